Context: an optimization exercise on an open-source flow, tuned for small area and a short achievable clock period. The choices shown serve that exercise and are no tape-out recipe. At most, simulation tests tie the RTL to the original design; equivalence was not proved. The runs stand in the order in which they began. Some may have run side by side, so a run need not build on the results above it, and the first need not be the original design. Some runs may be left out. An edit can pass the tests and still lose a function that they never use. Only the layout flow was run in runs 3, 4, 7 to 10 and 12; the RTL was not checked for function there. Power is estimated from default activity; no workload was simulated.

`flow/run.sh`:
```
#!/bin/bash
# synth_recipe.tcl (not shown) runs the flow's synth.tcl, then flattens the netlist and writes it again
# the make line also repeats each setting of config.mk as NAME=value (left out here)
make -C /OpenROAD-flow-scripts/flow DESIGN_CONFIG=/design/flow/config.mk WORK_HOME=/design/flow/orfs CLKGATE_MAP_FILE= SYNTH_SCRIPT=/design/flow/synth_recipe.tcl finish
```
`flow/constraint.sdc`:
```
create_clock -name core_clock -period 7.0 [get_ports {clk_pcie}]
set_input_delay 1.4000 -clock core_clock [delete_from_list [all_inputs] [get_ports {clk_pcie}]]
set_output_delay 1.4000 -clock core_clock [all_outputs]
set_load 0.01 [all_outputs]
```
`flow/design.v`:
```
package cfg_pkg;
    localparam logic [15:0] RW_MAGIC          = 16'h6745;
    localparam logic [15:0] RO_MAGIC          = 16'h2301;
    localparam logic [31:0] CL_PERIOD_DEFAULT = 32'd62500;
    localparam logic [31:0] AUTO_WR_DATA      = 32'hff000406;
    localparam logic [159:0] RW_RESET = {
        CL_PERIOD_DEFAULT,       
        16'h0000,                
        4'hf,                    
        2'b00,                   
        10'd0,                   
        32'd0,                   
        32'd20,                  
        16'h0000,                
        RW_MAGIC                 
    };
endpackage
`timescale 1ns/10ps
module pcie_cfg_top (
    input  logic          clk_pcie,
    input  logic          rst,
    input  logic          i_cmd_valid,
    input  logic [63:0]   i_cmd,
    output logic          o_cmd_ready,
    output logic          o_rsp_valid,
    output logic [31:0]   o_rsp,
    input  logic          i_rsp_ready,
    output logic [49:0]   o_mgmt,
    input  logic [32:0]   i_mgmt,
    input  logic [47:0]   i_status,
    output logic [15:0]   o_pcie_id
);
    logic [159:0] rw_q;
    logic         rd_en_q;
    logic         mwr_en_q;
    logic         res_v;
    logic [31:0]  res;
    logic [9:0]   res_addr;
    logic [3:0]   res_be;
    logic [31:0]  cl_cnt;
    logic         done;
    logic         busy;
    logic         launch;
    logic         timer_run;
    logic         auto_wr;
    logic [1:0]   mgmt_en;
    logic [49:0]  cmd_in;
    logic [49:0]  hd;
    logic         hd_v;
    logic [49:0]  cring [15];
    logic [3:0]   c_rp;
    logic [3:0]   c_wp;
    logic [3:0]   c_rc;
    logic         wr_en_q;
    logic [15:0]  hd_val;
    logic [15:0]  hd_msk;
    logic [15:0]  hd_addr;
    logic [1:0]   hd_typ;
    logic         c_full;
    logic         c_push;
    logic         c_rne;
    logic         rsp_hold;
    logic         pop;
    logic         cmd_rd;
    logic         cmd_wr;
    logic         hfree;
    logic         c_take;
    logic         c_push_ring;
    assign cmd_in  = {i_cmd[63:16], i_cmd[13:12]};
    assign hd_val  = hd[49:34];
    assign hd_msk  = hd[33:18];
    assign hd_addr = hd[17:2];
    assign hd_typ  = hd[1:0];
    assign c_full      = hd_v & (c_rc == 4'd15);
    assign o_cmd_ready = ~c_full;
    assign c_push      = i_cmd_valid & ~c_full;
    assign c_rne       = (c_rc != 4'd0);
    assign pop    = hd_v & ~rsp_hold & ~(rw_q[18] & busy);
    assign cmd_rd = pop & hd_typ[0];
    assign cmd_wr = pop & hd_typ[1] & hd_addr[15];
    assign hfree       = ~hd_v | (pop & ~(hd_typ[1] & hd_addr[15]));
    assign c_take      = hfree & c_rne;
    assign c_push_ring = c_push & ~(hfree & ~c_rne);
    always_ff @(posedge clk_pcie)
    begin
        if (hfree)
        begin
            hd <= c_rne ? cring[c_rp] : cmd_in;
        end
        if ((c_rc != 4'd15) | wr_en_q)
        begin
            cring[c_wp] <= cmd_in;
        end
    end
    always_ff @(posedge clk_pcie)
    begin
        if (rst)
        begin
            hd_v    <= 1'b0;
            c_rp    <= '0;
            c_wp    <= '0;
            c_rc    <= '0;
            wr_en_q <= 1'b0;
        end
        else
        begin
            hd_v    <= hfree ? (c_rne | c_push) : ~pop;
            wr_en_q <= cmd_wr;
            if (c_take)
            begin
                c_rp <= (c_rp == 4'd14) ? 4'd0 : c_rp + 4'd1;
            end
            if (c_push_ring)
            begin
                c_wp <= (c_wp == 4'd14) ? 4'd0 : c_wp + 4'd1;
            end
            if (c_push_ring & ~c_take)
            begin
                c_rc <= c_rc + 4'd1;
            end
            else if (c_take & ~c_push_ring)
            begin
                c_rc <= c_rc - 4'd1;
            end
        end
    end
    logic [7:0]   rw_b [20];
    logic [7:0]   ro_b [24];
    logic [7:0]   rd_b [32];
    logic [5:0]   o_hi;
    logic         rd_small;
    logic [7:0]   rd_lo;
    logic [7:0]   rd_hi;
    logic [31:0]  rsp_word;
    logic [191:0] ro;
    assign ro = {
        res,
        16'h0000,
        res_be, res_v, 1'b0, res_addr,
        16'h0000,
        i_status[15:0],
        i_status[31:16],
        i_status[34:32], i_status[39:35], i_status[47:40],
        32'd24,
        14'h0000, mgmt_en,
        cfg_pkg::RO_MAGIC
    };
    always_comb
    begin
        for (int k = 0; k < 32; k++)
        begin
            if (hd_addr[15])
            begin
                rd_b[k] = (k < 20) ? rw_q[8*(k % 20) +: 8] : 8'h00;
            end
            else
            begin
                rd_b[k] = (k < 24) ? ro[8*(k % 24) +: 8] : 8'h00;
            end
        end
    end
    assign rd_small = (hd_addr[14:5] == 10'd0);
    assign o_hi     = {1'b0, hd_addr[4:0]} + 6'd1;
    assign rd_lo    = rd_small ? rd_b[hd_addr[4:0]] : 8'h00;
    assign rd_hi    = (rd_small & ~o_hi[5]) ? rd_b[o_hi[4:0]] : 8'h00;
    assign rsp_word = {hd_addr, rd_lo, rd_hi};
    logic [31:0]  rhd;
    logic         rhd_v;
    logic [31:0]  rring [15];
    logic [3:0]   r_rp;
    logic [3:0]   r_wp;
    logic [3:0]   r_rc;
    logic         rsp_push_q;
    logic         rfree;
    logic         r_take;
    assign rsp_hold = (r_rc == 4'd15) | ((r_rc == 4'd14) & rhd_v & ~rsp_push_q);
    assign rfree    = ~rhd_v | i_rsp_ready;
    assign r_take   = rfree & (r_rc != 4'd0);
    assign o_rsp       = rhd;
    assign o_rsp_valid = rhd_v;
    always_ff @(posedge clk_pcie)
    begin
        if (r_take)
        begin
            rhd <= rring[r_rp];
        end
        if (r_rc != 4'd15)
        begin
            rring[r_wp] <= rsp_word;
        end
    end
    always_ff @(posedge clk_pcie)
    begin
        if (rst)
        begin
            rhd_v      <= 1'b0;
            r_rp       <= '0;
            r_wp       <= '0;
            r_rc       <= '0;
            rsp_push_q <= 1'b0;
        end
        else
        begin
            rsp_push_q <= cmd_rd;
            rhd_v      <= rfree ? (r_rc != 4'd0) : 1'b1;
            if (r_take)
            begin
                r_rp <= (r_rp == 4'd14) ? 4'd0 : r_rp + 4'd1;
            end
            if (cmd_rd)
            begin
                r_wp <= (r_wp == 4'd14) ? 4'd0 : r_wp + 4'd1;
            end
            if (cmd_rd & ~r_take)
            begin
                r_rc <= r_rc + 4'd1;
            end
            else if (r_take & ~cmd_rd)
            begin
                r_rc <= r_rc - 4'd1;
            end
        end
    end
    logic         wr_small;
    logic [159:0] rw_wr;
    assign wr_small = (hd_addr[14:5] == 10'd0);
    always_comb
    begin
        logic       lo_hit;
        logic       hi_hit;
        logic [7:0] bm;
        logic [7:0] bv;
        for (int k = 0; k < 20; k++)
        begin
            lo_hit = wr_en_q & wr_small & (hd_addr[4:0] == 5'(k));
            hi_hit = wr_en_q & wr_small & (k > 0) & (hd_addr[4:0] == 5'((k + 31) % 32));
            bm = lo_hit ? hd_msk[15:8] : (hi_hit ? hd_msk[7:0] : 8'h00);
            bv = lo_hit ? hd_val[15:8] : hd_val[7:0];
            rw_wr[8*k +: 8] = (rw_q[8*k +: 8] & ~bm) | (bv & bm);
        end
    end
    always_ff @(posedge clk_pcie)
    begin
        if (rst)
        begin
            rw_q <= cfg_pkg::RW_RESET;
        end
        else
        begin
            rw_q <= rw_wr;
            if (launch)
            begin
                rw_q[16] <= 1'b0;
                rw_q[17] <= 1'b0;
            end
            if (auto_wr)
            begin
                rw_q[17]      <= 1'b1;
                rw_q[95:64]   <= cfg_pkg::AUTO_WR_DATA;
                rw_q[105:96]  <= 10'd1;
                rw_q[106]     <= 1'b0;
                rw_q[107]     <= 1'b0;
                rw_q[111:108] <= {rw_q[19], 1'b0, rw_q[20], rw_q[20]};
            end
        end
    end
    assign done      = i_mgmt[32];
    assign busy      = rw_q[16] | rw_q[17] | rd_en_q | mwr_en_q;
    assign launch    = (rw_q[16] | rw_q[17]) & ~rd_en_q & ~mwr_en_q;
    assign timer_run = (rw_q[19] | rw_q[20]) & ~busy & ~pop & ~wr_en_q;
    assign auto_wr   = timer_run & (cl_cnt >= rw_q[159:128]);
    assign mgmt_en   = {mwr_en_q & ~done, rd_en_q & ~done};
    assign o_mgmt = {mgmt_en[0], mgmt_en[1], rw_q[95:64], rw_q[105:96], rw_q[111:108],
                     rw_q[106], rw_q[107]};
    always_ff @(posedge clk_pcie)
    begin
        if (rst)
        begin
            rd_en_q  <= 1'b0;
            mwr_en_q <= 1'b0;
            res_v    <= 1'b0;
            res      <= '0;
            res_addr <= '0;
            res_be   <= '0;
        end
        else if (done && (rd_en_q || mwr_en_q))
        begin
            rd_en_q  <= 1'b0;
            mwr_en_q <= 1'b0;
            res_v    <= 1'b1;
            res      <= i_mgmt[31:0];
            res_addr <= rw_q[105:96];
            res_be   <= rw_q[111:108];
        end
        else if (launch)
        begin
            rd_en_q  <= rw_q[16];
            mwr_en_q <= ~rw_q[16];
            res_v    <= 1'b0;
        end
    end
    always_ff @(posedge clk_pcie)
    begin
        if (rst)
        begin
            cl_cnt <= '0;
        end
        else if (auto_wr)
        begin
            cl_cnt <= '0;
        end
        else if (timer_run)
        begin
            cl_cnt <= cl_cnt + 32'd1;
        end
    end
    assign o_pcie_id = {i_status[34:32], i_status[39:35], i_status[47:40]};
endmodule
```
`flow/config.mk`:
```
export PLATFORM = sky130hd
export DESIGN_NAME = pcie_cfg_top
export DESIGN_NICKNAME = pcie_cfg_top
export VERILOG_FILES = /design/flow/design.v
export SDC_FILE = /design/flow/constraint.sdc
export NUM_CORES = 4
export LEC_CHECK = 0
export CAP_MARGIN = 20
export CORE_MARGIN = 2
export CORE_UTILIZATION = 40
export SLEW_MARGIN = 20
```
==> notes.md, run 1 <==
status=timing/DRC/antenna clean; Cell Area, Placed=between 70,000 and 80,000 sq um; Syn Inst Count=~4,600; drc violations=0; max_slew headroom=18.87%; Rows=~150; largest area contributor in the synthesized netlist=edfxtp_1; maximum VDD drop=~0.00027 V; Syn Std Cell Area=68,740 sq um; ys async rst share=0%; # nets final=~4,900; Setup crit start kind=flip-flop; CTS tree=done; Internal Pwr Total=~19 mW; Max Cap Viol=0; vias per inst=approximately 6; RSZ-0062 raised after global routing=no; Post-synth EDFFs=between 1,000 and 1,500; cts hold-fix bufs=0; pre-CTS setup slack=between 1500 and 2000 ps; Avg Inst Size Synth=roughly 15 sq um; Worst Slack Setup Final=~1900 ps; initial antenna violation count=27; Max Freq=slightly below 200 MHz; postcts setup bufs=0; combinational group share of total power=25.8%; placed cells=about 6,800; Sw Share=about a third; minimum clock period=5124 ps; I/O Buffers=around 230; sequential element share of the synthesized area=between 60% and 70%; Post-synth top flop=edfxtp_1; clock share of power=between 30% and 40%; setup tns final=0 ps; layout cell share with drive strength beyond 1=a little under a fifth; Seq pwr share=between 40% and 50%; Worst Max-Slew Pin Slew=~1200 ps; largest net degree at the start of global routing=approximately 170; Post-DRT Antenna Nets=0; Net Count, Synth=about 4,800; switching power=between 9 and 10 mW; Synth Warn #=2; die area=175,200 sq um; design area=~79,000 sq um; Synth-to-Final Area Change=14.60%; worst hold slack=~460 ps; Hold WC Path Type=flip-flop to flip-flop; average routed wire per standard cell=roughly 31 microns; worst-path maximum fanout=40; Initial DRC Count=roughly 5,500; Critical Path AT=around 5600 ps; Final Non-Filler Cells=7,120; RePlAce Congestion=around 1; post-cts sizing count=0; Cell Pwr Density=357.7 nW/um^2; total track usage=24.93%; Root Driver=clkbuf_16; DRT Wirelength=220.9 mm; first-pass GRT wire length=312.9 mm; Core ar.=about 170,000 sq um; CTS Sinks=1,585; fin. max-slew vios=0; vias in the first global route=41,940; clk buf depth=3; final core utilization=46.02%; Die Span Y=418.5 microns; top cell type's share of synthesized area=~57%; Yosys cell types=~90; H-tree Lvls=4; worst skew pair latency=~800 ps; Power Total=approximately 28 mW; total global routing overflow=0; DR pass1 iterations=7; Period Utilization, post-route=between 70% and 80%; P_leak=roughly 25 nW; dpl hpwl=approximately 130 mm; final hold vios=0; Worst-path clk slew=about 60 ps; Setup-failing EPs final=0; CP endpoint kind=flip-flop; Die W=418.5 microns; Synth Register Bits=between 1,500 and 2,000; Crit Path Category=flip-flop to flip-flop; # IOs=about 250; Starting Density=about two fifths; clk_skew=35.52 ps; CP required=7460 ps; ranking of synthesized cells by area=edfxtp_1, mux4_2, dfxtp_1, mux2i_1, nand2_1; Inserted Clock Buffers=roughly 170; Via Count=approximately 43,000
==> critical path: stages, from the launching register on <==
cell      delay (ps)
edfxtp_1         320
buf_4            460
nand4_1          410
clkinv_1         120
buf_4            230
ha_1             440
nand2_1          340
nor3_2          1040
a22oi_1          220
nand4_1          150
nor3_1           200
a211oi_2         820
==> cells in the mapped netlist (13+ instances only) <==
library cell and instances:
ha_1 41, nor4_1 34, a21oi_1 145, a31oi_1 24, xor2_1 18, nand2b_1 18
inv_1 66, mux2_2 101, mux2i_1 196, o21ai_0 140, nand2_1 482, and3_1 23
dfxtp_1 273, a22oi_1 171, clkbuf_1 212, buf_4 77, xnor2_1 13, a221oi_1 35
a32oi_1 21, a211oi_1 70, mux4_2 328, edfxtp_1 1312, buf_2 69, o211ai_1 21
nor2b_1 22, nand3_1 61, a22o_1 21, buf_1 31, nand4_1 41, nor3_1 104
nor2_1 212
==> layout by cell type (no fill, tap or decap), types with 128 or more instances in the layout <==
cell type        synthesis  routed
edfxtp_1              1312    1312
mux2i_1                196     196
a22oi_1                171     171
nand2_1                482     482
o21ai_0                140     139
dfxtp_1                273     265
clkdlybuf4s50_1          0     233
clkbuf_16                0     171
buf_4                   77     128
a21oi_1                145     144
nor2_1                 212     193
mux4_2                 328     328
==> registers in the layout (all words and copies together) (netlist names), 10 cells and up, named ones only <==
register / count
cl_cnt: 32
rring: 480
rhd: 32
hd: 50
cring: 750
rw_q: 14
res_addr: 10
res: 32
==> power groups by stage <==
stage               logic, mW  clock network, mW  registers (mW)
global route             7.66               9.20            12.3
global placement         7.20                  0            12.4
detailed placement       7.23                  0            12.4
finish                   7.27               8.66            12.3
CTS                      7.25               8.82            12.2
floorplan                4.81                  0            11.8
==> area by class of cell <==
type / count / area [sq um]
well taps: 2233 / 2794
fillers: 14710 / 92390
inverters: 68 / 255.2
multi-input cells: 2560 / 22080
repair buffers: 368 / 3418
clock inverters: 90 / 880.8
clock buffers: 211 / 4439
diodes: 5 / 12.51
flip-flops and latches: 1585 / 44890
==> final timing paths <==
path / endpoint / startpoint / slack [ps] / cells after the start
worst max-delay path: rring[12][7] / hd[5] / 1880 / 11
worst min-delay path: res_addr[7] / res_addr[7] / 460 / 2
worst max register to register: rring[12][7] / hd[5] / 1880 / 11
worst min register to register: res_addr[7] / res_addr[7] / 460 / 2
==> kinds of logic (layout without fill, tap and decap cells) <==
logic type	after synthesis	after routing	share of synthesized area, %
flip-flops	1585	1585	65.27
AND/OR/NAND/NOR	1086	1086	7.460
AO/OA/AOI/OAI	775	775	7.718
multiplexers	625	625	15.26
buffers and inverters	461	737	3.098
adder cells (fa/ha/maj)	43	43	0.8046
XOR/XNOR	31	31	0.3950
other	0	5	0
==> layer usage <==
metal  track usage (%)  share of wire (%)
met1             34.46                 41
met5                 0              0.098
met4             9.160                4.0
met3             5.965                9.0
met2             38.31                 46
==> run 2: changes to the inputs <==
--- a/flow/config.mk
+++ b/flow/config.mk
@@ -5,7 +5,9 @@
 export SDC_FILE = /design/flow/constraint.sdc
 export NUM_CORES = 4
 export LEC_CHECK = 0
+export ABC_CLOCK_PERIOD_IN_PS = 3000
 export CAP_MARGIN = 20
 export CORE_MARGIN = 2
 export CORE_UTILIZATION = 40
+export SETUP_SLACK_MARGIN = 3.8
 export SLEW_MARGIN = 20
==> run 2 against run 1 <==
Net effect:
- still clean on timing, DRC and antenna
- synthesized cell count unchanged
- sequential power about the same
- register-to-register slack improved by 1900 ps
- clock skew decreased by 1.1 ps
- clock-buffer cell count shrank 10
- global-route usage rose by 0.54 points
- hold slack got worse by 2.5 ps
- cell count grew 1.7%
- flip-flop and latch count did not move
- first-iteration DRC count is 3.5% higher
- setup slack improved by 1900 ps
- critical path depth is 3 higher
- critical endpoint is now rring[3][3]
- highest routed layer unchanged
==> notes.md, run 2 <==
CP endpoint kind=flip-flop (unchanged); Critical Path AT=3810 ps (was 5580 ps); first-pass GRT wire length=317.6 mm (was 312.9 mm); worst skew pair latency=820 ps (was 800 ps); largest net degree at the start of global routing=100 (was 167); largest area contributor in the synthesized netlist=edfxtp_1 (unchanged); design area=80,670 sq um (was 78,770 sq um); total track usage=25.47% (was 24.93%); top cell type's share of synthesized area=57.32% (unchanged); worst path cell trace=buf_12 > nand4_1 > buf_6 > clkinv_8 > ha_4 > buf_6 > buf_6 > a211o_1 > a22oi_2 > nand4_1 > a2111oi_4 > a221oi_4 > buf_12 > buf_6 (was buf_4 > nand4_1 > clkinv_1 > buf_4 > ha_1 > nand2_1 > nor3_2 > a22oi_1 > nand4_1 > nor3_1 > a211oi_2); P_leak=26.51 nW (was 25.42 nW); most frequent cells in the layout=edfxtp_1, nand2_1, mux4_2, dfxtp_1, buf_4 (was edfxtp_1, nand2_1, mux4_2, dfxtp_1, clkdlybuf4s50_1); max reg flops=750 (unchanged); fin. max-slew vios=0 (unchanged); Setup-failing EPs final=0 (unchanged); initial antenna violation count=24 (was 27); status=timing/DRC/antenna clean (unchanged); # IOs=249 (unchanged); Post-synth top flop=edfxtp_1 (unchanged); Post-DRT Antenna Nets=0 (unchanged); Synth Register Bits=1,585 (unchanged); die area=175,200 sq um (unchanged); Max Freq=306.8 MHz (was 195.1 MHz); Die W=418.5 microns (unchanged); Cell Area, Placed=73,560 sq um (was 73,430 sq um); minimum clock period=3259 ps (was 5124 ps); Period Utilization, post-route=46.56% (was 73.20%); combinational group share of total power=27.3% (was 25.8%); crit-path most repeated cell=buf_6; clock share of power=29.6% (was 30.7%); Regs by FF count=cring (750), rring (480), hd (50) (unchanged); # nets final=5,060 (was 4,941); Synth-to-Final Area Change=17.36% (was 14.60%); CTS Sinks=1,585 (unchanged); vias in the first global route=42,150 (was 41,940); Rows=152 (unchanged); ys async rst share=0% (unchanged); layout cell share with drive strength beyond 1=23.80% (was 18.37%); Initial DRC Count=5,731 (was 5,539); Avg Inst Size Synth=14.92 sq um (unchanged); Die Span Y=418.5 microns (unchanged); Via Count=43,950 (was 43,350); total global routing overflow=0 (unchanged); Hold WC Path Type=flip-flop to flip-flop (unchanged); largest register by flop count=cring (unchanged); maximum VDD drop=0.0002758 V (was 0.0002713 V); Crit Path Category=flip-flop to flip-flop (unchanged); RePlAce Congestion=0.9838 (was 1.001); DRT Wirelength=227.2 mm (was 220.9 mm); top-count cell post-synth=edfxtp_1 (unchanged); I/O Buffers=234 (unchanged); RSZ-0062 raised after global routing=yes (was no); worst-path maximum fanout=8 (was 40); switching power=9.340 mW (was 9.067 mW); clk_skew=34.41 ps (was 35.52 ps); top cell family by delay on the critical path=compound AO/OA/AOI/OAI gates (was simple AND/OR/NAND/NOR gates); clk buf depth=3 (unchanged); Net Count, Synth=4,798 (unchanged); Worst Max-Slew Pin Slew=1174 ps (was 1206 ps); Yosys cell types=91 (unchanged); Synth Warn #=2 (unchanged); cts hold-fix bufs=0 (unchanged); leading cell types by count after synthesis=edfxtp_1, nand2_1, mux4_2, dfxtp_1 (unchanged); WP buf/inv=7 (was 3); average routed wire per standard cell=31.38 microns (was 31.03 microns); dpl hpwl=137.0 mm (was 134.6 mm); drc violations=0 (unchanged); Sw Share=32.63% (was 32.18%); sequential element share of the synthesized area=65.27% (unchanged); Root Driver=clkbuf_16 (unchanged); vias per inst=6.071 (was 6.089); setup tns final=0 ps (unchanged); CP required=7550 ps (was 7460 ps); H-tree Lvls=4 (unchanged); Setup crit start kind=flip-flop (unchanged); Syn Std Cell Area=68,740 sq um (unchanged); Syn Inst Count=4,606 (unchanged); Post-synth EDFFs=1,312 (unchanged); Seq pwr share=43.1% (was 43.5%); Worst-path clk slew=60 ps (about the same); Internal Pwr Total=19.28 mW (was 19.11 mW); CTS tree=done (unchanged); DR pass1 iterations=6 (was 7); max_slew headroom=21.73% (was 18.87%); CP max stage cell=a2111oi_4 (was nor3_2); final hold vios=0 (unchanged); Inserted Clock Buffers=163 (was 166); ranking of synthesized cells by area=edfxtp_1, mux4_2, dfxtp_1, mux2i_1, nand2_1 (unchanged); Core ar.=171,200 sq um (unchanged); Cell Pwr Density=354.8 nW/um^2 (was 357.7 nW/um^2); Max Cap Viol=0 (unchanged); Max stage delay on crit path=440 ps (was 1040 ps); commonest non-fill, non-tap cell in the layout=edfxtp_1 (unchanged); Starting Density=40.16% (unchanged)
run 2: power by group through the flow:
stage / registers, mW / clock network, mW / logic, mW
floorplan: 11.8 / 0 / 4.91
global placement: 12.6 / 0 / 6.87
detailed placement: 12.7 / 0 / 6.88
CTS: 12.4 / 8.62 / 7.53
global route: 12.4 / 8.98 / 8.24
finish: 12.3 / 8.48 / 7.82
run 2: worst register-to-register path, delay by kind of cell (launching register included):
family | cells | cell delay, ps
compound gates | 4 | 1050
simple gates | 2 | 320
flops | 1 | 410
buf+inv | 7 | 930
fa+ha+maj | 1 | 310
run 2: worst paths after layout:
| path | end | cells past startpoint | slack (ps) | startpoint |
|---|---|---|---|---|
| max | rring[3][3] | 14 | 3740 | hd[3] |
| min | res_be[3] | 2 | 460 | res_be[3] |
| max reg2reg | rring[3][3] | 14 | 3740 | hd[3] |
| min reg2reg | res_be[3] | 2 | 460 | res_be[3] |
run 2: cells by family (layout without fill, tap and decap cells):
family,after synthesis,count (layout),share of synthesized area [%]
buf+inv,461,852,3.098
simple gates,1086,1091,7.460
flops,1585,1585,65.27
mux,625,625,15.26
compound gates,775,778,7.718
xor+xnor,31,31,0.3950
fa+ha+maj,43,43,0.8046
other cells,0,1,0
run 2: final cells by class:
class | count | area (sq um)
clock buffers | 201 | 4273
inverters | 68 | 279.0
multi-input cells | 2568 | 22890
flip-flops and latches | 1585 | 45050
clock inverters | 101 | 890.9
diodes | 1 | 2.502
fillers | 14750 | 90490
well taps | 2233 | 2794
repair buffers | 482 | 4489
run 2: timing repair:
item / in CTS / in global routing
pin swaps: 30 / 20
hold endpoints to repair: 0 / 0
resized for setup: 364 / 68
cloned: 7 / 5
endpoints found under the setup margin: 531 / 337
setup buffers: 82 / 33
run 2: stage by stage:
| step | util (%) | std cells | hold WS (ps) | total power [mW] | setup WS, ps |
|---|---|---|---|---|---|
| global placement | 42.95 | 6807 | 439.3 | 19.51 | 1820 |
| global route | 47.13 | 7238 | 473.7 | 29.61 | 3670 |
| finish | 47.13 | 7239 | 456.1 | 28.62 | 3741 |
| CTS | 46.79 | 7199 | 455.5 | 28.52 | 3380 |
| detailed placement | 42.98 | 6808 | 448.2 | 19.57 | 2091 |
| floorplan | - | 4606 | 433.8 | 16.70 | 2995 |
run 2: metal layers:
| metal | up-vias | track usage [%] | part of all wire, % |
|---|---|---|---|
| met5 | - | 0 | 0.055 |
| met4 | 18 | 10.21 | 4.3 |
| met3 | 476 | 5.534 | 8.7 |
| met2 | 2188 | 39.51 | 46 |
| met1 | 22610 | 34.89 | 41 |
| li1 | 18660 | - | - |
==> run 3: changes to the inputs <==
--- a/flow/design.v
+++ b/flow/design.v
@@ -48,8 +48,9 @@
     logic [49:0]  hd;
     logic         hd_v;
     logic [49:0]  cring [15];
-    logic [3:0]   c_rp;
-    logic [3:0]   c_wp;
+    logic [14:0]  c_rp;
+    logic [14:0]  c_wp;
+    logic [49:0]  c_rd;
     logic [3:0]   c_rc;
     logic         wr_en_q;
     logic [15:0]  hd_val;
@@ -85,11 +86,22 @@
     begin
         if (hfree)
         begin
-            hd <= c_rne ? cring[c_rp] : cmd_in;
+            hd <= c_rne ? c_rd : cmd_in;
         end
-        if ((c_rc != 4'd15) | wr_en_q)
+        for (int i = 0; i < 15; i++)
         begin
-            cring[c_wp] <= cmd_in;
+            if (c_wp[i] & ((c_rc != 4'd15) | wr_en_q))
+            begin
+                cring[i] <= cmd_in;
+            end
+        end
+    end
+    always_comb
+    begin
+        c_rd = '0;
+        for (int i = 0; i < 15; i++)
+        begin
+            c_rd = c_rd | (cring[i] & {50{c_rp[i]}});
         end
     end
     always_ff @(posedge clk_pcie)
@@ -97,8 +109,8 @@
         if (rst)
         begin
             hd_v    <= 1'b0;
-            c_rp    <= '0;
-            c_wp    <= '0;
+            c_rp    <= 15'd1;
+            c_wp    <= 15'd1;
             c_rc    <= '0;
             wr_en_q <= 1'b0;
         end
@@ -108,11 +120,11 @@
             wr_en_q <= cmd_wr;
             if (c_take)
             begin
-                c_rp <= (c_rp == 4'd14) ? 4'd0 : c_rp + 4'd1;
+                c_rp <= {c_rp[13:0], c_rp[14]};
             end
             if (c_push_ring)
             begin
-                c_wp <= (c_wp == 4'd14) ? 4'd0 : c_wp + 4'd1;
+                c_wp <= {c_wp[13:0], c_wp[14]};
             end
             if (c_push_ring & ~c_take)
             begin
@@ -167,8 +179,9 @@
     logic [31:0]  rhd;
     logic         rhd_v;
     logic [31:0]  rring [15];
-    logic [3:0]   r_rp;
-    logic [3:0]   r_wp;
+    logic [14:0]  r_rp;
+    logic [14:0]  r_wp;
+    logic [31:0]  r_rd;
     logic [3:0]   r_rc;
     logic         rsp_push_q;
     logic         rfree;
@@ -182,11 +195,22 @@
     begin
         if (r_take)
         begin
-            rhd <= rring[r_rp];
+            rhd <= r_rd;
         end
-        if (r_rc != 4'd15)
+        for (int i = 0; i < 15; i++)
+        begin
+            if (r_wp[i] & (r_rc != 4'd15))
+            begin
+                rring[i] <= rsp_word;
+            end
+        end
+    end
+    always_comb
+    begin
+        r_rd = '0;
+        for (int i = 0; i < 15; i++)
         begin
-            rring[r_wp] <= rsp_word;
+            r_rd = r_rd | (rring[i] & {32{r_rp[i]}});
         end
     end
     always_ff @(posedge clk_pcie)
@@ -194,8 +218,8 @@
         if (rst)
         begin
             rhd_v      <= 1'b0;
-            r_rp       <= '0;
-            r_wp       <= '0;
+            r_rp       <= 15'd1;
+            r_wp       <= 15'd1;
             r_rc       <= '0;
             rsp_push_q <= 1'b0;
         end
@@ -205,11 +229,11 @@
             rhd_v      <= rfree ? (r_rc != 4'd0) : 1'b1;
             if (r_take)
             begin
-                r_rp <= (r_rp == 4'd14) ? 4'd0 : r_rp + 4'd1;
+                r_rp <= {r_rp[13:0], r_rp[14]};
             end
             if (cmd_rd)
             begin
-                r_wp <= (r_wp == 4'd14) ? 4'd0 : r_wp + 4'd1;
+                r_wp <= {r_wp[13:0], r_wp[14]};
             end
             if (cmd_rd & ~r_take)
             begin
==> run 3 against run 2 <==
Net effect:
- still clean
- non-clock buffer count up 35
- hold slack worse by 3.5 ps
- combinational power decreased by 9.8%
- die area is 2.7% lower
- critical path depth shrank 1
- largest cell class unchanged
==> notes.md, run 3 <==
setup tns final=0 ps (unchanged); Setup-failing EPs final=0 (unchanged); Final Non-Filler Cells=7,456 (was 7,239); worst skew pair latency=810 ps (was 820 ps); final hold vios=0 (unchanged); combinational group share of total power=25.1% (was 27.3%); sequential element share of the synthesized area=68.29% (was 65.27%); Inserted Clock Buffers=165 (was 163); Period Utilization, post-route=47.61% (was 46.56%); average routed wire per standard cell=32.72 microns (was 31.38 microns); RSZ-0062 raised after global routing=yes (unchanged); status=timing/DRC/antenna clean (unchanged); Die Span Y=412.9 microns (was 418.5 microns); Via Count=47,660 (was 43,950); commonest non-fill, non-tap cell in the layout=edfxtp_1 (unchanged); Yosys cell types=83 (was 91); CP endpoint kind=flip-flop (unchanged); Hold WC Path Type=flip-flop to flip-flop (unchanged); max reg flops=750 (unchanged); largest area contributor in the synthesized netlist=edfxtp_1 (unchanged); Max Freq=300.0 MHz (was 306.8 MHz); CTS tree=done (unchanged); top-count cell post-synth=edfxtp_1 (unchanged); fin. max-slew vios=0 (unchanged); Rows=150 (was 152); Setup crit start kind=flip-flop (unchanged); WP buf/inv=6 (was 7); switching power=9.259 mW (was 9.340 mW); most frequent cells in the layout=edfxtp_1, a22oi_1, nand2_1, a21oi_1, dfxtp_1 (was edfxtp_1, nand2_1, mux4_2, dfxtp_1, buf_4); Critical path destination=rring[12][3] (was rring[3][3]); first-pass GRT wire length=338.9 mm (was 317.6 mm); Initial DRC Count=7,082 (was 5,731); CP required=7560 ps (was 7550 ps); total global routing overflow=0 (unchanged); placed cells=7,014 (was 6,808); Max stage delay on crit path=510 ps (was 440 ps); Net Count, Synth=5,086 (was 4,798); top cell type's share of synthesized area=58.92% (was 57.32%); Seq pwr share=43.5% (was 43.1%); clock share of power=31.4% (was 29.6%); CTS Sinks=1,625 (was 1,585); Worst Max-Slew Pin Slew=1277 ps (was 1174 ps); reg-to-reg slack, setup=3670 ps (was 3740 ps); Synth Warn #=4 (was 2); Crit Path Category=flip-flop to flip-flop (unchanged); die area=170,400 sq um (was 175,200 sq um); DRT Wirelength=243.9 mm (was 227.2 mm); Synth Register Bits=1,625 (was 1,585); Syn Inst Count=4,895 (was 4,606); Sw Share=33.05% (was 32.63%); Cell Area, Placed=71,460 sq um (was 73,560 sq um); Syn Std Cell Area=66,860 sq um (was 68,740 sq um); worst path cell trace=nand4_1 > buf_8 > inv_8 > ha_4 > clkinvlp_4 > and3_4 > buf_12 > a22oi_2 > nand4_1 > a2111oi_4 > a211oi_4 > buf_6 > buf_16 (was buf_12 > nand4_1 > buf_6 > clkinv_8 > ha_4 > buf_6 > buf_6 > a211o_1 > a22oi_2 > nand4_1 > a2111oi_4 > a221oi_4 > buf_12 > buf_6); register area=45,820 sq um (was 45,050 sq um); leading cell types by count after synthesis=edfxtp_1, a22oi_1, nand2_1, clkbuf_1, dfxtp_1 (was edfxtp_1, nand2_1, mux4_2, dfxtp_1); H-tree Lvls=4 (unchanged); I/O Buffers=234 (unchanged); vias in the first global route=44,480 (was 42,150); RePlAce Congestion=0.9977 (was 0.9838); top cell family by delay on the critical path=buffers and inverters (was compound AO/OA/AOI/OAI gates); Critical path origin=hd[2] (was hd[3]); layout cell share with drive strength beyond 1=18.35% (was 23.80%); largest net degree at the start of global routing=172 (was 100); Die W=412.9 microns (was 418.5 microns); final core utilization=47.62% (was 47.13%); reg2reg end=rring[12][3] (was rring[3][3]); Max Cap Viol=0 (unchanged); worst-path maximum fanout=7 (was 8); clk buf depth=3 (unchanged); Avg Inst Size Synth=13.66 sq um (was 14.92 sq um); # nets final=5,309 (was 5,060); largest register by flop count=cring (unchanged); vias per inst=6.392 (was 6.071); Post-DRT Antenna Nets=0 (unchanged); clk_skew=38.99 ps (was 34.41 ps); CP max stage cell=edfxtp_1 (was a2111oi_4); Cell Pwr Density=353.0 nW/um^2 (was 354.8 nW/um^2); reg2reg start=hd[2] (was hd[3]); drc violations=0 (unchanged); design area=79,360 sq um (was 80,670 sq um); crit-path most repeated cell=nand4_1 (was buf_6); Post-synth EDFFs=1,312 (unchanged); Worst path depth=13 (was 14); dpl hpwl=141.9 mm (was 137.0 mm); minimum clock period=3333 ps (was 3259 ps); total track usage=27.77% (was 25.47%); initial antenna violation count=18 (was 24); ys async rst share=0% (unchanged); Power Total=28.02 mW (was 28.62 mW); R2R cell count=13 (was 14); # IOs=249 (unchanged); Regs by FF count=cring (750), rring (480), hd (50) (unchanged); Worst-path clk slew=60 ps (about the same); # fillers=14,530 (was 14,750); Critical Path AT=3890 ps (was 3810 ps); DR pass1 iterations=7 (was 6); P_leak=26.12 nW (was 26.51 nW); maximum VDD drop=0.0003187 V (was 0.0002758 V); ranking of synthesized cells by area=edfxtp_1, dfxtp_1, a22oi_1, a221oi_1, a22o_1 (was edfxtp_1, mux4_2, dfxtp_1, mux2i_1, nand2_1); Internal Pwr Total=18.76 mW (was 19.28 mW); Post-synth top flop=edfxtp_1 (unchanged); area of the multi-input gates=20,280 sq um (was 22,890 sq um); Starting Density=40.12% (was 40.16%); max_slew headroom=14.89% (was 21.73%); Synth-to-Final Area Change=18.69% (was 17.36%); Core ar.=166,700 sq um (was 171,200 sq um); Root Driver=clkbuf_16 (unchanged)
[run 3: cells by family (layout without fill, tap and decap cells)]
logic type / Yosys count / count (layout) / synth area share, %
adder cells (fa/ha/maj): 42 / 42 / 0.8084
other: 0 / 4 / 0
AND/OR/NAND/NOR: 1096 / 1099 / 8.104
buffers and inverters: 522 / 869 / 3.409
AO/OA/AOI/OAI: 1347 / 1350 / 15.26
XOR/XNOR: 31 / 31 / 0.4061
flip-flops: 1625 / 1625 / 68.29
multiplexers: 232 / 232 / 3.722
[run 3: final cells by class]
type / instances / share of cell area [%]
multi-input cells: 2754 / 25.56
repair buffers: 517 / 6.215
clock inverters: 86 / 1.113
inverters: 55 / 0.2885
flip-flops and latches: 1625 / 57.74
clock buffers: 211 / 5.598
diodes: 4 / 0.01261
well taps: 2204 / 3.475
[run 3: metal layers]
| metal | global-route usage, % | part of all wire, % | vias to the layer above |
|---|---|---|---|
| li1 | - | - | 20010 |
| met1 | 38.35 | 40 | 24340 |
| met2 | 42.56 | 45 | 2772 |
| met3 | 7.015 | 11 | 513 |
| met4 | 9.643 | 3.8 | 24 |
| met5 | 0 | 0.071 | - |
[run 3: metrics by stage]
| stage | setup slack [ps] | hold WS, ps |
|---|---|---|
| 2_1_floorplan | 3534 | 433.8 |
| 5_1_grt | 3661 | 470.9 |
| 4_1_cts | 3695 | 453.1 |
| 3_5_place_dp | 2120 | 444.8 |
| 6_report | 3667 | 452.6 |
| 3_3_place_gp | 2165 | 439.4 |
[run 3: how the worst min path moves through the flow]
stage,startpoint,endpoint,slack (ps),cells past startpoint
final,r_rp[2],r_rp[2],450,2
after global routing,r_rp[2],r_rp[2],470,2
after CTS,r_rp[2],r_rp[2],450,2
after detailed placement,r_rp[2],r_rp[2],440,2
after global placement,r_rp[2],r_rp[2],440,2
after floorplan,res_addr[0],res_addr[0],430,2
[run 3: tightest hold or removal path, cell delays in order (launching register included)]
cell     delay (ps)
dfxtp_2         310
nand2_1          50
a21oi_1          50
[run 3: timing repair]
| item | 4_1_cts | 5_1_grt |
|---|---|---|
| resized for setup | 398 | 99 |
| hold buffers | 0 | 0 |
| pin swaps | 42 | 41 |
| setup buffers | 86 | 41 |
| gates cloned | 8 | 4 |
| setup endpoints to repair | 530 | 385 |
[run 3: power groups by stage]
stage	registers, mW	logic (mW)	clock network [mW]
final	12.2	7.05	8.79
after global routing	12.2	7.29	9.25
after CTS	12.2	6.61	8.90
after detailed placement	12.5	5.87	0
after global placement	12.5	5.82	0
after floorplan	12.1	3.44	0
==> run 4: changes to the inputs <==
--- a/flow/config.mk
+++ b/flow/config.mk
@@ -9,5 +9,7 @@
 export CAP_MARGIN = 20
 export CORE_MARGIN = 2
 export CORE_UTILIZATION = 40
+export CTS_BUF_LIST = sky130_fd_sc_hd__clkbuf_4 sky130_fd_sc_hd__clkbuf_8
+export CTS_CLUSTER_SIZE = 30
 export SETUP_SLACK_MARGIN = 3.8
 export SLEW_MARGIN = 20
==> run 4 against run 3 <==
Net effect:
- hold slack got worse by 10 ps
- sequential share of layout area rose by 0.061 points
- die area did not move
- clock-buffer cell count rose by 181
- setup slack improved by 23 ps
- clock power fell by 5.6%
- non-clock buffer count rose by 5
- via count rose by 1.0%
- critical path depth fell by 2
- synthesized cell count did not move
- critical path type unchanged
- largest power group unchanged
- power fell by 2.3%
==> notes.md, run 4 <==
reg2reg start=hd[3] (was hd[2]); Max Freq=302.1 MHz (was 300.0 MHz); DR pass1 iterations=8 (was 7); Cell Area, Placed=71,460 sq um (unchanged); Internal Pwr Total=18.14 mW (was 18.76 mW); Setup crit start kind=flip-flop (unchanged); # IOs=249 (unchanged); Syn Std Cell Area=66,860 sq um (unchanged); Rows=150 (unchanged); Root Driver=clkbuf_8 (was clkbuf_16); RePlAce Congestion=0.9977 (unchanged); clk buf depth=4 (was 3); final core utilization=47.57% (was 47.62%); Avg Inst Size Synth=13.66 sq um (unchanged); DRT Wirelength=246.4 mm (was 243.9 mm); worst skew pair latency=1020 ps (was 810 ps); # fillers=14,660 (was 14,530); CP required=7690 ps (was 7560 ps); Synth-to-Final Area Change=18.56% (was 18.69%); clock share of power=30.3% (was 31.4%); Synth Register Bits=1,625 (unchanged); total global routing overflow=0 (unchanged); dpl hpwl=141.9 mm (unchanged); Setup-failing EPs final=0 (unchanged); Core ar.=166,700 sq um (unchanged); Die W=412.9 microns (unchanged); switching power=9.242 mW (was 9.259 mW); total track usage=28.00% (was 27.77%); Die Span Y=412.9 microns (unchanged); design area=79,280 sq um (was 79,360 sq um); layout cell share with drive strength beyond 1=21.25% (was 18.35%); largest register by flop count=cring (unchanged); final hold vios=0 (unchanged); R2R cell count=11 (was 13); reg2reg end=rring[7][6] (was rring[12][3]); max reg flops=750 (unchanged); top-count cell post-synth=edfxtp_1 (unchanged); first-pass GRT wire length=341.7 mm (was 338.9 mm); commonest non-fill, non-tap cell in the layout=edfxtp_1 (unchanged); vias per inst=6.300 (was 6.392); Period Utilization, post-route=47.29% (was 47.61%); leading cell types by count after synthesis=edfxtp_1, a22oi_1, nand2_1, clkbuf_1, dfxtp_1 (unchanged); H-tree Lvls=5 (was 4); Max Cap Viol=0 (unchanged); Cell Pwr Density=345.4 nW/um^2 (was 353.0 nW/um^2); most frequent cells in the layout=edfxtp_1, a22oi_1, nand2_1, clkbuf_8, a21oi_1 (was edfxtp_1, a22oi_1, nand2_1, a21oi_1, dfxtp_1); average routed wire per standard cell=32.24 microns (was 32.72 microns); drc violations=0 (unchanged); max_slew headroom=14.73% (was 14.89%); CTS Sinks=1,625 (unchanged); Critical path destination=rring[7][6] (was rring[12][3]); Seq pwr share=44.4% (was 43.5%); sequential element share of the synthesized area=68.29% (unchanged); Starting Density=40.12% (unchanged); status=timing/DRC/antenna clean (unchanged); Regs by FF count=cring (750), rring (480), hd (50) (unchanged); setup tns final=0 ps (unchanged); minimum clock period=3310 ps (was 3333 ps); CTS tree=done (unchanged); clk_skew=80.40 ps (was 38.99 ps); Post-DRT Antenna Nets=0 (unchanged); largest net degree at the start of global routing=172 (unchanged); Critical Path AT=4000 ps (was 3890 ps); CP endpoint kind=flip-flop (unchanged); # nets final=5,433 (was 5,309); die area=170,400 sq um (unchanged); top cell type's share of synthesized area=58.92% (unchanged); Net Count, Synth=5,086 (unchanged); Sw Share=33.75% (was 33.05%); Via Count=48,140 (was 47,660); worst-path maximum fanout=15 (was 7); reg-to-reg slack, setup=3690 ps (was 3670 ps); I/O Buffers=234 (unchanged); Yosys cell types=83 (unchanged); ranking of synthesized cells by area=edfxtp_1, dfxtp_1, a22oi_1, a221oi_1, a22o_1 (unchanged); fin. max-slew vios=0 (unchanged); initial antenna violation count=21 (was 18); Hold WC Path Type=flip-flop to flip-flop (unchanged); Initial DRC Count=6,940 (was 7,082); Post-synth EDFFs=1,312 (unchanged); Critical path origin=hd[3] (was hd[2]); Syn Inst Count=4,895 (unchanged); Inserted Clock Buffers=285 (was 165); P_leak=26.38 nW (was 26.12 nW); Crit Path Category=flip-flop to flip-flop (unchanged); ys async rst share=0% (unchanged); vias in the first global route=45,640 (was 44,480); largest area contributor in the synthesized netlist=edfxtp_1 (unchanged); Post-synth top flop=edfxtp_1 (unchanged); maximum VDD drop=0.0002620 V (was 0.0003187 V); RSZ-0062 raised after global routing=yes (unchanged); Synth Warn #=4 (unchanged); combinational group share of total power=25.3% (was 25.1%); Worst Max-Slew Pin Slew=1279 ps (was 1277 ps); Worst-path clk slew=60 ps (about the same)
==> run 4: stage by stage <==
stage	setup WS [ps]	hold slack (ps)	total power, mW	std cells
2_1_floorplan	3534	433.8	15.49	4895
3_3_place_gp	2165	439.4	18.31	7010
3_5_place_dp	2120	444.8	18.40	7014
4_1_cts	3670	442.7	27.15	7595
5_1_grt	3666	460.6	28.19	7637
6_report	3690	442.5	27.38	7642
==> run 4: repair_timing <==
action / 4_1_cts / 5_1_grt
gates cloned: 9 / 4
setup buffers: 97 / 33
hold endpoints to repair: 0 / 0
hold buffers: 0 / 0
setup endpoints to repair: 562 / 350
gates resized for setup: 484 / 59
pin swaps: 41 / 40
==> run 4: area by class of cell <==
cell class	count	area, sq um	share of cell area [%]
antenna	8	20.02	0.02525
clock buffer	392	4813	6.072
clock inverter	83	434.2	0.5477
inverter	55	229.0	0.2888
multi-input combinational	2753	20240	25.53
sequential	1625	45820	57.80
tap	2204	2758	3.478
timing repair buffer	522	4961	6.258
==> run 4: worst min path at each step <==
stage	cells past startpoint	to	start	slack, ps
after CTS	2	r_wp[6]	r_wp[5]	440
after global placement	2	r_rp[2]	r_rp[2]	440
after global routing	2	r_wp[6]	r_wp[5]	460
final	2	r_wp[6]	r_wp[5]	440
after floorplan	2	res_addr[0]	res_addr[0]	430
after detailed placement	2	r_rp[2]	r_rp[2]	440
==> run 4: power by group through the flow <==
stage	Sequential (mW)	Combinational, mW	Clock, mW
finish	12.2	6.91	8.30
global route	12.2	7.14	8.84
CTS	12.2	6.54	8.43
detailed placement	12.5	5.87	0
global placement	12.5	5.82	0
floorplan	12.1	3.44	0
==> run 4: routing by layer <==
metal | vias to the layer above | GRT usage, % | routed length [microns]
met1 | 24430 | 38.23 | 99560
met2 | 2865 | 42.65 | 111000
met5 | - | 0 | 162
met4 | 24 | 11.32 | 9376
li1 | 20260 | - | -
met3 | 566 | 7.106 | 26340
==> run 4: kinds of logic after synthesis <==
logic type                 after synthesis  share of synthesized area (%)
buffers and inverters                  522                          3.409
muxes                                  232                          3.722
DFF                                   1625                          68.29
AOI/OAI and AO/OA                     1347                          15.26
xor gates and xnor gates                31                         0.4061
adders and majority gates               42                         0.8084
and+or+nand+nor                       1096                          8.104
==> run 4: worst max-delay path, cell delays in order (launching register included) <==
cell and delay [ps]:
edfxtp_1 370, buf_6 150, nand4_1 140, buf_8 160
inv_8 40, ha_4 330, clkinvlp_4 200, and3_4 270
buf_4 160, a222oi_1 650, nand4_1 200, o21a_4 320
==> run 5: changes to the inputs <==
--- a/flow/design.v
+++ b/flow/design.v
@@ -16,6 +16,40 @@
     };
 endpackage
 `timescale 1ns/10ps
+module cfg_trit_enc (
+    input  logic [5:0] i_mv,      
+    output logic [4:0] o_code
+);
+    logic ma, va, mb, vb, mc, vc;
+    assign {mc, vc, mb, vb, ma, va} = i_mv;
+    always_comb
+    begin
+        case ({mc, mb, ma})
+            3'b111:  o_code = {2'b11, vc, vb, va};
+            3'b011:  o_code = {3'b100, vb, va};
+            3'b101:  o_code = {3'b101, vc, va};
+            3'b110:  o_code = {3'b010, vc, vb};
+            3'b001:  o_code = {4'b0110, va};
+            3'b010:  o_code = {4'b0111, vb};
+            3'b100:  o_code = {4'b0000, vc};
+            default: o_code = 5'b00100;
+        endcase
+    end
+endmodule
+module cfg_trit_dec (
+    input  logic [4:0] i_code,
+    output logic [5:0] o_mv       
+);
+    logic [4:0] c;
+    assign c = i_code;
+    assign o_mv[1] = c[4] | (c[3] & c[2] & ~c[1]);
+    assign o_mv[0] = c[0];
+    assign o_mv[3] = (c[4] & c[3]) | (c[4] & ~c[2]) | (~c[4] & c[3] & ~c[2]) | (~c[4] & c[3] & c[1]);
+    assign o_mv[2] = c[4] ? c[1] : c[0];
+    assign o_mv[5] = (c[4] & c[3]) | (c[4] & c[2]) | (~c[4] & c[3] & ~c[2]) | (~c[4] & ~c[3] & ~c[2] & ~c[1]);
+    assign o_mv[4] = (c[4] & c[3]) ? c[2] : ((c[4] | c[3]) ? c[1] : c[0]);
+endmodule
+`timescale 1ns/10ps
 module pcie_cfg_top (
     input  logic          clk_pcie,
     input  logic          rst,
@@ -44,13 +78,13 @@
     logic         timer_run;
     logic         auto_wr;
     logic [1:0]   mgmt_en;
-    logic [49:0]  cmd_in;
-    logic [49:0]  hd;
+    logic [44:0]  cmd_in;
+    logic [44:0]  hd;
     logic         hd_v;
-    logic [49:0]  cring [15];
+    logic [44:0]  cring [15];
     logic [14:0]  c_rp;
     logic [14:0]  c_wp;
-    logic [49:0]  c_rd;
+    logic [44:0]  c_rd;
     logic [3:0]   c_rc;
     logic         wr_en_q;
     logic [15:0]  hd_val;
@@ -67,9 +101,26 @@
     logic         hfree;
     logic         c_take;
     logic         c_push_ring;
-    assign cmd_in  = {i_cmd[63:16], i_cmd[13:12]};
-    assign hd_val  = hd[49:34];
-    assign hd_msk  = hd[33:18];
+    logic [26:0]  cmd_code;
+    logic [26:0]  hd_code;
+    for (genvar g = 0; g < 5; g++)
+    begin : g_tenc
+        cfg_trit_enc u_enc (
+            .i_mv({i_cmd[32+3*g+2], i_cmd[48+3*g+2], i_cmd[32+3*g+1], i_cmd[48+3*g+1],
+                   i_cmd[32+3*g], i_cmd[48+3*g]}),    
+            .o_code(cmd_code[5*g +: 5])
+        );
+        cfg_trit_dec u_dec (
+            .i_code(hd_code[5*g +: 5]),
+            .o_mv({hd_msk[3*g+2], hd_val[3*g+2], hd_msk[3*g+1], hd_val[3*g+1],
+                   hd_msk[3*g], hd_val[3*g]})
+        );
+    end
+    assign cmd_code[26:25] = {i_cmd[47], i_cmd[47] & i_cmd[63]};
+    assign hd_msk[15]      = hd_code[26];
+    assign hd_val[15]      = hd_code[25];
+    assign cmd_in  = {cmd_code, i_cmd[31:16], i_cmd[13:12]};
+    assign hd_code = hd[44:18];
     assign hd_addr = hd[17:2];
     assign hd_typ  = hd[1:0];
     assign c_full      = hd_v & (c_rc == 4'd15);
@@ -101,7 +152,7 @@
         c_rd = '0;
         for (int i = 0; i < 15; i++)
         begin
-            c_rd = c_rd | (cring[i] & {50{c_rp[i]}});
+            c_rd = c_rd | (cring[i] & {45{c_rp[i]}});
         end
     end
     always_ff @(posedge clk_pcie)
@@ -136,10 +187,6 @@
             end
         end
     end
-    logic [7:0]   rw_b [20];
-    logic [7:0]   ro_b [24];
-    logic [7:0]   rd_b [32];
-    logic [5:0]   o_hi;
     logic         rd_small;
     logic [7:0]   rd_lo;
     logic [7:0]   rd_hi;
@@ -157,24 +204,35 @@
         14'h0000, mgmt_en,
         cfg_pkg::RO_MAGIC
     };
+    logic [23:0]  rsel_rw;
+    logic [23:0]  rsel_ro;
+    assign rd_small = (hd_addr[14:5] == 10'd0);
     always_comb
     begin
-        for (int k = 0; k < 32; k++)
+        for (int k = 0; k < 24; k++)
+        begin
+            rsel_rw[k] = rd_small & hd_addr[15] & (hd_addr[4:0] == 5'(k)) & (k < 20);
+            rsel_ro[k] = rd_small & ~hd_addr[15] & (hd_addr[4:0] == 5'(k));
+        end
+        rd_lo = 8'h00;
+        rd_hi = 8'h00;
+        for (int k = 0; k < 24; k++)
         begin
-            if (hd_addr[15])
+            if (k < 20)
             begin
-                rd_b[k] = (k < 20) ? rw_q[8*(k % 20) +: 8] : 8'h00;
+                rd_lo = rd_lo | (rw_q[8*(k % 20) +: 8] & {8{rsel_rw[k]}});
             end
-            else
+            if (k < 19)
             begin
-                rd_b[k] = (k < 24) ? ro[8*(k % 24) +: 8] : 8'h00;
+                rd_hi = rd_hi | (rw_q[8*((k + 1) % 20) +: 8] & {8{rsel_rw[k]}});
+            end
+            rd_lo = rd_lo | (ro[8*k +: 8] & {8{rsel_ro[k]}});
+            if (k < 23)
+            begin
+                rd_hi = rd_hi | (ro[8*((k + 1) % 24) +: 8] & {8{rsel_ro[k]}});
             end
         end
     end
-    assign rd_small = (hd_addr[14:5] == 10'd0);
-    assign o_hi     = {1'b0, hd_addr[4:0]} + 6'd1;
-    assign rd_lo    = rd_small ? rd_b[hd_addr[4:0]] : 8'h00;
-    assign rd_hi    = (rd_small & ~o_hi[5]) ? rd_b[o_hi[4:0]] : 8'h00;
     assign rsp_word = {hd_addr, rd_lo, rd_hi};
     logic [31:0]  rhd;
     logic         rhd_v;
--- a/flow/config.mk
+++ b/flow/config.mk
@@ -8,8 +8,8 @@
 export ABC_CLOCK_PERIOD_IN_PS = 3000
 export CAP_MARGIN = 20
 export CORE_MARGIN = 2
-export CORE_UTILIZATION = 40
-export CTS_BUF_LIST = sky130_fd_sc_hd__clkbuf_4 sky130_fd_sc_hd__clkbuf_8
-export CTS_CLUSTER_SIZE = 30
+export CORE_UTILIZATION = 60
+export CTS_CLUSTER_DIAMETER = 90
+export CTS_CLUSTER_SIZE = 28
 export SETUP_SLACK_MARGIN = 3.8
 export SLEW_MARGIN = 20
==> run 5 against run 4 <==
Net effect:
- still clean on timing, DRC and antenna
- flip-flop and latch count down 80
- register-to-register slack better by 30 ps
- combinational power down 8.8%
- critical path depth down 1
- clock-buffer cell count down 285
- critical path type unchanged
- largest cell class unchanged
- highest routed layer unchanged
==> notes.md, run 5 <==
Post-synth EDFFs=1,232 (was 1,312); Setup-failing EPs final=0 (unchanged); design area=71,500 sq um (was 79,280 sq um); Synth Warn #=4 (unchanged); # nets final=5,156 (was 5,433); first-pass GRT wire length=308.4 mm (was 341.7 mm); clk_skew=37.28 ps (was 80.40 ps); I/O Buffers=234 (unchanged); max_slew headroom=19.71% (was 14.73%); layout cell share with drive strength beyond 1=13.02% (was 21.25%); commonest non-fill, non-tap cell in the layout=edfxtp_1 (unchanged); Critical Path AT=3800 ps (was 4000 ps); drc violations=0 (unchanged); status=timing/DRC/antenna clean (unchanged); Cell Area, Placed=67,600 sq um (was 71,460 sq um); most frequent cells in the layout=edfxtp_1, a22oi_1, nand2_1, nor2_1, dfxtp_1 (was edfxtp_1, a22oi_1, nand2_1, clkbuf_8, a21oi_1); RSZ-0062 raised after global routing=yes (unchanged); Post-DRT Antenna Nets=0 (unchanged); clk buf depth=3 (was 4); combinational group share of total power=27.6% (was 25.3%); # IOs=249 (unchanged); DR pass1 iterations=8 (unchanged); Max Cap Viol=0 (unchanged); final hold vios=0 (unchanged); metal2 WL=98.51 mm (was 111.0 mm); Yosys cell types=76 (was 83); worst-path maximum fanout=15 (unchanged); Die Span Y=330.9 microns (was 412.9 microns); Avg Inst Size Synth=13.19 sq um (was 13.66 sq um); H-tree Lvls=3 (was 5); final core utilization=67.73% (was 47.57%); CP required=7510 ps (was 7690 ps); Worst Slack Setup Final=3718 ps (was 3690 ps); Post-synth top flop=edfxtp_1 (unchanged); setup tns final=0 ps (unchanged); die area=109,500 sq um (was 170,400 sq um); metal3 WL=29.98 mm (was 26.34 mm); reg2reg start=hd[16] (was hd[3]); Die W=330.9 microns (was 412.9 microns); CTS tree=done (unchanged); fin. max-slew vios=0 (unchanged); Regs by FF count=cring (675), rring (480), hd (45) (was cring (750), rring (480), hd (50)); Syn Std Cell Area=64,120 sq um (was 66,860 sq um); Initial DRC Count=7,887 (was 6,940); CP endpoint kind=flip-flop (unchanged); Sw Share=34.64% (was 33.75%); top-count cell post-synth=edfxtp_1 (unchanged); vias in the first global route=43,140 (was 45,640); Period Utilization, post-route=46.89% (was 47.29%); Rows=119 (was 150); initial antenna violation count=12 (was 21); DR top layer=met5 (unchanged); Setup crit start kind=flip-flop (unchanged); largest register by flop count=cring (unchanged); largest area contributor in the synthesized netlist=edfxtp_1 (unchanged); Root Driver=clkbuf_16 (was clkbuf_8); Syn Inst Count=4,862 (was 4,895); pre-CTS setup slack=2034 ps (was 2120 ps); Synth-to-Final Area Change=11.51% (was 18.56%); ys async rst share=0% (unchanged); Hold Path Stages=2 (unchanged); DRT Wirelength=223.1 mm (was 246.4 mm); Core ar.=105,600 sq um (was 166,700 sq um); R2R cell count=10 (was 11); placed cells=6,179 (was 7,014); Seq pwr share=50.8% (was 44.4%); max reg flops=675 (was 750); clock share of power=21.6% (was 30.3%); reg-to-reg slack, setup=3720 ps (was 3690 ps); reg2reg end=rring[13][10] (was rring[7][6]); ranking of synthesized cells by area=edfxtp_1, dfxtp_1, a22oi_1, mux2i_1, nand2_1 (was edfxtp_1, dfxtp_1, a22oi_1, a221oi_1, a22o_1); Crit Path Category=flip-flop to flip-flop (unchanged); worst skew pair latency=710 ps (was 1020 ps); average routed wire per standard cell=34.81 microns (was 32.24 microns); Max Freq=304.7 MHz (was 302.1 MHz); worst hold slack=466.6 ps (was 442.5 ps); Starting Density=60.74% (was 40.12%); Min-Delay Startpoint=r_wp[10] (was r_wp[5]); Internal Pwr Total=14.91 mW (was 18.14 mW); dpl hpwl=128.0 mm (was 141.9 mm); top cell type's share of synthesized area=57.70% (was 58.92%); Cell Pwr Density=319.0 nW/um^2 (was 345.4 nW/um^2); minimum clock period=3282 ps (was 3310 ps); Via Count=47,010 (was 48,140); leading cell types by count after synthesis=edfxtp_1, a22oi_1, nand2_1, dfxtp_1, clkbuf_1 (was edfxtp_1, a22oi_1, nand2_1, clkbuf_1, dfxtp_1); switching power=7.899 mW (was 9.242 mW); Inserted Clock Buffers=70 (was 285); Synth Register Bits=1,545 (was 1,625); Worst Max-Slew Pin Slew=1204 ps (was 1279 ps); total global routing overflow=0 (unchanged); RePlAce Congestion=1.034 (was 0.9977); Net Count, Synth=5,051 (was 5,086); Final Non-Filler Cells=6,408 (was 7,642); Met1 Routed Length=81.23 mm (was 99.56 mm); total track usage=39.41% (was 28.00%); largest net degree at the start of global routing=94 (was 172); P_leak=23.13 nW (was 26.38 nW); Worst Hold Endpoint=r_wp[11] (was r_wp[6]); maximum VDD drop=0.0003149 V (was 0.0002620 V); Worst-path clk slew=110 ps (was 60 ps); Power Total=22.81 mW (was 27.38 mW); CTS Sinks=1,545 (was 1,625); Hold WC Path Type=flip-flop to flip-flop (unchanged); sequential element share of the synthesized area=67.47% (was 68.29%); vias per inst=7.337 (was 6.300); # fillers=7,552 (was 14,660); cts hold-fix bufs=0 (unchanged)
run 5: changes by cell type in the layout (fill, tap and decap cells not counted), moves of 74 or more:
| cell | before | now |
|---|---|---|
| o22ai_1 | 7 | 121 |
| a21oi_1 | 246 | 153 |
| mux2_2 | 99 | 24 |
| o21ai_0 | 37 | 152 |
| clkdlybuf4s50_1 | 116 | 190 |
| clkbuf_4 | 93 | 1 |
| clkbuf_8 | 299 | 0 |
| edfxtp_1 | 1312 | 1232 |
run 5: logic make-up after synthesis:
group           count (synthesis)  synth area share [%]
flops                        1545                 67.47
compound gates               1347                 15.42
simple gates                 1155                 8.670
buf+inv                       513                 3.556
mux                           220                 3.501
xor+xnor                       42                0.5737
fa+ha+maj                      40                0.8040
run 5: final cells by class:
type	instances	area (sq um)	area share, %
flip-flops and latches	1545	43430	60.75
multi-input cells	2811	19580	27.38
repair buffers	470	4343	6.074
clock buffers	107	1933	2.704
well taps	1391	1740	2.434
inverters	69	265.3	0.3710
clock inverters	13	203.9	0.2852
diodes	2	5.005	0.007000
run 5: worst max-delay path by stage:
stage | startpoint | end | slack (ps)
2_1_floorplan | i_rsp_ready | r_rc[3] | 3680
3_5_place_dp | hd[14] | rring[10][3] | 2030
4_1_cts | i_mgmt[32] | o_mgmt[48] | 3780
5_1_grt | hd[16] | rring[11][12] | 3710
3_3_place_gp | hd[14] | rring[9][15] | 2150
6_report | hd[16] | rring[13][10] | 3720
run 5: power by group through the flow:
stage	Combinational [mW]	Clock, mW	Sequential, mW
after floorplan	3.22	0	11.5
after global placement	5.45	0	11.9
after detailed placement	5.53	0	11.9
after CTS	5.98	4.94	11.6
after global routing	6.53	5.23	11.6
final	6.30	4.92	11.6
run 5: worst max-delay path: stages, from the launching register on:
cell      delay (ps)
edfxtp_1         490
buf_4            180
or4_4            570
or4_4            570
buf_12           170
buf_6            120
nor3_4           220
buf_6            190
a22oi_1          170
nand4_1          140
or4_4            260
run 5: timing repair:
action | CTS | global route
setup buffers | 64 | 33
setup endpoints to repair | 466 | 343
gates resized for setup | 300 | 104
pin swaps | 12 | 24
cloned | 1 | 6
run 5: layer usage:
metal	global-route usage [%]	vias to the layer above
met1	52.90	23210
met5	0	-
met2	59.89	3690
met3	11.73	759
li1	-	19340
met4	17.45	10
==> run 6: changes to the inputs <==
--- a/flow/config.mk
+++ b/flow/config.mk
@@ -8,8 +8,8 @@
 export ABC_CLOCK_PERIOD_IN_PS = 3000
 export CAP_MARGIN = 20
 export CORE_MARGIN = 2
-export CORE_UTILIZATION = 60
-export CTS_CLUSTER_DIAMETER = 90
-export CTS_CLUSTER_SIZE = 28
+export CORE_UTILIZATION = 40
+export CTS_CLUSTER_DIAMETER = 100
+export CTS_CLUSTER_SIZE = 25
 export SETUP_SLACK_MARGIN = 3.8
 export SLEW_MARGIN = 20
==> run 6 against run 5 <==
Net effect:
- first-iteration DRC count down 15%
- routed wire length increased by 1.4%
- sequential share of layout area fell by 0.46 points
- area after synthesis unchanged
- sequential power is essentially flat
- largest cell class unchanged
==> notes.md, run 6 <==
P_leak=22.94 nW (was 23.13 nW); Worst-path clk slew=90 ps (was 110 ps); Regs by FF count=cring (675), rring (480), hd (45) (unchanged); worst skew pair latency=750 ps (was 710 ps); I/O Buffers=234 (unchanged); Die W=404.4 microns (was 330.9 microns); die area=163,500 sq um (was 109,500 sq um); reg-to-reg slack, setup=3700 ps (was 3720 ps); largest net degree at the start of global routing=88 (was 94); ranking of synthesized cells by area=edfxtp_1, dfxtp_1, a22oi_1, mux2i_1, nand2_1 (unchanged); Internal Pwr Total=14.99 mW (was 14.91 mW); design area=72,070 sq um (was 71,500 sq um); Critical path origin=hd[8] (was hd[16]); CP max stage cell=a222oi_1 (was or4_4); worst-path maximum fanout=20 (was 15); clk buf depth=3 (unchanged); cts hold-fix bufs=0 (unchanged); maximum VDD drop=0.0003657 V (was 0.0003149 V); Cell Pwr Density=316.2 nW/um^2 (was 319.0 nW/um^2); Post-synth top flop=edfxtp_1 (unchanged); average routed wire per standard cell=32.02 microns (was 34.81 microns); clock share of power=22.7% (was 21.6%); Post-synth EDFFs=1,232 (unchanged); Initial DRC Count=6,698 (was 7,887); CP required=7440 ps (was 7510 ps); Syn Std Cell Area=64,120 sq um (unchanged); dpl hpwl=135.8 mm (was 128.0 mm); # nets final=5,133 (was 5,156); area of the multi-input gates=19,380 sq um (was 19,580 sq um); Die Span Y=404.4 microns (was 330.9 microns); RePlAce Congestion=0.9799 (was 1.034); max reg flops=675 (unchanged); status=timing/DRC/antenna clean (unchanged); largest area contributor in the synthesized netlist=edfxtp_1 (unchanged); Synth Register Bits=1,545 (unchanged); Setup crit start kind=flip-flop (unchanged); Synth-to-Final Area Change=12.41% (was 11.51%); Period Utilization, post-route=47.12% (was 46.89%); max_slew headroom=20.23% (was 19.71%); pre-CTS setup slack=2493 ps (was 2034 ps); vias in the first global route=42,210 (was 43,140); layout cell share with drive strength beyond 1=12.44% (was 13.02%); Min-Delay Startpoint=res[25] (was r_wp[10]); Max Cap Viol=0 (unchanged); Core ar.=158,700 sq um (was 105,600 sq um); top cell type's share of synthesized area=57.70% (unchanged); Syn Inst Count=4,862 (unchanged); Starting Density=40.39% (was 60.74%); worst path cell trace=nor4_1 > buf_4 > nand4_1 > buf_4 > nor3_2 > buf_4 > a222oi_1 > or4b_4 (was buf_4 > or4_4 > or4_4 > buf_12 > buf_6 > nor3_4 > buf_6 > a22oi_1 > nand4_1 > or4_4); Via Count=45,800 (was 47,010); Seq pwr share=50.8% (about the same); CP endpoint kind=flip-flop (unchanged); RSZ-0062 raised after global routing=yes (unchanged); vias per inst=6.482 (was 7.337); sequential element share of the synthesized area=67.47% (unchanged); register area=43,450 sq um (was 43,430 sq um); Power Total=22.79 mW (was 22.81 mW); Yosys cell types=76 (unchanged); final core utilization=45.40% (was 67.73%); Root Driver=clkbuf_16 (unchanged); final hold vios=0 (unchanged); Inserted Clock Buffers=76 (was 70); DR pass1 iterations=8 (unchanged); setup tns final=0 ps (unchanged); drc violations=0 (unchanged); initial antenna violation count=5 (was 12); Crit Path Category=flip-flop to flip-flop (unchanged); crit-path most repeated cell=buf_4 (was or4_4); Net Count, Synth=5,051 (unchanged); total global routing overflow=0 (unchanged); reg2reg start=hd[8] (was hd[16]); Avg Inst Size Synth=13.19 sq um (unchanged); Synth Warn #=4 (unchanged); Cell Area, Placed=68,500 sq um (was 67,600 sq um); DRT Wirelength=226.2 mm (was 223.1 mm); most frequent cells in the layout=edfxtp_1, a22oi_1, nand2_1, nor2_1, dfxtp_1 (unchanged); Max stage delay on crit path=850 ps (was 570 ps); Max Freq=303.2 MHz (was 304.7 MHz); fin. max-slew vios=0 (unchanged); Worst Max-Slew Pin Slew=1196 ps (was 1204 ps); commonest non-fill, non-tap cell in the layout=edfxtp_1 (unchanged); ys async rst share=0% (unchanged); largest register by flop count=cring (unchanged); CTS tree=done (unchanged); Critical Path AT=3740 ps (was 3800 ps); total track usage=26.59% (was 39.41%); switching power=7.806 mW (was 7.899 mW); Hold WC Path Type=flip-flop to flip-flop (unchanged); CTS Sinks=1,545 (unchanged); H-tree Lvls=3 (unchanged); first-pass GRT wire length=315.3 mm (was 308.4 mm); Post-DRT Antenna Nets=0 (unchanged); Setup-failing EPs final=0 (unchanged); Sw Share=34.25% (was 34.64%); combinational group share of total power=26.5% (was 27.6%); Final Non-Filler Cells=7,065 (was 6,408); clk_skew=57.95 ps (was 37.28 ps); worst hold slack=471.1 ps (was 466.6 ps); # IOs=249 (unchanged); Rows=146 (was 119); # fillers=14,080 (was 7,552); placed cells=6,867 (was 6,179); top-count cell post-synth=edfxtp_1 (unchanged); Worst Slack Setup Final=3701 ps (was 3718 ps); minimum clock period=3299 ps (was 3282 ps); leading cell types by count after synthesis=edfxtp_1, a22oi_1, nand2_1, dfxtp_1, clkbuf_1 (unchanged)
## run 6: cell counts after synthesis
No cell type changed its count.
## run 6: cell families (layout without fill, tap and decap cells)
family / after synthesis / after routing / synth area share [%]
and+or+nand+nor: 1155 / 1158 / 8.670
AOI/OAI and AO/OA: 1347 / 1347 / 15.42
buffers and inverters: 513 / 640 / 3.556
DFF: 1545 / 1545 / 67.47
muxes: 220 / 220 / 3.501
xor gates and xnor gates: 42 / 42 / 0.5737
other: 0 / 1 / 0
adders and majority gates: 40 / 40 / 0.8040
## run 6: area by class of cell
type,instances,area share (%)
diodes,1,0.003472
clock inverters,15,0.3403
repair buffers,445,5.639
inverters,69,0.3715
clock buffers,111,2.880
multi-input cells,2807,26.89
well taps,2072,3.597
flip-flops and latches,1545,60.28
## run 6: worst max-delay path: cells and delay by family, from the launching register on
| family | cells | cell delay, ps |
|---|---|---|
| flip-flops | 1 | 460 |
| buffers and inverters | 3 | 730 |
| AND/OR/NAND/NOR | 4 | 960 |
| AO/OA/AOI/OAI | 1 | 850 |
## run 6: path summary, 6_finish.rpt
check,to,cells past startpoint
min reg2reg,res[25],2
max reg2reg,rring[7][14],8
min,res[25],2
max,rring[7][14],8
## run 6: power by group through the flow
stage | logic (mW) | registers [mW] | clock network, mW
floorplan | 3.22 | 11.5 | 0
detailed placement | 5.39 | 11.9 | 0
finish | 6.04 | 11.6 | 5.18
CTS | 5.80 | 11.6 | 5.25
global placement | 5.34 | 11.9 | 0
global route | 6.39 | 11.6 | 5.52
## run 6: per-layer routing
metal	vias up	GRT usage, %	part of all wire, %
met3	396	5.616	10
li1	19300	-	-
met5	-	0	0.012
met4	4	8.484	3.7
met1	23350	37.51	41
met2	2749	41.00	45
## run 6: what timing repair did
action | in CTS | in global routing
setup endpoints to repair | 522 | 257
gates resized for setup | 340 | 42
cloned | 1 | 3
pin swaps | 9 | 8
setup buffers | 56 | 10
==> run 7: changes to the inputs <==
--- a/flow/design.v
+++ b/flow/design.v
@@ -85,6 +85,9 @@
     logic [14:0]  c_rp;
     logic [14:0]  c_wp;
     logic [44:0]  c_rd;
+    logic [44:0]  hd_d;
+    logic         hd_rw_ok;      
+    logic         hd_ro_ok;      
     logic [3:0]   c_rc;
     logic         wr_en_q;
     logic [15:0]  hd_val;
@@ -133,11 +136,14 @@
     assign hfree       = ~hd_v | (pop & ~(hd_typ[1] & hd_addr[15]));
     assign c_take      = hfree & c_rne;
     assign c_push_ring = c_push & ~(hfree & ~c_rne);
+    assign hd_d = c_rne ? c_rd : cmd_in;
     always_ff @(posedge clk_pcie)
     begin
         if (hfree)
         begin
-            hd <= c_rne ? c_rd : cmd_in;
+            hd       <= hd_d;
+            hd_rw_ok <= (hd_d[16:7] == 10'd0) & hd_d[17];
+            hd_ro_ok <= (hd_d[16:7] == 10'd0) & ~hd_d[17];
         end
         for (int i = 0; i < 15; i++)
         begin
@@ -187,7 +193,6 @@
             end
         end
     end
-    logic         rd_small;
     logic [7:0]   rd_lo;
     logic [7:0]   rd_hi;
     logic [31:0]  rsp_word;
@@ -206,13 +211,12 @@
     };
     logic [23:0]  rsel_rw;
     logic [23:0]  rsel_ro;
-    assign rd_small = (hd_addr[14:5] == 10'd0);
     always_comb
     begin
         for (int k = 0; k < 24; k++)
         begin
-            rsel_rw[k] = rd_small & hd_addr[15] & (hd_addr[4:0] == 5'(k)) & (k < 20);
-            rsel_ro[k] = rd_small & ~hd_addr[15] & (hd_addr[4:0] == 5'(k));
+            rsel_rw[k] = hd_rw_ok & (hd_addr[4:0] == 5'(k)) & (k < 20);
+            rsel_ro[k] = hd_ro_ok & (hd_addr[4:0] == 5'(k));
         end
         rd_lo = 8'h00;
         rd_hi = 8'h00;
@@ -305,7 +309,7 @@
     end
     logic         wr_small;
     logic [159:0] rw_wr;
-    assign wr_small = (hd_addr[14:5] == 10'd0);
+    assign wr_small = hd_rw_ok;
     always_comb
     begin
         logic       lo_hit;
==> run 7 against run 6 <==
Net effect:
- still clean on timing, DRC and antenna
- synthesized cell count fell by 0.16%
- via count fell by 2.2%
- clock skew fell by 5.3 ps
- critical path depth did not move
- combinational power rose by 3%
- area after synthesis fell by 0.88%
- clock-buffer cell count fell by 5
- die area fell by 0.88%
- largest cell class unchanged
- highest routed layer unchanged
==> notes.md, run 7 <==
status=timing/DRC/antenna clean (unchanged); Worst path depth=8 (unchanged); CTS tree=done (unchanged); CP max stage cell=nand3b_1 (was a222oi_1); WP buf/inv=2 (was 3); Max Cap Viol=0 (unchanged); fin. max-slew vios=0 (unchanged); commonest non-fill, non-tap cell in the layout=edfxtp_1 (unchanged); first-pass GRT wire length=309.9 mm (was 315.3 mm); # nets final=5,096 (was 5,133); Period Utilization, post-route=46.35% (was 47.12%); Regs by FF count=cring (675), rring (480), hd (45) (unchanged); setup tns final=0 ps (unchanged); largest register by flop count=cring (unchanged); Starting Density=40.22% (was 40.39%); worst path cell trace=clkbuf_8 > nand3b_1 > nor2_1 > a22oi_1 > nand4_1 > nor2_1 > o2111ai_1 > buf_4 (was nor4_1 > buf_4 > nand4_1 > buf_4 > nor3_2 > buf_4 > a222oi_1 > or4b_4); drc violations=0 (unchanged); CTS Sinks=1,547 (was 1,545); top cell type's share of synthesized area=58.31% (was 57.70%); Cell Pwr Density=324.6 nW/um^2 (was 316.2 nW/um^2); switching power=8.045 mW (was 7.806 mW); Via Count=44,770 (was 45,800); average routed wire per standard cell=31.17 microns (was 32.02 microns); Crit Path Category=flip-flop to flip-flop (unchanged); dpl hpwl=125.1 mm (was 135.8 mm); Seq pwr share=50.7% (was 50.8%); Critical path destination=rring[14][5] (was rring[7][14]); Post-synth top flop=edfxtp_1 (unchanged); Power Total=23.08 mW (was 22.79 mW); Inserted Clock Buffers=74 (was 76); Core ar.=158,000 sq um (was 158,700 sq um); sequential element share of the synthesized area=68.17% (was 67.47%); Critical Path AT=3700 ps (was 3740 ps); Net Count, Synth=5,043 (was 5,051); worst-path maximum fanout=49 (was 20); Max Freq=308.2 MHz (was 303.2 MHz); largest net degree at the start of global routing=155 (was 88); Worst Max-Slew Pin Slew=1181 ps (was 1196 ps); Hold Path Stages=2 (unchanged); Critical path origin=hd[3] (was hd[8]); RePlAce Congestion=1.015 (was 0.9799); die area=162,100 sq um (was 163,500 sq um); worst hold slack=468.5 ps (was 471.1 ps); CP endpoint kind=flip-flop (unchanged); initial antenna violation count=13 (was 5); P_leak=22.44 nW (was 22.94 nW); Die W=402.6 microns (was 404.4 microns); Synth-to-Final Area Change=11.89% (was 12.41%); RSZ-0062 raised after global routing=yes (unchanged); Worst-path clk slew=100 ps (was 90 ps); Max stage delay on crit path=430 ps (was 850 ps); max_slew headroom=21.26% (was 20.23%); cts hold-fix bufs=0 (unchanged); Die Span Y=402.6 microns (was 404.4 microns); layout cell share with drive strength beyond 1=10.70% (was 12.44%); worst skew pair latency=750 ps (about the same); Rows=146 (unchanged); maximum VDD drop=0.0002661 V (was 0.0003657 V); largest area contributor in the synthesized netlist=edfxtp_1 (unchanged); combinational group share of total power=27.0% (was 26.5%); I/O Buffers=234 (unchanged); Post-synth EDFFs=1,234 (was 1,232); Hold WC Path Type=flip-flop to flip-flop (unchanged); Sw Share=34.86% (was 34.25%); H-tree Lvls=3 (unchanged); Syn Inst Count=4,854 (was 4,862); reg2reg start=hd[3] (was hd[8]); total global routing overflow=0 (unchanged); DR pass1 iterations=7 (was 8); Post-DRT Antenna Nets=0 (unchanged); total track usage=26.23% (was 26.59%); Most Crowded Layer GR=met2 (unchanged); final hold vios=0 (unchanged); leading cell types by count after synthesis=edfxtp_1, a22oi_1, nand2_1, nor2_1, clkbuf_1 (was edfxtp_1, a22oi_1, nand2_1, dfxtp_1, clkbuf_1); ranking of synthesized cells by area=edfxtp_1, dfxtp_1, a22oi_1, nand2_1, mux2i_1 (was edfxtp_1, dfxtp_1, a22oi_1, mux2i_1, nand2_1); Setup-failing EPs final=0 (unchanged); clk buf depth=3 (unchanged); Min-Delay Startpoint=r_wp[5] (was res[25]); # IOs=249 (unchanged); clock share of power=22.3% (was 22.7%); Yosys cell types=82 (was 76); max reg flops=675 (unchanged); Synth Register Bits=1,547 (was 1,545); DRT Wirelength=219.2 mm (was 226.2 mm); Initial DRC Count=6,446 (was 6,698); pre-CTS setup slack=2542 ps (was 2493 ps); Internal Pwr Total=15.03 mW (was 14.99 mW); CP required=7460 ps (was 7440 ps); met2 Use GR=41.53% (was 41.00%); Synth Warn #=4 (unchanged); M3 GR Usage=5.496% (was 5.616%); vias in the first global route=42,010 (was 42,210); minimum clock period=3245 ps (was 3299 ps); top-count cell post-synth=edfxtp_1 (unchanged); R2R cell count=8 (unchanged); Worst Slack Setup Final=3755 ps (was 3701 ps); reg-to-reg slack, setup=3760 ps (was 3700 ps); clk_skew=52.62 ps (was 57.95 ps); Setup crit start kind=flip-flop (unchanged); crit-path most repeated cell=nor2_1 (was buf_4); met1 Resource Use GR=35.67% (was 37.51%); Root Driver=clkbuf_16 (unchanged); top cell family by delay on the critical path=simple AND/OR/NAND/NOR gates (unchanged); reg2reg end=rring[14][5] (was rring[7][14]); ys async rst share=0% (unchanged); Syn Std Cell Area=63,550 sq um (was 64,120 sq um); vias per inst=6.367 (was 6.482); most frequent cells in the layout=edfxtp_1, a22oi_1, nand2_1, nor2_1, dfxtp_1 (unchanged); Avg Inst Size Synth=13.09 sq um (was 13.19 sq um)
-- run 7: power groups by stage --
| stage | clock, mW | sequential, mW | combinational [mW] |
|---|---|---|---|
| finish | 5.15 | 11.7 | 6.22 |
| CTS | 5.24 | 11.7 | 5.98 |
| floorplan | 0 | 11.6 | 3.22 |
| global route | 5.54 | 11.8 | 6.51 |
| global placement | 0 | 12.0 | 5.79 |
| detailed placement | 0 | 12.0 | 5.85 |
-- run 7: tightest hold or removal path, delay by kind of cell, from the launching register on --
kind	cells	cell delay, ps
simple gates	1	60
flops	1	330
compound gates	1	50
-- run 7: worst min path at each step --
stage                          to
after floorplan            res[9]
after global placement    r_wp[5]
after detailed placement   res[9]
after CTS                 r_wp[6]
after global routing      r_wp[5]
final                     r_wp[6]
-- run 7: per-layer routing --
metal	wire, microns	vias up
met1	87100	22610
li1	-	19080
met5	109	-
met3	23090	447
met2	99990	2614
met4	8868	16
-- run 7: through the flow --
step	instance area [sq um]	cells	util [%]
after floorplan	63600	4854	-
after global placement	68120	6861	43.11
after detailed placement	68130	6861	43.12
after CTS	70900	7018	44.87
after global routing	71090	7026	44.99
final	71100	7032	45.00
-- run 7: kinds of logic (layout without fill, tap and decap cells) --
group	Yosys count	count (layout)	share of synthesized area [%]
fa+ha+maj	40	40	0.8112
simple gates	1166	1166	8.541
mux	147	147	2.345
buf+inv	511	610	3.479
xor+xnor	39	39	0.5375
flops	1547	1547	68.17
compound gates	1404	1405	16.12
other cells	0	6	0
-- run 7: final cells by class --
type	instances	area, sq um
Antenna cell	6	15.01
Tap cell	2072	2592
Inverter	61	235.2
Fill cell	14090	86910
Clock buffer	106	2003
Clock inverter	17	280.3
Multi-Input combinational cell	2797	18660
Timing Repair Buffer	426	3804
Sequential cell	1547	43510
-- run 7: repair_timing --
action	in CTS	in global routing
resized for setup	270	22
cloned	1	0
pin swaps	14	2
endpoints found under the setup margin	417	224
setup buffers	33	7
==> run 8: changes to the inputs <==
--- a/flow/design.v
+++ b/flow/design.v
@@ -209,34 +209,43 @@
         14'h0000, mgmt_en,
         cfg_pkg::RO_MAGIC
     };
-    logic [23:0]  rsel_rw;
-    logic [23:0]  rsel_ro;
+    logic [7:0]   rwb [34];
+    logic [7:0]   rob [34];
     always_comb
     begin
-        for (int k = 0; k < 24; k++)
+        for (int k = 0; k < 34; k++)
         begin
-            rsel_rw[k] = hd_rw_ok & (hd_addr[4:0] == 5'(k)) & (k < 20);
-            rsel_ro[k] = hd_ro_ok & (hd_addr[4:0] == 5'(k));
+            rwb[k] = (k < 20) ? rw_q[8*(k % 20) +: 8] : 8'h00;
+            rob[k] = (k < 24) ? ro[8*(k % 24) +: 8] : 8'h00;
         end
-        rd_lo = 8'h00;
-        rd_hi = 8'h00;
-        for (int k = 0; k < 24; k++)
+    end
+    logic [7:0]   xe_rw, xo_rw, xn_rw, xe_ro, xo_ro, xn_ro;
+    logic [7:0]   rwe [16], rwo [16], rwn [16], roe [16], roo [16], ron [16];
+    logic [7:0]   l_rw, l_ro, h_rw, h_ro;
+    always_comb
+    begin
+        for (int j = 0; j < 16; j++)
         begin
-            if (k < 20)
-            begin
-                rd_lo = rd_lo | (rw_q[8*(k % 20) +: 8] & {8{rsel_rw[k]}});
-            end
-            if (k < 19)
-            begin
-                rd_hi = rd_hi | (rw_q[8*((k + 1) % 20) +: 8] & {8{rsel_rw[k]}});
-            end
-            rd_lo = rd_lo | (ro[8*k +: 8] & {8{rsel_ro[k]}});
-            if (k < 23)
-            begin
-                rd_hi = rd_hi | (ro[8*((k + 1) % 24) +: 8] & {8{rsel_ro[k]}});
-            end
+            rwe[j] = rwb[2*j];
+            rwo[j] = rwb[2*j+1];
+            rwn[j] = rwb[2*j+2];
+            roe[j] = rob[2*j];
+            roo[j] = rob[2*j+1];
+            ron[j] = rob[2*j+2];
         end
     end
+    assign xe_rw = rwe[hd_addr[4:1]];
+    assign xo_rw = rwo[hd_addr[4:1]];
+    assign xn_rw = rwn[hd_addr[4:1]];
+    assign xe_ro = roe[hd_addr[4:1]];
+    assign xo_ro = roo[hd_addr[4:1]];
+    assign xn_ro = ron[hd_addr[4:1]];
+    assign l_rw = hd_addr[0] ? xo_rw : xe_rw;
+    assign h_rw = hd_addr[0] ? xn_rw : xo_rw;
+    assign l_ro = hd_addr[0] ? xo_ro : xe_ro;
+    assign h_ro = hd_addr[0] ? xn_ro : xo_ro;
+    assign rd_lo = ({8{hd_rw_ok}} & l_rw) | ({8{hd_ro_ok}} & l_ro);
+    assign rd_hi = ({8{hd_rw_ok}} & h_rw) | ({8{hd_ro_ok}} & h_ro);
     assign rsp_word = {hd_addr, rd_lo, rd_hi};
     logic [31:0]  rhd;
     logic         rhd_v;
==> run 8 against run 7 <==
Net effect:
- area after synthesis is 0.83% lower
- clock skew is 6.5 ps lower
- synthesized cell count is 2.4% lower
- still clean on timing, DRC and antenna
- clock-buffer cell count is 1 higher
- largest cell class unchanged
- utilization is 0.055 points lower
- sequential power hardly changed
- largest power group unchanged
- critical endpoint is now rring[3][0]
- design area is 1.2% lower
==> notes.md, run 8 <==
drc violations=0 (unchanged); worst skew pair latency=740 ps (was 750 ps); top cell type's share of synthesized area=58.80% (was 58.31%); clk_skew=46.15 ps (was 52.62 ps); reg-to-reg slack, setup=3760 ps (about the same); leading cell types by count after synthesis=edfxtp_1, nand2_1, a22oi_1, clkbuf_1, dfxtp_1 (was edfxtp_1, a22oi_1, nand2_1, nor2_1, clkbuf_1); clk buf depth=3 (unchanged); Cell Pwr Density=333.2 nW/um^2 (was 324.6 nW/um^2); sequential element share of the synthesized area=68.74% (was 68.17%); maximum VDD drop=0.0002288 V (was 0.0002661 V); P_leak=22.44 nW (about the same); ranking of synthesized cells by area=edfxtp_1, dfxtp_1, a22oi_1, mux2i_1, nand2_1 (was edfxtp_1, dfxtp_1, a22oi_1, nand2_1, mux2i_1); largest register by flop count=cring (unchanged); status=timing/DRC/antenna clean (unchanged); top-count cell post-synth=edfxtp_1 (unchanged); most frequent cells in the layout=edfxtp_1, nand2_1, a22oi_1, nor2_1, dfxtp_1 (was edfxtp_1, a22oi_1, nand2_1, nor2_1, dfxtp_1); Hold WC Path Type=flip-flop to flip-flop (unchanged); # nets final=4,978 (was 5,096); Core ar.=156,400 sq um (was 158,000 sq um); Starting Density=40.30% (was 40.22%); CP required=7460 ps (about the same); Setup-failing EPs final=0 (unchanged); Worst Slack Setup Final=3764 ps (was 3755 ps); DRT Wirelength=202.2 mm (was 219.2 mm); die area=160,700 sq um (was 162,100 sq um); Power Total=23.42 mW (was 23.08 mW); Regs by FF count=cring (675), rring (480), hd (45) (unchanged); Crit Path Category=flip-flop to flip-flop (unchanged); setup tns final=0 ps (unchanged); RePlAce Congestion=0.9272 (was 1.015); Worst Max-Slew Pin Slew=1215 ps (was 1181 ps); Post-synth top flop=edfxtp_1 (unchanged); Rows=145 (was 146); largest net degree at the start of global routing=79 (was 155); Die W=400.9 microns (was 402.6 microns); I/O Buffers=234 (unchanged); Max Freq=309.0 MHz (was 308.2 MHz); ys async rst share=0% (unchanged); final core utilization=44.94% (was 45.00%); Inserted Clock Buffers=73 (was 74); Syn Std Cell Area=63,020 sq um (was 63,550 sq um); total track usage=24.39% (was 26.23%); vias per inst=6.249 (was 6.367); final hold vios=0 (unchanged); pre-CTS setup slack=2640 ps (was 2542 ps); CTS Sinks=1,547 (unchanged); Net Count, Synth=4,928 (was 5,043); design area=70,280 sq um (was 71,100 sq um); Cell Area, Placed=67,550 sq um (was 68,130 sq um); Die Span Y=400.9 microns (was 402.6 microns); DR pass1 iterations=8 (was 7); Worst-path clk slew=110 ps (was 100 ps); Max Cap Viol=0 (unchanged); dpl hpwl=114.1 mm (was 125.1 mm); Post-DRT Antenna Nets=0 (unchanged); vias in the first global route=40,640 (was 42,010); RSZ-0062 raised after global routing=yes (unchanged); max_slew headroom=19.03% (was 21.26%); Initial DRC Count=5,825 (was 6,446); average routed wire per standard cell=29.33 microns (was 31.17 microns); fin. max-slew vios=0 (unchanged); Root Driver=clkbuf_16 (unchanged); CTS tree=done (unchanged); Syn Inst Count=4,739 (was 4,854); worst-path maximum fanout=28 (was 49); commonest non-fill, non-tap cell in the layout=edfxtp_1 (unchanged); first-pass GRT wire length=289.9 mm (was 309.9 mm); minimum clock period=3236 ps (was 3245 ps); max reg flops=675 (unchanged); layout cell share with drive strength beyond 1=9.975% (was 10.70%); Synth Register Bits=1,547 (unchanged); Period Utilization, post-route=46.23% (was 46.35%); # IOs=249 (unchanged); H-tree Lvls=3 (unchanged); Post-synth EDFFs=1,234 (unchanged); cts hold-fix bufs=0 (unchanged); total global routing overflow=0 (unchanged); Avg Inst Size Synth=13.30 sq um (was 13.09 sq um); initial antenna violation count=12 (was 13); largest area contributor in the synthesized netlist=edfxtp_1 (unchanged); CP endpoint kind=flip-flop (unchanged); Setup crit start kind=flip-flop (unchanged); Yosys cell types=77 (was 82); Synth Warn #=12 (was 4); Synth-to-Final Area Change=11.52% (was 11.89%); Critical Path AT=3700 ps (about the same); Via Count=43,080 (was 44,770)
run 8: cell types whose count changed in the layout (fill, tap and decap cells not counted), moves of 14 or more:
cell	before	now
a21oi_1	192	172
a222oi_1	92	108
a22oi_1	423	342
and3_1	100	81
buf_4	187	171
clkdlybuf4s50_1	183	169
dfxtp_1	238	267
dfxtp_4	38	12
dlygate4sd2_1	14	30
mux2i_1	132	147
nand2_1	419	379
nand3_1	54	71
nand4_1	89	74
run 8: worst max-delay path, stage by stage, from the launching register on:
cell and delay (ps):
edfxtp_1 430, buf_12 170, buf_6 200, nor4b_4 180
buf_12 200, a222oi_1 740, a41oi_2 270, a221oi_2 400
a31oi_4 110, buf_6 210
run 8: power breakdown:
group	switching, mW	internal (mW)	leakage, nW	total [mW]
Combinational	4.54	2.07	7.47	6.61
Clock	2.91	2.06	1.04	4.98
Sequential	0.696	11.1	13.9	11.8
Total	8.15	15.3	22.4	23.4
run 8: worst paths after layout:
path         depth (start not counted)  startpoint          end
max                                  9       hd[3]  rring[3][0]
min                                  2     res[14]      res[14]
max reg2reg                          9       hd[3]  rring[3][0]
min reg2reg                          2     res[14]      res[14]
run 8: cell type report:
| type | count | area, sq um |
|---|---|---|
| diodes | 3 | 7.507 |
| clock inverters | 11 | 170.2 |
| clock buffers | 107 | 1986 |
| well taps | 2058 | 2575 |
| repair buffers | 421 | 3760 |
| fillers | 14080 | 86100 |
| inverters | 64 | 249.0 |
| multi-input cells | 2682 | 18130 |
| flip-flops and latches | 1547 | 43410 |
run 8: cell families (layout without fill, tap and decap cells):
| logic type | after synthesis | count (layout) | synth area share (%) |
|---|---|---|---|
| DFF | 1547 | 1547 | 68.74 |
| and+or+nand+nor | 1081 | 1082 | 7.965 |
| other | 0 | 3 | 0 |
| adders and majority gates | 40 | 40 | 0.8180 |
| xor gates and xnor gates | 42 | 42 | 0.5837 |
| muxes | 157 | 157 | 2.503 |
| buffers and inverters | 512 | 603 | 3.550 |
| AOI/OAI and AO/OA | 1360 | 1361 | 15.84 |
run 8: through the flow:
stage,hold slack (ps),std cells
after floorplan,435.7,4739
after global placement,443.8,6732
after detailed placement,446.2,6734
after CTS,460.9,6883
after global routing,480.3,6893
final,459.2,6893
run 8: repair_timing:
action,4_1_cts,5_1_grt
setup buffers,28,5
gates resized for setup,219,39
hold endpoints to repair,0,0
pin swaps,18,11
cloned,3,0
setup endpoints to repair,471,123
run 8: routing by layer:
layer	routed length, microns	track usage, %
met2	94760	39.47
met3	19240	4.379
met4	7035	8.183
met5	42	0
met1	81100	33.18
==> run 9: changes to the inputs <==
==> flow/flow/run.sh (new file) <==
#!/bin/bash
# Standard layout, with the port buffers made from the smallest plain buffer instead of
# ORFS's default choice. Everything else is the standard flow (standard.sh).
set -euo pipefail
export BUFFER_PORTS_ARGS="-buffer_cell sky130_fd_sc_hd__buf_1"
bash standard.sh > standard_flow.log 2>&1
==> flow/standard.sh (new file) <==
#!/bin/bash
# synth_recipe.tcl (not shown) runs the flow's synth.tcl, then flattens the netlist and writes it again
# the make line also repeats each setting of config.mk as NAME=value (left out here)
make -C /OpenROAD-flow-scripts/flow DESIGN_CONFIG=/design/flow/config.mk WORK_HOME=/design/flow/orfs CLKGATE_MAP_FILE= SYNTH_SCRIPT=/design/flow/synth_recipe.tcl "${@:-finish}"
removed: flow/run.sh
==> run 9 against run 8 <==
Net effect:
- fmax fell by 4.4%
- sequential power barely moved
- die area unchanged
- cell count about the same
- setup slack got worse by 150 ps
- design area fell by 1.9%
- critical endpoint is now rring[3][8]
==> notes.md, run 9 <==
Rows=145 (unchanged); status=timing/DRC/antenna clean (unchanged); dpl hpwl=112.2 mm (was 114.1 mm); CTS Sinks=1,547 (unchanged); Syn Inst Count=4,739 (unchanged); die area=160,700 sq um (unchanged); Syn Std Cell Area=63,020 sq um (unchanged); Setup-failing EPs final=0 (unchanged); top cell type's share of synthesized area=58.80% (unchanged); setup tns final=0 ps (unchanged); Met1 Routed Length=81.30 mm (was 81.10 mm); most frequent cells in the layout=edfxtp_1, nand2_1, a22oi_1, nor2_1, dfxtp_1 (unchanged); I/O Buffers=234 (unchanged); top-count cell post-synth=edfxtp_1 (unchanged); initial antenna violation count=7 (was 12); Synth-to-Final Area Change=9.434% (was 11.52%); first-pass GRT wire length=287.6 mm (was 289.9 mm); CTS tree=done (unchanged); Inserted Clock Buffers=73 (unchanged); worst skew pair latency=740 ps (about the same); H-tree Lvls=3 (unchanged); P_leak=21.65 nW (was 22.44 nW); Critical path destination=rring[3][8] (was rring[3][0]); max_slew headroom=20.92% (was 19.03%); sequential element share of the synthesized area=68.74% (unchanged); top cell family by delay on the critical path=compound AO/OA/AOI/OAI gates (unchanged); fin. max-slew vios=0 (unchanged); Hold WC Path Type=flip-flop to flip-flop (unchanged); worst path cell trace=buf_6 > nor4bb_4 > buf_4 > a222oi_1 > a41oi_2 > buf_4 > o211a_4 > or3_4 (was buf_12 > buf_6 > nor4b_4 > buf_12 > a222oi_1 > a41oi_2 > a221oi_2 > a31oi_4 > buf_6); largest register by flop count=cring (unchanged); Die Span Y=400.9 microns (unchanged); metal2 WL=93.57 mm (was 94.76 mm); Worst-path clk slew=100 ps (was 110 ps); Synth Register Bits=1,547 (unchanged); Setup crit start kind=flip-flop (unchanged); Avg Inst Size Synth=13.30 sq um (unchanged); RSZ-0062 raised after global routing=yes (unchanged); metal3 WL=20.17 mm (was 19.24 mm); Post-synth EDFFs=1,234 (unchanged); Period Utilization, post-route=48.37% (was 46.23%); Post-DRT Antenna Nets=0 (unchanged); Starting Density=40.30% (unchanged); ranking of synthesized cells by area=edfxtp_1, dfxtp_1, a22oi_1, mux2i_1, nand2_1 (unchanged); WP buf/inv=3 (was 4); average routed wire per standard cell=29.42 microns (was 29.33 microns); Max Freq=295.4 MHz (was 309.0 MHz); vias in the first global route=40,470 (was 40,640); final hold vios=0 (unchanged); Yosys cell types=77 (unchanged); layout cell share with drive strength beyond 1=9.017% (was 9.975%); CP endpoint kind=flip-flop (unchanged); Worst Max-Slew Pin Slew=1186 ps (was 1215 ps); crit-path most repeated cell=buf_4; DR pass1 iterations=9 (was 8); Root Driver=clkbuf_16 (unchanged); Post-synth top flop=edfxtp_1 (unchanged); max reg flops=675 (unchanged); commonest non-fill, non-tap cell in the layout=edfxtp_1 (unchanged); clk_skew=47.86 ps (was 46.15 ps); reg2reg start=hd[3] (unchanged); Die W=400.9 microns (unchanged); vias per inst=6.270 (was 6.249); total global routing overflow=0 (unchanged); DRT Wirelength=202.7 mm (was 202.2 mm); Net Count, Synth=4,928 (unchanged); Max stage delay on crit path=850 ps (was 740 ps); Cell Pwr Density=337.6 nW/um^2 (was 333.2 nW/um^2); Max Cap Viol=0 (unchanged); clk buf depth=3 (unchanged); RePlAce Congestion=0.9030 (was 0.9272); CP max stage cell=a222oi_1 (unchanged); Critical Path AT=3820 ps (was 3700 ps); R2R cell count=8 (was 9); Final Non-Filler Cells=6,888 (was 6,893); leading cell types by count after synthesis=edfxtp_1, nand2_1, a22oi_1, clkbuf_1, dfxtp_1 (unchanged); Initial DRC Count=5,919 (was 5,825); reg2reg end=rring[3][8] (was rring[3][0]); drc violations=0 (unchanged); placed cells=6,724 (was 6,734); minimum clock period=3386 ps (was 3236 ps); CP required=7430 ps (was 7460 ps); DR top layer=met5 (unchanged); Worst path depth=8 (was 9); maximum VDD drop=0.0002806 V (was 0.0002288 V); Regs by FF count=cring (675), rring (480), hd (45) (unchanged); total track usage=24.16% (was 24.39%); Synth Warn #=12 (unchanged); largest area contributor in the synthesized netlist=edfxtp_1 (unchanged); # nets final=4,970 (was 4,978); # IOs=249 (unchanged); ys async rst share=0% (unchanged); Critical path origin=hd[3] (unchanged); Crit Path Category=flip-flop to flip-flop (unchanged); largest net degree at the start of global routing=162 (was 79); worst-path maximum fanout=11 (was 28); Core ar.=156,400 sq um (unchanged); Via Count=43,190 (was 43,080); reg-to-reg slack, setup=3610 ps (was 3760 ps)
run 9: cell counts after synthesis:
Identical to the previous run, type by type.
run 9: cells by family after synthesis:
kind of cell | count (synthesis) | share of synthesized area [%]
adders and majority gates | 40 | 0.8180
buffers and inverters | 512 | 3.550
AOI/OAI and AO/OA | 1360 | 15.84
muxes | 157 | 2.503
xor gates and xnor gates | 42 | 0.5837
and+or+nand+nor | 1081 | 7.965
DFF | 1547 | 68.74
run 9: final cells by class:
class                           instances  area, sq um
Antenna cell                            6        15.01
Clock buffer                          106         1972
Clock inverter                         12        146.4
Fill cell                           14150        87420
Inverter                               64        246.5
Multi-Input combinational cell       2682        18180
Sequential cell                      1547        43370
Tap cell                             2058         2575
Timing Repair Buffer                  413         2461
run 9: worst min-delay path by stage:
stage	start	to	cells after the start
floorplan	res[13]	res[13]	2
global placement	res[13]	res[13]	2
detailed placement	res_be[1]	res_be[1]	2
CTS	res_be[1]	res_be[1]	2
global route	res_be[2]	res_be[2]	2
finish	res[31]	res[31]	2
run 9: repair_timing:
action	in CTS	in global routing
hold buffers	0	0
setup buffers	21	11
gates cloned	2	4
resized for setup	58	38
endpoints found under the setup margin	383	221
endpoints found under the hold margin	0	0
pin swaps	13	12
run 9: stage by stage:
stage | util (%) | hold slack [ps] | power [mW] | worst slack [ps] | area, sq um
2_1_floorplan | - | 435.7 | 15.26 | 3661 | 63070
4_1_cts | 43.85 | 462.5 | 23.01 | 3772 | 68570
5_1_grt | 44.10 | 478.4 | 24.07 | 3709 | 68960
3_3_place_gp | 42.22 | 443.8 | 17.97 | 2788 | 66020
6_report | 44.10 | 463.9 | 23.28 | 3614 | 68970
3_5_place_dp | 42.26 | 448.6 | 18.10 | 2804 | 66080
run 9: report_power, final:
| part | total (mW) | internal, mW | switching, mW |
|---|---|---|---|
| combinational | 6.44 | 1.90 | 4.55 |
| clock | 4.93 | 2.01 | 2.92 |
| sequential | 11.9 | 11.1 | 0.763 |
| total | 23.3 | 15.1 | 8.23 |
run 9: worst min-delay path, cell delays in order, from the launching register on:
cell and delay [ps]:
dfxtp_1 320, nand2_1 50, a21oi_1 50
run 9: layer usage:
layer | vias to the layer above | track usage [%]
met5 | - | 0
met4 | 6 | 8.269
met3 | 376 | 4.267
met2 | 2405 | 38.54
met1 | 21790 | 33.33
li1 | 18610 | -
==> run 10: changes to the inputs <==
==> flow/run.sh (new file) <==
#!/bin/bash
# synth_recipe.tcl (not shown) runs the flow's synth.tcl, then flattens the netlist and writes it again
# the make line also repeats each setting of config.mk as NAME=value (left out here)
make -C /OpenROAD-flow-scripts/flow DESIGN_CONFIG=/design/flow/config.mk WORK_HOME=/design/flow/orfs CLKGATE_MAP_FILE= SYNTH_SCRIPT=/design/flow/synth_recipe.tcl finish
--- a/flow/config.mk
+++ b/flow/config.mk
@@ -11,5 +11,5 @@
 export CORE_UTILIZATION = 40
 export CTS_CLUSTER_DIAMETER = 100
 export CTS_CLUSTER_SIZE = 25
-export SETUP_SLACK_MARGIN = 3.8
+export SETUP_SLACK_MARGIN = 4.1
 export SLEW_MARGIN = 20
removed: flow/flow/run.sh
removed: flow/standard.sh
==> run 10 against run 9 <==
Net effect:
- still clean on timing, DRC and antenna
- clock-buffer cell count decreased by 7
- clock power up 2%
- die area stayed put
- cell count grew 1.7%
- combinational power grew 22%
- flip-flop and latch count unchanged
- clock skew fell by 14 ps
- synthesized cell count did not move
- via count rose by 3.2%
- largest power group unchanged
==> notes.md, run 10 <==
status=timing/DRC/antenna clean (unchanged); Yosys cell types=77 (unchanged); design area=72,890 sq um (was 68,970 sq um); DR pass1 iterations=11 (was 9); reg2reg start=hd[5] (was hd[3]); Post-synth top flop=edfxtp_1 (unchanged); Net Count, Synth=4,928 (unchanged); worst skew pair latency=730 ps (was 740 ps); vias in the first global route=40,840 (was 40,470); pre-CTS setup slack=2616 ps (was 2804 ps); Period Utilization, post-route=45.02% (was 48.37%); CTS tree=done (unchanged); Ant. Diodes=0 (was 6); max_slew headroom=24.31% (was 20.92%); most frequent cells in the layout=edfxtp_1, nand2_1, a22oi_1, nor2_1, dfxtp_1 (unchanged); worst-path maximum fanout=8 (was 11); minimum clock period=3151 ps (was 3386 ps); reg2reg end=rring[11][4] (was rring[3][8]); reg-to-reg slack, setup=3850 ps (was 3610 ps); sequential element share of the synthesized area=68.74% (unchanged); Setup-failing EPs final=0 (unchanged); RSZ-0062 raised after global routing=yes (unchanged); CP endpoint kind=flip-flop (unchanged); clk_skew=34.07 ps (was 47.86 ps); Regs by FF count=cring (675), rring (480), hd (45) (unchanged); Worst Max-Slew Pin Slew=1135 ps (was 1186 ps); Critical Path AT=3570 ps (was 3820 ps); initial antenna violation count=10 (was 7); Synth-to-Final Area Change=15.65% (was 9.434%); H-tree Lvls=3 (unchanged); Syn Inst Count=4,739 (unchanged); placed cells=6,723 (was 6,724); max reg flops=675 (unchanged); R2R cell count=10 (was 8); Post-synth EDFFs=1,234 (unchanged); commonest non-fill, non-tap cell in the layout=edfxtp_1 (unchanged); Max Freq=317.3 MHz (was 295.4 MHz); # nets final=5,097 (was 4,970); fin. max-slew vios=0 (unchanged); clk buf depth=3 (unchanged); Post-DRT Antenna Nets=0 (unchanged); setup tns final=0 ps (unchanged); Max Cap Viol=0 (unchanged); Initial DRC Count=7,305 (was 5,919); Cell Area, Placed=67,500 sq um (was 66,080 sq um); CTS Sinks=1,547 (unchanged); top-count cell post-synth=edfxtp_1 (unchanged); CP required=7420 ps (was 7430 ps); Rows=145 (unchanged); Inserted Clock Buffers=74 (was 73); largest area contributor in the synthesized netlist=edfxtp_1 (unchanged); total track usage=24.88% (was 24.16%); Synth Warn #=12 (unchanged); Crit Path Category=flip-flop to flip-flop (unchanged); Avg Inst Size Synth=13.30 sq um (unchanged); Worst Hold Endpoint=res[15] (was res[31]); Min-Delay Startpoint=res[15] (was res[31]); # IOs=249 (unchanged); ranking of synthesized cells by area=edfxtp_1, dfxtp_1, a22oi_1, mux2i_1, nand2_1 (unchanged); P_leak=23.57 nW (was 21.65 nW); Synth Register Bits=1,547 (unchanged); I/O Buffers=234 (unchanged); # fillers=13,780 (was 14,150); Worst-path clk slew=110 ps (was 100 ps); Cell Pwr Density=338.6 nW/um^2 (was 337.6 nW/um^2); total global routing overflow=0 (unchanged); Hold WC Path Type=flip-flop to flip-flop (unchanged); final hold vios=0 (unchanged); maximum VDD drop=0.0002885 V (was 0.0002806 V); leading cell types by count after synthesis=edfxtp_1, nand2_1, a22oi_1, clkbuf_1, dfxtp_1 (unchanged); Root Driver=clkbuf_16 (unchanged); Power Total=24.68 mW (was 23.28 mW); Final Non-Filler Cells=7,002 (was 6,888); largest register by flop count=cring (unchanged); first-pass GRT wire length=294.8 mm (was 287.6 mm); Starting Density=40.30% (unchanged); dpl hpwl=110.8 mm (was 112.2 mm); Setup crit start kind=flip-flop (unchanged); layout cell share with drive strength beyond 1=14.58% (was 9.017%); top cell type's share of synthesized area=58.80% (unchanged); die area=160,700 sq um (unchanged); largest net degree at the start of global routing=81 (was 162); Core ar.=156,400 sq um (unchanged); Hold Path Stages=2 (unchanged); Die W=400.9 microns (unchanged); Die Span Y=400.9 microns (unchanged); RePlAce Congestion=0.9100 (was 0.9030); ys async rst share=0% (unchanged); drc violations=0 (unchanged); Syn Std Cell Area=63,020 sq um (unchanged); Via Count=44,560 (was 43,190); vias per inst=6.364 (was 6.270); average routed wire per standard cell=30.67 microns (was 29.42 microns); DRT Wirelength=214.7 mm (was 202.7 mm); Worst Slack Setup Final=3849 ps (was 3614 ps)
## run 10: cell counts after synthesis
No cell type changed its count.
## run 10: logic make-up after synthesis
| logic type | synth area share (%) |
|---|---|
| flip-flops | 68.74 |
| XOR/XNOR | 0.5837 |
| multiplexers | 2.503 |
| AO/OA/AOI/OAI | 15.84 |
| adder cells (fa/ha/maj) | 0.8180 |
| buffers and inverters | 3.550 |
| AND/OR/NAND/NOR | 7.965 |
## run 10: metal layers
| layer | track usage (%) | share of wire [%] | vias up | wire [microns] |
|---|---|---|---|---|
| li1 | - | - | 18910 | - |
| met4 | 8.573 | 4.9 | 6 | 10560 |
| met5 | 0 | 0.020 | - | 43 |
| met1 | 34.48 | 39 | 22340 | 83970 |
| met3 | 4.666 | 11 | 510 | 22950 |
| met2 | 39.28 | 45 | 2798 | 97200 |
## run 10: worst max-delay path by stage
stage / start / endpoint / slack [ps] / cells past startpoint
detailed placement: i_rsp_ready / r_rc[3] / 2620 / 11
finish: hd[5] / rring[11][4] / 3850 / 10
floorplan: i_rsp_ready / r_rc[3] / 3740 / 12
global route: c_rc[2] / o_cmd_ready / 3790 / 3
CTS: c_rc[2] / o_cmd_ready / 3770 / 3
global placement: i_rsp_ready / r_rc[3] / 2570 / 11
## run 10: stage by stage
step | util (%) | hold slack [ps]
floorplan | - | 435.7
global placement | 43.16 | 443.1
detailed placement | 43.17 | 446.9
CTS | 45.53 | 460.9
global route | 46.61 | 475.3
finish | 46.61 | 461.0
## run 10: what timing repair did
item | CTS | global route
gates resized for setup | 509 | 168
endpoints found under the setup margin | 612 | 416
gates cloned | 14 | 16
hold buffers | 0 | 0
pin swaps | 28 | 79
setup buffers | 61 | 75
## run 10: cell type report
class                           count  area (sq um)  share of cell area [%]
Timing Repair Buffer              524          5239                   7.188
Clock buffer                       99          1998                   2.741
Sequential cell                  1547         43490                   59.66
Timing Repair inverter              2         12.51                 0.01717
Clock inverter                     13         211.5                  0.2901
Multi-Input combinational cell   2695         19120                   26.23
Inverter                           64         249.0                  0.3416
Tap cell                         2058          2575                   3.533
## run 10: worst max-delay path: stages, from the launching register on
cell	delay [ps]
edfxtp_1	480
buf_6	160
buf_6	110
buf_12	120
and4b_4	190
buf_12	140
a222oi_1	540
nand2_1	210
o22ai_4	300
nor2_4	120
a221o_2	470
## run 10: power by group
| part | switching, mW | total (mW) | internal (mW) | leakage (nW) |
|---|---|---|---|---|
| clock | 2.98 | 5.05 | 2.07 | 1.06 |
| combinational | 5.35 | 7.84 | 2.49 | 8.56 |
| sequential | 0.658 | 11.8 | 11.1 | 14.0 |
| total | 8.98 | 24.7 | 15.7 | 23.6 |
==> run 11: changes to the inputs <==
--- a/flow/design.v
+++ b/flow/design.v
@@ -82,7 +82,9 @@
     logic [44:0]  hd;
     logic         hd_v;
     logic [44:0]  cring [15];
+    logic [3:0]   c_rp_q;       
     logic [14:0]  c_rp;
+    logic [3:0]   c_wp_q;       
     logic [14:0]  c_wp;
     logic [44:0]  c_rd;
     logic [44:0]  hd_d;
@@ -137,6 +139,16 @@
     assign c_take      = hfree & c_rne;
     assign c_push_ring = c_push & ~(hfree & ~c_rne);
     assign hd_d = c_rne ? c_rd : cmd_in;
+    always_comb
+    begin
+        for (int i = 0; i < 15; i++)
+        begin
+            c_rp[i] = (c_rp_q == 4'(i));
+            c_wp[i] = (c_wp_q == 4'(i));
+            r_rp[i] = (r_rp_q == 4'(i));
+            r_wp[i] = (r_wp_q == 4'(i));
+        end
+    end
     always_ff @(posedge clk_pcie)
     begin
         if (hfree)
@@ -166,8 +178,8 @@
         if (rst)
         begin
             hd_v    <= 1'b0;
-            c_rp    <= 15'd1;
-            c_wp    <= 15'd1;
+            c_rp_q  <= 4'd0;
+            c_wp_q  <= 4'd0;
             c_rc    <= '0;
             wr_en_q <= 1'b0;
         end
@@ -177,11 +189,11 @@
             wr_en_q <= cmd_wr;
             if (c_take)
             begin
-                c_rp <= {c_rp[13:0], c_rp[14]};
+                c_rp_q <= (c_rp_q == 4'd14) ? 4'd0 : c_rp_q + 4'd1;
             end
             if (c_push_ring)
             begin
-                c_wp <= {c_wp[13:0], c_wp[14]};
+                c_wp_q <= (c_wp_q == 4'd14) ? 4'd0 : c_wp_q + 4'd1;
             end
             if (c_push_ring & ~c_take)
             begin
@@ -250,7 +262,9 @@
     logic [31:0]  rhd;
     logic         rhd_v;
     logic [31:0]  rring [15];
+    logic [3:0]   r_rp_q;       
     logic [14:0]  r_rp;
+    logic [3:0]   r_wp_q;       
     logic [14:0]  r_wp;
     logic [31:0]  r_rd;
     logic [3:0]   r_rc;
@@ -289,8 +303,8 @@
         if (rst)
         begin
             rhd_v      <= 1'b0;
-            r_rp       <= 15'd1;
-            r_wp       <= 15'd1;
+            r_rp_q     <= 4'd0;
+            r_wp_q     <= 4'd0;
             r_rc       <= '0;
             rsp_push_q <= 1'b0;
         end
@@ -300,11 +314,11 @@
             rhd_v      <= rfree ? (r_rc != 4'd0) : 1'b1;
             if (r_take)
             begin
-                r_rp <= {r_rp[13:0], r_rp[14]};
+                r_rp_q <= (r_rp_q == 4'd14) ? 4'd0 : r_rp_q + 4'd1;
             end
             if (cmd_rd)
             begin
-                r_wp <= {r_wp[13:0], r_wp[14]};
+                r_wp_q <= (r_wp_q == 4'd14) ? 4'd0 : r_wp_q + 4'd1;
             end
             if (cmd_rd & ~r_take)
             begin
--- a/flow/config.mk
+++ b/flow/config.mk
@@ -11,5 +11,5 @@
 export CORE_UTILIZATION = 40
 export CTS_CLUSTER_DIAMETER = 100
 export CTS_CLUSTER_SIZE = 25
-export SETUP_SLACK_MARGIN = 4.1
+export SETUP_SLACK_MARGIN = 3.8
 export SLEW_MARGIN = 20
==> run 11 against run 10 <==
Net effect:
- hold slack better by 3.2 ps
- power shrank 4.1%
- flip-flop and latch count decreased by 44
- critical path depth decreased by 3
- first-iteration DRC count fell by 19%
- non-clock buffer count shrank 112
- clock power shrank 4%
- setup slack worse by 98 ps
- clock skew grew 13 ps
- utilization is 1.6 points lower
- cell count is 1.4% lower
- critical path type unchanged
- critical endpoint is now hd[34]
- highest routed layer unchanged
==> notes.md, run 11 <==
crit-path most repeated cell=buf_6; Syn Std Cell Area=62,620 sq um (was 63,020 sq um); ys async rst share=0% (unchanged); I/O Buffers=234 (unchanged); met2 Use GR=38.78% (was 39.28%); Net Count, Synth=4,937 (was 4,928); initial antenna violation count=8 (was 10); most frequent cells in the layout=edfxtp_1, a22oi_1, nor2_1, nand2_1, dfxtp_1 (was edfxtp_1, nand2_1, a22oi_1, nor2_1, dfxtp_1); largest register by flop count=cring (unchanged); Yosys cell types=86 (was 77); Most Crowded Layer GR=met2 (unchanged); Die W=399.7 microns (was 400.9 microns); layout cell share with drive strength beyond 1=10.65% (was 14.58%); Max Cap Viol=0 (unchanged); simple-gate portion of the synthesized area=8.589% (was 7.965%); max reg flops=675 (unchanged); M3 GR Usage=4.461% (was 4.666%); setup tns final=0 ps (unchanged); CTS Sinks=1,503 (was 1,547); Max stage delay on crit path=680 ps (was 540 ps); commonest non-fill, non-tap cell in the layout=edfxtp_1 (unchanged); average routed wire per standard cell=29.42 microns (was 30.67 microns); top cell family by delay on the critical path=compound AO/OA/AOI/OAI gates (unchanged); Regs by FF count=cring (675), rring (480), hd (45) (unchanged); Synth Register Bits=1,503 (was 1,547); minimum clock period=3249 ps (was 3151 ps); # nets final=4,987 (was 5,097); total track usage=24.57% (was 24.88%); DR pass1 iterations=7 (was 11); reg2reg end=hd[34] (was rring[11][4]); post-synthesis mux area share=2.909% (was 2.503%); vias in the first global route=41,130 (was 40,840); largest net degree at the start of global routing=96 (was 81); Post-synth EDFFs=1,234 (unchanged); largest area contributor in the synthesized netlist=edfxtp_1 (unchanged); Worst-path clk slew=100 ps (was 110 ps); Hold WC Path Type=flip-flop to flip-flop (unchanged); DRT Wirelength=203.1 mm (was 214.7 mm); WP buf/inv=2 (was 4); Cell Pwr Density=337.3 nW/um^2 (was 338.6 nW/um^2); CP max stage cell=a31oi_1 (was a222oi_1); Initial DRC Count=5,904 (was 7,305); Max Freq=307.8 MHz (was 317.3 MHz); Critical Path AT=3630 ps (was 3570 ps); largest family of logic cells by synthesized area=compound AO/OA/AOI/OAI gates (unchanged); Avg Inst Size Synth=13.19 sq um (was 13.30 sq um); vias per inst=6.335 (was 6.364); Period Utilization, post-route=46.42% (was 45.02%); status=timing/DRC/antenna clean (unchanged); area share of fa/ha/maj cells after synthesis=0.8232% (was 0.8179%); P_leak=22.18 nW (was 23.57 nW); reg-to-reg slack, setup=3750 ps (was 3850 ps); Starting Density=40.18% (was 40.30%); R2R cell count=7 (was 10); placed cells=6,758 (was 6,723); Via Count=43,730 (was 44,560); worst hold slack=464.2 ps (was 461.0 ps); # IOs=249 (unchanged); Core ar.=155,800 sq um (was 156,400 sq um); Rows=145 (unchanged); RSZ-0062 raised after global routing=yes (unchanged); Post-DRT Antenna Nets=0 (unchanged); Worst Slack Setup Final=3751 ps (was 3849 ps); Syn Inst Count=4,748 (was 4,739); Die Span Y=399.7 microns (was 400.9 microns); Compound-Gate Fraction of Synth Area=15.75% (was 15.84%); worst-path maximum fanout=32 (was 8); top-count cell post-synth=edfxtp_1 (unchanged); Inserted Clock Buffers=71 (was 74); top cell type's share of synthesized area=59.17% (was 58.80%); ranking of synthesized cells by area=edfxtp_1, dfxtp_1, a22oi_1, mux2i_1, nor2_1 (was edfxtp_1, dfxtp_1, a22oi_1, mux2i_1, nand2_1); sequential element share of the synthesized area=67.77% (was 68.74%); Min-Delay Startpoint=res_be[3] (was res[15]); CP endpoint kind=flip-flop (unchanged); CTS tree=done (unchanged); XOR/XNOR Fraction of Synth Area=0.5874% (was 0.5837%); worst path cell trace=buf_6 > nor4_4 > buf_6 > a222oi_1 > nand3_1 > nor3_1 > a31oi_1 (was buf_6 > buf_6 > buf_12 > and4b_4 > buf_12 > a222oi_1 > nand2_1 > o22ai_4 > nor2_4 > a221o_2); max_slew headroom=22.81% (was 24.31%); Setup-failing EPs final=0 (unchanged); fin. max-slew vios=0 (unchanged); Worst Max-Slew Pin Slew=1156 ps (was 1135 ps); die area=159,700 sq um (was 160,700 sq um); H-tree Lvls=3 (unchanged); Worst Hold Endpoint=res_be[3] (was res[15]); drc violations=0 (unchanged); Final Non-Filler Cells=6,903 (was 7,002); RePlAce Congestion=0.8848 (was 0.9100); worst skew pair latency=740 ps (was 730 ps); Synth Warn #=12 (unchanged); leading cell types by count after synthesis=edfxtp_1, a22oi_1, nor2_1, clkbuf_1, nand2_1 (was edfxtp_1, nand2_1, a22oi_1, clkbuf_1, dfxtp_1); Synth-to-Final Area Change=12.08% (was 15.65%); total global routing overflow=0 (unchanged); pre-CTS setup slack=2631 ps (was 2616 ps); Crit Path Category=flip-flop to flip-flop (unchanged); Hold Path Stages=2 (unchanged); maximum VDD drop=0.0002489 V (was 0.0002885 V); Post-synth top flop=edfxtp_1 (unchanged); clk buf depth=3 (unchanged); clk_skew=46.59 ps (was 34.07 ps); CP required=7380 ps (was 7420 ps); dpl hpwl=111.7 mm (was 110.8 mm); Root Driver=clkbuf_16 (unchanged); met1 Resource Use GR=34.31% (was 34.48%); cts hold-fix bufs=0 (unchanged); Setup crit start kind=flip-flop (unchanged); first-pass GRT wire length=289.1 mm (was 294.8 mm); Critical path origin=c_rp_q[1] (was hd[5]); final hold vios=0 (unchanged); reg2reg start=c_rp_q[1] (was hd[5])
==> run 11: cell count changes in the layout (fill, tap and decap cells not counted), sizes merged, moves of 20 or more <==
cell,change
nand3,+24
a221oi,-40
a22o,-43
a222oi,-21
clkdlybuf4s50,+68
and3,-26
nor3,+26
buf,-120
nor2,+42
nand2,-83
dfxtp,-44
dlygate4sd2,-49
a22oi,+55
and2,-20
==> run 11: final cells by class <==
class	count	area (sq um)
fill	13830	85650
sequential	1503	42520
multi-input combinational	2738	19010
timing repair buffer	412	3725
tap	2058	2575
clock buffer	105	1904
inverter	71	271.5
clock inverter	14	175.2
timing repair inverter	1	5.005
antenna	1	2.502
==> run 11: per-stage QoR <==
step / instance area (sq um) / power, mW / utilization [%]
after floorplan: 62690 / 15.39 / -
after global placement: 67550 / 18.57 / 43.35
after detailed placement: 67590 / 18.66 / 43.37
after CTS: 69990 / 23.50 / 44.91
after global routing: 70190 / 24.47 / 45.04
final: 70190 / 23.67 / 45.04
==> run 11: worst max path at each step <==
| stage | slack [ps] | depth (start not counted) | end |
|---|---|---|---|
| floorplan | 3350 | 3 | cring[12][0] |
| global placement | 2660 | 3 | o_mgmt[49] |
| detailed placement | 2630 | 3 | o_mgmt[49] |
| CTS | 3680 | 3 | o_mgmt[49] |
| global route | 3600 | 6 | flip-flop |
| finish | 3750 | 7 | hd[34] |
==> run 11: cells by family (layout without fill, tap and decap cells) <==
group / Yosys count / in the layout
DFF: 1503 / 1503
AOI/OAI and AO/OA: 1368 / 1369
and+or+nand+nor: 1108 / 1110
buffers and inverters: 510 / 603
xor gates and xnor gates: 42 / 42
adders and majority gates: 40 / 40
other: 0 / 1
muxes: 177 / 177
==> run 11: repair_timing <==
| item | in CTS | in global routing |
|---|---|---|
| endpoints found under the setup margin | 458 | 322 |
| gates resized for setup | 219 | 39 |
| pin swaps | 11 | 1 |
| setup buffers | 20 | 1 |
| gates cloned | 2 | 2 |
==> run 11: layer usage <==
metal	wire length (microns)	vias to the layer above	share of wire, %
met5	22	-	0.011
met3	20440	356	10
met4	6791	4	3.3
met2	92640	2496	46
met1	83180	22150	41
li1	-	18730	-
==> run 11: worst register-to-register path, cell delays in order, from the launching register on <==
cell and delay (ps):
dfxtp_4 470, buf_6 250, nor4_4 670, buf_6 480, a222oi_1 220, nand3_1 110, nor3_1 50, a31oi_1 680
==> run 11: where the power goes <==
part	total, mW	internal (mW)	switching, mW
combinational	7.17	2.20	4.96
clock	4.86	1.99	2.87
sequential	11.6	11.0	0.695
total	23.7	15.1	8.53
==> run 12: changes to the inputs <==
==> flow/design.v: back to that of run 8 <==
--- a/flow/config.mk
+++ b/flow/config.mk
@@ -13,3 +13,4 @@
 export CTS_CLUSTER_SIZE = 25
 export SETUP_SLACK_MARGIN = 3.8
 export SLEW_MARGIN = 20
+export TNS_END_PERCENT = 5
==> run 12 against run 11 <==
Net effect:
- still clean
- die area grew 0.63%
- critical path depth rose by 1
- design area fell by 0.33%
- power decreased by 1.5%
==> notes.md, run 12 <==
XOR/XNOR Fraction of Synth Area=0.5837% (was 0.5874%); simple-gate portion of the synthesized area=7.965% (was 8.589%); largest family of logic cells by synthesized area=compound AO/OA/AOI/OAI gates (unchanged); Avg Inst Size Synth=13.30 sq um (was 13.19 sq um); total track usage=24.11% (was 24.57%); Syn Inst Count=4,739 (was 4,748); Post-synth EDFFs=1,234 (unchanged); initial antenna violation count=4 (was 8); P_leak=22.16 nW (was 22.18 nW); reg-to-reg slack, setup=3490 ps (was 3750 ps); top cell type's share of synthesized area=58.80% (was 59.17%); ranking of synthesized cells by area=edfxtp_1, dfxtp_1, a22oi_1, mux2i_1, nand2_1 (was edfxtp_1, dfxtp_1, a22oi_1, mux2i_1, nor2_1); clk buf depth=3 (unchanged); Period Utilization, post-route=50.11% (was 46.42%); Via Count=42,730 (was 43,730); Critical path origin=hd[3] (was c_rp_q[1]); Setup-failing EPs final=0 (unchanged); Max Freq=285.1 MHz (was 307.8 MHz); Worst-path clk slew=100 ps (about the same); CP max stage cell=nor4b_4 (was a31oi_1); fin. max-slew vios=0 (unchanged); max_slew headroom=19.59% (was 22.81%); clk_skew=45.94 ps (was 46.59 ps); # IOs=249 (unchanged); Hold WC Path Type=flip-flop to flip-flop (unchanged); vias per inst=6.215 (was 6.335); Syn Std Cell Area=63,020 sq um (was 62,620 sq um); Cell Area, Placed=67,500 sq um (was 67,590 sq um); DR pass1 iterations=6 (was 7); R2R cell count=8 (was 7); worst path cell trace=buf_4 > nor4b_4 > buf_4 > a222oi_1 > a41oi_1 > a221oi_1 > a31oi_1 > buf_4 (was buf_6 > nor4_4 > buf_6 > a222oi_1 > nand3_1 > nor3_1 > a31oi_1); Synth Warn #=12 (unchanged); met2 Use GR=38.85% (was 38.78%); met1 Resource Use GR=32.60% (was 34.31%); Synth-to-Final Area Change=11.00% (was 12.08%); H-tree Lvls=3 (unchanged); Setup crit start kind=flip-flop (unchanged); top cell family by delay on the critical path=compound AO/OA/AOI/OAI gates (unchanged); max reg flops=675 (unchanged); Max stage delay on crit path=510 ps (was 680 ps); M3 GR Usage=4.682% (was 4.461%); Die W=400.9 microns (was 399.7 microns); sequential element share of the synthesized area=68.74% (was 67.77%); largest register by flop count=cring (unchanged); reg2reg end=rring[6][0] (was hd[34]); Cell Pwr Density=333.2 nW/um^2 (was 337.3 nW/um^2); reg2reg start=hd[3] (was c_rp_q[1]); CTS tree=done (unchanged); most frequent cells in the layout=edfxtp_1, nand2_1, a22oi_1, nor2_1, dfxtp_1 (was edfxtp_1, a22oi_1, nor2_1, nand2_1, dfxtp_1); Post-DRT Antenna Nets=0 (unchanged); final hold vios=0 (unchanged); pre-CTS setup slack=2649 ps (was 2631 ps); Starting Density=40.30% (was 40.18%); largest area contributor in the synthesized netlist=edfxtp_1 (unchanged); final core utilization=44.73% (was 45.04%); Rows=145 (unchanged); Critical path destination=rring[6][0] (was hd[34]); ys async rst share=0% (unchanged); status=timing/DRC/antenna clean (unchanged); leading cell types by count after synthesis=edfxtp_1, nand2_1, a22oi_1, clkbuf_1, dfxtp_1 (was edfxtp_1, a22oi_1, nor2_1, clkbuf_1, nand2_1); layout cell share with drive strength beyond 1=8.683% (was 10.65%); average routed wire per standard cell=29.03 microns (was 29.42 microns); WP buf/inv=3 (was 2); Root Driver=clkbuf_16 (unchanged); commonest non-fill, non-tap cell in the layout=edfxtp_1 (unchanged); Synth Register Bits=1,547 (was 1,503); post-synthesis mux area share=2.503% (was 2.909%); worst-path maximum fanout=25 (was 32); crit-path most repeated cell=buf_4 (was buf_6); setup tns final=0 ps (unchanged); # nets final=4,950 (was 4,987); CTS Sinks=1,547 (was 1,503); Post-synth top flop=edfxtp_1 (unchanged); Max Cap Viol=0 (unchanged); Crit Path Category=flip-flop to flip-flop (unchanged); CP required=7540 ps (was 7380 ps); largest net degree at the start of global routing=115 (was 96); Worst Max-Slew Pin Slew=1206 ps (was 1156 ps); first-pass GRT wire length=287.4 mm (was 289.1 mm); RSZ-0062 raised after global routing=yes (unchanged); Regs by FF count=cring (675), rring (480), hd (45) (unchanged); Critical Path AT=4050 ps (was 3630 ps); minimum clock period=3508 ps (was 3249 ps); design area=69,960 sq um (was 70,190 sq um); RePlAce Congestion=0.9127 (was 0.8848); dpl hpwl=112.6 mm (was 111.7 mm); Die Span Y=400.9 microns (was 399.7 microns); Worst Slack Setup Final=3492 ps (was 3751 ps); area share of fa/ha/maj cells after synthesis=0.8179% (was 0.8232%); die area=160,700 sq um (was 159,700 sq um); Initial DRC Count=5,744 (was 5,904); Net Count, Synth=4,928 (was 4,937); Worst path depth=8 (was 7); I/O Buffers=234 (unchanged); vias in the first global route=40,430 (was 41,130); Core ar.=156,400 sq um (was 155,800 sq um); drc violations=0 (unchanged); Yosys cell types=77 (was 86); top-count cell post-synth=edfxtp_1 (unchanged); total global routing overflow=0 (unchanged); Most Crowded Layer GR=met2 (unchanged); Compound-Gate Fraction of Synth Area=15.84% (was 15.75%); CP endpoint kind=flip-flop (unchanged); worst skew pair latency=720 ps (was 740 ps); maximum VDD drop=0.0002460 V (was 0.0002489 V); DRT Wirelength=199.6 mm (was 203.1 mm); Inserted Clock Buffers=74 (was 71)
==> run 12: cell type report <==
type,count,area (sq um)
clock inverters,12,190.2
well taps,2058,2575
flip-flops and latches,1547,43360
fillers,14070,86430
diodes,3,7.507
clock buffers,117,2056
inverters,64,240.2
multi-input cells,2680,17990
repair buffers,394,3535
==> run 12: per-layer routing <==
metal	vias to the layer above	part of all wire (%)
met1	21710	40
met4	2	3.8
met2	2105	47
met5	-	0.0065
met3	353	9.1
li1	18560	-
==> run 12: kinds of logic (layout without fill, tap and decap cells) <==
kind of cell,Yosys count,after routing
compound gates,1360,1360
xor+xnor,42,42
fa+ha+maj,40,40
buf+inv,512,587
flops,1547,1547
mux,157,157
other cells,0,3
simple gates,1081,1081
==> run 12: repair_timing <==
action,in CTS,in global routing
setup buffers,12,2
endpoints found under the setup margin,451,393
resized for setup,127,10
hold buffers,0,0
pin swaps,4,2
==> run 12: worst min-delay path by stage <==
| stage | startpoint | to | cells past startpoint |
|---|---|---|---|
| floorplan | res[13] | res[13] | 2 |
| global placement | res[12] | res[12] | 2 |
| detailed placement | res[12] | res[12] | 2 |
| CTS | res[12] | res[12] | 2 |
| global route | res[8] | res[8] | 2 |
| finish | res[8] | res[8] | 2 |
==> run 12: stage by stage <==
| stage | total power [mW] | hold slack, ps | cells |
|---|---|---|---|
| after floorplan | 15.26 | 435.7 | 4739 |
| after global placement | 18.11 | 443.1 | 6726 |
| after detailed placement | 18.23 | 449.7 | 6728 |
| after CTS | 23.24 | 463.9 | 6869 |
| after global routing | 24.16 | 480.9 | 6874 |
| final | 23.31 | 463.3 | 6875 |
==> run 12: report_power, final <==
part,internal [mW],switching (mW)
Combinational,1.95,4.44
Sequential,11.1,0.713
Clock,2.13,2.93
==> run 12: tightest hold or removal path, cell delays in order (launching register included) <==
cell     delay (ps)
dfxtp_1         320
nand2_1          50
a21oi_1          50
==> run 13: changes to the inputs <==
==> flow/design.v: back to that of run 11 <==
==> flow/flow/run.sh (new file) <==
#!/bin/bash
# Standard layout, with the port buffers made from the smallest plain buffer instead of
# ORFS's default choice. Everything else is the standard flow (standard.sh).
set -euo pipefail
export BUFFER_PORTS_ARGS="-buffer_cell sky130_fd_sc_hd__buf_1"
bash standard.sh > standard_flow.log 2>&1
==> flow/standard.sh (new file) <==
#!/bin/bash
# synth_recipe.tcl (not shown) runs the flow's synth.tcl, then flattens the netlist and writes it again
# the make line also repeats each setting of config.mk as NAME=value (left out here)
make -C /OpenROAD-flow-scripts/flow DESIGN_CONFIG=/design/flow/config.mk WORK_HOME=/design/flow/orfs CLKGATE_MAP_FILE= SYNTH_SCRIPT=/design/flow/synth_recipe.tcl "${@:-finish}"
--- a/flow/config.mk
+++ b/flow/config.mk
@@ -13,4 +13,3 @@
 export CTS_CLUSTER_SIZE = 25
 export SETUP_SLACK_MARGIN = 3.8
 export SLEW_MARGIN = 20
-export TNS_END_PERCENT = 5
removed: flow/run.sh
==> run 13 against run 12 <==
Net effect:
- clock-buffer cell count fell by 20
- largest power group unchanged
- register-to-register slack improved by 290 ps
- fmax rose by 9.2%
- sequential power barely moved
- critical path type unchanged
- largest cell class unchanged
- first-iteration DRC count rose by 8.5%
- cell count rose by 0.20%
- power rose by 0.59%
- synthesized cell count rose by 0.19%
- routed wire length rose by 0.43%
- design area fell by 1.7%
==> notes.md, run 13 <==
reg-to-reg slack, setup=3790 ps (was 3490 ps); Post-synth EDFFs=1,234 (unchanged); Crit Path Category=flip-flop to flip-flop (unchanged); R2R cell count=6 (was 8); largest register by flop count=cring (unchanged); commonest non-fill, non-tap cell in the layout=edfxtp_1 (unchanged); clk buf depth=3 (unchanged); clk_skew=45.84 ps (was 45.94 ps); leading cell types by count after synthesis=edfxtp_1, a22oi_1, nor2_1, clkbuf_1, nand2_1 (was edfxtp_1, nand2_1, a22oi_1, clkbuf_1, dfxtp_1); Starting Density=40.18% (was 40.30%); Worst Hold Endpoint=res[26] (was res[8]); Setup crit start kind=flip-flop (unchanged); Inserted Clock Buffers=71 (was 74); drc violations=0 (unchanged); Yosys cell types=86 (was 77); Net Count, Synth=4,937 (was 4,928); initial antenna violation count=10 (was 4); Setup-failing EPs final=0 (unchanged); Min-Delay Startpoint=res[26] (was res[8]); Syn Inst Count=4,748 (was 4,739); Avg Inst Size Synth=13.19 sq um (was 13.30 sq um); Post-synth top flop=edfxtp_1 (unchanged); Hold WC Path Type=flip-flop to flip-flop (unchanged); Period Utilization, post-route=45.90% (was 50.11%); die area=159,700 sq um (was 160,700 sq um); dpl hpwl=111.2 mm (was 112.6 mm); max reg flops=675 (unchanged); worst-path maximum fanout=26 (was 25); DR pass1 iterations=10 (was 6); top cell type's share of synthesized area=59.17% (was 58.80%); most frequent cells in the layout=edfxtp_1, a22oi_1, nor2_1, nand2_1, dfxtp_1 (was edfxtp_1, nand2_1, a22oi_1, nor2_1, dfxtp_1); Worst-path clk slew=100 ps (about the same); worst skew pair latency=720 ps (about the same); Critical Path AT=3630 ps (was 4050 ps); Post-DRT Antenna Nets=0 (unchanged); max_slew headroom=20.66% (was 19.59%); ys async rst share=0% (unchanged); RePlAce Congestion=0.8952 (was 0.9127); Regs by FF count=cring (675), rring (480), hd (45) (unchanged); CP required=7420 ps (was 7540 ps); worst hold slack=462.9 ps (was 463.3 ps); Die W=399.7 microns (was 400.9 microns); Root Driver=clkbuf_16 (unchanged); RSZ-0062 raised after global routing=yes (unchanged); total global routing overflow=0 (unchanged); layout cell share with drive strength beyond 1=9.752% (was 8.683%); Max Freq=311.2 MHz (was 285.1 MHz); minimum clock period=3213 ps (was 3508 ps); vias per inst=6.298 (was 6.215); I/O Buffers=234 (unchanged); Initial DRC Count=6,230 (was 5,744); sequential element share of the synthesized area=67.77% (was 68.74%); DRT Wirelength=200.5 mm (was 199.6 mm); Syn Std Cell Area=62,620 sq um (was 63,020 sq um); final hold vios=0 (unchanged); vias in the first global route=40,450 (was 40,430); P_leak=21.46 nW (was 22.16 nW); CTS tree=done (unchanged); total track usage=24.30% (was 24.11%); average routed wire per standard cell=29.10 microns (was 29.03 microns); reg2reg start=c_rp_q[2] (was hd[3]); CTS Sinks=1,503 (was 1,547); Synth-to-Final Area Change=9.806% (was 11.00%); Cell Pwr Density=341.0 nW/um^2 (was 333.2 nW/um^2); Worst Slack Setup Final=3787 ps (was 3492 ps); CP endpoint kind=flip-flop (unchanged); maximum VDD drop=0.0002727 V (was 0.0002460 V); reg2reg end=hd[32] (was rring[6][0]); largest area contributor in the synthesized netlist=edfxtp_1 (unchanged); pre-CTS setup slack=3009 ps (was 2649 ps); Synth Register Bits=1,503 (was 1,547); Core ar.=155,800 sq um (was 156,400 sq um); Via Count=43,390 (was 42,730); # nets final=4,982 (was 4,950); Synth Warn #=12 (unchanged); Die Span Y=399.7 microns (was 400.9 microns); Max Cap Viol=0 (unchanged); ranking of synthesized cells by area=edfxtp_1, dfxtp_1, a22oi_1, mux2i_1, nor2_1 (was edfxtp_1, dfxtp_1, a22oi_1, mux2i_1, nand2_1); Rows=145 (unchanged); fin. max-slew vios=0 (unchanged); setup tns final=0 ps (unchanged); H-tree Lvls=3 (unchanged); # IOs=249 (unchanged); first-pass GRT wire length=285.7 mm (was 287.4 mm); # fillers=13,970 (was 14,070); Hold Path Stages=2 (unchanged); Worst Max-Slew Pin Slew=1181 ps (was 1206 ps); largest net degree at the start of global routing=71 (was 115); top-count cell post-synth=edfxtp_1 (unchanged); status=timing/DRC/antenna clean (unchanged)
run 13: cell types whose count changed in the layout (fill, tap and decap cells not counted), moves of 21 or more:
cell             before  now
buf_1                 0  222
clkdlybuf4s50_1     202    0
a22oi_1             342  397
and3_1               81   55
dfxtp_2              25    2
nor2_4                1   32
a222oi_1            108   87
a221oi_1            127   88
nand2_1             382  301
dfxtp_1             285  259
nand3_1              72   93
a22o_1              129   86
run 13: cell type report:
| class | count | area [sq um] | share of cell area, % |
|---|---|---|---|
| diodes | 1 | 2.502 | 0.003639 |
| clock buffers | 97 | 1948 | 2.833 |
| clock inverters | 13 | 137.6 | 0.2002 |
| inverters | 71 | 274.0 | 0.3985 |
| multi-input cells | 2736 | 19000 | 27.64 |
| flip-flops and latches | 1503 | 42470 | 61.77 |
| well taps | 2058 | 2575 | 3.745 |
| repair buffers | 410 | 2349 | 3.415 |
run 13: worst max path at each step:
stage / startpoint / to / slack, ps / depth (start not counted)
after floorplan: c_rc[0] / cring[12][0] / 3350 / 3
after global placement: rst / flip-flop / 3040 / 5
after detailed placement: rst / flip-flop / 3010 / 5
after CTS: flip-flop / r_rc[3] / 3690 / 11
after global routing: hd[4] / flip-flop / 3630 / 6
final: c_rp_q[2] / hd[32] / 3790 / 6
run 13: where the power goes:
| part | internal, mW | switching, mW |
|---|---|---|
| sequential | 11.0 | 0.668 |
| combinational | 2.03 | 4.95 |
| clock | 2.00 | 2.84 |
| total | 15.0 | 8.46 |
run 13: cell families (layout without fill, tap and decap cells):
family                   Yosys count  count (layout)  synth area share [%]
AND/OR/NAND/NOR                 1108            1108                 8.589
AO/OA/AOI/OAI                   1368            1369                 15.75
buffers and inverters            510             591                 3.566
other                              0               1                     0
multiplexers                     177             177                 2.909
flip-flops                      1503            1503                 67.77
XOR/XNOR                          42              42                0.5874
adder cells (fa/ha/maj)           40              40                0.8232
run 13: repair_timing:
item / in CTS / in global routing
hold buffers: 0 / 0
setup buffers: 9 / 6
cloned: 1 / 0
endpoints found under the setup margin: 250 / 269
pin swaps: 6 / 2
gates resized for setup: 59 / 40
run 13: metal layers:
layer | share of wire (%) | vias to the layer above | GRT usage (%) | routed length, microns
met4 | 3.5 | 8 | 8.150 | 7103
met2 | 46 | 2439 | 38.34 | 91440
met1 | 41 | 21870 | 33.84 | 82020
met3 | 9.9 | 369 | 4.412 | 19840
li1 | - | 18700 | - | -
met5 | 0.021 | - | 0 | 43
run 13: worst max-delay path, cell delays in order, from the launching register on:
cell	delay [ps]
dfxtp_4	450
buf_8	240
nor4_4	900
buf_4	420
a221oi_1	130
and3_1	220
a41oi_1	530
run 13: per-stage QoR:
step	power [mW]	area (sq um)	util [%]	cells
final	23.45	68760	44.12	6889
after global routing	24.27	68760	44.12	6888
after CTS	23.28	68520	43.96	6881
after detailed placement	18.49	66140	42.44	6761
after global placement	18.38	66120	42.43	6760
after floorplan	15.39	62690	-	4748
==> run 14: changes to the inputs <==
--- a/flow/design.v
+++ b/flow/design.v
@@ -138,7 +138,7 @@
     assign hfree       = ~hd_v | (pop & ~(hd_typ[1] & hd_addr[15]));
     assign c_take      = hfree & c_rne;
     assign c_push_ring = c_push & ~(hfree & ~c_rne);
-    assign hd_d = c_rne ? c_rd : cmd_in;
+    assign hd_d = c_rd | (cmd_in & {45{~c_rne}});
     always_comb
     begin
         for (int i = 0; i < 15; i++)
@@ -170,7 +170,7 @@
         c_rd = '0;
         for (int i = 0; i < 15; i++)
         begin
-            c_rd = c_rd | (cring[i] & {45{c_rp[i]}});
+            c_rd = c_rd | (cring[i] & {45{c_rp[i] & c_rne}});
         end
     end
     always_ff @(posedge clk_pcie)
@@ -333,19 +333,23 @@
     logic         wr_small;
     logic [159:0] rw_wr;
     assign wr_small = hd_rw_ok;
+    logic [15:0]  s1;
+    logic [15:0]  s0;
+    assign s1 = hd_msk & hd_val;
+    assign s0 = hd_msk & ~hd_val;
     always_comb
     begin
         logic       lo_hit;
         logic       hi_hit;
-        logic [7:0] bm;
-        logic [7:0] bv;
         for (int k = 0; k < 20; k++)
         begin
             lo_hit = wr_en_q & wr_small & (hd_addr[4:0] == 5'(k));
             hi_hit = wr_en_q & wr_small & (k > 0) & (hd_addr[4:0] == 5'((k + 31) % 32));
-            bm = lo_hit ? hd_msk[15:8] : (hi_hit ? hd_msk[7:0] : 8'h00);
-            bv = lo_hit ? hd_val[15:8] : hd_val[7:0];
-            rw_wr[8*k +: 8] = (rw_q[8*k +: 8] & ~bm) | (bv & bm);
+            for (int b = 0; b < 8; b++)
+            begin
+                rw_wr[8*k+b] = (lo_hit & s1[8+b]) | (hi_hit & s1[b]) |
+                               (rw_q[8*k+b] & ~(lo_hit & s0[8+b]) & ~(hi_hit & s0[b]));
+            end
         end
     end
     always_ff @(posedge clk_pcie)
==> run 14 against run 13 <==
Net effect:
- routed wire length is 0.68% lower
- area after synthesis is 2.1% lower
- clock skew is 3.4 ps higher
- still clean on timing, DRC and antenna
- die area is 2.0% lower
- non-clock buffer count is 13 higher
- combinational power is 5.6% lower
- setup slack worse by 22 ps
- flip-flop and latch count stayed put
- sequential power hardly changed
- sequential share of layout area is 1.0 points higher
==> notes.md, run 14 <==
Max Freq=309.2 MHz (was 311.2 MHz); ranking of synthesized cells by area=edfxtp_1, dfxtp_1, a22oi_1, a222oi_1, a221oi_1 (was edfxtp_1, dfxtp_1, a22oi_1, mux2i_1, nor2_1); vias in the first global route=39,880 (was 40,450); average routed wire per standard cell=29.76 microns (was 29.10 microns); final hold vios=0 (unchanged); Cell Pwr Density=339.5 nW/um^2 (was 341.0 nW/um^2); DR top layer=met4 (was met5); Final Non-Filler Cells=6,690 (was 6,889); Setup crit start kind=flip-flop (unchanged); Worst-path clk slew=100 ps (about the same); DR pass1 iterations=13 (was 10); CP max stage cell=a222oi_1 (was nor4_4); first-pass GRT wire length=284.0 mm (was 285.7 mm); Seq pwr share=49.8% (was 49.6%); die area=156,500 sq um (was 159,700 sq um); Max stage delay on crit path=660 ps (was 900 ps); CTS Sinks=1,503 (unchanged); Hold WC Path Type=flip-flop to flip-flop (unchanged); fin. max-slew vios=0 (unchanged); Starting Density=40.32% (was 40.18%); top cell type's share of synthesized area=60.42% (was 59.17%); CTS tree=done (unchanged); clk buf depth=3 (unchanged); I/O Buffers=234 (unchanged); Post-synth top flop=edfxtp_1 (unchanged); Via Count=43,130 (was 43,390); max reg flops=675 (unchanged); CP endpoint kind=flip-flop (unchanged); Power Total=22.96 mW (was 23.45 mW); Root Driver=clkbuf_16 (unchanged); # IOs=249 (unchanged); Worst Slack Setup Final=3766 ps (was 3787 ps); switching power=8.282 mW (was 8.460 mW); Crit Path Category=flip-flop to flip-flop (unchanged); reg2reg start=hd[5] (was c_rp_q[2]); metal3 WL=21.46 mm (was 19.84 mm); drc violations=0 (unchanged); CP required=7460 ps (was 7420 ps); vias per inst=6.446 (was 6.298); RSZ-0062 raised after global routing=yes (unchanged); Syn Inst Count=4,528 (was 4,748); Core ar.=152,100 sq um (was 155,800 sq um); metal2 WL=91.22 mm (was 91.44 mm); total track usage=24.51% (was 24.30%); Critical path origin=hd[5] (was c_rp_q[2]); Period Utilization, post-route=46.21% (was 45.90%); reg-to-reg slack, setup=3770 ps (was 3790 ps); initial antenna violation count=3 (was 10); status=timing/DRC/antenna clean (unchanged); Max Cap Viol=0 (unchanged); placed cells=6,547 (was 6,761); Yosys cell types=82 (was 86); worst skew pair latency=710 ps (was 720 ps); Avg Inst Size Synth=13.54 sq um (was 13.19 sq um); largest net degree at the start of global routing=86 (was 71); ys async rst share=0% (unchanged); Die Span Y=395.6 microns (was 399.7 microns); clk_skew=49.24 ps (was 45.84 ps); DRT Wirelength=199.1 mm (was 200.5 mm); Synth-to-Final Area Change=10.27% (was 9.806%); clock share of power=21.5% (was 20.7%); largest area contributor in the synthesized netlist=edfxtp_1 (unchanged); worst path cell trace=buf_4 > buf_4 > nor4bb_4 > buf_4 > a222oi_1 > nand3_1 > nand3_1 > o221ai_1 > buf_4 (was buf_8 > nor4_4 > buf_4 > a221oi_1 > and3_1 > a41oi_1); largest register by flop count=cring (unchanged); Synth Register Bits=1,503 (unchanged); Critical Path AT=3700 ps (was 3630 ps); RePlAce Congestion=0.9335 (was 0.8952); combinational group share of total power=28.7% (was 29.8%); Hold Path Stages=2 (unchanged); cts hold-fix bufs=0 (unchanged); sequential element share of the synthesized area=69.20% (was 67.77%); dpl hpwl=112.1 mm (was 111.2 mm); crit-path most repeated cell=buf_4; leading cell types by count after synthesis=edfxtp_1, a22oi_1, nand2_1, clkbuf_1, dfxtp_1 (was edfxtp_1, a22oi_1, nor2_1, clkbuf_1, nand2_1); commonest non-fill, non-tap cell in the layout=edfxtp_1 (unchanged); Rows=143 (was 145); minimum clock period=3234 ps (was 3213 ps); reg2reg end=rring[2][13] (was hd[32]); total global routing overflow=0 (unchanged); Worst Hold Endpoint=res[10] (was res[26]); Min-Delay Startpoint=res[10] (was res[26]); Regs by FF count=cring (675), rring (480), rw_q (160) (was cring (675), rring (480), hd (45)); max_slew headroom=21.86% (was 20.66%); layout cell share with drive strength beyond 1=10.38% (was 9.752%); Syn Std Cell Area=61,330 sq um (was 62,620 sq um); top-count cell post-synth=edfxtp_1 (unchanged); worst-path maximum fanout=40 (was 26); Net Count, Synth=4,717 (was 4,937); Internal Pwr Total=14.68 mW (was 14.99 mW); Synth Warn #=12 (unchanged); Inserted Clock Buffers=73 (was 71); Initial DRC Count=7,195 (was 6,230); # nets final=4,806 (was 4,982); P_leak=20.88 nW (was 21.46 nW); Post-synth EDFFs=1,234 (unchanged); H-tree Lvls=3 (unchanged); Die W=395.6 microns (was 399.7 microns); Sw Share=36.07% (was 36.08%); pre-CTS setup slack=2791 ps (was 3009 ps); most frequent cells in the layout=edfxtp_1, a22oi_1, nand2_1, dfxtp_1, a21oi_1 (was edfxtp_1, a22oi_1, nor2_1, nand2_1, dfxtp_1); R2R cell count=9 (was 6); Met1 Routed Length=79.19 mm (was 82.02 mm); setup tns final=0 ps (unchanged); Worst Max-Slew Pin Slew=1168 ps (was 1181 ps); Setup-failing EPs final=0 (unchanged); maximum VDD drop=0.0002934 V (was 0.0002727 V); Post-DRT Antenna Nets=0 (unchanged)
run 14: changes by cell type in the layout (fill, tap and decap cells not counted), moves of 49 or more:
cell / previous run / this run
mux2i_1: 147 / 21
a21oi_1: 180 / 248
o221ai_1: 18 / 80
a22oi_1: 397 / 449
a221oi_1: 88 / 147
nor2_1: 315 / 167
o21ai_0: 158 / 109
a222oi_1: 87 / 146
o22ai_1: 119 / 7
run 14: area by class of cell:
| cell class | instances | area, sq um |
|---|---|---|
| well taps | 2030 | 2540 |
| clock inverters | 12 | 188.9 |
| flip-flops and latches | 1503 | 42460 |
| clock buffers | 101 | 1996 |
| repair buffers | 423 | 2430 |
| inverters | 70 | 262.8 |
| fillers | 13670 | 84460 |
| multi-input cells | 2546 | 17740 |
| diodes | 5 | 12.51 |
run 14: how the worst max path moves through the flow:
stage                    endpoint  slack, ps  depth (start not counted)
finish               rring[2][13]       3770                          9
global route         rring[0][10]       3770                          9
CTS                 o_pcie_id[12]       3800                          2
detailed placement   rring[8][14]       2790                          7
global placement    rring[11][14]       2900                          7
floorplan            cring[11][0]       3220                          2
run 14: layer usage:
layer	vias up	global-route usage (%)
li1	18310	-
met1	21670	34.43
met2	2730	38.09
met3	420	4.737
met4	0	8.297
met5	-	0
run 14: power by group through the flow:
stage / clock, mW / sequential (mW) / combinational, mW
2_1_floorplan: 0 / 11.4 / 3.45
3_3_place_gp: 0 / 11.7 / 6.08
3_5_place_dp: 0 / 11.7 / 6.13
4_1_cts: 5.00 / 11.4 / 6.34
5_1_grt: 5.27 / 11.5 / 6.87
6_report: 4.94 / 11.4 / 6.59
run 14: what timing repair did:
| action | 4_1_cts | 5_1_grt |
|---|---|---|
| gates resized for setup | 60 | 36 |
| setup endpoints to repair | 358 | 278 |
| cloned | 0 | 2 |
| setup buffers | 20 | 1 |
| pin swaps | 8 | 7 |
run 14: critical path, delay by kind of cell, from the launching register on:
kind                   cells  cell delay [ps]
flip-flops                 1              370
AO/OA/AOI/OAI              2              880
buffers and inverters      4              950
AND/OR/NAND/NOR            3              740
run 14: cell families (layout without fill, tap and decap cells):
| family | Yosys count | in the layout | synth area share, % |
|---|---|---|---|
| other | 0 | 5 | 0 |
| multiplexers | 43 | 43 | 0.8202 |
| AND/OR/NAND/NOR | 985 | 987 | 7.730 |
| flip-flops | 1503 | 1503 | 69.20 |
| XOR/XNOR | 39 | 39 | 0.5570 |
| AO/OA/AOI/OAI | 1437 | 1437 | 17.45 |
| adder cells (fa/ha/maj) | 40 | 40 | 0.8406 |
| buffers and inverters | 481 | 606 | 3.401 |
run 14: metrics by stage:
step / utilization (%) / instance area, sq um / hold slack [ps]
global placement: 42.64 / 64850 / 442.5
global route: 44.46 / 67610 / 479.9
detailed placement: 42.65 / 64860 / 447.7
CTS: 44.32 / 67410 / 461.6
floorplan: - / 61420 / 435.9
finish: 44.46 / 67620 / 462.9
==> run 15: changes to the inputs <==
--- a/flow/config.mk
+++ b/flow/config.mk
@@ -11,5 +11,5 @@
 export CORE_UTILIZATION = 40
 export CTS_CLUSTER_DIAMETER = 100
 export CTS_CLUSTER_SIZE = 25
-export SETUP_SLACK_MARGIN = 3.8
+export SETUP_SLACK_MARGIN = 3.95
 export SLEW_MARGIN = 20
==> run 15 against run 14 <==
Net effect:
- clock skew shrank 21 ps
- fmax increased by 1.7%
- global-route usage decreased by 0.16 points
- utilization is 0.24 points higher
==> notes.md, run 15 <==
clock share of power=21.2% (was 21.5%); combinational group share of total power=29.2% (was 28.7%); minimum clock period=3180 ps (was 3234 ps); vias in the first global route=40,170 (was 39,880); dpl hpwl=111.1 mm (was 112.1 mm); Period Utilization, post-route=45.43% (was 46.21%); top-count cell post-synth=edfxtp_1 (unchanged); RSZ-0062 raised after global routing=yes (unchanged); Post-synth top flop=edfxtp_1 (unchanged); Worst-path clk slew=100 ps (about the same); die area=156,500 sq um (unchanged); max reg flops=675 (unchanged); worst-path maximum fanout=4 (was 40); total global routing overflow=0 (unchanged); CTS tree=done (unchanged); Yosys cell types=82 (unchanged); Root Driver=clkbuf_16 (unchanged); Die W=395.6 microns (unchanged); commonest non-fill, non-tap cell in the layout=edfxtp_1 (unchanged); clk buf depth=3 (unchanged); maximum VDD drop=0.0002850 V (was 0.0002934 V); Max Cap Viol=0 (unchanged); total track usage=24.35% (was 24.51%); R2R cell count=8 (was 9); RePlAce Congestion=0.9237 (was 0.9335); clk_skew=27.96 ps (was 49.24 ps); reg2reg end=rw_q[108] (was rring[2][13]); CP endpoint kind=primary output (was flip-flop); layout cell share with drive strength beyond 1=11.01% (was 10.38%); Synth-to-Final Area Change=10.86% (was 10.27%); Cell Pwr Density=339.2 nW/um^2 (was 339.5 nW/um^2); vias per inst=6.423 (was 6.446); Net Count, Synth=4,717 (unchanged); CP required=5600 ps (was 7460 ps); status=timing/DRC/antenna clean (unchanged); initial antenna violation count=10 (was 3); P_leak=21.00 nW (was 20.88 nW); Setup crit start kind=input pin (was flip-flop); drc violations=0 (unchanged); Avg Inst Size Synth=13.54 sq um (unchanged); Min-Delay Startpoint=res_addr[8] (was res[10]); Worst Max-Slew Pin Slew=1160 ps (was 1168 ps); largest register by flop count=cring (unchanged); # fillers=13,560 (was 13,670); final hold vios=0 (unchanged); worst skew pair latency=740 ps (was 710 ps); largest family of logic cells by synthesized area=compound AO/OA/AOI/OAI gates (unchanged); Post-DRT Antenna Nets=0 (unchanged); area share of fa/ha/maj cells after synthesis=0.8406% (unchanged); Hold Path Stages=2 (unchanged); Internal Pwr Total=14.76 mW (was 14.68 mW); first-pass GRT wire length=283.2 mm (was 284.0 mm); largest net degree at the start of global routing=84 (was 86); leading cell types by count after synthesis=edfxtp_1, a22oi_1, nand2_1, clkbuf_1, dfxtp_1 (unchanged); Worst Hold Endpoint=res_addr[8] (was res[10]); Hold WC Path Type=flip-flop to flip-flop (unchanged); Synth Register Bits=1,503 (unchanged); Compound-Gate Fraction of Synth Area=17.45% (unchanged); fin. max-slew vios=0 (unchanged); Crit Path Category=input pin to primary output (was flip-flop to flip-flop); top cell type's share of synthesized area=60.42% (unchanged); simple-gate portion of the synthesized area=7.730% (unchanged); setup tns final=0 ps (unchanged); design area=67,990 sq um (was 67,620 sq um); Sw Share=35.98% (was 36.07%); sequential element share of the synthesized area=69.20% (unchanged); ranking of synthesized cells by area=edfxtp_1, dfxtp_1, a22oi_1, a222oi_1, a221oi_1 (unchanged); Critical Path AT=1780 ps (was 3700 ps); Seq pwr share=49.6% (was 49.8%); most frequent cells in the layout=edfxtp_1, a22oi_1, nand2_1, dfxtp_1, a21oi_1 (unchanged); Regs by FF count=cring (675), rring (480), rw_q (160) (unchanged); CTS Sinks=1,503 (unchanged); Die Span Y=395.6 microns (unchanged); max_slew headroom=22.39% (was 21.86%); reg2reg start=hd[2] (was hd[5]); H-tree Lvls=3 (unchanged); largest area contributor in the synthesized netlist=edfxtp_1 (unchanged); Rows=143 (unchanged); average routed wire per standard cell=29.63 microns (was 29.76 microns); Core ar.=152,100 sq um (unchanged); Max Freq=314.4 MHz (was 309.2 MHz); Initial DRC Count=7,245 (was 7,195); DRT Wirelength=198.0 mm (was 199.1 mm); # IOs=249 (unchanged); Syn Inst Count=4,528 (unchanged); reg-to-reg slack, setup=3960 ps (was 3770 ps); Setup-failing EPs final=0 (unchanged); I/O Buffers=234 (unchanged); Starting Density=40.32% (unchanged); ys async rst share=0% (unchanged); DR pass1 iterations=12 (was 13); Syn Std Cell Area=61,330 sq um (unchanged); XOR/XNOR Fraction of Synth Area=0.5570% (unchanged); Cell Area, Placed=64,810 sq um (was 64,860 sq um); Via Count=42,920 (was 43,130); switching power=8.297 mW (was 8.282 mW); post-synthesis mux area share=0.8202% (unchanged); Inserted Clock Buffers=71 (was 73); # nets final=4,803 (was 4,806); Post-synth EDFFs=1,234 (unchanged); Synth Warn #=12 (unchanged)
==> run 15: cell counts after synthesis <==
Identical to the previous run, type by type.
==> run 15: per-stage QoR <==
step	util [%]	power [mW]	hold WS [ps]	setup slack, ps	cells
3_3_place_gp	42.62	17.64	442.2	2925	6535
4_1_cts	44.46	22.77	460.3	3769	6668
5_1_grt	44.70	23.78	481.0	3815	6680
3_5_place_dp	42.62	17.72	446.0	2879	6535
6_report	44.71	23.06	462.9	3820	6682
2_1_floorplan	-	14.89	435.9	3355	4528
==> run 15: area by class of cell <==
class	instances	area (sq um)	share of cell area [%]
antenna	3	7.507	0.01104
clock buffer	96	1881	2.766
clock inverter	12	240.2	0.3533
inverter	70	266.5	0.3920
multi-input combinational	2548	17840	26.24
sequential	1503	42460	62.45
tap	2030	2540	3.736
timing repair buffer	420	2753	4.049
==> run 15: repair_timing <==
item                                    in CTS  in global routing
cloned                                       5                  2
endpoints found under the setup margin     457                275
hold buffers                                 0                  0
setup buffers                               20                  8
gates resized for setup                    146                 62
pin swaps                                   11                  8
==> run 15: worst max-delay path: stages <==
cell     delay, ps
buf_12         110
nor2b_4        140
buf_6          120
==> run 15: logic make-up (layout without fill, tap and decap cells) <==
group,Yosys count,after routing
compound gates,1437,1437
flops,1503,1503
xor+xnor,39,39
mux,43,43
fa+ha+maj,40,40
simple gates,985,989
other cells,0,3
buf+inv,481,598
==> run 15: worst max-delay path by stage <==
stage	from	end	slack (ps)	cells after the start
4_1_cts	i_mgmt[32]	o_mgmt[49]	3770	3
3_5_place_dp	hd[3]	rring[11][6]	2880	8
6_report	i_mgmt[32]	o_mgmt[49]	3820	3
3_3_place_gp	hd[3]	rring[11][6]	2920	8
5_1_grt	i_mgmt[32]	o_mgmt[49]	3820	3
2_1_floorplan	c_rc[1]	cring[13][0]	3360	4
==> run 15: power groups by stage <==
| stage | combinational, mW | sequential (mW) | clock (mW) |
|---|---|---|---|
| 5_1_grt | 7.01 | 11.5 | 5.24 |
| 6_report | 6.73 | 11.4 | 4.89 |
| 3_5_place_dp | 6.08 | 11.6 | 0 |
| 2_1_floorplan | 3.47 | 11.4 | 0 |
| 3_3_place_gp | 6.04 | 11.6 | 0 |
| 4_1_cts | 6.38 | 11.4 | 4.95 |
==> run 15: routing by layer <==
layer,track usage [%],wire length [microns]
met1,34.06,79680
met2,38.46,90480
met3,4.408,20780
met4,7.768,7007
met5,0,26

-- separate check: timing with driven ports --
The results above use ideal ports. As a check the final layouts listed here were re-extracted and re-timed, cells and wires unchanged.
Step 1: set_driving_cell puts a clkbuf_16 on clk_pcie and a buf_2 on each other input, an assumption about the parent block.
Step 2 adds t to the input delays and takes it off the output delays; t is the mean of the earliest and latest rising clock arrival at the registers after step 1. Input paths then give back, and output paths get back, about the clock's delay inside the block.
Slacks: no drivers / after step 1 / after step 2; pairs: no drivers / after step 1.
run	t, ns	setup slack, ns	worst setup path after step 2
run 1	0.864	1.876 / 1.876 / 1.876	register to register
run 2	0.897	3.741 / 3.738 / 3.062	input to register
run 3	0.873	3.667 / 3.667 / 3.026	input to register
run 4	1.054	3.690 / 3.690 / 2.879	input to register
run 5	0.766	3.718 / 3.707 / 3.224	input to register
run 6	0.795	3.701 / 3.701 / 3.208	input to register
run 7	0.793	3.755 / 3.747 / 3.186	input to register
run 8	0.795	3.764 / 3.754 / 3.175	input to register
run 9	0.790	3.614 / 3.614 / 3.245	input to register
run 10	0.793	3.849 / 3.803 / 3.225	input to register
run 11	0.790	3.751 / 3.751 / 3.205	input to register
run 12	0.778	3.492 / 3.492 / 2.973	input to register
run 13	0.778	3.787 / 3.760 / 3.180	input to register
run 14	0.770	3.766 / 3.744 / 3.223	input to register
run 15	0.796	3.820 / 3.742 / 3.365	input to register
After both steps every run listed still meets setup and hold. The setup slack of run 4, which loses most, moves by 0.000 ns with the drivers and by -0.811 ns with both steps.
